This design comes from an exercise in tuning for small area, a short achievable clock period and few clock cycles per item on the open sky130 flow, not from production work.
RTL that was checked went through simulation tests only; none was proved equivalent to the original.
Runs are listed by start time; runs that overlapped did not see each other's results, and the first one shown may already differ from the original design.
Some runs may be left out. An edit can pass the tests and still lose a function that they never use.
For runs 2 to 5, 7, 16 and 17, only the layout was checked, not whether the RTL still works.
No activity file was given, so power comes from the tool's default toggle rates.

File: config.mk
export PLATFORM = sky130hd
export DESIGN_NAME = bitmap_table_with_find_first_unit
export DESIGN_NICKNAME = bitmap_table_with_find_first_unit
export VERILOG_FILES = /design/flow/design.v
export SDC_FILE = /design/flow/constraint.sdc
export NUM_CORES = 4
export LEC_CHECK = 0
export CAP_MARGIN = 20
export CORE_MARGIN = 2
export CORE_UTILIZATION = 40
export SLEW_MARGIN = 20
File: constraint.sdc
create_clock -name core_clock -period 7.0 [get_ports {clock}]
set_input_delay 1.4000 -clock core_clock [delete_from_list [all_inputs] [get_ports {clock}]]
set_output_delay 1.4000 -clock core_clock [all_outputs]
set_load 0.01 [all_outputs]
File: design.v
`timescale 1ns / 1ps
package bmff_pkg;
   localparam int MAX_BITS   = 1024;
   localparam int WORD_BITS  = 32;
   localparam int WORD_COUNT = (MAX_BITS + WORD_BITS - 1) / WORD_BITS;
   localparam int WORD_AW    = $clog2(WORD_COUNT);
   localparam int OFF_W      = $clog2(WORD_BITS);
   localparam int POS_W      = 10;
   localparam int CNT_W      = 11;
   localparam int VAL_W      = 8;
   localparam int CODE_W     = 3;
   localparam int CSR_AW     = 3;
   localparam int CSR_DW     = 32;
   localparam logic [CNT_W-1:0]     BIT_COUNT_RESET = CNT_W'(MAX_BITS);
   localparam logic [WORD_BITS-1:0] TOP_BIT         = {1'b1, {(WORD_BITS-1){1'b0}}};
   localparam logic [WORD_BITS-1:0] ALL_ONES        = {WORD_BITS{1'b1}};
   localparam logic REG_BIT_COUNT = 1'b0;
   typedef enum logic [CODE_W-1:0] {
      REQ_READ  = 3'd0,
      REQ_WRITE = 3'd1,
      REQ_FILL  = 3'd2,
      REQ_TEST  = 3'd3,
      REQ_FIND  = 3'd4
   } req_code_type;
   typedef enum logic [2:0] {
      ST_IDLE,
      ST_DECODE,
      ST_READ,
      ST_WRITE,
      ST_FILL,
      ST_SCAN,
      ST_DONE
   } state_type;
   typedef struct packed {
      logic capture;
      logic mem_rd;
      logic idx_step;
      logic latch_bit;
      logic write_bit;
      logic fill_word;
      logic scan_eval;
      logic load_rsp;
   } ctrl_cmd_type;
   typedef struct packed {
      logic [CODE_W-1:0] req_code;
      logic              bad;
      logic              val_ok;
      logic              n_zero;
      logic              idx_last;
      logic              scan_stop;
      logic              rsp_pending;
   } dp_status_type;
endpackage
`timescale 1ns / 1ps
module bmff_csr (
   input  logic                          clock,
   input  logic                          reset,
   input  logic                          csr_psel,
   input  logic                          csr_penable,
   input  logic                          csr_pwrite,
   input  logic [bmff_pkg::CSR_AW-1:0]   csr_paddr,
   input  logic [bmff_pkg::CSR_DW-1:0]   csr_pwdata,
   output logic [bmff_pkg::CSR_DW-1:0]   csr_prdata,
   output logic                          csr_pready,
   output logic [bmff_pkg::CNT_W-1:0]    bit_count
);
   logic [bmff_pkg::CNT_W-1:0] bit_count_ff;
   logic [bmff_pkg::CNT_W-1:0] bit_count_in;
   logic                       hit_count;
   assign hit_count = (csr_paddr[2] == bmff_pkg::REG_BIT_COUNT);
   always_comb begin
      bit_count_in = bit_count_ff;
      if (csr_psel && csr_penable && csr_pwrite && hit_count) begin
         bit_count_in = csr_pwdata[bmff_pkg::CNT_W-1:0];
      end
   end
   always_ff @(posedge clock) begin
      if (reset) begin
         bit_count_ff <= bmff_pkg::BIT_COUNT_RESET;
      end else begin
         bit_count_ff <= bit_count_in;
      end
   end
   assign csr_pready = 1'b1;
   assign csr_prdata = hit_count ?
                       {{(bmff_pkg::CSR_DW-bmff_pkg::CNT_W){1'b0}}, bit_count_ff} : '0;
   assign bit_count  = bit_count_ff;
endmodule
`timescale 1ns / 1ps
module bmff_ctrl (
   input  logic                    clock,
   input  logic                    reset,
   input  logic                    req_valid,
   output logic                    req_ready,
   input  bmff_pkg::dp_status_type status,
   output bmff_pkg::ctrl_cmd_type  cmd
);
   bmff_pkg::state_type state_ff;
   bmff_pkg::state_type state_in;
   always_comb begin
      state_in = state_ff;
      unique case (state_ff)
         bmff_pkg::ST_IDLE: begin
            if (req_valid) state_in = bmff_pkg::ST_DECODE;
         end
         bmff_pkg::ST_DECODE: begin
            unique case (status.req_code)
               bmff_pkg::REQ_READ:
                  state_in = status.bad ? bmff_pkg::ST_DONE : bmff_pkg::ST_READ;
               bmff_pkg::REQ_WRITE:
                  state_in = status.bad ? bmff_pkg::ST_DONE : bmff_pkg::ST_WRITE;
               bmff_pkg::REQ_FILL:
                  state_in = (status.val_ok && !status.n_zero) ?
                             bmff_pkg::ST_FILL : bmff_pkg::ST_DONE;
               bmff_pkg::REQ_TEST:
                  state_in = (status.val_ok && !status.n_zero) ?
                             bmff_pkg::ST_SCAN : bmff_pkg::ST_DONE;
               bmff_pkg::REQ_FIND:
                  state_in = (status.val_ok && !status.bad) ?
                             bmff_pkg::ST_SCAN : bmff_pkg::ST_DONE;
               default:
                  state_in = bmff_pkg::ST_DONE;
            endcase
         end
         bmff_pkg::ST_READ:  state_in = bmff_pkg::ST_DONE;
         bmff_pkg::ST_WRITE: state_in = bmff_pkg::ST_DONE;
         bmff_pkg::ST_FILL: begin
            if (status.idx_last) state_in = bmff_pkg::ST_DONE;
         end
         bmff_pkg::ST_SCAN: begin
            if (status.scan_stop) state_in = bmff_pkg::ST_DONE;
         end
         bmff_pkg::ST_DONE: begin
            if (!status.rsp_pending) state_in = bmff_pkg::ST_IDLE;
         end
         default: state_in = bmff_pkg::ST_IDLE;
      endcase
   end
   always_comb begin
      cmd       = '0;
      req_ready = 1'b0;
      unique case (state_ff)
         bmff_pkg::ST_IDLE: begin
            req_ready   = 1'b1;
            cmd.capture = req_valid;
         end
         bmff_pkg::ST_DECODE: begin
            unique case (status.req_code)
               bmff_pkg::REQ_READ,
               bmff_pkg::REQ_WRITE: begin
                  cmd.mem_rd = !status.bad;
               end
               bmff_pkg::REQ_TEST: begin
                  cmd.mem_rd   = status.val_ok && !status.n_zero;
                  cmd.idx_step = status.val_ok && !status.n_zero;
               end
               bmff_pkg::REQ_FIND: begin
                  cmd.mem_rd   = status.val_ok && !status.bad;
                  cmd.idx_step = status.val_ok && !status.bad;
               end
               default: ;
            endcase
         end
         bmff_pkg::ST_READ:  cmd.latch_bit = 1'b1;
         bmff_pkg::ST_WRITE: cmd.write_bit = 1'b1;
         bmff_pkg::ST_FILL: begin
            cmd.fill_word = 1'b1;
            cmd.idx_step  = 1'b1;
         end
         bmff_pkg::ST_SCAN: begin
            cmd.scan_eval = 1'b1;
            cmd.mem_rd    = 1'b1;
            cmd.idx_step  = 1'b1;
         end
         bmff_pkg::ST_DONE: cmd.load_rsp = !status.rsp_pending;
         default: ;
      endcase
   end
   always_ff @(posedge clock) begin
      if (reset) begin
         state_ff <= bmff_pkg::ST_IDLE;
      end else begin
         state_ff <= state_in;
      end
   end
endmodule
`timescale 1ns / 1ps
module bmff_dpath (
   input  logic                          clock,
   input  logic                          reset,
   input  logic [bmff_pkg::CODE_W-1:0]   req_type,
   input  logic [bmff_pkg::POS_W-1:0]    req_position,
   input  logic [bmff_pkg::VAL_W-1:0]    req_value,
   input  logic [bmff_pkg::CNT_W-1:0]    bit_count,
   input  bmff_pkg::ctrl_cmd_type        cmd,
   output bmff_pkg::dp_status_type       status,
   input  logic                          rsp_ready,
   output logic                          rsp_valid,
   output logic                          rsp_bit_value,
   output logic                          rsp_found,
   output logic [bmff_pkg::POS_W-1:0]    rsp_found_position,
   output logic                          rsp_all_equal,
   output logic                          rsp_bad_position
);
   localparam int WB = bmff_pkg::WORD_BITS;
   localparam int AW = bmff_pkg::WORD_AW;
   localparam int OW = bmff_pkg::OFF_W;
   function automatic logic [4:0] first_set(input logic [31:0] x);
      logic [31:0] v;
      logic [4:0]  c;
      v = x;
      c = '0;
      if (v[31:16] == '0) begin c[4] = 1'b1; v = v << 16; end
      if (v[31:24] == '0) begin c[3] = 1'b1; v = v << 8;  end
      if (v[31:28] == '0) begin c[2] = 1'b1; v = v << 4;  end
      if (v[31:30] == '0) begin c[1] = 1'b1; v = v << 2;  end
      if (!v[31])         begin c[0] = 1'b1;              end
      first_set = c;
   endfunction
   logic [WB-1:0] mem [0:bmff_pkg::WORD_COUNT-1];
   logic [bmff_pkg::WORD_COUNT-1:0] valid_ff;
   logic [bmff_pkg::CODE_W-1:0] code_ff;
   logic [bmff_pkg::POS_W-1:0]  pos_ff;
   logic [bmff_pkg::VAL_W-1:0]  val_ff;
   logic [bmff_pkg::CNT_W-1:0]  n_ff, n_in, n_m1;
   logic [AW-1:0]               last_ff;
   logic [OW-1:0]               tail_ff;
   logic [AW-1:0]               idx_ff, idx_in, idx_start;
   logic [AW-1:0]               ev_idx_ff;
   logic [WB-1:0]               rd_word_ff;
   logic                        rd_vld_ff;
   logic                        bit_ff;
   logic                        hit_ff;
   logic [bmff_pkg::POS_W-1:0]  hit_pos_ff;
   logic                        rsp_valid_ff;
   logic                        rsp_bit_ff, rsp_found_ff, rsp_all_ff, rsp_bad_ff;
   logic [bmff_pkg::POS_W-1:0]  rsp_fpos_ff;
   logic                        rsp_bit_in, rsp_found_in, rsp_all_in, rsp_bad_in;
   logic [bmff_pkg::POS_W-1:0]  rsp_fpos_in;
   logic [WB-1:0] word, pattern, use_mask, start_mask, hit_bits, bit_mask, wr_data_in;
   logic [OW-1:0] pos_off, hit_off;
   logic          bad, val_ok, n_zero, word_hit, ev_last;
   logic          is_read, is_write, is_test, is_find;
   always_comb begin
      n_in = (bit_count > bmff_pkg::CNT_W'(bmff_pkg::MAX_BITS)) ?
             bmff_pkg::CNT_W'(bmff_pkg::MAX_BITS) : bit_count;
      n_m1 = n_in - bmff_pkg::CNT_W'(1);
      idx_start = ((req_type == bmff_pkg::REQ_FILL) || (req_type == bmff_pkg::REQ_TEST)) ?
                  '0 : req_position[OW +: AW];
   end
   always_ff @(posedge clock) begin
      if (cmd.capture) begin
         code_ff <= req_type;
         pos_ff  <= req_position;
         val_ff  <= req_value;
         n_ff    <= n_in;
         last_ff <= n_m1[OW +: AW];
         tail_ff <= n_in[OW-1:0];
      end
   end
   assign is_read  = (code_ff == bmff_pkg::REQ_READ);
   assign is_write = (code_ff == bmff_pkg::REQ_WRITE);
   assign is_test  = (code_ff == bmff_pkg::REQ_TEST);
   assign is_find  = (code_ff == bmff_pkg::REQ_FIND);
   assign bad     = ({1'b0, pos_ff} >= n_ff);
   assign val_ok  = (val_ff[bmff_pkg::VAL_W-1:1] == '0);
   assign n_zero  = (n_ff == '0);
   assign pos_off = pos_ff[OW-1:0];
   always_comb begin
      idx_in = idx_ff;
      if (cmd.capture) begin
         idx_in = idx_start;
      end else if (cmd.idx_step) begin
         idx_in = idx_ff + AW'(1);
      end
   end
   always_ff @(posedge clock) begin
      idx_ff <= idx_in;
      if (cmd.mem_rd) begin
         rd_word_ff <= mem[idx_ff];
         rd_vld_ff  <= valid_ff[idx_ff];
         ev_idx_ff  <= idx_ff;
      end
   end
   always_comb begin
      word       = rd_vld_ff ? rd_word_ff : '0;
      pattern    = {WB{val_ff[0]}};
      ev_last    = (ev_idx_ff == last_ff);
      use_mask   = (ev_last && (tail_ff != '0)) ? ~(bmff_pkg::ALL_ONES >> tail_ff) :
                   bmff_pkg::ALL_ONES;
      start_mask = (is_find && (ev_idx_ff == pos_ff[OW +: AW])) ?
                   (bmff_pkg::ALL_ONES >> pos_off) : bmff_pkg::ALL_ONES;
      hit_bits   = is_find ? (~(word ^ pattern) & use_mask & start_mask) :
                             ((word ^ pattern) & use_mask);
      word_hit   = |hit_bits;
      hit_off    = first_set(hit_bits);
      bit_mask   = bmff_pkg::TOP_BIT >> pos_off;
      if (cmd.fill_word) begin
         wr_data_in = pattern;
      end else if (val_ff == bmff_pkg::VAL_W'(0)) begin
         wr_data_in = word & ~bit_mask;
      end else if (val_ff == bmff_pkg::VAL_W'(1)) begin
         wr_data_in = word | bit_mask;
      end else begin
         wr_data_in = '0;
      end
   end
   always_ff @(posedge clock) begin
      if (cmd.write_bit || cmd.fill_word) begin
         mem[idx_ff] <= wr_data_in;
      end
   end
   always_ff @(posedge clock) begin
      if (reset) begin
         valid_ff <= '0;
      end else if (cmd.write_bit || cmd.fill_word) begin
         valid_ff[idx_ff] <= 1'b1;
      end
   end
   always_ff @(posedge clock) begin
      if (cmd.latch_bit) begin
         bit_ff <= word[OW'(WB-1) - pos_off];
      end
      if (cmd.capture) begin
         hit_ff <= 1'b0;
      end else if (cmd.scan_eval && word_hit) begin
         hit_ff     <= 1'b1;
         hit_pos_ff <= {ev_idx_ff, hit_off};
      end
   end
   always_comb begin
      rsp_bad_in   = (is_read || is_write || is_find) && bad;
      rsp_bit_in   = is_read && !bad && bit_ff;
      rsp_found_in = is_find && !bad && val_ok && hit_ff;
      rsp_fpos_in  = rsp_found_in ? hit_pos_ff : '0;
      rsp_all_in   = is_test && (n_zero || (val_ok && !hit_ff));
   end
   always_ff @(posedge clock) begin
      if (reset) begin
         rsp_valid_ff <= 1'b0;
      end else if (cmd.load_rsp) begin
         rsp_valid_ff <= 1'b1;
      end else if (rsp_ready) begin
         rsp_valid_ff <= 1'b0;
      end
   end
   always_ff @(posedge clock) begin
      if (cmd.load_rsp) begin
         rsp_bit_ff   <= rsp_bit_in;
         rsp_found_ff <= rsp_found_in;
         rsp_fpos_ff  <= rsp_fpos_in;
         rsp_all_ff   <= rsp_all_in;
         rsp_bad_ff   <= rsp_bad_in;
      end
   end
   always_comb begin
      status.req_code    = code_ff;
      status.bad         = bad;
      status.val_ok      = val_ok;
      status.n_zero      = n_zero;
      status.idx_last    = (idx_ff == last_ff);
      status.scan_stop   = word_hit || ev_last;
      status.rsp_pending = rsp_valid_ff && !rsp_ready;
   end
   assign rsp_valid          = rsp_valid_ff;
   assign rsp_bit_value      = rsp_bit_ff;
   assign rsp_found          = rsp_found_ff;
   assign rsp_found_position = rsp_fpos_ff;
   assign rsp_all_equal      = rsp_all_ff;
   assign rsp_bad_position   = rsp_bad_ff;
endmodule
`timescale 1ns / 1ps
module bitmap_table_with_find_first_unit (
   input  logic                          clock,
   input  logic                          reset,
   input  logic                          req_valid,
   output logic                          req_ready,
   input  logic [bmff_pkg::CODE_W-1:0]   req_type,
   input  logic [bmff_pkg::POS_W-1:0]    req_position,
   input  logic [bmff_pkg::VAL_W-1:0]    req_value,
   output logic                          rsp_valid,
   input  logic                          rsp_ready,
   output logic                          rsp_bit_value,
   output logic                          rsp_found,
   output logic [bmff_pkg::POS_W-1:0]    rsp_found_position,
   output logic                          rsp_all_equal,
   output logic                          rsp_bad_position,
   input  logic                          csr_psel,
   input  logic                          csr_penable,
   input  logic                          csr_pwrite,
   input  logic [bmff_pkg::CSR_AW-1:0]   csr_paddr,
   input  logic [bmff_pkg::CSR_DW-1:0]   csr_pwdata,
   output logic [bmff_pkg::CSR_DW-1:0]   csr_prdata,
   output logic                          csr_pready
);
   logic [bmff_pkg::CNT_W-1:0] bit_count;
   bmff_pkg::ctrl_cmd_type     cmd;
   bmff_pkg::dp_status_type    status;
   bmff_csr u_csr (
      .clock       (clock),
      .reset       (reset),
      .csr_psel    (csr_psel),
      .csr_penable (csr_penable),
      .csr_pwrite  (csr_pwrite),
      .csr_paddr   (csr_paddr),
      .csr_pwdata  (csr_pwdata),
      .csr_prdata  (csr_prdata),
      .csr_pready  (csr_pready),
      .bit_count   (bit_count)
   );
   bmff_ctrl u_ctrl (
      .clock     (clock),
      .reset     (reset),
      .req_valid (req_valid),
      .req_ready (req_ready),
      .status    (status),
      .cmd       (cmd)
   );
   bmff_dpath u_dpath (
      .clock              (clock),
      .reset              (reset),
      .req_type           (req_type),
      .req_position       (req_position),
      .req_value          (req_value),
      .bit_count          (bit_count),
      .cmd                (cmd),
      .status             (status),
      .rsp_ready          (rsp_ready),
      .rsp_valid          (rsp_valid),
      .rsp_bit_value      (rsp_bit_value),
      .rsp_found          (rsp_found),
      .rsp_found_position (rsp_found_position),
      .rsp_all_equal      (rsp_all_equal),
      .rsp_bad_position   (rsp_bad_position)
   );
endmodule
File: run.sh
#!/bin/bash
# synth_recipe.tcl (not shown) runs the flow's synth.tcl, then flattens the netlist and writes it again
# the make line also repeats each setting of config.mk as NAME=value (left out here)
make -C /OpenROAD-flow-scripts/flow DESIGN_CONFIG=/design/flow/config.mk WORK_HOME=/design/flow/orfs CLKGATE_MAP_FILE= SYNTH_SCRIPT=/design/flow/synth_recipe.tcl finish
==> results of run 1 <==
registers in the layout (all words and copies together) (netlist names), 3 cells and up:
| name | count |
|---|---|
| u_dpath.last_ff | 5 |
| u_dpath.valid_ff | 32 |
| u_dpath.rsp_fpos_ff | 10 |
| u_dpath.ev_idx_ff | 5 |
| u_dpath.n_ff | 7 |
| u_dpath.tail_ff | 4 |
| u_dpath.idx_ff | 5 |
| u_dpath.rd_word_ff | 32 |
| u_dpath.hit_pos_ff | 10 |
| u_dpath.mem | 1024 |
| u_dpath.val_ff | 8 |
| u_dpath.code_ff | 3 |
| u_csr.bit_count_ff | 11 |
| u_ctrl.state_ff | 3 |
| u_dpath.pos_ff | 10 |
kinds of logic after synthesis:
family          share of synthesized area
mux                                0.1396
other cells                     0.0001560
simple gates                      0.04666
buf+inv                           0.01853
xor+xnor                          0.01248
compound gates                    0.05438
fa+ha+maj                        0.003899
flops                              0.7243
layout make-up:
cell class	instances	share of cell area
Sequential cell	1177	0.6344
Multi-Input combinational cell	1281	0.2346
Clock buffer	131	0.05307
Tap cell	1612	0.03670
Timing Repair Buffer	147	0.02404
Clock inverter	84	0.01557
Inverter	23	0.001571
Antenna cell	1	0.00004554
critical path, stage by stage, from the launching register on:
cell and delay, ns:
edfxtp_1 0.51, nor3b_4 0.25, buf_4 0.40, and4_1 0.61, a31o_2 0.25, a31oi_1 0.06
or4_1 0.58, or4_1 0.70, a21oi_4 0.31, a221oi_1 0.14, o21ai_0 0.29, a211oi_2 0.11
through the flow:
step	power [mW]	hold WS, ns	util
after detailed placement	15.62	0.4503	0.4271
after global routing	22.51	0.4781	0.4592
after floorplan	13.34	0.4244	-
final	21.66	0.4630	0.4593
after global placement	15.50	0.4424	0.4270
after CTS	21.79	0.4639	0.4586
power by group through the flow:
stage | logic, mW | registers [mW] | clock network [mW]
final | 6.57 | 8.91 | 6.19
after global routing | 7.01 | 8.93 | 6.57
after CTS | 6.58 | 8.91 | 6.29
after detailed placement | 6.56 | 9.06 | 0
after global placement | 6.47 | 9.04 | 0
after floorplan | 4.39 | 8.95 | 0
per-layer routing:
layer  up-vias  wire, µm  track usage
li1      10920         -            -
met1     13750     51190       0.2767
met2      1174     62530       0.3411
met3       184      9099      0.02877
met4         0      2569      0.05518
met5         -         0            0
how the worst max path moves through the flow:
stage	start	to	slack, ns	cells past startpoint
4_1_cts	u_dpath.code_ff[1]	u_dpath.hit_pos_ff[0]	2.52	11
5_1_grt	u_dpath.code_ff[1]	u_dpath.hit_pos_ff[0]	2.30	11
2_1_floorplan	u_dpath.pos_ff[0]	u_dpath.ev_idx_ff[0]	1.18	13
3_3_place_gp	u_dpath.code_ff[1]	u_dpath.hit_pos_ff[0]	2.63	11
3_5_place_dp	u_dpath.code_ff[1]	u_dpath.hit_pos_ff[0]	2.55	11
6_report	u_dpath.code_ff[1]	u_dpath.hit_pos_ff[0]	2.49	11
Yosys cell counts, types with 13 or more instances:
| master | count | area, µm² |
|---|---|---|
| edfxtp_1 | 1129 | 33900 |
| mux4_2 | 273 | 6148 |
| nand2_1 | 151 | 566.8 |
| nor2_1 | 116 | 435.4 |
| o21ai_0 | 106 | 530.5 |
| clkbuf_1 | 103 | 386.6 |
| a21oi_1 | 87 | 435.4 |
| a22oi_1 | 67 | 503.0 |
| nand3_1 | 54 | 270.3 |
| dfxtp_1 | 48 | 960.9 |
| buf_1 | 45 | 168.9 |
| nor2b_1 | 34 | 212.7 |
| mux2i_1 | 31 | 310.3 |
| xnor2_1 | 29 | 254.0 |
| o2111ai_1 | 26 | 227.7 |
| and3_1 | 25 | 156.4 |
| buf_4 | 23 | 172.7 |
| mux2_2 | 23 | 259.0 |
| inv_1 | 22 | 82.58 |
| xor2_1 | 18 | 157.7 |
| ha_1 | 15 | 187.7 |
| nand2b_1 | 15 | 93.84 |
| nor3_1 | 14 | 70.07 |
| o31ai_1 | 13 | 97.59 |
==> results by group, run 1 <==
Floorplan
  • Ports: 112
  • Die height: 350.9 µm
  • Starting Density: 0.4023
  • Core area: 119700 µm²
  • Die W: 350.9 µm
  • Die Footprint: 123100 µm²
  • Std cell rows: 127

Power and ir drop
  • Leak pwr: 17.40 nW
  • Cell-internal power: 14.70 mW
  • NetSw: 6.963 mW
  • Clock power share: 0.286
  • Gate power share: 0.303
  • Power per cell area: 394.2 nW/µm²
  • VDD IR-drop max: 0.0003140 V
  • Register share of total power: 0.411
  • Switching part of the total: 0.3215

Logic synthesis
  • Synth Area per Inst: 18.20 µm²
  • Count of cell types in the netlist: 82
  • Warnings, synthesis: 3
  • Seq/Total Area, Yosys: 0.7243
  • Synth Cell Area: 48130 µm²
  • Most used DFF post-synth: edfxtp_1
  • Syn Inst Count: 2645
  • EDFF count, synth: 1129
  • FF+latch count, synth: 1177
  • Async SR Flop Fraction: 0

STA
  • Fin crit share: 0.6442
  • Clock Skew: 0.02402 ns
  • Worst-Margin Slew: 1.084 ns
  • Rel. slew slack: 0.2751
  • RSZ-0062 raised after global routing: false
  • FMAX: 221.8 MHz
  • Worst setup margin: 2.491 ns
  • Final hold vios: 0
  • Final setup viols: 0
  • Slew Viols, Final: 0
  • Final worst path period need: 4.509 ns
  • Setup tns final: 0 ns

Place
  • IO buf count: 66
  • Routability cong.: 0.8937
  • Place WS: 2.551 ns
  • Cell Area, Placed: 51100 µm²
  • DP Cell Count: 4240
  • Post-DP HPWL: 71570 µm

Hold path
  • Hold WC Path Type: reg -> reg
  • Hold worst-path end: u_dpath.valid_ff[22]
  • Worst Hold Depth: 2
  • Hold Startpoint: u_dpath.valid_ff[22]

Clock network
  • CTS buffer count: 114
  • H-tree levels: 3
  • CTS Hold Bufs: 0
  • Worst skew pair latency: 0.72 ns
  • Clock root buffer: clkbuf_16
  • # clock sinks: 1177
  • Clock Pin Slew Worst Setup and Hold Paths: 0.06 ns
  • # resized after CTS: 0
  • CTS max path bufs: 3
  • TritonCTS clock tree: built
  • Post-CTS setup buffers: 0

Setup path
  • Startpoint Class: flip-flop
  • Worst Setup End Kind: flip-flop
  • CP max FO: 33
  • Worst flop-to-flop path endpoint: u_dpath.hit_pos_ff[0]
  • Crit path arrival time: 4.95 ns
  • FF-to-FF setup slack: 2.49 ns
  • Reg-to-reg startpoint: u_dpath.code_ff[1]
  • Reg2Reg Depth: 11
  • Data required time of the critical path: 7.44 ns
  • CP Class: reg -> reg

Layout
  • Commonest non-fill, non-tap cell in the layout: edfxtp_1
  • Commonest cells after routing, fill and taps aside: edfxtp_1 (1129), mux4_2 (273), nand2_1 (151)
  • Fillers: 9973
  • Fraction of layout cells with a size suffix above 1: 0.2251
  • Area of the multi-input gates: 12890 µm²
  • Finished Cell Area: 54950 µm²
  • Synthesis-to-finish area growth: 14.17%
  • Final nets: 2822
  • Reg area: 34860 µm²
  • Final std cells w/o fill: 4456

Routing
  • Routed Antenna Nets: 0
  • Routed wire per std cell: 28.14 µm
  • # DRC: 0
  • Via Count: 26.02k
  • Drt pass-1 iters: 5
  • Detailed router's first-iteration violation count: 3109
  • Vias per inst: 5.840
  • Total Wirelength: 125400 µm

GRT
  • First-pass GRT wire length: 181000 µm
  • Initial antenna violation count: 2
  • Vias in the first global route: 25.96k
  • Grt total ovfl: 0
  • Pin count of the biggest net entering global routing: 116
  • Total GRT Usage: 0.2027

Job
  • Max-Cap Viols: 0

Outcome
  • Result of the run: no timing/DRC/antenna violations
Testbench counts, summed over its fixed seeds: cycles 43,493, requests 6,400.
==> inputs of run 2 (changes only) <==
==> design.v (replaced) <==
`timescale 1ns / 1ps
package bmff_pkg;
   localparam int MAX_BITS   = 1024;
   localparam int WORD_BITS  = 32;
   localparam int WORD_COUNT = (MAX_BITS + WORD_BITS - 1) / WORD_BITS;
   localparam int WORD_AW    = $clog2(WORD_COUNT);
   localparam int OFF_W      = $clog2(WORD_BITS);
   localparam int POS_W      = 10;
   localparam int CNT_W      = 11;
   localparam int VAL_W      = 8;
   localparam int CODE_W     = 3;
   localparam int CSR_AW     = 3;
   localparam int CSR_DW     = 32;
   localparam logic [CNT_W-1:0]     BIT_COUNT_RESET = CNT_W'(MAX_BITS);
   localparam logic [WORD_BITS-1:0] TOP_BIT         = {1'b1, {(WORD_BITS-1){1'b0}}};
   localparam logic [WORD_BITS-1:0] ALL_ONES        = {WORD_BITS{1'b1}};
   localparam logic REG_BIT_COUNT = 1'b0;
   typedef enum logic [CODE_W-1:0] {
      REQ_READ  = 3'd0,
      REQ_WRITE = 3'd1,
      REQ_FILL  = 3'd2,
      REQ_TEST  = 3'd3,
      REQ_FIND  = 3'd4
   } req_code_type;
   typedef enum logic [2:0] {
      ST_IDLE,
      ST_DECODE,
      ST_READ,
      ST_WRITE,
      ST_FILL,
      ST_SCAN,
      ST_DONE
   } state_type;
   typedef struct packed {
      logic capture;
      logic mem_rd;
      logic idx_step;
      logic latch_bit;
      logic write_bit;
      logic fill_word;
      logic scan_eval;
      logic load_rsp;
   } ctrl_cmd_type;
   typedef struct packed {
      logic [CODE_W-1:0] req_code;
      logic              bad;
      logic              val_ok;
      logic              n_zero;
      logic              idx_last;
      logic              scan_stop;
      logic              rsp_pending;
   } dp_status_type;
endpackage
`timescale 1ns / 1ps
module bmff_csr (
   input  logic        clock,
   input  logic        reset,
   input  logic        csr_psel,
   input  logic        csr_penable,
   input  logic        csr_pwrite,
   input  logic [2:0]  csr_paddr,
   input  logic [31:0] csr_pwdata,
   output logic [31:0] csr_prdata,
   output logic        csr_pready,
   output logic [10:0] bit_count
);
   logic [10:0] bit_count_ff;
   always_ff @(posedge clock) begin
      if (reset) begin
         bit_count_ff <= 11'd1024;
      end else if (csr_psel && csr_penable && csr_pwrite && !csr_paddr[2]) begin
         bit_count_ff <= csr_pwdata[10:0];
      end
   end
   assign csr_pready = 1'b1;
   assign csr_prdata = csr_paddr[2] ? 32'd0 : {21'd0, bit_count_ff};
   assign bit_count  = bit_count_ff;
endmodule
`timescale 1ns / 1ps
`timescale 1ns / 1ps
`timescale 1ns / 1ps
module bitmap_table_with_find_first_unit (
   input  logic        clock,
   input  logic        reset,
   input  logic        req_valid,
   output logic        req_ready,
   input  logic [2:0]  req_type,
   input  logic [9:0]  req_position,
   input  logic [7:0]  req_value,
   output logic        rsp_valid,
   input  logic        rsp_ready,
   output logic        rsp_bit_value,
   output logic        rsp_found,
   output logic [9:0]  rsp_found_position,
   output logic        rsp_all_equal,
   output logic        rsp_bad_position,
   input  logic        csr_psel,
   input  logic        csr_penable,
   input  logic        csr_pwrite,
   input  logic [2:0]  csr_paddr,
   input  logic [31:0] csr_pwdata,
   output logic [31:0] csr_prdata,
   output logic        csr_pready
);
   function automatic logic [5:0] first32(input logic [31:0] x);
      logic [4:0]  c;
      logic [31:0] v;
      v = x;
      c = '0;
      if (v[15:0] == '0) begin c[4] = 1'b1; v = v >> 16; end
      if (v[7:0] == '0)  begin c[3] = 1'b1; v = v >> 8;  end
      if (v[3:0] == '0)  begin c[2] = 1'b1; v = v >> 4;  end
      if (v[1:0] == '0)  begin c[1] = 1'b1; v = v >> 2;  end
      if (!v[0])         begin c[0] = 1'b1;              end
      first32 = {|x, c};
   endfunction
   logic [10:0] bit_count;
   bmff_csr u_csr (
      .clock       (clock),
      .reset       (reset),
      .csr_psel    (csr_psel),
      .csr_penable (csr_penable),
      .csr_pwrite  (csr_pwrite),
      .csr_paddr   (csr_paddr),
      .csr_pwdata  (csr_pwdata),
      .csr_prdata  (csr_prdata),
      .csr_pready  (csr_pready),
      .bit_count   (bit_count)
   );
   logic        n_full, n_zero;
   logic [9:0]  n_m1;
   logic [4:0]  last_w;
   logic [31:0] tail_mask;    
   assign n_full = bit_count[10];
   assign n_zero = (bit_count == 11'd0);
   assign n_m1   = bit_count[9:0] - 10'd1;
   assign last_w = n_full ? 5'd31 : n_m1[9:5];
   always_comb begin
      for (int b = 0; b < 32; b++) begin
         tail_mask[b] = n_full || (5'(b) <= n_m1[4:0]);
      end
   end
   logic [2:0] occ;        
   logic       ready_ff;
   logic       acc, take;
   logic [2:0] occ_in;
   assign req_ready = ready_ff;
   assign acc       = req_valid && ready_ff;
   assign take      = rsp_valid && rsp_ready;
   assign occ_in    = occ + {2'd0, acc} - {2'd0, take};
   always_ff @(posedge clock) begin
      if (reset) begin
         occ      <= 3'd0;
         ready_ff <= 1'b1;
      end else begin
         occ      <= occ_in;
         ready_ff <= (occ_in != 3'd4);
      end
   end
   logic [31:0] tbl [0:31];
   logic [31:0] w_any, w_all;
   logic        is_read, is_write, is_fill, is_test, is_find;
   logic        vok, v0, bad, tgt;
   logic [4:0]  sw, sb;
   assign is_read  = (req_type == 3'd0);
   assign is_write = (req_type == 3'd1);
   assign is_fill  = (req_type == 3'd2);
   assign is_test  = (req_type == 3'd3);
   assign is_find  = (req_type == 3'd4);
   assign vok      = (req_value[7:1] == 7'd0);
   assign v0       = req_value[0];
   assign bad      = !n_full && (req_position >= bit_count[9:0]);
   assign tgt      = is_read ? 1'b1 : (is_test ? !v0 : v0);
   assign sw       = is_test ? 5'd0 : req_position[9:5];
   assign sb       = is_test ? 5'd0 : req_position[4:0];
   logic [31:0] a_word, a_hit;
   logic        a_bit;
   always_comb begin
      a_word = tbl[sw];
      a_bit  = a_word[sb];
      for (int b = 0; b < 32; b++) begin
         a_hit[b] = (a_word[b] == tgt) && (5'(b) >= sb) &&
                    ((sw != last_w) || tail_mask[b]);
      end
   end
   logic [31:0] w_cand;
   logic [5:0]  w_first;
   always_comb begin
      for (int w = 0; w < 32; w++) begin
         w_cand[w] = (tgt ? w_any[w] : !w_all[w]) && (5'(w) > sw) && (5'(w) <= last_w);
      end
      w_first = first32(w_cand);
   end
   logic        wr_en, fill_en;
   logic [31:0] word_en, bit_en;
   logic        new_bit;
   assign wr_en   = acc && is_write && !bad;
   assign fill_en = acc && is_fill && vok && !n_zero;
   assign new_bit = vok && v0 && !reset;
   always_comb begin
      for (int w = 0; w < 32; w++) begin
         word_en[w] = reset || (wr_en && (req_position[9:5] == 5'(w))) ||
                      (fill_en && (5'(w) <= last_w));
      end
      for (int b = 0; b < 32; b++) begin
         bit_en[b] = reset || fill_en || !vok || (req_position[4:0] == 5'(b));
      end
   end
   always_ff @(posedge clock) begin
      for (int w = 0; w < 32; w++) begin
         for (int b = 0; b < 32; b++) begin
            if (word_en[w] && bit_en[b]) begin
               tbl[w][b] <= new_bit;
            end
         end
      end
   end
   logic [31:0] other;
   logic        new_any, new_all;
   always_comb begin
      for (int b = 0; b < 32; b++) begin
         other[b] = (req_position[4:0] != 5'(b));
      end
      if (reset || fill_en) begin
         new_any = new_bit;
         new_all = new_bit;
      end else if (!vok) begin
         new_any = 1'b0;
         new_all = 1'b0;
      end else begin
         new_any = v0 || |(a_word & other);
         new_all = v0 && &(a_word | ~other);
      end
   end
   always_ff @(posedge clock) begin
      for (int w = 0; w < 32; w++) begin
         if (word_en[w]) begin
            w_any[w] <= new_any;
            w_all[w] <= new_all;
         end
      end
   end
   logic        s1_v, s1_read, s1_find, s1_test, s1_bad, s1_vok, s1_tgt, s1_bit, s1_bany;
   logic        s1_blast;
   logic [4:0]  s1_sw, s1_bw;
   logic [31:0] s1_ahit;
   always_ff @(posedge clock) begin
      if (reset) begin
         s1_v <= 1'b0;
      end else begin
         s1_v <= acc;
      end
      s1_read  <= is_read;
      s1_find  <= is_find;
      s1_test  <= is_test;
      s1_bad   <= bad && (is_read || is_write || is_find);
      s1_vok   <= vok;
      s1_tgt   <= tgt;
      s1_bit   <= a_bit;
      s1_sw    <= sw;
      s1_ahit  <= a_hit;
      s1_bany  <= w_first[5];
      s1_bw    <= w_first[4:0];
      s1_blast <= (w_first[4:0] == last_w);
   end
   logic [31:0] b_word, b_hit;
   logic [5:0]  a_first;
   always_comb begin
      b_word = tbl[s1_bw];
      for (int b = 0; b < 32; b++) begin
         b_hit[b] = (b_word[b] == s1_tgt) && (!s1_blast || tail_mask[b]);
      end
      a_first = first32(s1_ahit);
   end
   logic        s2_v, s2_read, s2_find, s2_test, s2_bad, s2_vok, s2_bit, s2_bany, s2_aany;
   logic [4:0]  s2_sw, s2_bw, s2_apos;
   logic [31:0] s2_bhit;
   always_ff @(posedge clock) begin
      if (reset) begin
         s2_v <= 1'b0;
      end else begin
         s2_v <= s1_v;
      end
      s2_read <= s1_read;
      s2_find <= s1_find;
      s2_test <= s1_test;
      s2_bad  <= s1_bad;
      s2_vok  <= s1_vok;
      s2_bit  <= s1_bit;
      s2_bany <= s1_bany;
      s2_aany <= a_first[5];
      s2_apos <= a_first[4:0];
      s2_sw   <= s1_sw;
      s2_bw   <= s1_bw;
      s2_bhit <= b_hit;
   end
   logic [5:0] b_first;
   logic       f_any;
   logic [9:0] f_pos;
   always_comb begin
      b_first = first32(s2_bhit);
      f_any   = s2_aany || (s2_bany && b_first[5]);
      f_pos   = s2_aany ? {s2_sw, s2_apos} : {s2_bw, b_first[4:0]};
   end
   logic       r_bit, r_found, r_all;
   logic [9:0] r_pos;
   assign r_bit   = s2_read && !s2_bad && s2_bit;
   assign r_found = s2_find && !s2_bad && s2_vok && f_any;
   assign r_pos   = r_found ? f_pos : 10'd0;
   assign r_all   = s2_test && (n_zero || (s2_vok && !f_any));
   logic [13:0] q_data [0:3];
   logic [13:0] r_data;
   logic [2:0]  q_cnt;
   logic [2:0]  q_cnt_in;
   logic        rsp_valid_ff;
   assign r_data   = {r_bit, r_found, r_pos, r_all, s2_bad};
   assign q_cnt_in = q_cnt + {2'd0, s2_v} - {2'd0, take};
   always_ff @(posedge clock) begin
      if (reset) begin
         q_cnt        <= 3'd0;
         rsp_valid_ff <= 1'b0;
      end else begin
         q_cnt        <= q_cnt_in;
         rsp_valid_ff <= (q_cnt_in != 3'd0);
      end
      for (int i = 0; i < 4; i++) begin
         if (take) begin
            if (s2_v && (q_cnt == 3'(i + 1))) begin
               q_data[i] <= r_data;
            end else if (i < 3) begin
               q_data[i] <= q_data[i < 3 ? i + 1 : i];
            end
         end else if (s2_v && (q_cnt == 3'(i))) begin
            q_data[i] <= r_data;
         end
      end
   end
   assign rsp_valid          = rsp_valid_ff;
   assign rsp_bit_value      = q_data[0][13];
   assign rsp_found          = q_data[0][12];
   assign rsp_found_position = q_data[0][11:2];
   assign rsp_all_equal      = q_data[0][1];
   assign rsp_bad_position   = q_data[0][0];
endmodule
--- a/config.mk
+++ b/config.mk
@@ -6,6 +6,9 @@
 export NUM_CORES = 4
 export LEC_CHECK = 0
 export CAP_MARGIN = 20
+export CELL_PAD_IN_SITES_DETAIL_PLACEMENT = 1
+export CELL_PAD_IN_SITES_GLOBAL_PLACEMENT = 2
 export CORE_MARGIN = 2
-export CORE_UTILIZATION = 40
+export CORE_UTILIZATION = 35
+export PLACE_DENSITY = 0.45
 export SLEW_MARGIN = 20
==> results by group, run 2 <==
Outcome
  • Result of the run: no timing/DRC/antenna violations

Logic synthesis
  • Top-area cell type share of the netlist area: 0.5352
  • Warnings, synthesis: 4
  • Syn Inst Count: 5890
  • FF+latch count, synth: 1269
  • Most common cell in the synthesized netlist: nor2_1
  • Seq/Total Area, Yosys: 0.5848
  • Largest cells by area after synthesis: edfxtp_1 (54%), nor2_1 (7.6%), dfxtp_1 (5.0%)
  • EDFF count, synth: 1114
  • Most used DFF post-synth: edfxtp_1
  • Synth Cell Area: 62510 µm²
  • Count of cell types in the netlist: 103
  • Async SR Flop Fraction: 0
  • Synth cell count leaders: nor2_1 (1262), edfxtp_1 (1114), clkbuf_1 (502)
  • Synth Area per Inst: 10.61 µm²
  • Yosys top cell by area: edfxtp_1

Place
  • Routability cong.: 0.9227
  • Place WS: 0.3221 ns
  • Cell Area, Placed: 68680 µm²
  • Post-DP HPWL: 233500 µm
  • IO buf count: 66

Power and ir drop
  • Overall power: 21.23 mW
  • Power per cell area: 288.6 nW/µm²
  • Leak pwr: 26.63 nW
  • VDD IR-drop max: 0.0002704 V

Layout
  • Reg with most FFs: tbl
  • Synthesis-to-finish area growth: 17.72%
  • Final Util: 0.4133
  • Final nets: 6014
  • Area of the multi-input gates: 24820 µm²
  • Max reg flops: 1024
  • Largest registers: tbl: 1024 flops, q_data: 56 flops
  • Commonest non-fill, non-tap cell in the layout: nor2_1
  • Commonest cells after routing, fill and taps aside: nor2_1 (1209), edfxtp_1 (1114), a22oi_1 (388)
  • Fraction of layout cells with a size suffix above 1: 0.1398
  • Reg area: 36560 µm²
  • Fillers: 19.21k
  • Finished Cell Area: 73580 µm²

STA
  • Final hold vios: 0
  • RSZ-0062 raised after global routing: false
  • Fin crit share: 0.8607
  • Final setup viols: 0
  • Clock Skew: 0.04012 ns
  • Worst setup margin: 0.9753 ns
  • Fin Hold WS: 0.3202 ns
  • Slew Viols, Final: 0
  • Final worst path period need: 6.025 ns
  • FMAX: 166.0 MHz
  • Rel. slew slack: 0.1400
  • Worst-Margin Slew: 1.290 ns

Routing
  • Total Wirelength: 385400 µm
  • Routed Antenna Nets: 0
  • Drt pass-1 iters: 8
  • # DRC: 0
  • Detailed router's first-iteration violation count: 11.12k
  • Vias per inst: 7.010
  • Via Count: 59.01k
  • Routed wire per std cell: 45.79 µm

Floorplan
  • Die Footprint: 182000 µm²
  • Die height: 426.6 µm
  • Starting Density: 0.3511
  • Core area: 178000 µm²
  • Die W: 426.6 µm
  • Std cell rows: 155
  • Ports: 112

Setup path
  • Data required time of the critical path: 7.66 ns
  • CP peak stage delay: 0.99 ns
  • CP Class: in -> reg
  • Crit path max-delay cell type: nor2_4
  • CP Buf/Inv Count: 5
  • CP cell instances: clkdlybuf4s50_1, nand3b_4, buf_12, nand2_2, nor2_4, a222oi_1, nand3_1, a221oi_1, a31oi_1, buf_4, o22ai_1, a21oi_1, nand3_1, a2111oi_2, nand4_1, buf_4, o21ai_4, buf_12
  • Crit path arrival time: 6.68 ns
  • Startpoint Class: primary input
  • Largest delay contributor family on the critical path: simple AND/OR/NAND/NOR gates
  • Worst Setup End Kind: flip-flop
  • CP max FO: 31

GRT
  • Initial antenna violation count: 31
  • Pin count of the biggest net entering global routing: 261
  • First-pass GRT wire length: 509900 µm
  • Vias in the first global route: 56.30k
  • Grt total ovfl: 0
  • Total GRT Usage: 0.4142

Job
  • Max-Cap Viols: 0

Clock network
  • Post-CTS setup buffers: 0
  • CTS max path bufs: 3
  • H-tree levels: 4
  • # clock sinks: 1269
  • # resized after CTS: 0
  • CTS Hold Bufs: 0
  • TritonCTS clock tree: built
  • Clock Pin Slew Worst Setup and Hold Paths: 0.07 ns
  • CTS buffer count: 152
  • Clock root buffer: clkbuf_16
  • Worst skew pair latency: 0.85 ns

Hold path
  • Hold WC Path Type: reg -> reg
## run 2: cell types whose count changed after synthesis, sizes merged, moves of 200 or more
cell	delta
nor2	+1147
clkbuf	+400
a22oi	+321
mux4	-270
a221oi	+247
a21oi	+213
a22o	+200
## run 2: cell families (layout without fill, tap and decap cells)
| group | Yosys count | count (layout) | share of synthesized area |
|---|---|---|---|
| AOI/OAI and AO/OA | 1732 | 1732 | 0.2028 |
| muxes | 43 | 43 | 0.007906 |
| and+or+nand+nor | 2079 | 2079 | 0.1468 |
| buffers and inverters | 662 | 803 | 0.04167 |
| adders and majority gates | 20 | 20 | 0.004244 |
| xor gates and xnor gates | 83 | 83 | 0.01163 |
| DFF | 1269 | 1269 | 0.5848 |
| other | 2 | 33 | 0.0001201 |
## run 2: cell type report
type,instances,area share
multi-input combinational,3979,0.3373
clock buffer,195,0.05574
sequential,1269,0.4968
antenna,11,0.0003741
timing repair buffer,444,0.05603
tap,2355,0.04004
clock inverter,79,0.009284
inverter,85,0.004438
## run 2: worst paths after layout
kind	end	slack (ns)	cells after the start	from
hold / removal	s2_read	0.32	0	s1_read
setup / recovery	w_all[12]	0.98	18	req_type[2]
setup reg to reg	s1_blast	1.24	16	u_csr.bit_count_ff[0]
hold reg to reg	s2_read	0.32	0	s1_read
## run 2: where the power goes
| group | internal [mW] | switching (mW) | leakage (nW) |
|---|---|---|---|
| combinational | 1.16 | 2.99 | 11.1 |
| clock | 4.51 | 3.44 | 2.34 |
| sequential | 8.75 | 0.384 | 13.2 |
| total | 14.4 | 6.82 | 26.6 |
## run 2: stage by stage
step / instances / TNS, ns
detailed placement: 8130 / 0
floorplan: 5910 / -988.38
finish: 8417 / 0
global route: 8406 / 0
CTS: 8404 / 0
global placement: 8125 / 0
## run 2: layer usage
layer | GRT usage | routed length [µm]
met5 | 0 | 190
met4 | 0.2242 | 24320
met2 | 0.6126 | 164600
met1 | 0.5480 | 147900
met3 | 0.1156 | 48400
## run 2: worst register-to-register path, cell delays in order, from the launching register on
cell and delay (ns):
dfxtp_1 0.30, buf_4 0.19, inv_1 0.22, ha_1 0.72, nand3_2 0.24, o311ai_4 0.62, nand3_1 0.41, and2_1 0.28
or4_4 0.44, nor2_1 0.40, and3_4 0.30, nor2_2 0.06, o2111a_1 0.25, o311a_1 0.32, or3_1 0.36, a211oi_1 0.41
buf_4 0.18
==> inputs of run 3 (changes only) <==
--- a/design.v
+++ b/design.v
@@ -62,19 +62,48 @@
    input  logic [31:0] csr_pwdata,
    output logic [31:0] csr_prdata,
    output logic        csr_pready,
-   output logic [10:0] bit_count
+   output logic [10:0] bit_count,
+   output logic        n_full,      
+   output logic        n_zero,      
+   output logic [4:0]  last_w,      
+   output logic [4:0]  last_b       
 );
    logic [10:0] bit_count_ff;
+   logic        n_full_ff, n_zero_ff;
+   logic [4:0]  last_w_ff, last_b_ff;
+   logic [10:0] wd;
+   logic [9:0]  wd_m1;
+   assign wd = csr_pwdata[10:0];
+   logic borrow;
+   always_comb begin
+      borrow = 1'b1;
+      for (int i = 0; i < 10; i++) begin
+         wd_m1[i] = wd[i] ^ borrow;
+         borrow   = borrow && !wd[i];
+      end
+   end
    always_ff @(posedge clock) begin
       if (reset) begin
          bit_count_ff <= 11'd1024;
+         n_full_ff    <= 1'b1;
+         n_zero_ff    <= 1'b0;
+         last_w_ff    <= 5'd31;
+         last_b_ff    <= 5'd31;
       end else if (csr_psel && csr_penable && csr_pwrite && !csr_paddr[2]) begin
-         bit_count_ff <= csr_pwdata[10:0];
+         bit_count_ff <= wd;
+         n_full_ff    <= wd[10];
+         n_zero_ff    <= (wd == 11'd0);
+         last_w_ff    <= wd[10] ? 5'd31 : wd_m1[9:5];
+         last_b_ff    <= wd[10] ? 5'd31 : wd_m1[4:0];
       end
    end
    assign csr_pready = 1'b1;
    assign csr_prdata = csr_paddr[2] ? 32'd0 : {21'd0, bit_count_ff};
    assign bit_count  = bit_count_ff;
+   assign n_full     = n_full_ff;
+   assign n_zero     = n_zero_ff;
+   assign last_w     = last_w_ff;
+   assign last_b     = last_b_ff;
 endmodule
 `timescale 1ns / 1ps
 `timescale 1ns / 1ps
@@ -114,7 +143,25 @@
       if (!v[0])         begin c[0] = 1'b1;              end
       first32 = {|x, c};
    endfunction
+   function automatic logic lt10(input logic [9:0] a, input logic [9:0] b);
+      logic r;
+      r = 1'b0;
+      for (int i = 0; i < 10; i++) begin
+         r = (!a[i] && b[i]) || ((a[i] == b[i]) && r);
+      end
+      lt10 = r;
+   endfunction
+   function automatic logic lt5(input logic [4:0] a, input logic [4:0] b);
+      logic r;
+      r = 1'b0;
+      for (int i = 0; i < 5; i++) begin
+         r = (!a[i] && b[i]) || ((a[i] == b[i]) && r);
+      end
+      lt5 = r;
+   endfunction
    logic [10:0] bit_count;
+   logic        n_full, n_zero;
+   logic [4:0]  last_w, last_b;
    bmff_csr u_csr (
       .clock       (clock),
       .reset       (reset),
@@ -125,19 +172,20 @@
       .csr_pwdata  (csr_pwdata),
       .csr_prdata  (csr_prdata),
       .csr_pready  (csr_pready),
-      .bit_count   (bit_count)
+      .bit_count   (bit_count),
+      .n_full      (n_full),
+      .n_zero      (n_zero),
+      .last_w      (last_w),
+      .last_b      (last_b)
    );
-   logic        n_full, n_zero;
-   logic [9:0]  n_m1;
-   logic [4:0]  last_w;
    logic [31:0] tail_mask;    
-   assign n_full = bit_count[10];
-   assign n_zero = (bit_count == 11'd0);
-   assign n_m1   = bit_count[9:0] - 10'd1;
-   assign last_w = n_full ? 5'd31 : n_m1[9:5];
+   logic [31:0] w_used;       
    always_comb begin
       for (int b = 0; b < 32; b++) begin
-         tail_mask[b] = n_full || (5'(b) <= n_m1[4:0]);
+         tail_mask[b] = !lt5(last_b, 5'(b));
+      end
+      for (int w = 0; w < 32; w++) begin
+         w_used[w] = !lt5(last_w, 5'(w));
       end
    end
    logic [2:0] occ;        
@@ -154,32 +202,52 @@
          ready_ff <= 1'b1;
       end else begin
          occ      <= occ_in;
-         ready_ff <= (occ_in != 3'd4);
+         ready_ff <= (occ_in != 3'd5);
       end
    end
+   logic       s0_v, s0_vok, s0_v0, s0_tgt, s0_bad;
+   logic [2:0] s0_type;
+   logic [4:0] s0_sw, s0_sb;
+   logic       in_test, in_vok;
+   assign in_test = (req_type == 3'd3);
+   assign in_vok  = (req_value[7:1] == 7'd0);
+   always_ff @(posedge clock) begin
+      if (reset) begin
+         s0_v <= 1'b0;
+      end else begin
+         s0_v <= acc;
+      end
+      s0_type <= req_type;
+      s0_sw   <= in_test ? 5'd0 : req_position[9:5];
+      s0_sb   <= in_test ? 5'd0 : req_position[4:0];
+      s0_vok  <= in_vok;
+      s0_v0   <= req_value[0];
+      s0_tgt  <= (req_type == 3'd0) ? 1'b1 : (in_test ? !req_value[0] : req_value[0]);
+      s0_bad  <= !n_full && !lt10(req_position, bit_count[9:0]);
+   end
    logic [31:0] tbl [0:31];
-   logic [31:0] w_any, w_all;
+   logic [31:0] w_any, w_all;    
    logic        is_read, is_write, is_fill, is_test, is_find;
    logic        vok, v0, bad, tgt;
    logic [4:0]  sw, sb;
-   assign is_read  = (req_type == 3'd0);
-   assign is_write = (req_type == 3'd1);
-   assign is_fill  = (req_type == 3'd2);
-   assign is_test  = (req_type == 3'd3);
-   assign is_find  = (req_type == 3'd4);
-   assign vok      = (req_value[7:1] == 7'd0);
-   assign v0       = req_value[0];
-   assign bad      = !n_full && (req_position >= bit_count[9:0]);
-   assign tgt      = is_read ? 1'b1 : (is_test ? !v0 : v0);
-   assign sw       = is_test ? 5'd0 : req_position[9:5];
-   assign sb       = is_test ? 5'd0 : req_position[4:0];
+   assign is_read  = (s0_type == 3'd0);
+   assign is_write = (s0_type == 3'd1);
+   assign is_fill  = (s0_type == 3'd2);
+   assign is_test  = (s0_type == 3'd3);
+   assign is_find  = (s0_type == 3'd4);
+   assign vok      = s0_vok;
+   assign v0       = s0_v0;
+   assign bad      = s0_bad;
+   assign tgt      = s0_tgt;
+   assign sw       = s0_sw;
+   assign sb       = s0_sb;
    logic [31:0] a_word, a_hit;
    logic        a_bit;
    always_comb begin
       a_word = tbl[sw];
       a_bit  = a_word[sb];
       for (int b = 0; b < 32; b++) begin
-         a_hit[b] = (a_word[b] == tgt) && (5'(b) >= sb) &&
+         a_hit[b] = (a_word[b] == tgt) && !lt5(5'(b), sb) &&
                     ((sw != last_w) || tail_mask[b]);
       end
    end
@@ -187,68 +255,45 @@
    logic [5:0]  w_first;
    always_comb begin
       for (int w = 0; w < 32; w++) begin
-         w_cand[w] = (tgt ? w_any[w] : !w_all[w]) && (5'(w) > sw) && (5'(w) <= last_w);
+         w_cand[w] = (tgt ? w_any[w] : !w_all[w]) && lt5(sw, 5'(w)) && w_used[w];
       end
       w_first = first32(w_cand);
    end
    logic        wr_en, fill_en;
-   logic [31:0] word_en, bit_en;
-   logic        new_bit;
-   assign wr_en   = acc && is_write && !bad;
-   assign fill_en = acc && is_fill && vok && !n_zero;
-   assign new_bit = vok && v0 && !reset;
+   logic [31:0] word_en, new_word;
+   assign wr_en   = s0_v && is_write && !bad;
+   assign fill_en = s0_v && is_fill && vok && !n_zero;
    always_comb begin
       for (int w = 0; w < 32; w++) begin
-         word_en[w] = reset || (wr_en && (req_position[9:5] == 5'(w))) ||
-                      (fill_en && (5'(w) <= last_w));
+         word_en[w] = reset || (wr_en && (sw == 5'(w))) || (fill_en && w_used[w]);
       end
       for (int b = 0; b < 32; b++) begin
-         bit_en[b] = reset || fill_en || !vok || (req_position[4:0] == 5'(b));
-      end
-   end
-   always_ff @(posedge clock) begin
-      for (int w = 0; w < 32; w++) begin
-         for (int b = 0; b < 32; b++) begin
-            if (word_en[w] && bit_en[b]) begin
-               tbl[w][b] <= new_bit;
-            end
+         if (reset || !vok) begin
+            new_word[b] = 1'b0;
+         end else if (is_fill || (sb == 5'(b))) begin
+            new_word[b] = v0;
+         end else begin
+            new_word[b] = a_word[b];
          end
       end
    end
-   logic [31:0] other;
-   logic        new_any, new_all;
-   always_comb begin
-      for (int b = 0; b < 32; b++) begin
-         other[b] = (req_position[4:0] != 5'(b));
-      end
-      if (reset || fill_en) begin
-         new_any = new_bit;
-         new_all = new_bit;
-      end else if (!vok) begin
-         new_any = 1'b0;
-         new_all = 1'b0;
-      end else begin
-         new_any = v0 || |(a_word & other);
-         new_all = v0 && &(a_word | ~other);
-      end
-   end
    always_ff @(posedge clock) begin
       for (int w = 0; w < 32; w++) begin
          if (word_en[w]) begin
-            w_any[w] <= new_any;
-            w_all[w] <= new_all;
+            tbl[w] <= new_word;
+            w_any[w] <= |new_word;
+            w_all[w] <= &new_word;
          end
       end
    end
    logic        s1_v, s1_read, s1_find, s1_test, s1_bad, s1_vok, s1_tgt, s1_bit, s1_bany;
-   logic        s1_blast;
    logic [4:0]  s1_sw, s1_bw;
    logic [31:0] s1_ahit;
    always_ff @(posedge clock) begin
       if (reset) begin
          s1_v <= 1'b0;
       end else begin
-         s1_v <= acc;
+         s1_v <= s0_v;
       end
       s1_read  <= is_read;
       s1_find  <= is_find;
@@ -261,14 +306,13 @@
       s1_ahit  <= a_hit;
       s1_bany  <= w_first[5];
       s1_bw    <= w_first[4:0];
-      s1_blast <= (w_first[4:0] == last_w);
    end
    logic [31:0] b_word, b_hit;
    logic [5:0]  a_first;
    always_comb begin
       b_word = tbl[s1_bw];
       for (int b = 0; b < 32; b++) begin
-         b_hit[b] = (b_word[b] == s1_tgt) && (!s1_blast || tail_mask[b]);
+         b_hit[b] = (b_word[b] == s1_tgt) && ((s1_bw != last_w) || tail_mask[b]);
       end
       a_first = first32(s1_ahit);
    end
@@ -308,7 +352,7 @@
    assign r_found = s2_find && !s2_bad && s2_vok && f_any;
    assign r_pos   = r_found ? f_pos : 10'd0;
    assign r_all   = s2_test && (n_zero || (s2_vok && !f_any));
-   logic [13:0] q_data [0:3];
+   logic [13:0] q_data [0:4];
    logic [13:0] r_data;
    logic [2:0]  q_cnt;
    logic [2:0]  q_cnt_in;
@@ -323,12 +367,12 @@
          q_cnt        <= q_cnt_in;
          rsp_valid_ff <= (q_cnt_in != 3'd0);
       end
-      for (int i = 0; i < 4; i++) begin
+      for (int i = 0; i < 5; i++) begin
          if (take) begin
             if (s2_v && (q_cnt == 3'(i + 1))) begin
                q_data[i] <= r_data;
-            end else if (i < 3) begin
-               q_data[i] <= q_data[i < 3 ? i + 1 : i];
+            end else if (i < 4) begin
+               q_data[i] <= q_data[i < 4 ? i + 1 : i];
             end
          end else if (s2_v && (q_cnt == 3'(i))) begin
             q_data[i] <= r_data;
--- a/config.mk
+++ b/config.mk
@@ -5,10 +5,13 @@
 export SDC_FILE = /design/flow/constraint.sdc
 export NUM_CORES = 4
 export LEC_CHECK = 0
-export CAP_MARGIN = 20
+export CAP_MARGIN = 30
 export CELL_PAD_IN_SITES_DETAIL_PLACEMENT = 1
 export CELL_PAD_IN_SITES_GLOBAL_PLACEMENT = 2
 export CORE_MARGIN = 2
 export CORE_UTILIZATION = 35
+export CTS_BUF_LIST = sky130_fd_sc_hd__clkbuf_8
+export CTS_CLUSTER_DIAMETER = 50
+export CTS_CLUSTER_SIZE = 16
 export PLACE_DENSITY = 0.45
-export SLEW_MARGIN = 20
+export SLEW_MARGIN = 30
==> results by group, run 3 <==
Outcome
  • Result of the run: no timing/DRC/antenna violations

GRT
  • First-pass GRT wire length: 470500 µm
  • Vias in the first global route: 49.69k
  • Pin count of the biggest net entering global routing: 74
  • Initial antenna violation count: 31
  • Total GRT Usage: 0.4040
  • Grt total ovfl: 0

Routing
  • Routed wire per std cell: 49.07 µm
  • Vias per inst: 7.120
  • Detailed router's first-iteration violation count: 8949
  • Drt pass-1 iters: 6
  • Total Wirelength: 359400 µm
  • Via Count: 52.15k
  • # DRC: 0
  • Routed Antenna Nets: 0

Hold path
  • Hold WC Path Type: reg -> reg

Logic synthesis
  • Warnings, synthesis: 4
  • Synth Area per Inst: 12.35 µm²
  • Syn Inst Count: 4819
  • FF+latch count, synth: 1311
  • Synth cell count leaders: edfxtp_1 (1114), and3_1 (348), a22oi_1 (289)
  • Seq/Total Area, Yosys: 0.6284
  • Synth Cell Area: 59510 µm²
  • Top-area cell type share of the netlist area: 0.5621
  • Largest cells by area after synthesis: edfxtp_1 (56%), dfxtp_1 (6.6%), and3_1 (3.7%)
  • Most used DFF post-synth: edfxtp_1
  • Yosys top cell by area: edfxtp_1
  • Count of cell types in the netlist: 106
  • Most common cell in the synthesized netlist: edfxtp_1
  • EDFF count, synth: 1114
  • Async SR Flop Fraction: 0

Setup path
  • Worst Setup End Kind: flip-flop
  • CP max FO: 32
  • Startpoint Class: flip-flop
  • CP Class: reg -> reg
  • Data required time of the critical path: 7.44 ns
  • Crit path arrival time: 6.46 ns

Floorplan
  • Die Footprint: 173400 µm²
  • Std cell rows: 151
  • Starting Density: 0.3520
  • Die W: 416.4 µm
  • Ports: 112
  • Core area: 169100 µm²
  • Die height: 416.4 µm

Power and ir drop
  • Power per cell area: 299.3 nW/µm²
  • Leak pwr: 24.78 nW
  • VDD IR-drop max: 0.0002147 V

Job
  • Max-Cap Viols: 0

Place
  • Post-DP HPWL: 220900 µm
  • IO buf count: 66
  • Routability cong.: 0.9347

STA
  • Clock Skew: 0.07535 ns
  • Final worst path period need: 6.021 ns
  • Fin Hold WS: 0.3252 ns
  • Setup tns final: 0 ns
  • Final hold vios: 0
  • FMAX: 166.1 MHz
  • Slew Viols, Final: 0
  • Final setup viols: 0
  • Fin crit share: 0.8602
  • Worst-Margin Slew: 1.186 ns
  • Rel. slew slack: 0.2074
  • RSZ-0062 raised after global routing: false

Clock network
  • TritonCTS clock tree: built
  • # resized after CTS: 0
  • Worst skew pair latency: 1.03 ns
  • CTS max path bufs: 3
  • CTS buffer count: 165
  • CTS Hold Bufs: 0
  • Post-CTS setup buffers: 0
  • # clock sinks: 1311
  • H-tree levels: 4
  • Clock root buffer: clkbuf_8
  • Clock Pin Slew Worst Setup and Hold Paths: 0.08 ns

Layout
  • Final nets: 5030
  • Reg with most FFs: tbl
  • Fillers: 17.54k
  • Commonest non-fill, non-tap cell in the layout: edfxtp_1
  • Max reg flops: 1024
  • Synthesis-to-finish area growth: 15.24%
  • Commonest cells after routing, fill and taps aside: edfxtp_1 (1114), and3_1 (347), a22oi_1 (289)
  • Largest registers: tbl: 1024 flops, q_data: 70 flops
  • Fraction of layout cells with a size suffix above 1: 0.1577
run 3: cell types whose count changed after synthesis, sizes merged, moves of 50 or more:
cell	change
nor2	-1013
buf	+78
a222oi	-56
clkbuf	-245
nand3	+81
a221oi	-50
a2111oi	+92
o21ai	-62
a22oi	-99
and3	+325
nand2	-73
nor3	-52
run 3: area by class of cell:
class,instances,area [µm²],share of cell area
multi-input combinational,3052,21160,0.3085
antenna,22,55.05,0.0008027
sequential,1311,37420,0.5456
inverter,66,247.7,0.003612
clock buffer,170,2340,0.03412
tap,2218,2775,0.04046
timing repair buffer,348,3346,0.04878
clock inverter,138,1242,0.01812
run 3: final timing paths:
check	start	endpoint	slack (ns)	depth (start not counted)
worst max-delay path	s0_sw[4]	tbl[4][4]	0.98	9
worst min-delay path	s1_sw[4]	s2_sw[4]	0.33	0
worst max register to register	s0_sw[4]	tbl[4][4]	0.98	9
worst min register to register	s1_sw[4]	s2_sw[4]	0.33	0
run 3: through the flow:
stage                     power [mW]  cell area, µm²  utilization  setup WS [ns]  instances
after floorplan                11.46           59590            -          1.224       4839
after global placement         14.07           64560       0.3818          1.397       6981
after detailed placement       14.13           64840       0.3835          1.284       6991
after CTS                      20.35           68430       0.4047          1.238       7299
after global routing           20.95           68540       0.4053         0.9404       7308
final                          20.53           68580       0.4056         0.9786       7325
run 3: report_power, final:
part	internal (mW)	leakage (nW)	total, mW	switching (mW)
clock network	2.73	1.84	6.32	3.59
registers	9.10	13.1	9.52	0.417
logic	1.28	9.83	4.69	3.42
run 3: routing by layer:
metal	wire (µm)	up-vias	track usage
met5	184	-	0
met4	24830	28	0.2333
met3	41660	1113	0.1124
met2	152400	4127	0.5955
met1	140400	27190	0.5318
li1	-	19700	-
run 3: kinds of logic (layout without fill, tap and decap cells):
| kind of cell | Yosys count | in the layout | synth area share |
|---|---|---|---|
| muxes | 24 | 24 | 0.004268 |
| AOI/OAI and AO/OA | 1426 | 1426 | 0.1778 |
| xor gates and xnor gates | 79 | 79 | 0.01163 |
| adders and majority gates | 23 | 23 | 0.005088 |
| other | 2 | 44 | 0.0001262 |
| DFF | 1311 | 1311 | 0.6284 |
| and+or+nand+nor | 1478 | 1478 | 0.1374 |
| buffers and inverters | 476 | 722 | 0.03532 |
run 3: worst max-delay path, cell delays in order, from the launching register on:
cell,delay (ns)
dfxtp_4,0.72
buf_4,0.55
or3_1,0.66
nor2_2,0.19
buf_4,0.35
a2111oi_0,0.48
nand4_1,0.15
o22a_1,0.47
a22oi_1,0.79
clkinv_1,1.02
==> inputs of run 4 (changes only) <==
--- a/config.mk
+++ b/config.mk
@@ -10,8 +10,6 @@
 export CELL_PAD_IN_SITES_GLOBAL_PLACEMENT = 2
 export CORE_MARGIN = 2
 export CORE_UTILIZATION = 35
-export CTS_BUF_LIST = sky130_fd_sc_hd__clkbuf_8
-export CTS_CLUSTER_DIAMETER = 50
-export CTS_CLUSTER_SIZE = 16
 export PLACE_DENSITY = 0.45
+export SETUP_SLACK_MARGIN = 2.5
 export SLEW_MARGIN = 30
==> results by group, run 4 <==
Logic synthesis
  • EDFF count, synth: 1114
  • FF+latch count, synth: 1311
  • Synth Cell Area: 59510 µm²
  • Seq/Total Area, Yosys: 0.6284
  • Count of cell types in the netlist: 106
  • Most common cell in the synthesized netlist: edfxtp_1
  • Syn Inst Count: 4819
  • Warnings, synthesis: 4
  • Synth Area per Inst: 12.35 µm²
  • Top-area cell type share of the netlist area: 0.5621
  • Most used DFF post-synth: edfxtp_1
  • Synth cell count leaders: edfxtp_1 (1114), and3_1 (348), a22oi_1 (289)
  • Largest cells by area after synthesis: edfxtp_1 (56%), dfxtp_1 (6.6%), and3_1 (3.7%)
  • Yosys top cell by area: edfxtp_1
  • Async SR Flop Fraction: 0

Clock network
  • Clock root buffer: clkbuf_16
  • TritonCTS clock tree: built
  • CTS buffer count: 157
  • CTS Hold Bufs: 0
  • Clock Pin Slew Worst Setup and Hold Paths: 0.06 ns
  • Worst skew pair latency: 0.84 ns
  • CTS max path bufs: 3
  • H-tree levels: 4
  • # clock sinks: 1311

Floorplan
  • Std cell rows: 151
  • Die height: 416.4 µm
  • Ports: 112
  • Die Footprint: 173400 µm²
  • Core area: 169100 µm²
  • Die W: 416.4 µm
  • Starting Density: 0.3520

Layout
  • Finished Cell Area: 71010 µm²
  • Max reg flops: 1024
  • Synthesis-to-finish area growth: 19.31%
  • Fillers: 17.35k
  • Commonest cells after routing, fill and taps aside: edfxtp_1 (1114), and3_1 (347), a22oi_1 (288)
  • Final nets: 5075
  • Reg with most FFs: tbl
  • Commonest non-fill, non-tap cell in the layout: edfxtp_1
  • Fraction of layout cells with a size suffix above 1: 0.1605
  • Largest registers: tbl: 1024 flops, q_data: 70 flops

GRT
  • Vias in the first global route: 50.44k
  • Total GRT Usage: 0.4113
  • Grt total ovfl: 0
  • First-pass GRT wire length: 479200 µm
  • Initial antenna violation count: 41
  • Pin count of the biggest net entering global routing: 69

Setup path
  • Worst setup path startpoint: s0_sw[3]
  • CP peak stage delay: 0.63 ns
  • Largest delay contributor family on the critical path: simple AND/OR/NAND/NOR gates
  • Data required time of the critical path: 7.61 ns
  • Crit path arrival time: 5.23 ns
  • Startpoint Class: flip-flop
  • Reg-to-reg startpoint: s0_sw[3]
  • CP max FO: 49
  • CP cell instances: buf_4, and3b_4, buf_12, and3_1, a2111oi_2, nand4_1, o22ai_4, o22ai_2, buf_4, and4_1, nand4_1, nor4_4, buf_12
  • Crit path max-delay cell type: and3b_4
  • Worst Setup End Kind: flip-flop
  • CP Class: reg -> reg
  • CP Buf/Inv Count: 4

Routing
  • # DRC: 0
  • Via Count: 52.76k
  • Routed wire per std cell: 49.69 µm
  • Detailed router's first-iteration violation count: 9417
  • Total Wirelength: 365600 µm
  • Vias per inst: 7.171
  • Routed Antenna Nets: 0
  • Drt pass-1 iters: 5

Place
  • Routability cong.: 0.9575
  • Cell Area, Placed: 64690 µm²
  • IO buf count: 66
  • Post-DP HPWL: 220700 µm

STA
  • Final hold vios: 0
  • RSZ-0062 raised after global routing: true
  • Final worst path period need: 4.620 ns
  • Fin crit share: 0.6600
  • Setup tns final: 0 ns
  • Slew Viols, Final: 0
  • Worst-Margin Slew: 1.143 ns
  • Clock Skew: 0.05905 ns
  • Rel. slew slack: 0.2352
  • Final setup viols: 0
  • FMAX: 216.4 MHz

Job
  • Max-Cap Viols: 0

Power and ir drop
  • Leak pwr: 25.81 nW
  • VDD IR-drop max: 0.0002540 V
  • Power per cell area: 314.6 nW/µm²

Outcome
  • Result of the run: no timing/DRC/antenna violations

Hold path
  • Hold WC Path Type: reg -> reg
  • Hold Startpoint: s1_sw[0]
==> run 4: cells by family (layout without fill, tap and decap cells) <==
logic type / Yosys count / count (layout) / share of synthesized area
AO/OA/AOI/OAI: 1426 / 1426 / 0.1778
multiplexers: 24 / 24 / 0.004268
AND/OR/NAND/NOR: 1478 / 1483 / 0.1374
flip-flops: 1311 / 1311 / 0.6284
buffers and inverters: 476 / 748 / 0.03532
other: 2 / 45 / 0.0001262
XOR/XNOR: 79 / 79 / 0.01163
adder cells (fa/ha/maj): 23 / 23 / 0.005088
==> run 4: timing repair <==
item | CTS | global route
gates resized for setup | 84 | 40
setup endpoints to repair | 580 | 160
gates cloned | 6 | 1
pin swaps | 18 | 9
setup buffers | 53 | 9
hold endpoints to repair | 0 | 0
==> run 4: metrics by stage <==
stage	worst slack [ns]	hold slack, ns	util	std cells	total power [mW]
finish	2.380	0.3179	0.4199	7357	22.34
global route	2.431	0.3327	0.4197	7341	22.77
CTS	2.499	0.3268	0.4173	7322	22.11
detailed placement	1.411	0.3150	0.3826	6977	14.06
global placement	1.488	0.3125	0.3807	6966	14.00
floorplan	2.527	0.3096	-	4839	11.46
==> run 4: final cells by class <==
type	count	area (µm²)	area share
well taps	2218	2775	0.03908
repair buffers	396	3938	0.05545
multi-input cells	3057	21660	0.3051
clock inverters	70	564.3	0.007947
clock buffers	216	4337	0.06107
flip-flops and latches	1311	37420	0.5270
diodes	23	57.56	0.0008106
inverters	66	251.5	0.003542
==> run 4: routing by layer <==
metal	track usage	share of wire	up-vias
met5	0	0.00036	-
met4	0.2312	0.065	20
met3	0.1106	0.12	1055
met2	0.6081	0.43	4168
met1	0.5447	0.39	27720
li1	-	-	19800
==> run 4: worst paths after layout <==
check                                 end  slack [ns]  depth (start not counted)
worst max-delay path            w_all[12]        2.38                         13
worst max register to register  w_all[12]        2.38                         13
worst min register to register   s2_sw[0]        0.32                          0
worst min-delay path             s2_sw[0]        0.32                          0
==> run 4: report_power, final <==
group	leakage (nW)	switching (mW)	internal (mW)
logic	10.3	3.43	1.32
clock network	2.38	3.52	4.52
registers	13.1	0.429	9.12
==> inputs of run 5 (changes only) <==
--- a/config.mk
+++ b/config.mk
@@ -10,6 +10,9 @@
 export CELL_PAD_IN_SITES_GLOBAL_PLACEMENT = 2
 export CORE_MARGIN = 2
 export CORE_UTILIZATION = 35
+export CTS_BUF_LIST = sky130_fd_sc_hd__clkbuf_8
+export CTS_CLUSTER_DIAMETER = 50
+export CTS_CLUSTER_SIZE = 16
 export PLACE_DENSITY = 0.45
-export SETUP_SLACK_MARGIN = 2.5
+export SETUP_SLACK_MARGIN = 3.5
 export SLEW_MARGIN = 30
==> results by group, run 5 <==
Clock network
  • Clock Pin Slew Worst Setup and Hold Paths: 0.08 ns
  • H-tree levels: 4
  • Clock root buffer: clkbuf_8
  • TritonCTS clock tree: built
  • Worst skew pair latency: 1.03 ns
  • CTS max path bufs: 3
  • # clock sinks: 1311
  • CTS buffer count: 174

Layout
  • Reg with most FFs: tbl
  • Largest registers: tbl: 1024 flops, q_data: 70 flops
  • Reg area: 37430 µm²
  • Synthesis-to-finish area growth: 27.58%
  • Area of the multi-input gates: 22870 µm²
  • Final nets: 5462
  • Fraction of layout cells with a size suffix above 1: 0.2605
  • Commonest cells after routing, fill and taps aside: edfxtp_1 (1114), buf_4 (411), and3_1 (339)
  • Fillers: 17.27k
  • Max reg flops: 1024
  • Final std cells w/o fill: 7759
  • Commonest non-fill, non-tap cell in the layout: edfxtp_1

Floorplan
  • Die W: 416.4 µm
  • Die height: 416.4 µm
  • Core area: 169100 µm²
  • Ports: 112
  • Std cell rows: 151
  • Die Footprint: 173400 µm²
  • Starting Density: 0.3520

Routing
  • Total Wirelength: 392000 µm
  • Via Count: 55.93k
  • Routed wire per std cell: 50.53 µm
  • Drt pass-1 iters: 8
  • Routed Antenna Nets: 0
  • # DRC: 0
  • Detailed router's first-iteration violation count: 10.32k
  • Vias per inst: 7.209

GRT
  • Vias in the first global route: 52.70k
  • First-pass GRT wire length: 506700 µm
  • Pin count of the biggest net entering global routing: 72
  • Grt total ovfl: 0
  • Total GRT Usage: 0.4381
  • Initial antenna violation count: 32

Outcome
  • Result of the run: no timing/DRC/antenna violations

Logic synthesis
  • Seq/Total Area, Yosys: 0.6284
  • Count of cell types in the netlist: 106
  • Most common cell in the synthesized netlist: edfxtp_1
  • Async SR Flop Fraction: 0
  • Synth Area per Inst: 12.35 µm²
  • Syn Inst Count: 4819
  • Top-area cell type share of the netlist area: 0.5621
  • FF+latch count, synth: 1311
  • Synth Cell Area: 59510 µm²
  • Synth cell count leaders: edfxtp_1 (1114), and3_1 (348), a22oi_1 (289)
  • Yosys top cell by area: edfxtp_1
  • Most used DFF post-synth: edfxtp_1
  • EDFF count, synth: 1114
  • Largest cells by area after synthesis: edfxtp_1 (56%), dfxtp_1 (6.6%), and3_1 (3.7%)
  • Warnings, synthesis: 4

Place
  • IO buf count: 66
  • Post-DP HPWL: 221400 µm
  • Routability cong.: 0.9513
  • DP Cell Count: 6997

Setup path
  • CP Class: reg -> reg
  • Data required time of the critical path: 7.85 ns
  • Worst Setup End Kind: flip-flop
  • Startpoint Class: flip-flop
  • CP max FO: 8
  • Crit path arrival time: 5.09 ns

STA
  • Final setup viols: 0
  • Clock Skew: 0.06086 ns
  • Slew Viols, Final: 0
  • Rel. slew slack: 0.2088
  • FMAX: 235.9 MHz
  • Final worst path period need: 4.239 ns
  • RSZ-0062 raised after global routing: true
  • Fin crit share: 0.6055
  • Final hold vios: 0
  • Setup tns final: 0 ns
  • Worst-Margin Slew: 1.187 ns

Hold path
  • Hold WC Path Type: reg -> reg

Power and ir drop
  • VDD IR-drop max: 0.0002298 V
  • Leak pwr: 28.01 nW
  • Power per cell area: 283.6 nW/µm²

Job
  • Max-Cap Viols: 0
-- run 5: through the flow --
step                power [mW]  utilization  setup WS [ns]  area, µm²  hold slack, ns
detailed placement       14.09       0.3838          1.544      64900          0.3144
CTS                      21.15       0.4402          2.911      74430          0.3336
finish                   21.54       0.4490          2.761      75930          0.3313
floorplan                11.46            -          3.042      59870          0.3096
global route             21.89       0.4488          2.841      75890          0.3340
global placement         14.04       0.3820          1.541      64590          0.3109
-- run 5: final timing paths --
check | start | to | slack (ns) | cells after the start
min | s1_sw[4] | s2_sw[4] | 0.33 | 0
max reg2reg | s0_sw[1] | w_all[15] | 2.76 | 15
min reg2reg | s1_sw[4] | s2_sw[4] | 0.33 | 0
max | s0_sw[1] | w_all[15] | 2.76 | 15
-- run 5: cells by family (layout without fill, tap and decap cells) --
family,after synthesis,in the layout,synth area share
AOI/OAI and AO/OA,1426,1429,0.1778
xor gates and xnor gates,79,79,0.01163
adders and majority gates,23,23,0.005088
buffers and inverters,476,1147,0.03532
DFF,1311,1311,0.6284
muxes,24,24,0.004268
other,2,40,0.0001262
and+or+nand+nor,1478,1488,0.1374
-- run 5: final cells by class --
| cell class | count | share of cell area |
|---|---|---|
| Clock buffer | 182 | 0.03299 |
| Timing Repair Buffer | 743 | 0.1128 |
| Tap cell | 2218 | 0.03655 |
| Clock inverter | 141 | 0.01743 |
| Sequential cell | 1311 | 0.4930 |
| Multi-Input combinational cell | 3065 | 0.3012 |
| Antenna cell | 18 | 0.0005932 |
| Timing Repair inverter | 15 | 0.001483 |
| Inverter | 66 | 0.003955 |
-- run 5: metal layers --
layer  wire [µm]  vias to the layer above  share of wire  global-route usage
li1            -                    20630              -                   -
met1      142300                    28640           0.36              0.5550
met2      162100                     5149           0.41              0.6318
met3       53830                     1495           0.14              0.1460
met4       33640                       24          0.086              0.2988
met5         166                        -        0.00042                   0
-- run 5: timing repair --
action | CTS | global route
setup buffers | 300 | 63
pin swaps | 117 | 58
gates cloned | 48 | 9
hold buffers | 0 | 0
setup endpoints to repair | 1903 | 856
gates resized for setup | 458 | 174
-- run 5: worst max-delay path, stage by stage (launching register included) --
cell and delay [ns]:
dfxtp_4 0.51, buf_16 0.23, buf_4 0.19, nand4_1 0.51, a21oi_4 0.64, a221o_1 0.25
nor4_2 0.08, a21oi_1 0.15, nor2_1 0.06, buf_4 0.21, nor4_2 0.26, nand4_1 0.18
nor4_4 0.35, buf_12 0.21, buf_12 0.12, buf_16 0.11
-- run 5: power breakdown --
part,internal [mW],leakage [nW],switching [mW],total (mW)
registers,9.10,13.1,0.469,9.57
clock network,3.01,1.92,3.64,6.65
logic,1.64,13.0,3.68,5.31
==> inputs of run 6 (changes only) <==
--- a/design.v
+++ b/design.v
@@ -208,6 +208,7 @@
    logic       s0_v, s0_vok, s0_v0, s0_tgt, s0_bad;
    logic [2:0] s0_type;
    logic [4:0] s0_sw, s0_sb;
+   logic [31:0] s0_sw_oh;       
    logic       in_test, in_vok;
    assign in_test = (req_type == 3'd3);
    assign in_vok  = (req_value[7:1] == 7'd0);
@@ -220,6 +221,9 @@
       s0_type <= req_type;
       s0_sw   <= in_test ? 5'd0 : req_position[9:5];
       s0_sb   <= in_test ? 5'd0 : req_position[4:0];
+      for (int w = 0; w < 32; w++) begin
+         s0_sw_oh[w] <= in_test ? (w == 0) : (req_position[9:5] == 5'(w));
+      end
       s0_vok  <= in_vok;
       s0_v0   <= req_value[0];
       s0_tgt  <= (req_type == 3'd0) ? 1'b1 : (in_test ? !req_value[0] : req_value[0]);
@@ -244,20 +248,29 @@
    logic [31:0] a_word, a_hit;
    logic        a_bit;
    always_comb begin
-      a_word = tbl[sw];
+      a_word = '0;
+      for (int w = 0; w < 32; w++) begin
+         a_word = a_word | (tbl[w] & {32{s0_sw_oh[w]}});
+      end
       a_bit  = a_word[sb];
       for (int b = 0; b < 32; b++) begin
          a_hit[b] = (a_word[b] == tgt) && !lt5(5'(b), sb) &&
                     ((sw != last_w) || tail_mask[b]);
       end
    end
-   logic [31:0] w_cand;
+   logic [31:0] w_cand, w_first_oh;
    logic [5:0]  w_first;
+   logic        w_seen;
    always_comb begin
       for (int w = 0; w < 32; w++) begin
          w_cand[w] = (tgt ? w_any[w] : !w_all[w]) && lt5(sw, 5'(w)) && w_used[w];
       end
       w_first = first32(w_cand);
+      w_seen  = 1'b0;
+      for (int w = 0; w < 32; w++) begin
+         w_first_oh[w] = w_cand[w] && !w_seen;
+         w_seen        = w_seen || w_cand[w];
+      end
    end
    logic        wr_en, fill_en;
    logic [31:0] word_en, new_word;
@@ -265,7 +278,7 @@
    assign fill_en = s0_v && is_fill && vok && !n_zero;
    always_comb begin
       for (int w = 0; w < 32; w++) begin
-         word_en[w] = reset || (wr_en && (sw == 5'(w))) || (fill_en && w_used[w]);
+         word_en[w] = reset || (wr_en && s0_sw_oh[w]) || (fill_en && w_used[w]);
       end
       for (int b = 0; b < 32; b++) begin
          if (reset || !vok) begin
@@ -288,7 +301,7 @@
    end
    logic        s1_v, s1_read, s1_find, s1_test, s1_bad, s1_vok, s1_tgt, s1_bit, s1_bany;
    logic [4:0]  s1_sw, s1_bw;
-   logic [31:0] s1_ahit;
+   logic [31:0] s1_ahit, s1_bw_oh;
    always_ff @(posedge clock) begin
       if (reset) begin
          s1_v <= 1'b0;
@@ -306,11 +319,15 @@
       s1_ahit  <= a_hit;
       s1_bany  <= w_first[5];
       s1_bw    <= w_first[4:0];
+      s1_bw_oh <= w_first_oh;
    end
    logic [31:0] b_word, b_hit;
    logic [5:0]  a_first;
    always_comb begin
-      b_word = tbl[s1_bw];
+      b_word = '0;
+      for (int w = 0; w < 32; w++) begin
+         b_word = b_word | (tbl[w] & {32{s1_bw_oh[w]}});
+      end
       for (int b = 0; b < 32; b++) begin
          b_hit[b] = (b_word[b] == s1_tgt) && ((s1_bw != last_w) || tail_mask[b]);
       end
--- a/config.mk
+++ b/config.mk
@@ -10,9 +10,6 @@
 export CELL_PAD_IN_SITES_GLOBAL_PLACEMENT = 2
 export CORE_MARGIN = 2
 export CORE_UTILIZATION = 35
-export CTS_BUF_LIST = sky130_fd_sc_hd__clkbuf_8
-export CTS_CLUSTER_DIAMETER = 50
-export CTS_CLUSTER_SIZE = 16
 export PLACE_DENSITY = 0.45
-export SETUP_SLACK_MARGIN = 3.5
+export SETUP_SLACK_MARGIN = 3.0
 export SLEW_MARGIN = 30
==> results by group, run 6 <==
Outcome
  • Result of the run: no timing/DRC/antenna violations

Clock network
  • CTS Hold Bufs: 0
  • Clock Pin Slew Worst Setup and Hold Paths: 0.06 ns
  • Clock root buffer: clkbuf_16
  • # clock sinks: 1374
  • CTS buffer count: 155
  • H-tree levels: 4
  • TritonCTS clock tree: built
  • CTS max path bufs: 3
  • Worst skew pair latency: 0.83 ns

Floorplan
  • Die W: 409.9 µm
  • Ports: 112
  • Core area: 163100 µm²
  • Starting Density: 0.3535
  • Die height: 409.9 µm
  • Std cell rows: 148
  • Die Footprint: 168000 µm²

Setup path
  • Crit path arrival time: 4.67 ns
  • Worst flop-to-flop path endpoint: w_all[19]
  • CP Class: reg -> reg
  • CP max FO: 34
  • Reg-to-reg startpoint: s0_sw_oh[4]
  • Reg2Reg Depth: 11
  • FF-to-FF setup slack: 2.96 ns
  • Startpoint Class: flip-flop
  • Data required time of the critical path: 7.63 ns
  • Worst Setup End Kind: flip-flop

Routing
  • Vias per inst: 6.995
  • Via Count: 47.59k
  • Detailed router's first-iteration violation count: 8001
  • Drt pass-1 iters: 7
  • Routed Antenna Nets: 0
  • Total Wirelength: 330200 µm
  • Routed wire per std cell: 48.54 µm
  • # DRC: 0

GRT
  • Pin count of the biggest net entering global routing: 63
  • Total GRT Usage: 0.3843
  • Grt total ovfl: 0
  • Initial antenna violation count: 16
  • Vias in the first global route: 45.73k
  • First-pass GRT wire length: 432700 µm

Logic synthesis
  • Count of cell types in the netlist: 97
  • Top-area cell type share of the netlist area: 0.5800
  • Warnings, synthesis: 4
  • EDFF count, synth: 1114
  • Synth cell count leaders: edfxtp_1 (1114), a22oi_1 (578), dfxtp_1 (260)
  • Yosys top cell by area: edfxtp_1
  • FF+latch count, synth: 1374
  • Synth Cell Area: 57670 µm²
  • Most common cell in the synthesized netlist: edfxtp_1
  • Most used DFF post-synth: edfxtp_1
  • Largest cells by area after synthesis: edfxtp_1 (58%), dfxtp_1 (9.0%), a22oi_1 (7.5%)
  • Synth Area per Inst: 13.31 µm²
  • Seq/Total Area, Yosys: 0.6703
  • Async SR Flop Fraction: 0
  • Syn Inst Count: 4334

Layout
  • Commonest cells after routing, fill and taps aside: edfxtp_1 (1114), a22oi_1 (578), buf_4 (222)
  • Reg with most FFs: tbl
  • Commonest non-fill, non-tap cell in the layout: edfxtp_1
  • Fillers: 16.62k
  • Fraction of layout cells with a size suffix above 1: 0.1489
  • Synthesis-to-finish area growth: 17.95%
  • Final Util: 0.4170
  • Largest registers: tbl: 1024 flops, q_data: 70 flops
  • Final nets: 4583
  • Max reg flops: 1024

Hold path
  • Hold Startpoint: s1_sw[1]
  • Worst Hold Depth: 0
  • Hold WC Path Type: reg -> reg
  • Hold worst-path end: s2_sw[1]

Power and ir drop
  • Leak pwr: 23.51 nW
  • Power per cell area: 304.7 nW/µm²
  • Overall power: 20.72 mW
  • VDD IR-drop max: 0.0002719 V

Place
  • Post-DP HPWL: 196600 µm
  • IO buf count: 66
  • Routability cong.: 0.9079
  • Place WS: 1.894 ns

STA
  • Setup tns final: 0 ns
  • FMAX: 247.5 MHz
  • Final setup viols: 0
  • Final hold vios: 0
  • Clock Skew: 0.02987 ns
  • Rel. slew slack: 0.3038
  • RSZ-0062 raised after global routing: false
  • Slew Viols, Final: 0
  • Worst-Margin Slew: 1.044 ns
  • Fin crit share: 0.5772
  • Worst setup margin: 2.960 ns
  • Final worst path period need: 4.040 ns

Job
  • Max-Cap Viols: 0
run 6: cell families after synthesis:
family / share of synthesized area
XOR/XNOR: 0.01185
flip-flops: 0.6703
multiplexers: 0.007376
other: 0.0001302
AO/OA/AOI/OAI: 0.1941
adder cells (fa/ha/maj): 0.005250
buffers and inverters: 0.02653
AND/OR/NAND/NOR: 0.08450
run 6: cell type report:
type,instances,area [µm²],area share
clock inverters,79,808.3,0.01188
clock buffers,207,4250,0.06248
diodes,3,7.507,0.0001104
repair buffers,320,2869,0.04218
multi-input cells,2606,18410,0.2707
flip-flops and latches,1374,38800,0.5705
well taps,2175,2721,0.04001
inverters,40,150.1,0.002207
run 6: stage by stage:
stage	hold slack (ns)	area, µm²	cells
global route	0.3303	68020	6801
CTS	0.3254	67950	6800
global placement	0.3106	62410	6487
finish	0.3230	68020	6804
detailed placement	0.3132	62500	6488
floorplan	0.3096	58000	4354
run 6: critical path, stage by stage (launching register included):
cell,delay [ns]
dfxtp_4,0.74
buf_4,0.46
a22oi_1,0.16
nand4_1,0.12
nor2_1,0.14
a311oi_4,0.30
buf_4,0.39
nand4_1,0.20
or4_1,0.63
nor2_4,0.16
buf_12,0.16
buf_4,0.26
run 6: layer usage:
layer,global-route usage,vias to the layer above,share of wire
met5,0,-,0.000076
met3,0.09460,849,0.11
met1,0.5185,25100,0.40
met4,0.2020,4,0.063
li1,-,18030,-
met2,0.5707,3610,0.43
run 6: worst max path at each step:
stage,cells past startpoint,slack (ns),to,from
after floorplan,6,2.76,tbl[27][0],u_csr.last_w_ff[3]
after global placement,9,1.92,w_all[19],reset
after detailed placement,9,1.89,w_all[30],reset
after CTS,11,3.00,w_any[12],s0_sw_oh[19]
after global routing,10,3.00,s1_bw[0],s0_tgt
final,11,2.96,w_all[19],s0_sw_oh[4]
run 6: repair_timing:
| item | 4_1_cts | 5_1_grt |
|---|---|---|
| setup endpoints to repair | 81 | 57 |
| pin swaps | 2 | 0 |
| setup buffers | 26 | 0 |
| resized for setup | 35 | 15 |
| gates cloned | 0 | 1 |
run 6: power breakdown:
part           leakage [nW]  switching, mW  internal [mW]  total [mW]
sequential             13.7          0.450           9.43        9.88
combinational          7.37           1.75          0.743        2.50
clock                  2.47           3.50           4.85        8.35
total                  23.5           5.70           15.0        20.7
Testbench counts for the RTL of run 6, summed over its fixed seeds: cycles 6,432, requests 6,400.
==> inputs of run 7 (changes only) <==
--- a/design.v
+++ b/design.v
@@ -258,22 +258,23 @@
                     ((sw != last_w) || tail_mask[b]);
       end
    end
-   logic [31:0] w_cand, w_first_oh;
-   logic [5:0]  w_first;
-   logic        w_seen;
+   logic [31:0] w_cand, w_before, w_first_oh;
+   logic        w_found;
    always_comb begin
       for (int w = 0; w < 32; w++) begin
          w_cand[w] = (tgt ? w_any[w] : !w_all[w]) && lt5(sw, 5'(w)) && w_used[w];
       end
-      w_first = first32(w_cand);
-      w_seen  = 1'b0;
-      for (int w = 0; w < 32; w++) begin
-         w_first_oh[w] = w_cand[w] && !w_seen;
-         w_seen        = w_seen || w_cand[w];
-      end
+      w_before = {w_cand[30:0], 1'b0};
+      w_before = w_before | {w_before[30:0], 1'b0};
+      w_before = w_before | {w_before[29:0], 2'b0};
+      w_before = w_before | {w_before[27:0], 4'b0};
+      w_before = w_before | {w_before[23:0], 8'b0};
+      w_before = w_before | {w_before[15:0], 16'b0};
+      w_first_oh = w_cand & ~w_before;
+      w_found    = |w_cand;
    end
    logic        wr_en, fill_en;
-   logic [31:0] word_en, new_word;
+   logic [31:0] word_en, new_word, sb_oh;
    assign wr_en   = s0_v && is_write && !bad;
    assign fill_en = s0_v && is_fill && vok && !n_zero;
    always_comb begin
@@ -283,24 +284,40 @@
       for (int b = 0; b < 32; b++) begin
          if (reset || !vok) begin
             new_word[b] = 1'b0;
-         end else if (is_fill || (sb == 5'(b))) begin
+         end else if (is_fill || sb_oh[b]) begin
             new_word[b] = v0;
          end else begin
             new_word[b] = a_word[b];
          end
       end
    end
+   logic        new_any, new_all;
+   always_comb begin
+      for (int b = 0; b < 32; b++) begin
+         sb_oh[b] = (sb == 5'(b));
+      end
+      if (reset || !vok) begin
+         new_any = 1'b0;
+         new_all = 1'b0;
+      end else if (is_fill) begin
+         new_any = v0;
+         new_all = v0;
+      end else begin
+         new_any = v0 || |(a_word & ~sb_oh);
+         new_all = v0 && &(a_word | sb_oh);
+      end
+   end
    always_ff @(posedge clock) begin
       for (int w = 0; w < 32; w++) begin
          if (word_en[w]) begin
-            tbl[w] <= new_word;
-            w_any[w] <= |new_word;
-            w_all[w] <= &new_word;
+            tbl[w]   <= new_word;
+            w_any[w] <= new_any;
+            w_all[w] <= new_all;
          end
       end
    end
    logic        s1_v, s1_read, s1_find, s1_test, s1_bad, s1_vok, s1_tgt, s1_bit, s1_bany;
-   logic [4:0]  s1_sw, s1_bw;
+   logic [4:0]  s1_sw;
    logic [31:0] s1_ahit, s1_bw_oh;
    always_ff @(posedge clock) begin
       if (reset) begin
@@ -317,21 +334,28 @@
       s1_bit   <= a_bit;
       s1_sw    <= sw;
       s1_ahit  <= a_hit;
-      s1_bany  <= w_first[5];
-      s1_bw    <= w_first[4:0];
+      s1_bany  <= w_found;
       s1_bw_oh <= w_first_oh;
    end
    logic [31:0] b_word, b_hit;
    logic [5:0]  a_first;
+   logic [4:0]  s1_bw;
+   logic        b_last;
    always_comb begin
       b_word = '0;
       for (int w = 0; w < 32; w++) begin
          b_word = b_word | (tbl[w] & {32{s1_bw_oh[w]}});
       end
       for (int b = 0; b < 32; b++) begin
-         b_hit[b] = (b_word[b] == s1_tgt) && ((s1_bw != last_w) || tail_mask[b]);
+         b_hit[b] = (b_word[b] == s1_tgt) && (!b_last || tail_mask[b]);
       end
       a_first = first32(s1_ahit);
+      s1_bw   = '0;
+      b_last  = 1'b0;
+      for (int w = 0; w < 32; w++) begin
+         s1_bw  = s1_bw | (5'(w) & {5{s1_bw_oh[w]}});
+         b_last = b_last || (s1_bw_oh[w] && (last_w == 5'(w)));
+      end
    end
    logic        s2_v, s2_read, s2_find, s2_test, s2_bad, s2_vok, s2_bit, s2_bany, s2_aany;
    logic [4:0]  s2_sw, s2_bw, s2_apos;
--- a/config.mk
+++ b/config.mk
@@ -10,6 +10,8 @@
 export CELL_PAD_IN_SITES_GLOBAL_PLACEMENT = 2
 export CORE_MARGIN = 2
 export CORE_UTILIZATION = 35
+export CTS_CLUSTER_DIAMETER = 80
+export CTS_CLUSTER_SIZE = 30
 export PLACE_DENSITY = 0.45
-export SETUP_SLACK_MARGIN = 3.0
+export SETUP_SLACK_MARGIN = 3.5
 export SLEW_MARGIN = 30
==> results by group, run 7 <==
Clock network
  • Clock Pin Slew Worst Setup and Hold Paths: 0.10 ns
  • Worst skew pair latency: 0.80 ns
  • CTS max path bufs: 3
  • CTS Hold Bufs: 0
  • CTS buffer count: 95
  • TritonCTS clock tree: built
  • Clock root buffer: clkbuf_16
  • H-tree levels: 3
  • # clock sinks: 1369

Routing
  • Vias per inst: 7.099
  • Detailed router's first-iteration violation count: 8659
  • Routed wire per std cell: 49.82 µm
  • Via Count: 49.38k
  • Total Wirelength: 346500 µm
  • # DRC: 0
  • Drt pass-1 iters: 6
  • Routed Antenna Nets: 0

Setup path
  • CP Class: reg -> reg
  • Crit path top cell by count: buf_6
  • CP cell instances: buf_12, a22oi_1, nand4_1, nor4_4, buf_6, buf_6, nor2_1, a211oi_2, o2111ai_2, or4_4, o41ai_4, a21oi_4, clkbuf_16
  • Crit path max-delay cell type: or4_4
  • Crit path arrival time: 4.38 ns
  • CP peak stage delay: 0.56 ns
  • Worst Setup End Kind: flip-flop
  • CP max FO: 33
  • Startpoint Class: flip-flop
  • Data required time of the critical path: 7.52 ns

Place
  • DP Cell Count: 6622
  • IO buf count: 66
  • Routability cong.: 0.9785
  • Post-DP HPWL: 202900 µm

Layout
  • Synthesis-to-finish area growth: 19.47%
  • Commonest cells after routing, fill and taps aside: edfxtp_1 (1114), a22oi_1 (633), buf_4 (241)
  • Fraction of layout cells with a size suffix above 1: 0.1838
  • Final Util: 0.4219
  • Final nets: 4764
  • Final std cells w/o fill: 6956
  • Reg with most FFs: tbl
  • Commonest non-fill, non-tap cell in the layout: edfxtp_1
  • Largest registers: tbl: 1024 flops, q_data: 70 flops
  • Max reg flops: 1024

Floorplan
  • Core area: 165200 µm²
  • Ports: 112
  • Die W: 412.2 µm
  • Die height: 412.2 µm
  • Starting Density: 0.3531
  • Die Footprint: 169900 µm²
  • Std cell rows: 149

Power and ir drop
  • Clock power share: 0.349
  • Leak pwr: 24.00 nW
  • Overall power: 19.03 mW
  • Power per cell area: 273.0 nW/µm²
  • Switching part of the total: 0.3134
  • Gate power share: 0.135
  • VDD IR-drop max: 0.0002492 V
  • Register share of total power: 0.516
  • Cell-internal power: 13.06 mW
  • NetSw: 5.963 mW

STA
  • Setup tns final: 0 ns
  • Fin crit share: 0.5508
  • Final setup viols: 0
  • FMAX: 259.3 MHz
  • RSZ-0062 raised after global routing: true
  • Clock Skew: 0.06740 ns
  • Slew Viols, Final: 0
  • Final hold vios: 0
  • Worst-Margin Slew: 1.127 ns
  • Final worst path period need: 3.856 ns
  • Rel. slew slack: 0.2484

Logic synthesis
  • Yosys top cell by area: edfxtp_1
  • Most used DFF post-synth: edfxtp_1
  • Count of cell types in the netlist: 91
  • Synth Cell Area: 58330 µm²
  • Seq/Total Area, Yosys: 0.6610
  • Async SR Flop Fraction: 0
  • Top-area cell type share of the netlist area: 0.5735
  • Synth Area per Inst: 13.01 µm²
  • Largest cells by area after synthesis: edfxtp_1 (57%), dfxtp_1 (8.8%), a22oi_1 (8.5%)
  • Warnings, synthesis: 4
  • FF+latch count, synth: 1369
  • Synth cell count leaders: edfxtp_1 (1114), a22oi_1 (661), clkbuf_1 (262)
  • EDFF count, synth: 1114
  • Syn Inst Count: 4483
  • Most common cell in the synthesized netlist: edfxtp_1

GRT
  • Grt total ovfl: 0
  • GRT Max-Usage Layer: met2
  • Met3 GRT Util: 0.1009
  • Total GRT Usage: 0.3964
  • Met2 Usage GRT: 0.5875
  • Grt met1 use: 0.5308
  • Pin count of the biggest net entering global routing: 52
  • First-pass GRT wire length: 450400 µm
  • Vias in the first global route: 47.24k
  • Initial antenna violation count: 24

Job
  • Max-Cap Viols: 0

Outcome
  • Result of the run: no timing/DRC/antenna violations

Hold path
  • Hold WC Path Type: reg -> reg
## run 7: changes by cell type after synthesis, sizes merged, moves of 14 or more
cell    delta
a22oi     +85
a21oi     +40
clkbuf    +16
nand3     +22
or4       -18
a22o      -37
xor2      -15
buf       +28
nor4      +27
a211oi    +18
nand2     +33
a221oi    -36
nand4     +14
## run 7: layout make-up
type	instances	area, µm²
Antenna cell	6	15.01
Multi-Input combinational cell	2708	19440
Timing Repair Buffer	456	4903
Clock inverter	82	1202
Inverter	48	183.9
Tap cell	2189	2739
Sequential cell	1369	38790
Fill cell	16840	95490
Clock buffer	98	2410
## run 7: layer usage
layer	part of all wire	wire length, µm
met5	0.00020	71
met4	0.066	23020
met3	0.12	40260
met2	0.43	148300
met1	0.39	134900
## run 7: path summary, 6_finish.rpt
path,startpoint,endpoint,slack [ns],depth (start not counted)
setup / recovery,s0_sw_oh[13],w_any[20],3.14,13
hold / removal,s1_sw[2],s2_sw[2],0.33,0
setup reg to reg,s0_sw_oh[13],w_any[20],3.14,13
hold reg to reg,s1_sw[2],s2_sw[2],0.33,0
## run 7: logic make-up (layout without fill, tap and decap cells)
kind of cell	Yosys count	count (layout)	share of synthesized area
XOR/XNOR	73	73	0.01096
flip-flops	1369	1369	0.6610
AND/OR/NAND/NOR	1030	1030	0.09174
multiplexers	34	34	0.006907
buffers and inverters	427	684	0.03046
other	2	28	0.0001287
adder cells (fa/ha/maj)	23	23	0.005191
AO/OA/AOI/OAI	1525	1526	0.1936
## run 7: stage by stage
stage               setup WS, ns  hold WS, ns  cell area, µm²
detailed placement         2.365       0.3132           63410
floorplan                  3.144       0.3096           58580
finish                     3.144       0.3263           69690
CTS                        3.233       0.3274           68950
global placement           2.123       0.3109           62990
global route               3.139       0.3375           69670
## run 7: repair_timing
action                     CTS  global route
pin swaps                   10            22
gates resized for setup    151            73
gates cloned                 4             5
setup endpoints to repair  408           144
setup buffers              114            25
## run 7: worst max-delay path, delay by kind of cell (launching register included)
kind	cells	cell delay (ns)
compound gates	5	1.12
simple gates	4	1.10
buf+inv	4	0.78
flops	1	0.34
## run 7: power groups by stage
stage,Clock [mW],Sequential [mW],Combinational [mW]
detailed placement,0,10.0,2.34
global route,6.94,9.85,2.68
floorplan,0,9.76,1.28
finish,6.64,9.81,2.58
CTS,6.69,9.79,2.47
global placement,0,10.0,2.31
==> inputs of run 8 (changes only) <==
==> design.v: back to that of run 6 <==
--- a/config.mk
+++ b/config.mk
@@ -10,8 +10,6 @@
 export CELL_PAD_IN_SITES_GLOBAL_PLACEMENT = 2
 export CORE_MARGIN = 2
 export CORE_UTILIZATION = 35
-export CTS_CLUSTER_DIAMETER = 80
-export CTS_CLUSTER_SIZE = 30
 export PLACE_DENSITY = 0.45
 export SETUP_SLACK_MARGIN = 3.5
 export SLEW_MARGIN = 30
==> results by group, run 8 <==
Outcome
  • Result of the run: no timing/DRC/antenna violations

STA
  • Slew Viols, Final: 0
  • Final worst path period need: 3.623 ns
  • Fin crit share: 0.5176
  • FMAX: 276.0 MHz
  • Setup tns final: 0 ns
  • Final setup viols: 0
  • Worst-Margin Slew: 1.062 ns
  • Final hold vios: 0
  • Clock Skew: 0.04278 ns
  • Rel. slew slack: 0.2884
  • RSZ-0062 raised after global routing: true

Routing
  • Routed wire per std cell: 49.80 µm
  • Total Wirelength: 347800 µm
  • Routed Antenna Nets: 0
  • Detailed router's first-iteration violation count: 9105
  • Drt pass-1 iters: 9
  • Via Count: 49.52k
  • # DRC: 0
  • Vias per inst: 7.092

Power and ir drop
  • VDD IR-drop max: 0.0002879 V
  • Overall power: 21.01 mW
  • Leak pwr: 24.97 nW
  • Power per cell area: 294.1 nW/µm²

Setup path
  • Worst Setup End Kind: flip-flop
  • Crit path arrival time: 4.14 ns
  • Data required time of the critical path: 7.52 ns
  • CP max FO: 13
  • Startpoint Class: flip-flop
  • CP Class: reg -> reg

Floorplan
  • Core area: 163100 µm²
  • Die Footprint: 168000 µm²
  • Die height: 409.9 µm
  • Die W: 409.9 µm
  • Std cell rows: 148
  • Ports: 112
  • Starting Density: 0.3535

Layout
  • Synthesis-to-finish area growth: 23.87%
  • Max reg flops: 1024
  • Final nets: 4754
  • Fraction of layout cells with a size suffix above 1: 0.2004
  • Final std cells w/o fill: 6983
  • Largest registers: tbl: 1024 flops, q_data: 70 flops
  • Commonest cells after routing, fill and taps aside: edfxtp_1 (1114), a22oi_1 (570), buf_4 (273)
  • Area of the multi-input gates: 19190 µm²
  • Reg area: 38830 µm²
  • Fillers: 16.39k
  • Reg with most FFs: tbl
  • Commonest non-fill, non-tap cell in the layout: edfxtp_1

Logic synthesis
  • Yosys top cell by area: edfxtp_1
  • Largest cells by area after synthesis: edfxtp_1 (58%), dfxtp_1 (9.0%), a22oi_1 (7.5%)
  • Count of cell types in the netlist: 97
  • Warnings, synthesis: 4
  • Most used DFF post-synth: edfxtp_1
  • Async SR Flop Fraction: 0
  • Synth Cell Area: 57670 µm²
  • Synth cell count leaders: edfxtp_1 (1114), a22oi_1 (578), dfxtp_1 (260)
  • Most common cell in the synthesized netlist: edfxtp_1
  • Synth Area per Inst: 13.31 µm²
  • Top-area cell type share of the netlist area: 0.5800
  • Syn Inst Count: 4334
  • EDFF count, synth: 1114
  • FF+latch count, synth: 1374
  • Seq/Total Area, Yosys: 0.6703

GRT
  • First-pass GRT wire length: 446200 µm
  • Total GRT Usage: 0.3972
  • Vias in the first global route: 46.80k
  • Grt total ovfl: 0
  • Pin count of the biggest net entering global routing: 57
  • Initial antenna violation count: 17

Clock network
  • CTS buffer count: 156
  • Worst skew pair latency: 0.85 ns
  • Clock root buffer: clkbuf_16
  • TritonCTS clock tree: built
  • CTS max path bufs: 3
  • Clock Pin Slew Worst Setup and Hold Paths: 0.06 ns
  • CTS Hold Bufs: 0
  • # clock sinks: 1374
  • H-tree levels: 4

Place
  • Post-DP HPWL: 194300 µm
  • DP Cell Count: 6477
  • IO buf count: 66
  • Routability cong.: 0.8982

Hold path
  • Hold WC Path Type: reg -> reg

Job
  • Max-Cap Viols: 0
## run 8: cell types whose count changed in the layout (fill, tap and decap cells not counted), moves of 24 or more
cell	change
clkbuf_16	+69
a22oi_1	-63
a21oi_1	-37
a22o_1	+37
buf_6	-33
buf_4	+32
clkinv_1	+31
dfxtp_2	+30
a221oi_1	+29
dfxtp_4	-26
clkbuf_1	+24
## run 8: layout make-up
type | count | share of cell area
antenna | 12 | 0.0004203
clock buffer | 199 | 0.06023
clock inverter | 87 | 0.01194
inverter | 40 | 0.002102
multi-input combinational | 2620 | 0.2686
sequential | 1374 | 0.5436
tap | 2175 | 0.03809
timing repair buffer | 476 | 0.07505
## run 8: logic make-up after synthesis
family	synth area share
AOI/OAI and AO/OA	0.1941
DFF	0.6703
xor gates and xnor gates	0.01185
buffers and inverters	0.02653
adders and majority gates	0.005250
other	0.0001302
and+or+nand+nor	0.08450
muxes	0.007376
## run 8: final timing paths
kind,to,slack [ns],from,cells after the start
worst max register to register,w_any[27],3.38,s0_sw_oh[16],12
worst min register to register,s2_bad,0.32,s1_bad,0
worst max-delay path,w_any[27],3.38,s0_sw_oh[16],12
worst min-delay path,s2_bad,0.32,s1_bad,0
## run 8: critical path, stage by stage, from the launching register on
cell      delay (ns)
dfxtp_4         0.40
buf_16          0.18
a22o_1          0.25
a221oi_2        0.20
nand3_1         0.13
or4_4           0.55
mux2i_4         0.22
nor2_4          0.07
buf_12          0.13
nor4_4          0.31
nand4_1         0.22
buf_6           0.22
or2_4           0.35
## run 8: report_power, final
group | total (mW) | leakage (nW) | switching [mW] | internal, mW
Sequential | 9.85 | 13.7 | 0.418 | 9.43
Combinational | 2.71 | 8.79 | 1.87 | 0.840
Clock | 8.46 | 2.51 | 3.62 | 4.84
## run 8: timing repair
action | in CTS | in global routing
pin swaps | 37 | 39
gates cloned | 25 | 12
setup buffers | 112 | 59
gates resized for setup | 214 | 107
setup endpoints to repair | 295 | 127
## run 8: through the flow
step | hold WS [ns] | cell area [µm²] | utilization | setup WS (ns)
6_report | 0.3246 | 71440 | 0.4379 | 3.377
5_1_grt | 0.3309 | 71410 | 0.4377 | 3.378
4_1_cts | 0.3250 | 70070 | 0.4295 | 3.433
3_5_place_dp | 0.3135 | 62520 | 0.3832 | 1.870
3_3_place_gp | 0.3102 | 62370 | 0.3823 | 1.811
2_1_floorplan | 0.3096 | 58140 | - | 3.224
## run 8: metal layers
metal	global-route usage	wire (µm)
met5	0	53
met4	0.2334	23530
met3	0.1162	43360
met2	0.5828	147700
met1	0.5201	133200
Testbench counts for the RTL of run 8, summed over its fixed seeds: cycles 6,432, requests 6,400.
==> inputs of run 9 (changes only) <==
--- a/design.v
+++ b/design.v
@@ -258,49 +258,70 @@
                     ((sw != last_w) || tail_mask[b]);
       end
    end
-   logic [31:0] w_cand, w_first_oh;
-   logic [5:0]  w_first;
-   logic        w_seen;
+   logic [31:0] w_cand, w_before, w_first_oh;
+   logic        w_found;
    always_comb begin
       for (int w = 0; w < 32; w++) begin
          w_cand[w] = (tgt ? w_any[w] : !w_all[w]) && lt5(sw, 5'(w)) && w_used[w];
       end
-      w_first = first32(w_cand);
-      w_seen  = 1'b0;
-      for (int w = 0; w < 32; w++) begin
-         w_first_oh[w] = w_cand[w] && !w_seen;
-         w_seen        = w_seen || w_cand[w];
-      end
+      w_before = {w_cand[30:0], 1'b0};
+      w_before = w_before | {w_before[30:0], 1'b0};
+      w_before = w_before | {w_before[29:0], 2'b0};
+      w_before = w_before | {w_before[27:0], 4'b0};
+      w_before = w_before | {w_before[23:0], 8'b0};
+      w_before = w_before | {w_before[15:0], 16'b0};
+      w_first_oh = w_cand & ~w_before;
+      w_found    = |w_cand;
+   end
+   logic clear;
+   always_ff @(posedge clock) begin
+      clear <= reset;
    end
    logic        wr_en, fill_en;
-   logic [31:0] word_en, new_word;
+   logic [31:0] word_en, new_word, sb_oh;
    assign wr_en   = s0_v && is_write && !bad;
    assign fill_en = s0_v && is_fill && vok && !n_zero;
    always_comb begin
       for (int w = 0; w < 32; w++) begin
-         word_en[w] = reset || (wr_en && s0_sw_oh[w]) || (fill_en && w_used[w]);
+         word_en[w] = clear || (wr_en && s0_sw_oh[w]) || (fill_en && w_used[w]);
       end
       for (int b = 0; b < 32; b++) begin
-         if (reset || !vok) begin
+         if (clear || !vok) begin
             new_word[b] = 1'b0;
-         end else if (is_fill || (sb == 5'(b))) begin
+         end else if (is_fill || sb_oh[b]) begin
             new_word[b] = v0;
          end else begin
             new_word[b] = a_word[b];
          end
       end
    end
+   logic        new_any, new_all;
+   always_comb begin
+      for (int b = 0; b < 32; b++) begin
+         sb_oh[b] = (sb == 5'(b));
+      end
+      if (clear || !vok) begin
+         new_any = 1'b0;
+         new_all = 1'b0;
+      end else if (is_fill) begin
+         new_any = v0;
+         new_all = v0;
+      end else begin
+         new_any = v0 || |(a_word & ~sb_oh);
+         new_all = v0 && &(a_word | sb_oh);
+      end
+   end
    always_ff @(posedge clock) begin
       for (int w = 0; w < 32; w++) begin
          if (word_en[w]) begin
-            tbl[w] <= new_word;
-            w_any[w] <= |new_word;
-            w_all[w] <= &new_word;
+            tbl[w]   <= new_word;
+            w_any[w] <= new_any;
+            w_all[w] <= new_all;
          end
       end
    end
    logic        s1_v, s1_read, s1_find, s1_test, s1_bad, s1_vok, s1_tgt, s1_bit, s1_bany;
-   logic [4:0]  s1_sw, s1_bw;
+   logic [4:0]  s1_sw;
    logic [31:0] s1_ahit, s1_bw_oh;
    always_ff @(posedge clock) begin
       if (reset) begin
@@ -317,21 +338,28 @@
       s1_bit   <= a_bit;
       s1_sw    <= sw;
       s1_ahit  <= a_hit;
-      s1_bany  <= w_first[5];
-      s1_bw    <= w_first[4:0];
+      s1_bany  <= w_found;
       s1_bw_oh <= w_first_oh;
    end
    logic [31:0] b_word, b_hit;
    logic [5:0]  a_first;
+   logic [4:0]  s1_bw;
+   logic        b_last;
    always_comb begin
       b_word = '0;
       for (int w = 0; w < 32; w++) begin
          b_word = b_word | (tbl[w] & {32{s1_bw_oh[w]}});
       end
       for (int b = 0; b < 32; b++) begin
-         b_hit[b] = (b_word[b] == s1_tgt) && ((s1_bw != last_w) || tail_mask[b]);
+         b_hit[b] = (b_word[b] == s1_tgt) && (!b_last || tail_mask[b]);
       end
       a_first = first32(s1_ahit);
+      s1_bw   = '0;
+      b_last  = 1'b0;
+      for (int w = 0; w < 32; w++) begin
+         s1_bw  = s1_bw | (5'(w) & {5{s1_bw_oh[w]}});
+         b_last = b_last || (s1_bw_oh[w] && (last_w == 5'(w)));
+      end
    end
    logic        s2_v, s2_read, s2_find, s2_test, s2_bad, s2_vok, s2_bit, s2_bany, s2_aany;
    logic [4:0]  s2_sw, s2_bw, s2_apos;
==> results by group, run 9 <==
Outcome
  • Result of the run: no timing/DRC/antenna violations

Routing
  • Total Wirelength: 340400 µm
  • Drt pass-1 iters: 8
  • Routed wire per std cell: 48.33 µm
  • Vias per inst: 7.058
  • Routed Antenna Nets: 0
  • # DRC: 0
  • Detailed router's first-iteration violation count: 8705
  • Via Count: 49.71k

Place
  • Place WS: 2.513 ns
  • Post-DP HPWL: 202600 µm
  • IO buf count: 66
  • Cell Area, Placed: 63170 µm²
  • DP Cell Count: 6654
  • Routability cong.: 1.002

Logic synthesis
  • Yosys top cell by area: edfxtp_1
  • Syn Inst Count: 4524
  • Seq/Total Area, Yosys: 0.6601
  • Synth Area per Inst: 12.92 µm²
  • Largest cells by area after synthesis: edfxtp_1 (57%), dfxtp_1 (8.8%), a22oi_1 (8.3%)
  • Warnings, synthesis: 4
  • Async SR Flop Fraction: 0
  • Count of cell types in the netlist: 91
  • Top-area cell type share of the netlist area: 0.5724
  • EDFF count, synth: 1114
  • Most used DFF post-synth: edfxtp_1
  • Synth Cell Area: 58440 µm²
  • Most common cell in the synthesized netlist: edfxtp_1
  • FF+latch count, synth: 1370
  • Synth cell count leaders: edfxtp_1 (1114), a22oi_1 (649), nand2_1 (273)

Layout
  • Max reg flops: 1024
  • Final Util: 0.4235
  • Final nets: 4801
  • Largest registers: tbl: 1024 flops, q_data: 70 flops
  • Final std cells w/o fill: 7043
  • Reg with most FFs: tbl
  • Finished Cell Area: 70040 µm²
  • Synthesis-to-finish area growth: 19.85%
  • Fraction of layout cells with a size suffix above 1: 0.1661
  • Commonest non-fill, non-tap cell in the layout: edfxtp_1
  • Commonest cells after routing, fill and taps aside: edfxtp_1 (1114), a22oi_1 (648), nand2_1 (264)

Floorplan
  • Starting Density: 0.3534
  • Core area: 165400 µm²
  • Ports: 112
  • Die Footprint: 170300 µm²
  • Std cell rows: 149
  • Die W: 412.6 µm
  • Die height: 412.6 µm

STA
  • Final hold vios: 0
  • Final setup viols: 0
  • Worst setup margin: 3.415 ns
  • Clock Skew: 0.03249 ns
  • Rel. slew slack: 0.2716
  • Setup tns final: 0 ns
  • Final worst path period need: 3.585 ns
  • RSZ-0062 raised after global routing: true
  • Fin crit share: 0.5122
  • Fin Hold WS: 0.3182 ns
  • Slew Viols, Final: 0
  • FMAX: 278.9 MHz
  • Worst-Margin Slew: 1.084 ns

Clock network
  • CTS Hold Bufs: 0
  • CTS buffer count: 157
  • Clock root buffer: clkbuf_16
  • # clock sinks: 1370
  • TritonCTS clock tree: built
  • H-tree levels: 4
  • Clock Pin Slew Worst Setup and Hold Paths: 0.06 ns
  • CTS max path bufs: 3
  • Worst skew pair latency: 0.83 ns

Hold path
  • Hold WC Path Type: reg -> reg
  • Hold Startpoint: s1_bit
  • Hold worst-path end: s2_bit
  • Worst Hold Depth: 0

Setup path
  • Worst Setup End Kind: flip-flop
  • CP Class: reg -> reg
  • FF-to-FF setup slack: 3.41 ns
  • Crit path arrival time: 4.17 ns
  • Startpoint Class: flip-flop
  • Reg2Reg Depth: 12
  • Worst flop-to-flop path endpoint: s1_bit
  • Data required time of the critical path: 7.58 ns
  • CP max FO: 14
  • Reg-to-reg startpoint: s0_sw_oh[5]

GRT
  • Total GRT Usage: 0.3916
  • Pin count of the biggest net entering global routing: 54
  • Vias in the first global route: 47.29k
  • First-pass GRT wire length: 445800 µm
  • Grt total ovfl: 0
  • Initial antenna violation count: 19

Power and ir drop
  • Power per cell area: 296.7 nW/µm²
  • VDD IR-drop max: 0.0002569 V
  • Overall power: 20.78 mW
  • Leak pwr: 24.47 nW

Job
  • Max-Cap Viols: 0
-- run 9: kinds of logic after synthesis --
logic type,count (synthesis),synth area share
AO/OA/AOI/OAI,1529,0.1951
XOR/XNOR,74,0.01109
adder cells (fa/ha/maj),23,0.005181
buffers and inverters,421,0.03045
flip-flops,1370,0.6601
multiplexers,32,0.005759
other,2,0.0001285
AND/OR/NAND/NOR,1073,0.09221
-- run 9: how the worst max path moves through the flow --
stage | from | endpoint | slack [ns]
floorplan | s0_type[1] | tbl[25][0] | 2.59
global placement | s0_sw_oh[8] | w_all[15] | 2.09
detailed placement | rsp_ready | rsp_valid_ff | 2.51
CTS | s0_sw_oh[14] | w_any[21] | 3.15
global route | s0_sw_oh[20] | w_any[21] | 3.49
finish | s0_sw_oh[5] | s1_bit | 3.41
-- run 9: layout make-up --
| class | count | area [µm²] |
|---|---|---|
| antenna | 7 | 17.52 |
| clock buffer | 194 | 4234 |
| clock inverter | 97 | 890.9 |
| fill | 16850 | 95320 |
| inverter | 42 | 158.9 |
| multi-input combinational | 2755 | 19290 |
| sequential | 1370 | 38800 |
| tap | 2189 | 2739 |
| timing repair buffer | 389 | 3913 |
-- run 9: repair_timing --
action,in CTS,in global routing
hold endpoints to repair,0,0
pin swaps,13,11
resized for setup,162,47
gates cloned,4,1
setup buffers,77,9
endpoints found under the setup margin,529,106
-- run 9: report_power, final --
part | internal (mW) | leakage, nW | total [mW] | switching (mW)
clock | 4.78 | 2.49 | 8.38 | 3.60
sequential | 9.38 | 13.7 | 9.86 | 0.475
combinational | 0.789 | 8.32 | 2.54 | 1.75
-- run 9: layer usage --
layer  vias up  part of all wire  GRT usage
li1      18740                 -          -
met1     26050              0.39     0.5228
met2      3916              0.43     0.5773
met3       990              0.12     0.1158
met4        12             0.060     0.1957
met5         -           0.00037   0.002826
-- run 9: worst max-delay path, stage by stage (launching register included) --
cell and delay [ns]:
dfxtp_2 0.32, clkbuf_8 0.27, buf_8 0.26, a22oi_1 0.22, nand4_1 0.18, nor4_4 0.29, buf_4 0.20, buf_4 0.18
nor2_1 0.05, a211oi_1 0.22, o21ai_0 0.14, a2111oi_0 0.62, a21oi_1 0.36
Testbench counts for the RTL of run 9, summed over its fixed seeds: cycles 6,432, requests 6,400.
==> inputs of run 10 (changes only) <==
--- a/config.mk
+++ b/config.mk
@@ -10,6 +10,8 @@
 export CELL_PAD_IN_SITES_GLOBAL_PLACEMENT = 2
 export CORE_MARGIN = 2
 export CORE_UTILIZATION = 35
+export CTS_CLUSTER_DIAMETER = 60
+export CTS_CLUSTER_SIZE = 24
 export PLACE_DENSITY = 0.45
 export SETUP_SLACK_MARGIN = 3.5
 export SLEW_MARGIN = 30
==> results by group, run 10 <==
Power and ir drop
  • Switching part of the total: 0.2894
  • Power per cell area: 293.9 nW/µm²
  • Gate power share: 0.123
  • VDD IR-drop max: 0.0002696 V
  • Cell-internal power: 14.56 mW
  • NetSw: 5.931 mW
  • Clock power share: 0.396
  • Register share of total power: 0.481
  • Leak pwr: 24.32 nW

Clock network
  • TritonCTS clock tree: built
  • Worst skew pair latency: 0.83 ns
  • Clock root buffer: clkbuf_16
  • # clock sinks: 1370
  • Clock Pin Slew Worst Setup and Hold Paths: 0.07 ns
  • CTS Hold Bufs: 0
  • H-tree levels: 4
  • CTS max path bufs: 3
  • CTS buffer count: 139

Layout
  • Fillers: 16.85k
  • Fraction of layout cells with a size suffix above 1: 0.1702
  • Largest registers: tbl: 1024 flops, q_data: 70 flops
  • Finished Cell Area: 69730 µm²
  • Reg with most FFs: tbl
  • Max reg flops: 1024
  • Commonest non-fill, non-tap cell in the layout: edfxtp_1
  • Commonest cells after routing, fill and taps aside: edfxtp_1 (1114), a22oi_1 (649), nand2_1 (264)
  • Final nets: 4780
  • Synthesis-to-finish area growth: 19.33%

STA
  • Setup tns final: 0 ns
  • Slew Viols, Final: 0
  • Worst-Margin Slew: 1.056 ns
  • Final setup viols: 0
  • FMAX: 281.4 MHz
  • RSZ-0062 raised after global routing: true
  • Rel. slew slack: 0.2909
  • Fin crit share: 0.5076
  • Final hold vios: 0
  • Final worst path period need: 3.553 ns
  • Fin Hold WS: 0.3245 ns
  • Clock Skew: 0.03818 ns

Setup path
  • Startpoint Class: flip-flop
  • Crit path arrival time: 4.14 ns
  • CP Class: reg -> reg
  • Data required time of the critical path: 7.58 ns
  • FF-to-FF setup slack: 3.45 ns
  • CP max FO: 16
  • Worst Setup End Kind: flip-flop

Floorplan
  • Die height: 412.6 µm
  • Ports: 112
  • Core area: 165400 µm²
  • Starting Density: 0.3534
  • Std cell rows: 149
  • Die W: 412.6 µm
  • Die Footprint: 170300 µm²

Logic synthesis
  • Largest cells by area after synthesis: edfxtp_1 (57%), dfxtp_1 (8.8%), a22oi_1 (8.3%)
  • Count of cell types in the netlist: 91
  • Async SR Flop Fraction: 0
  • Synth cell count leaders: edfxtp_1 (1114), a22oi_1 (649), nand2_1 (273)
  • Warnings, synthesis: 4
  • FF+latch count, synth: 1370
  • EDFF count, synth: 1114
  • Most used DFF post-synth: edfxtp_1
  • Seq/Total Area, Yosys: 0.6601
  • Synth Cell Area: 58440 µm²
  • Synth Area per Inst: 12.92 µm²
  • Most common cell in the synthesized netlist: edfxtp_1
  • Yosys top cell by area: edfxtp_1
  • Top-area cell type share of the netlist area: 0.5724
  • Syn Inst Count: 4524

Hold path
  • Hold WC Path Type: reg -> reg

Routing
  • Drt pass-1 iters: 9
  • Routed wire per std cell: 48.39 µm
  • # DRC: 0
  • Routed Antenna Nets: 0
  • Detailed router's first-iteration violation count: 8628
  • Vias per inst: 7.070
  • Via Count: 49.51k
  • Total Wirelength: 338800 µm

Place
  • Routability cong.: 1.002
  • Post-DP HPWL: 202600 µm
  • Cell Area, Placed: 63170 µm²
  • IO buf count: 66

Outcome
  • Result of the run: no timing/DRC/antenna violations

GRT
  • Grt total ovfl: 0
  • Initial antenna violation count: 18
  • Total GRT Usage: 0.3902
  • Pin count of the biggest net entering global routing: 54
  • First-pass GRT wire length: 444300 µm
  • Vias in the first global route: 47.22k

Job
  • Max-Cap Viols: 0
## run 10: cells by family after synthesis
group	Yosys count	share of synthesized area
AO/OA/AOI/OAI	1529	0.1951
AND/OR/NAND/NOR	1073	0.09221
XOR/XNOR	74	0.01109
multiplexers	32	0.005759
buffers and inverters	421	0.03045
flip-flops	1370	0.6601
adder cells (fa/ha/maj)	23	0.005181
other	2	0.0001285
## run 10: metrics by stage
stage	power [mW]	instances	utilization	worst slack (ns)
after floorplan	11.05	4544	-	2.590
after global placement	12.35	6636	0.3803	2.091
after detailed placement	12.37	6654	0.3820	2.513
after CTS	20.44	6988	0.4198	3.137
after global routing	21.02	7001	0.4217	3.441
final	20.49	7003	0.4217	3.447
## run 10: final cells by class
cell class                 instances  area (µm²)  share of cell area
inverter                          42       158.9            0.002279
antenna                            3       7.507           0.0001077
sequential                      1370       38800              0.5564
multi-input combinational       2755       19290              0.2767
tap                             2189        2739             0.03928
timing repair buffer             386        3857             0.05532
clock inverter                    98        1099             0.01575
clock buffer                     160        3781             0.05422
## run 10: power groups by stage
stage	Combinational, mW	Sequential, mW	Clock [mW]
2_1_floorplan	1.27	9.78	0
3_3_place_gp	2.33	10.0	0
3_5_place_dp	2.34	10.0	0
4_1_cts	2.43	9.83	8.19
5_1_grt	2.64	9.89	8.49
6_report	2.53	9.85	8.11
## run 10: what timing repair did
item	4_1_cts	5_1_grt
setup endpoints to repair	500	92
cloned	4	1
pin swaps	13	13
hold endpoints to repair	0	0
setup buffers	72	11
gates resized for setup	157	48
## run 10: metal layers
layer	vias up	track usage	wire length [µm]
met5	-	0.002826	157
met4	16	0.1824	18950
met3	914	0.1168	41480
met2	3955	0.5802	145500
met1	25920	0.5206	132800
li1	18700	-	-
## run 10: worst paths after layout
| kind | startpoint | to | cells after the start |
|---|---|---|---|
| worst max-delay path | s0_sw_oh[24] | s1_bit | 10 |
| worst min-delay path | s1_bit | s2_bit | 0 |
| worst max register to register | s0_sw_oh[24] | s1_bit | 10 |
| worst min register to register | s1_bit | s2_bit | 0 |
## run 10: critical path, cell delays in order, from the launching register on
cell	delay [ns]
dfxtp_4	0.37
buf_6	0.19
a22o_1	0.27
a221oi_1	0.24
nand3_1	0.15
or4_4	0.59
buf_4	0.19
a32oi_1	0.18
mux2i_1	0.11
a2111oi_0	0.64
a21oi_1	0.35
==> inputs of run 11 (changes only) <==
--- a/config.mk
+++ b/config.mk
@@ -9,9 +9,9 @@
 export CELL_PAD_IN_SITES_DETAIL_PLACEMENT = 1
 export CELL_PAD_IN_SITES_GLOBAL_PLACEMENT = 2
 export CORE_MARGIN = 2
-export CORE_UTILIZATION = 35
+export CORE_UTILIZATION = 40
 export CTS_CLUSTER_DIAMETER = 60
 export CTS_CLUSTER_SIZE = 24
-export PLACE_DENSITY = 0.45
+export PLACE_DENSITY = 0.55
 export SETUP_SLACK_MARGIN = 3.5
 export SLEW_MARGIN = 30
==> results by group, run 11 <==
Logic synthesis
  • EDFF count, synth: 1114
  • Synth Area per Inst: 12.92 µm²
  • Compound-gate portion of the synthesized area: 0.1951
  • Synth cell count leaders: edfxtp_1 (1114), a22oi_1 (649), nand2_1 (273)
  • Most common cell in the synthesized netlist: edfxtp_1
  • Async SR Flop Fraction: 0
  • FF+latch count, synth: 1370
  • Seq/Total Area, Yosys: 0.6601
  • Main combinational cell family by area after synthesis: compound AO/OA/AOI/OAI gates
  • Adder-Cell Fraction of Synth Area: 0.005181
  • Warnings, synthesis: 4
  • Count of cell types in the netlist: 91
  • Most used DFF post-synth: edfxtp_1
  • Top-area cell type share of the netlist area: 0.5724
  • Largest cells by area after synthesis: edfxtp_1 (57%), dfxtp_1 (8.8%), a22oi_1 (8.3%)
  • Yosys top cell by area: edfxtp_1
  • Simple-gate share of the synthesized area: 0.09221
  • Synth Cell Area: 58440 µm²
  • XOR/XNOR Fraction of Synth Area: 0.01109
  • Mux cell area share after synthesis: 0.005759
  • Syn Inst Count: 4524

Layout
  • Commonest cells after routing, fill and taps aside: edfxtp_1 (1114), a22oi_1 (645), nand2_1 (265)
  • Synthesis-to-finish area growth: 16.96%
  • Final nets: 4736
  • Largest registers: tbl: 1024 flops, q_data: 70 flops
  • Fillers: 14.48k
  • Commonest non-fill, non-tap cell in the layout: edfxtp_1
  • Fraction of layout cells with a size suffix above 1: 0.1582
  • Max reg flops: 1024
  • Reg with most FFs: tbl

STA
  • Slew Viols, Final: 0
  • Fin Hold WS: 0.3254 ns
  • Worst-Margin Slew: 1.046 ns
  • Fin crit share: 0.5088
  • RSZ-0062 raised after global routing: true
  • FMAX: 280.8 MHz
  • Clock Skew: 0.04373 ns
  • Final setup viols: 0
  • Rel. slew slack: 0.2976
  • Final hold vios: 0
  • Setup tns final: 0 ns
  • Final worst path period need: 3.562 ns

Clock network
  • CTS max path bufs: 3
  • Clock root buffer: clkbuf_16
  • TritonCTS clock tree: built
  • # clock sinks: 1370
  • CTS buffer count: 134
  • CTS Hold Bufs: 0
  • Clock Pin Slew Worst Setup and Hold Paths: 0.07 ns
  • Worst skew pair latency: 0.81 ns
  • H-tree levels: 4

Routing
  • WL met3: 39610 µm
  • Detailed router's first-iteration violation count: 8710
  • Metal2 WL: 135400 µm
  • Total Wirelength: 317700 µm
  • Routed wire per std cell: 47.53 µm
  • Top Layer Used: met5
  • Drt pass-1 iters: 6
  • Vias per inst: 7.358
  • # DRC: 0
  • Routed Antenna Nets: 0
  • M1 WL: 121300 µm
  • Via Count: 49.19k

Floorplan
  • Starting Density: 0.4020
  • Std cell rows: 140
  • Die W: 386.2 µm
  • Ports: 112
  • Die height: 386.2 µm
  • Die Footprint: 149200 µm²
  • Core area: 145400 µm²

Setup path
  • Reg2Reg Depth: 11
  • Worst Setup End Kind: flip-flop
  • CP cell instances: buf_6, a22o_1, a221oi_1, nand3_1, or4_4, buf_12, mux2_2, a32o_1, nand4_1, a211oi_4, buf_12
  • Worst flop-to-flop path endpoint: w_all[19]
  • CP max FO: 31
  • FF-to-FF setup slack: 3.44 ns
  • Crit path arrival time: 4.05 ns
  • CP Class: reg -> reg
  • CP peak stage delay: 0.61 ns
  • Crit path max-delay cell type: or4_4
  • Data required time of the critical path: 7.49 ns
  • Crit path top cell by count: buf_12
  • Reg-to-reg startpoint: s0_sw_oh[0]
  • Startpoint Class: flip-flop

Place
  • Post-DP HPWL: 191600 µm
  • IO buf count: 66
  • Routability cong.: 1.032

GRT
  • Grt total ovfl: 0
  • Pin count of the biggest net entering global routing: 60
  • Initial antenna violation count: 12
  • Total GRT Usage: 0.4187
  • Vias in the first global route: 46.99k
  • First-pass GRT wire length: 421200 µm

Hold path
  • Worst Hold Depth: 0
  • Hold WC Path Type: reg -> reg
  • Hold Startpoint: s1_read
  • Hold worst-path end: s2_read

Outcome
  • Result of the run: no timing/DRC/antenna violations

Power and ir drop
  • VDD IR-drop max: 0.0002428 V
  • Leak pwr: 23.89 nW
  • Power per cell area: 291.5 nW/µm²

Job
  • Max-Cap Viols: 0
## run 11: cell types whose count changed in the layout (fill, tap and decap cells not counted), sizes merged
cell / change
bufbuf: -2
buf: -34
inv: -2
clkinv: +1
clkinvlp: -7
a221o: -1
bufinv: -5
diode: +4
## run 11: metal layers
layer  global-route usage  up-vias
li1                     -    18600
met1               0.5606    25330
met2               0.6189     4161
met3               0.1068     1076
met4               0.2343       14
met5             0.001300        -
## run 11: metrics by stage
stage	power, mW	utilization	instances	cell area [µm²]	worst slack, ns
after detailed placement	12.29	0.4316	6382	62750	2.469
after global placement	12.25	0.4296	6370	62460	2.223
after global routing	20.40	0.4700	6678	68340	3.456
after CTS	19.87	0.4676	6658	67980	3.501
after floorplan	11.05	-	4544	58520	2.590
final	19.92	0.4701	6685	68350	3.438
## run 11: cells by family after synthesis
logic type / Yosys count
AOI/OAI and AO/OA: 1529
xor gates and xnor gates: 74
adders and majority gates: 23
buffers and inverters: 421
DFF: 1370
muxes: 32
other: 2
and+or+nand+nor: 1073
## run 11: layout make-up
class,count,area [µm²],area share
Antenna cell,7,17.52,0.0002563
Clock buffer,162,3659,0.05352
Clock inverter,85,890.9,0.01303
Inverter,42,158.9,0.002325
Multi-Input combinational cell,2754,19210,0.2810
Sequential cell,1370,38720,0.5665
Tap cell,1917,2399,0.03509
Timing Repair Buffer,348,3294,0.04820
## run 11: where the power goes
group | switching (mW) | total [mW] | internal, mW
clock network | 3.59 | 7.65 | 4.06
logic | 1.71 | 2.47 | 0.759
registers | 0.428 | 9.81 | 9.38
## run 11: worst max-delay path, delay by kind of cell, from the launching register on
family | cells | cell delay, ns
AND/OR/NAND/NOR | 3 | 0.95
AO/OA/AOI/OAI | 4 | 0.87
buffers and inverters | 3 | 0.64
flip-flops | 1 | 0.45
multiplexers | 1 | 0.25
## run 11: repair_timing
| item | 4_1_cts | 5_1_grt |
|---|---|---|
| gates resized for setup | 114 | 37 |
| pin swaps | 9 | 9 |
| endpoints found under the setup margin | 346 | 142 |
| setup buffers | 28 | 20 |
| cloned | 1 | 0 |
## run 11: worst max-delay path by stage
stage,start,end,depth (start not counted)
finish,s0_sw_oh[0],w_all[19],11
global route,s0_sb[4],w_any[18],10
CTS,s0_sw_oh[7],w_any[18],11
detailed placement,s0_sw_oh[27],w_any[14],11
global placement,s0_sw_oh[27],w_any[16],11
floorplan,s0_type[1],tbl[25][0],4
==> inputs of run 12 (changes only) <==
--- a/config.mk
+++ b/config.mk
@@ -9,9 +9,9 @@
 export CELL_PAD_IN_SITES_DETAIL_PLACEMENT = 1
 export CELL_PAD_IN_SITES_GLOBAL_PLACEMENT = 2
 export CORE_MARGIN = 2
-export CORE_UTILIZATION = 40
+export CORE_UTILIZATION = 45
 export CTS_CLUSTER_DIAMETER = 60
 export CTS_CLUSTER_SIZE = 24
-export PLACE_DENSITY = 0.55
-export SETUP_SLACK_MARGIN = 3.5
+export PLACE_DENSITY = 0.65
+export SETUP_SLACK_MARGIN = 3.75
 export SLEW_MARGIN = 30
==> results by group, run 12 <==
Layout
  • Final nets: 4781
  • Reg area: 38730 µm²
  • Max reg flops: 1024
  • Commonest cells after routing, fill and taps aside: edfxtp_1 (1114), a22oi_1 (642), nand2_1 (262)
  • Fraction of layout cells with a size suffix above 1: 0.1771
  • Synthesis-to-finish area growth: 18.35%
  • Reg with most FFs: tbl
  • Fillers: 12.66k
  • Area of the multi-input gates: 19390 µm²
  • Commonest non-fill, non-tap cell in the layout: edfxtp_1
  • Largest registers: tbl: 1024 flops, q_data: 70 flops

STA
  • Worst-Margin Slew: 1.225 ns
  • Clock Skew: 0.06709 ns
  • Slew Viols, Final: 0
  • Fin crit share: 0.5025
  • Rel. slew slack: 0.1836
  • Setup tns final: 0 ns
  • Final hold vios: 0
  • FMAX: 284.3 MHz
  • Final setup viols: 0
  • Fin Hold WS: 0.3271 ns
  • RSZ-0062 raised after global routing: true
  • Final worst path period need: 3.517 ns

Setup path
  • Startpoint Class: flip-flop
  • Worst flop-to-flop path endpoint: w_all[5]
  • Reg-to-reg startpoint: s0_sw_oh[9]
  • Worst setup path end: w_all[5]
  • Worst setup path startpoint: s0_sw_oh[9]
  • CP max FO: 11
  • Reg2Reg Depth: 13
  • FF-to-FF setup slack: 3.48 ns
  • CP Class: reg -> reg
  • Data required time of the critical path: 7.50 ns
  • Worst Setup End Kind: flip-flop
  • Crit path arrival time: 4.02 ns

Place
  • Post-DP HPWL: 178600 µm
  • IO buf count: 66
  • Routability cong.: 1.056

Logic synthesis
  • Yosys top cell by area: edfxtp_1
  • Top-area cell type share of the netlist area: 0.5724
  • Async SR Flop Fraction: 0
  • Syn Inst Count: 4524
  • Count of cell types in the netlist: 91
  • Seq/Total Area, Yosys: 0.6601
  • FF+latch count, synth: 1370
  • Largest cells by area after synthesis: edfxtp_1 (57%), dfxtp_1 (8.8%), a22oi_1 (8.3%)
  • Synth Cell Area: 58440 µm²
  • Synth Area per Inst: 12.92 µm²
  • Warnings, synthesis: 4
  • EDFF count, synth: 1114
  • Most used DFF post-synth: edfxtp_1
  • Synth cell count leaders: edfxtp_1 (1114), a22oi_1 (649), nand2_1 (273)
  • Most common cell in the synthesized netlist: edfxtp_1

GRT
  • Initial antenna violation count: 11
  • First-pass GRT wire length: 412500 µm
  • Grt total ovfl: 0
  • Pin count of the biggest net entering global routing: 61
  • Vias in the first global route: 47.07k
  • Total GRT Usage: 0.4599

Clock network
  • H-tree levels: 3
  • CTS max path bufs: 3
  • CTS buffer count: 117
  • Clock Pin Slew Worst Setup and Hold Paths: 0.10 ns
  • Worst skew pair latency: 0.81 ns
  • # clock sinks: 1370
  • Clock root buffer: clkbuf_16
  • TritonCTS clock tree: built

Floorplan
  • Core area: 129200 µm²
  • Die height: 364.4 µm
  • Starting Density: 0.4525
  • Die Footprint: 132800 µm²
  • Die W: 364.4 µm
  • Std cell rows: 132
  • Ports: 112

Hold path
  • Hold WC Path Type: reg -> reg

Power and ir drop
  • Power per cell area: 281.7 nW/µm²
  • VDD IR-drop max: 0.0002646 V
  • Leak pwr: 24.28 nW

Routing
  • Routed wire per std cell: 47.62 µm
  • Total Wirelength: 312300 µm
  • Drt pass-1 iters: 10
  • Vias per inst: 7.681
  • Via Count: 50.38k
  • Detailed router's first-iteration violation count: 9891
  • # DRC: 0
  • Routed Antenna Nets: 0

Job
  • Max-Cap Viols: 0

Outcome
  • Result of the run: no timing/DRC/antenna violations
-- run 12: final cells by class --
class,instances,area share
multi-input combinational,2755,0.2804
clock buffer,129,0.04497
antenna,18,0.0006513
inverter,42,0.002478
timing repair buffer,409,0.06466
clock inverter,94,0.01527
tap,1742,0.03151
sequential,1370,0.5600
-- run 12: worst min path at each step --
stage	slack, ns	start	depth (start not counted)	to
after floorplan	0.31	s1_bad	0	s2_bad
after global placement	0.31	s1_vok	0	s2_vok
after detailed placement	0.31	s1_find	0	s2_find
after CTS	0.33	s1_sw[4]	0	s2_sw[4]
after global routing	0.34	s1_sw[2]	0	s2_sw[2]
final	0.33	s1_sw[4]	0	s2_sw[4]
-- run 12: kinds of logic (layout without fill, tap and decap cells) --
group,count (synthesis),count (layout),synth area share
DFF,1370,1370,0.6601
other,2,40,0.0001285
and+or+nand+nor,1073,1075,0.09221
xor gates and xnor gates,74,74,0.01109
AOI/OAI and AO/OA,1529,1529,0.1951
adders and majority gates,23,23,0.005181
muxes,32,32,0.005759
buffers and inverters,421,674,0.03045
-- run 12: repair_timing --
item                       CTS  global route
setup buffers               76            24
pin swaps                   23            25
hold buffers                 0             0
setup endpoints to repair  845           365
resized for setup          239            67
gates cloned                12             3
-- run 12: per-layer routing --
metal  vias to the layer above  part of all wire  GRT usage
met3                      1292              0.15     0.1645
li1                      18710                 -          -
met2                      4843              0.42     0.6575
met4                        10             0.078     0.2940
met5                         -           0.00025          0
met1                     25520              0.36     0.5920
-- run 12: worst max-delay path: stages, from the launching register on --
cell	delay (ns)
dfxtp_4	0.40
buf_8	0.19
buf_6	0.18
a221oi_2	0.25
nand3_1	0.14
or4_4	0.57
buf_6	0.15
mux2_4	0.26
a32o_1	0.22
nand4_1	0.23
a211oi_4	0.12
buf_12	0.18
buf_12	0.13
buf_16	0.14
-- run 12: where the power goes --
part / switching [mW] / internal [mW]
logic: 1.73 / 0.795
registers: 0.432 / 9.38
clock network: 3.61 / 3.53
-- run 12: through the flow --
step,cells,instance area [µm²],setup slack (ns),power [mW],utilization
after global placement,6184,62190,2.388,12.20,0.4815
final,6559,69160,3.483,19.48,0.5355
after floorplan,4544,58620,3.629,11.06,-
after CTS,6514,68560,3.508,19.30,0.5308
after global routing,6546,69130,3.455,19.85,0.5352
after detailed placement,6203,62550,2.442,12.24,0.4843
==> inputs of run 13 (changes only) <==
--- a/config.mk
+++ b/config.mk
@@ -9,9 +9,9 @@
 export CELL_PAD_IN_SITES_DETAIL_PLACEMENT = 1
 export CELL_PAD_IN_SITES_GLOBAL_PLACEMENT = 2
 export CORE_MARGIN = 2
-export CORE_UTILIZATION = 45
+export CORE_UTILIZATION = 50
 export CTS_CLUSTER_DIAMETER = 60
 export CTS_CLUSTER_SIZE = 24
-export PLACE_DENSITY = 0.65
+export PLACE_DENSITY = 0.72
 export SETUP_SLACK_MARGIN = 3.75
 export SLEW_MARGIN = 30
==> results by group, run 13 <==
Outcome
  • Result of the run: no timing/DRC/antenna violations

STA
  • Worst-Margin Slew: 1.181 ns
  • RSZ-0062 raised after global routing: true
  • Final worst path period need: 3.561 ns
  • Slew Viols, Final: 0
  • Final hold vios: 0
  • Clock Skew: 0.05749 ns
  • FMAX: 280.8 MHz
  • Setup tns final: 0 ns
  • Worst setup margin: 3.439 ns
  • Fin crit share: 0.5088
  • Fin Hold WS: 0.3286 ns
  • Final setup viols: 0
  • Rel. slew slack: 0.2124

Layout
  • Finished Cell Area: 69060 µm²
  • Commonest cells after routing, fill and taps aside: edfxtp_1 (1114), a22oi_1 (645), nand2_1 (262)
  • Final std cells w/o fill: 6369
  • Fillers: 10.99k
  • Final Util: 0.5951
  • Synthesis-to-finish area growth: 18.16%
  • Reg with most FFs: tbl
  • Commonest non-fill, non-tap cell in the layout: edfxtp_1
  • Max reg flops: 1024
  • Largest registers: tbl: 1024 flops, q_data: 70 flops
  • Final nets: 4816
  • Fraction of layout cells with a size suffix above 1: 0.1866

Logic synthesis
  • Seq/Total Area, Yosys: 0.6601
  • Most common cell in the synthesized netlist: edfxtp_1
  • Synth Cell Area: 58440 µm²
  • Mux cell area share after synthesis: 0.005759
  • XOR/XNOR Fraction of Synth Area: 0.01109
  • FF+latch count, synth: 1370
  • EDFF count, synth: 1114
  • Synth cell count leaders: edfxtp_1 (1114), a22oi_1 (649), nand2_1 (273)
  • Compound-gate portion of the synthesized area: 0.1951
  • Main combinational cell family by area after synthesis: compound AO/OA/AOI/OAI gates
  • Simple-gate share of the synthesized area: 0.09221
  • Yosys top cell by area: edfxtp_1
  • Async SR Flop Fraction: 0
  • Top-area cell type share of the netlist area: 0.5724
  • Warnings, synthesis: 4
  • Adder-Cell Fraction of Synth Area: 0.005181
  • Largest cells by area after synthesis: edfxtp_1 (57%), dfxtp_1 (8.8%), a22oi_1 (8.3%)
  • Count of cell types in the netlist: 91
  • Synth Area per Inst: 12.92 µm²
  • Most used DFF post-synth: edfxtp_1
  • Syn Inst Count: 4524

Place
  • Place WS: 2.507 ns
  • DP Cell Count: 5986
  • IO buf count: 66
  • Cell Area, Placed: 62330 µm²
  • Routability cong.: 1.079
  • Post-DP HPWL: 181100 µm

Setup path
  • Startpoint Class: flip-flop
  • CP cell instances: buf_4, a22oi_1, nand4_1, nor3_4, nand2_1, a2111oi_4, nand4_1, o31ai_4, a21oi_4, buf_4, buf_12
  • CP peak stage delay: 0.43 ns
  • Crit path arrival time: 4.06 ns
  • Worst Setup End Kind: flip-flop
  • Largest delay contributor family on the critical path: compound AO/OA/AOI/OAI gates
  • Crit path max-delay cell type: a2111oi_4
  • Data required time of the critical path: 7.50 ns
  • CP Buf/Inv Count: 3
  • CP Class: reg -> reg
  • CP max FO: 16
  • FF-to-FF setup slack: 3.44 ns

GRT
  • First-pass GRT wire length: 409100 µm
  • Initial antenna violation count: 18
  • Pin count of the biggest net entering global routing: 60
  • Grt total ovfl: 0
  • Total GRT Usage: 0.4974
  • Vias in the first global route: 48.98k

Floorplan
  • Die W: 345.9 µm
  • Starting Density: 0.5036
  • Core area: 116000 µm²
  • Std cell rows: 125
  • Die height: 345.9 µm
  • Die Footprint: 119600 µm²
  • Ports: 112

Clock network
  • Worst skew pair latency: 0.79 ns
  • Clock root buffer: clkbuf_16
  • # clock sinks: 1370
  • CTS max path bufs: 3
  • TritonCTS clock tree: built
  • Clock Pin Slew Worst Setup and Hold Paths: 0.07 ns
  • H-tree levels: 3
  • CTS buffer count: 117

Power and ir drop
  • Leak pwr: 24.41 nW
  • Power per cell area: 282.9 nW/µm²
  • VDD IR-drop max: 0.0002922 V
  • Overall power: 19.54 mW

Routing
  • # DRC: 0
  • Drt pass-1 iters: 10
  • Via Count: 51.57k
  • Vias per inst: 8.097
  • Total Wirelength: 305500 µm
  • Detailed router's first-iteration violation count: 10.22k
  • Routed Antenna Nets: 0
  • Routed wire per std cell: 47.97 µm

Job
  • Max-Cap Viols: 0

Hold path
  • Hold WC Path Type: reg -> reg
[run 13: final cells by class]
class | instances | area, µm² | share of cell area
antenna | 11 | 27.53 | 0.0003986
clock buffer | 127 | 3039 | 0.04401
clock inverter | 96 | 1091 | 0.01580
inverter | 42 | 175.2 | 0.002537
multi-input combinational | 2756 | 19510 | 0.2825
sequential | 1370 | 38730 | 0.5609
tap | 1524 | 1907 | 0.02761
timing repair buffer | 443 | 4578 | 0.06630
[run 13: logic make-up after synthesis]
| logic type | Yosys count |
|---|---|
| other | 2 |
| buffers and inverters | 421 |
| AO/OA/AOI/OAI | 1529 |
| multiplexers | 32 |
| flip-flops | 1370 |
| adder cells (fa/ha/maj) | 23 |
| XOR/XNOR | 74 |
| AND/OR/NAND/NOR | 1073 |
[run 13: final timing paths]
kind	startpoint	to	cells after the start
max	s0_sw_oh[23]	w_any[23]	11
min	s1_bany	s2_bany	0
max reg2reg	s0_sw_oh[23]	w_any[23]	11
min reg2reg	s1_bany	s2_bany	0
[run 13: power breakdown]
group | switching [mW] | internal [mW] | leakage, nW
clock network | 3.62 | 3.48 | 2.02
registers | 0.404 | 9.38 | 13.6
logic | 1.83 | 0.822 | 8.74
total | 5.86 | 13.7 | 24.4
[run 13: what timing repair did]
item,CTS,global route
hold buffers,0,0
setup endpoints to repair,779,216
setup buffers,99,39
pin swaps,31,17
gates cloned,8,2
resized for setup,248,71
[run 13: per-layer routing]
layer  track usage  vias to the layer above  share of wire
met5             0                        -        0.00028
met4        0.3501                        7          0.091
met3        0.2186                     1672           0.17
met2        0.6865                     5684           0.40
met1        0.6231                    25410           0.34
li1              -                    18800              -
==> inputs of run 14 (changes only) <==
--- a/config.mk
+++ b/config.mk
@@ -9,9 +9,9 @@
 export CELL_PAD_IN_SITES_DETAIL_PLACEMENT = 1
 export CELL_PAD_IN_SITES_GLOBAL_PLACEMENT = 2
 export CORE_MARGIN = 2
-export CORE_UTILIZATION = 50
-export CTS_CLUSTER_DIAMETER = 60
-export CTS_CLUSTER_SIZE = 24
-export PLACE_DENSITY = 0.72
-export SETUP_SLACK_MARGIN = 3.75
+export CORE_UTILIZATION = 45
+export CTS_CLUSTER_DIAMETER = 80
+export CTS_CLUSTER_SIZE = 30
+export PLACE_DENSITY = 0.65
+export SETUP_SLACK_MARGIN = 3.5
 export SLEW_MARGIN = 30
==> results by group, run 14 <==
Routing
  • Detailed router's first-iteration violation count: 9771
  • Vias per inst: 7.741
  • M1 WL: 110000 µm
  • Routed Antenna Nets: 0
  • Drt pass-1 iters: 9
  • Metal2 WL: 126700 µm
  • WL met3: 48460 µm
  • Routed wire per std cell: 48.32 µm
  • Total Wirelength: 309100 µm
  • Via Count: 49.52k
  • # DRC: 0
  • Top Layer Used: met5

Hold path
  • Hold Startpoint: s1_bad
  • Hold WC Path Type: reg -> reg

Setup path
  • Crit path top cell by count: a21oi_1
  • CP peak stage delay: 0.56 ns
  • CP Class: reg -> reg
  • CP cell instances: buf_6, a22oi_1, nand4_1, nor3_2, nand2_1, o211ai_1, a21oi_1, a2111oi_0, a21oi_1
  • Worst setup path startpoint: s0_sw_oh[12]
  • Crit path max-delay cell type: a2111oi_0
  • CP max FO: 11
  • Crit path arrival time: 4.17 ns
  • Reg-to-reg startpoint: s0_sw_oh[12]
  • Data required time of the critical path: 7.55 ns
  • Worst Setup End Kind: flip-flop
  • CP Buf/Inv Count: 1
  • Largest delay contributor family on the critical path: compound AO/OA/AOI/OAI gates
  • Startpoint Class: flip-flop

Clock network
  • TritonCTS clock tree: built
  • CTS Hold Bufs: 0
  • CTS max path bufs: 3
  • CTS buffer count: 76
  • H-tree levels: 3
  • Worst skew pair latency: 0.77 ns
  • Clock Pin Slew Worst Setup and Hold Paths: 0.12 ns
  • Clock root buffer: clkbuf_16
  • # clock sinks: 1370

Logic synthesis
  • Synth cell count leaders: edfxtp_1 (1114), a22oi_1 (649), nand2_1 (273)
  • Adder-Cell Fraction of Synth Area: 0.005181
  • Main combinational cell family by area after synthesis: compound AO/OA/AOI/OAI gates
  • Async SR Flop Fraction: 0
  • Synth Cell Area: 58440 µm²
  • Top-area cell type share of the netlist area: 0.5724
  • Most used DFF post-synth: edfxtp_1
  • Yosys top cell by area: edfxtp_1
  • FF+latch count, synth: 1370
  • Synth Area per Inst: 12.92 µm²
  • XOR/XNOR Fraction of Synth Area: 0.01109
  • Seq/Total Area, Yosys: 0.6601
  • Warnings, synthesis: 4
  • Syn Inst Count: 4524
  • Count of cell types in the netlist: 91
  • Most common cell in the synthesized netlist: edfxtp_1
  • Mux cell area share after synthesis: 0.005759
  • Simple-gate share of the synthesized area: 0.09221
  • Largest cells by area after synthesis: edfxtp_1 (57%), dfxtp_1 (8.8%), a22oi_1 (8.3%)
  • Compound-gate portion of the synthesized area: 0.1951
  • EDFF count, synth: 1114

GRT
  • Vias in the first global route: 46.56k
  • Total GRT Usage: 0.4569
  • Pin count of the biggest net entering global routing: 65
  • Grt total ovfl: 0
  • First-pass GRT wire length: 409600 µm
  • Initial antenna violation count: 7

Floorplan
  • Core area: 129200 µm²
  • Starting Density: 0.4525
  • Ports: 112
  • Std cell rows: 132
  • Die height: 364.4 µm
  • Die W: 364.4 µm
  • Die Footprint: 132800 µm²

STA
  • Rel. slew slack: 0.2500
  • Clock Skew: 0.04767 ns
  • Fin crit share: 0.5170
  • FMAX: 276.3 MHz
  • RSZ-0062 raised after global routing: false
  • Final setup viols: 0
  • Worst-Margin Slew: 1.125 ns
  • Slew Viols, Final: 0
  • Final worst path period need: 3.619 ns
  • Setup tns final: 0 ns
  • Final hold vios: 0

Layout
  • Max reg flops: 1024
  • Commonest non-fill, non-tap cell in the layout: edfxtp_1
  • Fraction of layout cells with a size suffix above 1: 0.1406
  • Largest registers: tbl: 1024 flops, q_data: 70 flops
  • Commonest cells after routing, fill and taps aside: edfxtp_1 (1114), a22oi_1 (649), nand2_1 (268)
  • Reg with most FFs: tbl
  • Synthesis-to-finish area growth: 13.49%
  • Final nets: 4677
  • Final Util: 0.5135

Power and ir drop
  • Power per cell area: 270.3 nW/µm²
  • Gate power share: 0.140
  • Switching part of the total: 0.3040
  • VDD IR-drop max: 0.0003100 V
  • Cell-internal power: 12.48 mW
  • NetSw: 5.450 mW
  • Leak pwr: 22.99 nW
  • Register share of total power: 0.545
  • Clock power share: 0.315

Place
  • Post-DP HPWL: 180600 µm
  • Routability cong.: 1.022
  • IO buf count: 66

Job
  • Max-Cap Viols: 0

Outcome
  • Result of the run: no timing/DRC/antenna violations
run 14: cell counts after synthesis:
No cell type changed its count.
run 14: path summary, 6_finish.rpt:
check	slack [ns]	depth (start not counted)	to
worst min-delay path	0.34	0	s2_bad
worst min register to register	0.34	0	s2_bad
worst max register to register	3.38	9	s1_bit
worst max-delay path	3.38	9	s1_bit
run 14: routing by layer:
layer | vias up | GRT usage
met3 | 1242 | 0.1729
met4 | 12 | 0.2819
met5 | - | 0
met2 | 4672 | 0.6519
li1 | 18390 | -
met1 | 25200 | 0.5870
run 14: layout make-up:
class	instances	area, µm²
tap	1742	2180
multi-input combinational	2753	19080
clock buffer	78	1931
antenna	4	10.01
sequential	1370	38720
fill	12770	62830
inverter	42	163.9
clock inverter	60	858.3
timing repair buffer	348	3381
run 14: through the flow:
| step | hold WS (ns) | setup WS [ns] | instance area [µm²] | instances | power (mW) |
|---|---|---|---|---|---|
| floorplan | 0.3096 | 2.590 | 58520 | 4544 | 11.05 |
| CTS | 0.3374 | 3.285 | 65890 | 6367 | 17.75 |
| global route | 0.3476 | 3.467 | 66310 | 6393 | 18.31 |
| global placement | 0.3121 | 2.304 | 62070 | 6178 | 12.22 |
| finish | 0.3392 | 3.381 | 66320 | 6397 | 17.93 |
| detailed placement | 0.3132 | 2.382 | 62360 | 6190 | 12.28 |
run 14: what timing repair did:
action,4_1_cts,5_1_grt
resized for setup,103,39
setup buffers,39,25
endpoints found under the setup margin,751,185
pin swaps,8,8
run 14: power by group through the flow:
stage               clock, mW  sequential, mW  combinational [mW]
CTS                      5.62            9.76                2.37
detailed placement          0            9.96                2.32
global route             5.90            9.82                2.59
finish                   5.64            9.78                2.51
floorplan                   0            9.78                1.27
global placement            0            9.94                2.28
run 14: logic make-up after synthesis:
kind of cell	Yosys count
XOR/XNOR	74
AND/OR/NAND/NOR	1073
other	2
adder cells (fa/ha/maj)	23
AO/OA/AOI/OAI	1529
buffers and inverters	421
multiplexers	32
flip-flops	1370
==> inputs of run 15 (changes only) <==
--- a/config.mk
+++ b/config.mk
@@ -9,9 +9,9 @@
 export CELL_PAD_IN_SITES_DETAIL_PLACEMENT = 1
 export CELL_PAD_IN_SITES_GLOBAL_PLACEMENT = 2
 export CORE_MARGIN = 2
-export CORE_UTILIZATION = 45
+export CORE_UTILIZATION = 40
 export CTS_CLUSTER_DIAMETER = 80
 export CTS_CLUSTER_SIZE = 30
-export PLACE_DENSITY = 0.65
-export SETUP_SLACK_MARGIN = 3.5
+export PLACE_DENSITY = 0.55
+export SETUP_SLACK_MARGIN = 3.75
 export SLEW_MARGIN = 30
==> results by group, run 15 <==
Setup path
  • Worst Setup End Kind: flip-flop
  • CP max FO: 31
  • Data required time of the critical path: 7.45 ns
  • Crit path arrival time: 3.97 ns
  • Startpoint Class: flip-flop
  • Crit path max-delay cell type: nor4_2
  • CP cell instances: buf_4, buf_12, a22oi_1, nand4_1, nor2_1, a21oi_1, nor4_2, nand4_1, o31ai_2, a21oi_2, buf_12
  • Largest delay contributor family on the critical path: simple AND/OR/NAND/NOR gates
  • CP Buf/Inv Count: 3
  • CP Class: reg -> reg
  • CP peak stage delay: 0.48 ns

Floorplan
  • Core area: 145400 µm²
  • Die height: 386.2 µm
  • Starting Density: 0.4020
  • Ports: 112
  • Std cell rows: 140
  • Die W: 386.2 µm
  • Die Footprint: 149200 µm²

GRT
  • Total GRT Usage: 0.4236
  • Initial antenna violation count: 6
  • Grt total ovfl: 0
  • Vias in the first global route: 46.51k
  • First-pass GRT wire length: 423600 µm
  • Pin count of the biggest net entering global routing: 63

Power and ir drop
  • Overall power: 18.55 mW
  • Power per cell area: 272.0 nW/µm²
  • VDD IR-drop max: 0.0002042 V
  • Leak pwr: 23.72 nW

STA
  • FMAX: 284.1 MHz
  • Setup tns final: 0 ns
  • Rel. slew slack: 0.2223
  • Fin crit share: 0.5028
  • RSZ-0062 raised after global routing: true
  • Fin Hold WS: 0.3363 ns
  • Clock Skew: 0.04574 ns
  • Slew Viols, Final: 0
  • Final worst path period need: 3.519 ns
  • Worst-Margin Slew: 1.167 ns
  • Final hold vios: 0
  • Final setup viols: 0

Clock network
  • TritonCTS clock tree: built
  • CTS max path bufs: 3
  • CTS Hold Bufs: 0
  • Clock Pin Slew Worst Setup and Hold Paths: 0.10 ns
  • CTS buffer count: 85
  • # clock sinks: 1370
  • H-tree levels: 3
  • Clock root buffer: clkbuf_16
  • Worst skew pair latency: 0.78 ns

Layout
  • Max reg flops: 1024
  • Largest registers: tbl: 1024 flops, q_data: 70 flops
  • Synthesis-to-finish area growth: 16.66%
  • Finished Cell Area: 68170 µm²
  • Commonest cells after routing, fill and taps aside: edfxtp_1 (1114), a22oi_1 (648), nand2_1 (266)
  • Final std cells w/o fill: 6657
  • Fillers: 14.54k
  • Fraction of layout cells with a size suffix above 1: 0.1645
  • Final nets: 4750
  • Commonest non-fill, non-tap cell in the layout: edfxtp_1
  • Reg with most FFs: tbl

Place
  • DP Cell Count: 6366
  • Routability cong.: 1.008
  • IO buf count: 66
  • Post-DP HPWL: 186300 µm
  • Cell Area, Placed: 62640 µm²

Logic synthesis
  • Async SR Flop Fraction: 0
  • Syn Inst Count: 4524
  • Most used DFF post-synth: edfxtp_1
  • Synth Cell Area: 58440 µm²
  • EDFF count, synth: 1114
  • Warnings, synthesis: 4
  • Largest cells by area after synthesis: edfxtp_1 (57%), dfxtp_1 (8.8%), a22oi_1 (8.3%)
  • FF+latch count, synth: 1370
  • Top-area cell type share of the netlist area: 0.5724
  • Most common cell in the synthesized netlist: edfxtp_1
  • Seq/Total Area, Yosys: 0.6601
  • Yosys top cell by area: edfxtp_1
  • Synth Area per Inst: 12.92 µm²
  • Synth cell count leaders: edfxtp_1 (1114), a22oi_1 (649), nand2_1 (273)
  • Count of cell types in the netlist: 91

Hold path
  • Hold WC Path Type: reg -> reg

Job
  • Max-Cap Viols: 0

Routing
  • Detailed router's first-iteration violation count: 8973
  • Drt pass-1 iters: 8
  • # DRC: 0
  • Routed Antenna Nets: 0
  • Total Wirelength: 323800 µm
  • WL met3: 44110 µm
  • Via Count: 49.43k
  • Metal2 WL: 135900 µm
  • Routed wire per std cell: 48.64 µm
  • Top Layer Used: met5
  • Vias per inst: 7.426
  • M1 WL: 121100 µm

Outcome
  • Result of the run: no timing/DRC/antenna violations
[run 15: worst reg2reg max path, delay by kind of cell (launching register included)]
family	cells	cell delay (ns)
buffers and inverters	3	0.63
AO/OA/AOI/OAI	4	0.94
AND/OR/NAND/NOR	4	1.14
flip-flops	1	0.44
[run 15: final cells by class]
class | instances | area, µm² | area share
tap | 1917 | 2399 | 0.03518
clock buffer | 90 | 2231 | 0.03272
clock inverter | 69 | 1028 | 0.01509
multi-input combinational | 2757 | 19260 | 0.2825
sequential | 1370 | 38740 | 0.5683
inverter | 42 | 170.2 | 0.002496
timing repair buffer | 408 | 4337 | 0.06361
antenna | 4 | 10.01 | 0.0001468
[run 15: logic make-up (layout without fill, tap and decap cells)]
family                     count (synthesis)  count (layout)  share of synthesized area
xor gates and xnor gates                  74              74                    0.01109
muxes                                     32              32                   0.005759
and+or+nand+nor                         1073            1075                    0.09221
buffers and inverters                    421             609                    0.03045
DFF                                     1370            1370                     0.6601
other                                      2              26                  0.0001285
AOI/OAI and AO/OA                       1529            1531                     0.1951
adders and majority gates                 23              23                   0.005181
[run 15: per-layer routing]
layer  track usage  up-vias
met4        0.2440       10
met1        0.5591    25430
met3        0.1253     1097
met5             0        -
met2        0.6194     4325
li1              -    18570
[run 15: power breakdown]
| group | switching, mW | internal, mW |
|---|---|---|
| combinational | 1.76 | 0.783 |
| sequential | 0.416 | 9.37 |
| clock | 3.51 | 2.71 |
[run 15: path summary, 6_finish.rpt]
kind          startpoint  endpoint  slack, ns  depth (start not counted)
max          s0_sw_oh[3]  w_any[1]       3.48                         11
min              s1_read   s2_read       0.34                          0
max reg2reg  s0_sw_oh[3]  w_any[1]       3.48                         11
min reg2reg      s1_read   s2_read       0.34                          0
[run 15: stage by stage]
| stage | worst slack [ns] | utilization |
|---|---|---|
| 6_report | 3.481 | 0.4689 |
| 3_3_place_gp | 2.427 | 0.4293 |
| 5_1_grt | 3.555 | 0.4688 |
| 4_1_cts | 3.476 | 0.4657 |
| 3_5_place_dp | 2.478 | 0.4309 |
| 2_1_floorplan | 3.629 | - |
[run 15: repair_timing]
action / 4_1_cts / 5_1_grt
setup buffers: 91 / 25
pin swaps: 18 / 16
endpoints found under the setup margin: 1048 / 343
resized for setup: 251 / 39
cloned: 8 / 4
==> inputs of run 16 (changes only) <==
--- a/design.v
+++ b/design.v
@@ -245,89 +245,106 @@
    assign tgt      = s0_tgt;
    assign sw       = s0_sw;
    assign sb       = s0_sb;
-   logic [31:0] a_word, a_hit;
-   logic        a_bit;
+   logic        s1_v, s1_read, s1_find, s1_test, s1_bad, s1_vok, s1_tgt, s1_bit, s1_bany;
+   logic [4:0]  s1_sw;
+   logic [31:0] s1_ahit, s1_bw_oh;
+   logic        clear;
+   logic [31:0] s1_wen;       
+   logic [31:0] s1_word;      
+   logic        s1_fill, s1_v0;
+   logic [4:0]  s1_sb;
+   logic [31:0] s1_sb_oh, new_word;
+   logic        new_any, new_all;
    always_comb begin
-      a_word = '0;
-      for (int w = 0; w < 32; w++) begin
-         a_word = a_word | (tbl[w] & {32{s0_sw_oh[w]}});
-      end
-      a_bit  = a_word[sb];
       for (int b = 0; b < 32; b++) begin
-         a_hit[b] = (a_word[b] == tgt) && !lt5(5'(b), sb) &&
-                    ((sw != last_w) || tail_mask[b]);
-      end
-   end
-   logic [31:0] w_cand, w_before, w_first_oh;
-   logic        w_found;
-   always_comb begin
-      for (int w = 0; w < 32; w++) begin
-         w_cand[w] = (tgt ? w_any[w] : !w_all[w]) && lt5(sw, 5'(w)) && w_used[w];
-      end
-      w_before = {w_cand[30:0], 1'b0};
-      w_before = w_before | {w_before[30:0], 1'b0};
-      w_before = w_before | {w_before[29:0], 2'b0};
-      w_before = w_before | {w_before[27:0], 4'b0};
-      w_before = w_before | {w_before[23:0], 8'b0};
-      w_before = w_before | {w_before[15:0], 16'b0};
-      w_first_oh = w_cand & ~w_before;
-      w_found    = |w_cand;
-   end
-   logic clear;
-   always_ff @(posedge clock) begin
-      clear <= reset;
-   end
-   logic        wr_en, fill_en;
-   logic [31:0] word_en, new_word, sb_oh;
-   assign wr_en   = s0_v && is_write && !bad;
-   assign fill_en = s0_v && is_fill && vok && !n_zero;
-   always_comb begin
-      for (int w = 0; w < 32; w++) begin
-         word_en[w] = clear || (wr_en && s0_sw_oh[w]) || (fill_en && w_used[w]);
+         s1_sb_oh[b] = (s1_sb == 5'(b));
       end
       for (int b = 0; b < 32; b++) begin
-         if (clear || !vok) begin
+         if (clear || !s1_vok) begin
             new_word[b] = 1'b0;
-         end else if (is_fill || sb_oh[b]) begin
-            new_word[b] = v0;
+         end else if (s1_fill || s1_sb_oh[b]) begin
+            new_word[b] = s1_v0;
          end else begin
-            new_word[b] = a_word[b];
+            new_word[b] = s1_word[b];
          end
       end
-   end
-   logic        new_any, new_all;
-   always_comb begin
-      for (int b = 0; b < 32; b++) begin
-         sb_oh[b] = (sb == 5'(b));
-      end
-      if (clear || !vok) begin
+      if (clear || !s1_vok) begin
          new_any = 1'b0;
          new_all = 1'b0;
-      end else if (is_fill) begin
-         new_any = v0;
-         new_all = v0;
+      end else if (s1_fill) begin
+         new_any = s1_v0;
+         new_all = s1_v0;
       end else begin
-         new_any = v0 || |(a_word & ~sb_oh);
-         new_all = v0 && &(a_word | sb_oh);
+         new_any = s1_v0 || |(s1_word & ~s1_sb_oh);
+         new_all = s1_v0 && &(s1_word | s1_sb_oh);
       end
    end
    always_ff @(posedge clock) begin
+      clear <= reset;
       for (int w = 0; w < 32; w++) begin
-         if (word_en[w]) begin
+         if (clear || s1_wen[w]) begin
             tbl[w]   <= new_word;
             w_any[w] <= new_any;
             w_all[w] <= new_all;
          end
       end
    end
-   logic        s1_v, s1_read, s1_find, s1_test, s1_bad, s1_vok, s1_tgt, s1_bit, s1_bany;
-   logic [4:0]  s1_sw;
-   logic [31:0] s1_ahit, s1_bw_oh;
+   logic [31:0] a_tbl, a_word, a_hit;
+   logic        a_fwd, a_bit;
+   always_comb begin
+      a_tbl = '0;
+      for (int w = 0; w < 32; w++) begin
+         a_tbl = a_tbl | (tbl[w] & {32{s0_sw_oh[w]}});
+      end
+      a_fwd  = |(s0_sw_oh & s1_wen);
+      a_word = a_fwd ? new_word : a_tbl;
+      a_bit  = a_word[sb];
+      for (int b = 0; b < 32; b++) begin
+         a_hit[b] = (a_word[b] == tgt) && !lt5(5'(b), sb) &&
+                    ((sw != last_w) || tail_mask[b]);
+      end
+   end
+   logic [31:0] w_base, w_range, w_cx, w_cy, w_bx, w_by, w_first_oh;
+   logic        w_late, w_found;
+   always_comb begin
+      for (int w = 0; w < 32; w++) begin
+         w_base[w]  = tgt ? w_any[w] : !w_all[w];
+         w_range[w] = lt5(sw, 5'(w)) && w_used[w];
+      end
+      w_cx = (w_base | s1_wen) & w_range;
+      w_cy = w_base & ~s1_wen & w_range;
+      w_bx = {w_cx[30:0], 1'b0};
+      w_bx = w_bx | {w_bx[30:0], 1'b0};
+      w_bx = w_bx | {w_bx[29:0], 2'b0};
+      w_bx = w_bx | {w_bx[27:0], 4'b0};
+      w_bx = w_bx | {w_bx[23:0], 8'b0};
+      w_bx = w_bx | {w_bx[15:0], 16'b0};
+      w_by = {w_cy[30:0], 1'b0};
+      w_by = w_by | {w_by[30:0], 1'b0};
+      w_by = w_by | {w_by[29:0], 2'b0};
+      w_by = w_by | {w_by[27:0], 4'b0};
+      w_by = w_by | {w_by[23:0], 8'b0};
+      w_by = w_by | {w_by[15:0], 16'b0};
+      w_late     = tgt ? new_any : !new_all;
+      w_first_oh = w_late ? (w_cx & ~w_bx) : (w_cy & ~w_by);
+      w_found    = w_late ? |w_cx : |w_cy;
+   end
+   logic        wr_en, fill_en;
+   logic [31:0] word_en;
+   assign wr_en   = s0_v && is_write && !bad;
+   assign fill_en = s0_v && is_fill && vok && !n_zero;
+   always_comb begin
+      for (int w = 0; w < 32; w++) begin
+         word_en[w] = (wr_en && s0_sw_oh[w]) || (fill_en && w_used[w]);
+      end
+   end
    always_ff @(posedge clock) begin
       if (reset) begin
-         s1_v <= 1'b0;
+         s1_v   <= 1'b0;
+         s1_wen <= '0;
       end else begin
-         s1_v <= s0_v;
+         s1_v   <= s0_v;
+         s1_wen <= word_en;
       end
       s1_read  <= is_read;
       s1_find  <= is_find;
@@ -340,6 +357,10 @@
       s1_ahit  <= a_hit;
       s1_bany  <= w_found;
       s1_bw_oh <= w_first_oh;
+      s1_word  <= a_word;
+      s1_fill  <= is_fill;
+      s1_v0    <= v0;
+      s1_sb    <= sb;
    end
    logic [31:0] b_word, b_hit;
    logic [5:0]  a_first;
--- a/config.mk
+++ b/config.mk
@@ -9,9 +9,9 @@
 export CELL_PAD_IN_SITES_DETAIL_PLACEMENT = 1
 export CELL_PAD_IN_SITES_GLOBAL_PLACEMENT = 2
 export CORE_MARGIN = 2
-export CORE_UTILIZATION = 40
+export CORE_UTILIZATION = 45
 export CTS_CLUSTER_DIAMETER = 80
 export CTS_CLUSTER_SIZE = 30
-export PLACE_DENSITY = 0.55
-export SETUP_SLACK_MARGIN = 3.75
+export PLACE_DENSITY = 0.65
+export SETUP_SLACK_MARGIN = 4.0
 export SLEW_MARGIN = 30
==> results by group, run 16 <==
Logic synthesis
  • EDFF count, synth: 1114
  • Seq/Total Area, Yosys: 0.6477
  • Most used DFF post-synth: edfxtp_1
  • Synth cell count leaders: edfxtp_1 (1114), a22oi_1 (456), clkbuf_1 (327), dfxtp_1 (327), a221oi_1 (280)
  • Synth Cell Area: 61750 µm²
  • Count of cell types in the netlist: 95
  • Warnings, synthesis: 4
  • Yosys top cell by area: edfxtp_1
  • Top-area cell type share of the netlist area: 0.5417
  • FF+latch count, synth: 1441
  • Async SR Flop Fraction: 0
  • Synth Area per Inst: 12.73 µm²
  • Most common cell in the synthesized netlist: edfxtp_1
  • Largest cells by area after synthesis: edfxtp_1 (54%), dfxtp_1 (11%), a22oi_1 (5.5%)
  • Syn Inst Count: 4852

Clock network
  • TritonCTS clock tree: built
  • CTS Hold Bufs: 0
  • CTS buffer count: 77
  • Clock root buffer: clkbuf_16
  • H-tree levels: 3
  • CTS max path bufs: 3
  • Worst skew pair latency: 0.78 ns
  • Clock Pin Slew Worst Setup and Hold Paths: 0.12 ns
  • # clock sinks: 1441

STA
  • Final worst path period need: 3.350 ns
  • Worst setup margin: 3.650 ns
  • Clock Skew: 0.07521 ns
  • Final hold vios: 0
  • Final setup viols: 0
  • Fin crit share: 0.4785
  • Fin Hold WS: 0.3361 ns
  • FMAX: 298.5 MHz
  • Rel. slew slack: 0.2329
  • RSZ-0062 raised after global routing: true
  • Slew Viols, Final: 0
  • Setup tns final: 0 ns
  • Worst-Margin Slew: 1.151 ns

Place
  • DP Cell Count: 6523
  • Routability cong.: 0.9120
  • Post-DP HPWL: 186100 µm
  • Place WS: 2.415 ns
  • IO buf count: 66
  • Cell Area, Placed: 65530 µm²

GRT
  • Pin count of the biggest net entering global routing: 66
  • First-pass GRT wire length: 426800 µm
  • Grt met1 use: 0.5678
  • Met2 Usage GRT: 0.6388
  • Vias in the first global route: 49.92k
  • GRT Max-Usage Layer: met2
  • Initial antenna violation count: 21
  • Grt total ovfl: 0
  • Total GRT Usage: 0.4438
  • Met3 GRT Util: 0.1686

Floorplan
  • Ports: 112
  • Die height: 374.4 µm
  • Core area: 135800 µm²
  • Die W: 374.4 µm
  • Starting Density: 0.4547
  • Die Footprint: 140200 µm²
  • Std cell rows: 135

Setup path
  • CP Class: reg -> reg
  • CP max FO: 32
  • Crit path max-delay cell type: o31ai_1
  • Worst Setup End Kind: flip-flop
  • Crit path arrival time: 4.01 ns
  • Startpoint Class: flip-flop
  • Data required time of the critical path: 7.66 ns
  • CP peak stage delay: 0.40 ns
  • CP cell instances: buf_12, o31ai_1, a221o_1, or2_1, nand4b_1, and4bb_2, nand4_1, nor2_2, nand3b_1, or3_1, a221oi_2

Routing
  • Routed wire per std cell: 47.87 µm
  • Total Wirelength: 327000 µm
  • Drt pass-1 iters: 7
  • Detailed router's first-iteration violation count: 10.45k
  • # DRC: 0
  • Routed Antenna Nets: 0
  • Via Count: 52.52k
  • Vias per inst: 7.688

Power and ir drop
  • VDD IR-drop max: 0.0002947 V
  • Power per cell area: 261.4 nW/µm²
  • Leak pwr: 25.35 nW
  • Overall power: 18.82 mW

Layout
  • Commonest cells after routing, fill and taps aside: edfxtp_1 (1114), a22oi_1 (451), a22o_1 (271)
  • Reg with most FFs: tbl
  • Final std cells w/o fill: 6831
  • Fraction of layout cells with a size suffix above 1: 0.1958
  • Largest registers: tbl: 1024 flops, q_data: 70 flops
  • Final Util: 0.5300
  • Max reg flops: 1024
  • Synthesis-to-finish area growth: 16.56%
  • Finished Cell Area: 71980 µm²
  • Final nets: 5070
  • Commonest non-fill, non-tap cell in the layout: edfxtp_1

Outcome
  • Result of the run: no timing/DRC/antenna violations

Job
  • Max-Cap Viols: 0

Hold path
  • Hold WC Path Type: reg -> reg
-- run 16: path summary, 6_finish.rpt --
check	slack (ns)	endpoint	cells past startpoint	start
setup / recovery	3.65	s1_bw_oh[31]	11	u_csr.last_w_ff[1]
hold / removal	0.34	s2_sw[1]	0	s1_sw[1]
setup reg to reg	3.65	s1_bw_oh[31]	11	u_csr.last_w_ff[1]
hold reg to reg	0.34	s2_sw[1]	0	s1_sw[1]
-- run 16: worst max-delay path: cells and delay by family (launching register included) --
family,cells,cell delay (ns)
DFF,1,0.33
and+or+nand+nor,7,1.76
AOI/OAI and AO/OA,3,0.98
buffers and inverters,1,0.16
-- run 16: layer usage --
| metal | vias up | share of wire |
|---|---|---|
| li1 | 19700 | - |
| met1 | 26630 | 0.35 |
| met2 | 4844 | 0.41 |
| met3 | 1329 | 0.16 |
| met4 | 18 | 0.075 |
| met5 | - | 0.0020 |
-- run 16: cell families after synthesis --
logic type / Yosys count / synth area share
compound gates: 1619 / 0.1959
flops: 1441 / 0.6477
simple gates: 1081 / 0.09136
buf+inv: 532 / 0.03436
mux: 80 / 0.01509
xor+xnor: 73 / 0.01035
fa+ha+maj: 24 / 0.005106
other cells: 2 / 0.0001216
-- run 16: layout make-up --
| type | instances | area (µm²) |
|---|---|---|
| fillers | 13440 | 63820 |
| clock inverters | 53 | 732.0 |
| inverters | 111 | 462.9 |
| flip-flops and latches | 1441 | 40180 |
| well taps | 1781 | 2228 |
| multi-input cells | 2907 | 21660 |
| diodes | 9 | 22.52 |
| clock buffers | 84 | 1996 |
| repair buffers | 445 | 4698 |
-- run 16: where the power goes --
group          switching, mW  internal [mW]
combinational           1.84          0.941
sequential             0.540           9.82
clock                   3.28           2.39
-- run 16: timing repair --
action / CTS / global route
gates resized for setup: 341 / 245
endpoints found under the setup margin: 252 / 151
setup buffers: 63 / 73
pin swaps: 47 / 65
cloned: 10 / 16
==> inputs of run 17 (changes only) <==
--- a/config.mk
+++ b/config.mk
@@ -13,5 +13,5 @@
 export CTS_CLUSTER_DIAMETER = 80
 export CTS_CLUSTER_SIZE = 30
 export PLACE_DENSITY = 0.65
-export SETUP_SLACK_MARGIN = 4.0
+export SETUP_SLACK_MARGIN = 3.5
 export SLEW_MARGIN = 30
==> results by group, run 17 <==
Outcome
  • Result of the run: no timing/DRC/antenna violations

Layout
  • Synthesis-to-finish area growth: 12.12%
  • Fraction of layout cells with a size suffix above 1: 0.1408
  • Finished Cell Area: 69240 µm²
  • Final nets: 4946
  • Largest registers: tbl: 1024 flops, q_data: 70 flops
  • Commonest non-fill, non-tap cell in the layout: edfxtp_1
  • Commonest cells after routing, fill and taps aside: edfxtp_1 (1114), a22oi_1 (455), a221oi_1 (277)
  • Final Util: 0.5098
  • Reg with most FFs: tbl
  • Final std cells w/o fill: 6706
  • Max reg flops: 1024

Routing
  • Detailed router's first-iteration violation count: 10.17k
  • Routed Antenna Nets: 0
  • # DRC: 0
  • Routed wire per std cell: 46.29 µm
  • Vias per inst: 7.683
  • Drt pass-1 iters: 9
  • Total Wirelength: 310400 µm
  • Via Count: 51.53k

STA
  • Rel. slew slack: 0.2136
  • FMAX: 279.5 MHz
  • Fin crit share: 0.5112
  • Final worst path period need: 3.578 ns
  • RSZ-0062 raised after global routing: true
  • Clock Skew: 0.06036 ns
  • Slew Viols, Final: 0
  • Final hold vios: 0
  • Final setup viols: 0
  • Worst-Margin Slew: 1.180 ns
  • Setup tns final: 0 ns

Setup path
  • CP Class: reg -> reg
  • Crit path arrival time: 4.27 ns
  • Startpoint Class: flip-flop
  • Data required time of the critical path: 7.69 ns
  • CP peak stage delay: 0.85 ns
  • FF-to-FF setup slack: 3.42 ns
  • Worst Setup End Kind: flip-flop
  • Crit path max-delay cell type: dfxtp_2
  • CP cell instances: buf_4, a221oi_1, nand4_1, nor3_2, nand2_2, o21ai_0, buf_4, mux4_2, nor2b_1, a31oi_1, mux4_2
  • CP max FO: 21

Clock network
  • TritonCTS clock tree: built
  • H-tree levels: 3
  • Clock root buffer: clkbuf_16
  • Clock Pin Slew Worst Setup and Hold Paths: 0.10 ns
  • CTS max path bufs: 3
  • # clock sinks: 1441
  • Worst skew pair latency: 0.77 ns
  • CTS buffer count: 77

GRT
  • Vias in the first global route: 48.55k
  • Initial antenna violation count: 11
  • Grt total ovfl: 0
  • Total GRT Usage: 0.4302
  • First-pass GRT wire length: 416200 µm
  • Pin count of the biggest net entering global routing: 66

Power and ir drop
  • Gate power share: 0.138
  • Register share of total power: 0.553
  • Clock power share: 0.310
  • Overall power: 18.66 mW
  • Switching part of the total: 0.2965
  • NetSw: 5.534 mW
  • Power per cell area: 269.6 nW/µm²
  • Leak pwr: 24.32 nW
  • Cell-internal power: 13.13 mW
  • VDD IR-drop max: 0.0002885 V

Floorplan
  • Std cell rows: 135
  • Die Footprint: 140200 µm²
  • Starting Density: 0.4547
  • Die W: 374.4 µm
  • Ports: 112
  • Die height: 374.4 µm
  • Core area: 135800 µm²

Logic synthesis
  • Warnings, synthesis: 4
  • Synth Area per Inst: 12.73 µm²
  • Count of cell types in the netlist: 95
  • EDFF count, synth: 1114
  • Synth cell count leaders: edfxtp_1 (1114), a22oi_1 (456), clkbuf_1 (327), dfxtp_1 (327), a221oi_1 (280)
  • Seq/Total Area, Yosys: 0.6477
  • Most common cell in the synthesized netlist: edfxtp_1
  • Top-area cell type share of the netlist area: 0.5417
  • Yosys top cell by area: edfxtp_1
  • Most used DFF post-synth: edfxtp_1
  • Syn Inst Count: 4852
  • Async SR Flop Fraction: 0
  • Synth Cell Area: 61750 µm²
  • Largest cells by area after synthesis: edfxtp_1 (54%), dfxtp_1 (11%), a22oi_1 (5.5%)
  • FF+latch count, synth: 1441

Place
  • Post-DP HPWL: 183100 µm
  • DP Cell Count: 6510
  • Cell Area, Placed: 65130 µm²
  • IO buf count: 66
  • Routability cong.: 0.9494

Job
  • Max-Cap Viols: 0

Hold path
  • Hold WC Path Type: reg -> reg
## run 17: cell counts after synthesis
No cell type changed its count.
## run 17: power groups by stage
| stage | combinational, mW | sequential (mW) | clock (mW) |
|---|---|---|---|
| 2_1_floorplan | 1.33 | 10.2 | 0 |
| 3_3_place_gp | 2.34 | 10.5 | 0 |
| 3_5_place_dp | 2.38 | 10.5 | 0 |
| 4_1_cts | 2.42 | 10.3 | 5.79 |
| 5_1_grt | 2.66 | 10.4 | 6.04 |
| 6_report | 2.57 | 10.3 | 5.78 |
## run 17: cells by family after synthesis
group,count (synthesis),share of synthesized area
compound gates,1619,0.1959
xor+xnor,73,0.01035
fa+ha+maj,24,0.005106
buf+inv,532,0.03436
flops,1441,0.6477
mux,80,0.01509
other cells,2,0.0001216
simple gates,1081,0.09136
## run 17: path summary, 6_finish.rpt
check,from,endpoint,depth (start not counted)
worst min register to register,s1_read,s2_read,0
worst max register to register,s0_sw_oh[17],s1_bit,11
worst max-delay path,s0_sw_oh[17],s1_bit,11
worst min-delay path,s1_read,s2_read,0
## run 17: critical path, delay by kind of cell (launching register included)
family                 cells  cell delay, ns
and+or+nand+nor            4            0.53
muxes                      2            0.73
DFF                        1            0.85
AOI/OAI and AO/OA          3            0.47
buffers and inverters      2            0.88
## run 17: repair_timing
action                     4_1_cts  5_1_grt
resized for setup              116       92
pin swaps                       10       25
hold buffers                     0        0
setup endpoints to repair      100       73
setup buffers                   12       28
gates cloned                     3        5
## run 17: area by class of cell
class | count | area (µm²)
diodes | 4 | 10.01
clock buffers | 84 | 2047
clock inverters | 57 | 793.3
fillers | 13510 | 66570
inverters | 111 | 419.2
multi-input cells | 2900 | 20420
flip-flops and latches | 1441 | 40150
well taps | 1781 | 2228
repair buffers | 328 | 3162
## run 17: metrics by stage
stage               setup WS, ns  hold slack (ns)
CTS                        3.459           0.3377
floorplan                  3.540           0.3096
detailed placement         2.449           0.3150
finish                     3.422           0.3352
global route               3.447           0.3408
global placement           2.127           0.3105
## run 17: layer usage
layer	part of all wire	GRT usage	routed length, µm
met1	0.37	0.5833	114800
met2	0.41	0.6130	127800
met3	0.15	0.1368	45760
met4	0.071	0.2312	22060
met5	0.00016	0	51
==> inputs of run 18 (changes only) <==
==> design.v: back to that of run 9 <==
--- a/config.mk
+++ b/config.mk
@@ -13,5 +13,5 @@
 export CTS_CLUSTER_DIAMETER = 80
 export CTS_CLUSTER_SIZE = 30
 export PLACE_DENSITY = 0.65
-export SETUP_SLACK_MARGIN = 3.5
+export SETUP_SLACK_MARGIN = 3.75
 export SLEW_MARGIN = 30
==> results by group, run 18 <==
Logic synthesis
  • Adder-Cell Fraction of Synth Area: 0.005181
  • Most common cell in the synthesized netlist: edfxtp_1
  • Largest cells by area after synthesis: edfxtp_1 (57%), dfxtp_1 (8.8%), a22oi_1 (8.3%)
  • Syn Inst Count: 4524
  • Synth Area per Inst: 12.92 µm²
  • Simple-gate share of the synthesized area: 0.09221
  • Count of cell types in the netlist: 91
  • Async SR Flop Fraction: 0
  • Mux cell area share after synthesis: 0.005759
  • Main combinational cell family by area after synthesis: compound AO/OA/AOI/OAI gates
  • Synth cell count leaders: edfxtp_1 (1114), a22oi_1 (649), nand2_1 (273)
  • Most used DFF post-synth: edfxtp_1
  • FF+latch count, synth: 1370
  • XOR/XNOR Fraction of Synth Area: 0.01109
  • Yosys top cell by area: edfxtp_1
  • Top-area cell type share of the netlist area: 0.5724
  • Synth Cell Area: 58440 µm²
  • EDFF count, synth: 1114
  • Seq/Total Area, Yosys: 0.6601
  • Warnings, synthesis: 4
  • Compound-gate portion of the synthesized area: 0.1951

Setup path
  • Data required time of the critical path: 7.58 ns
  • Crit path arrival time: 4.12 ns
  • Worst Setup End Kind: flip-flop
  • CP max FO: 8
  • CP Class: reg -> reg
  • Startpoint Class: flip-flop

STA
  • Clock Skew: 0.06369 ns
  • Setup tns final: 0 ns
  • Fin Hold WS: 0.3360 ns
  • Final hold vios: 0
  • Rel. slew slack: 0.2770
  • Fin crit share: 0.5053
  • FMAX: 282.7 MHz
  • RSZ-0062 raised after global routing: true
  • Final worst path period need: 3.537 ns
  • Worst-Margin Slew: 1.076 ns
  • Final setup viols: 0
  • Slew Viols, Final: 0

Power and ir drop
  • Cell-internal power: 12.43 mW
  • Leak pwr: 23.52 nW
  • Register share of total power: 0.553
  • NetSw: 5.305 mW
  • Switching part of the total: 0.2991
  • Power per cell area: 262.5 nW/µm²
  • Gate power share: 0.142
  • Clock power share: 0.305
  • VDD IR-drop max: 0.0003105 V

Hold path
  • Hold WC Path Type: reg -> reg

Place
  • IO buf count: 66
  • Post-DP HPWL: 178600 µm
  • Routability cong.: 1.056
  • Cell Area, Placed: 62550 µm²

Routing
  • Detailed router's first-iteration violation count: 9959
  • Total Wirelength: 310600 µm
  • Vias per inst: 7.706
  • Drt pass-1 iters: 9
  • Via Count: 49.80k
  • # DRC: 0
  • Routed Antenna Nets: 0
  • Routed wire per std cell: 48.06 µm

Floorplan
  • Std cell rows: 132
  • Ports: 112
  • Starting Density: 0.4525
  • Die height: 364.4 µm
  • Die Footprint: 132800 µm²
  • Die W: 364.4 µm
  • Core area: 129200 µm²

GRT
  • Initial antenna violation count: 9
  • First-pass GRT wire length: 410800 µm
  • Grt total ovfl: 0
  • Total GRT Usage: 0.4583
  • Vias in the first global route: 46.68k
  • Pin count of the biggest net entering global routing: 61

Clock network
  • Clock root buffer: clkbuf_16
  • Clock Pin Slew Worst Setup and Hold Paths: 0.09 ns
  • H-tree levels: 3
  • Worst skew pair latency: 0.77 ns
  • # clock sinks: 1370
  • TritonCTS clock tree: built
  • CTS max path bufs: 3
  • CTS buffer count: 74

Layout
  • Final Util: 0.5231
  • Fillers: 12.71k
  • Fraction of layout cells with a size suffix above 1: 0.1620
  • Final nets: 4743
  • Synthesis-to-finish area growth: 15.61%
  • Finished Cell Area: 67560 µm²
  • Commonest non-fill, non-tap cell in the layout: edfxtp_1
  • Max reg flops: 1024
  • Reg with most FFs: tbl
  • Largest registers: tbl: 1024 flops, q_data: 70 flops
  • Area of the multi-input gates: 19350 µm²
  • Reg area: 38730 µm²
  • Commonest cells after routing, fill and taps aside: edfxtp_1 (1114), a22oi_1 (645), nand2_1 (263)

Outcome
  • Result of the run: no timing/DRC/antenna violations

Job
  • Max-Cap Viols: 0
run 18: cell types whose count changed after synthesis, moves of 19 or more:
cell	change
a22oi_1	+193
a22o_1	-112
a221oi_1	-110
clkbuf_1	-106
dfxtp_1	-71
inv_1	-69
nand2_1	+63
buf_2	+62
a21oi_1	-39
o21ai_0	-35
mux2i_1	-34
or2_2	-24
a311oi_1	+19
xor2_1	+19
run 18: cell type report:
class,count,area share
flip-flops and latches,1370,0.5733
multi-input cells,2755,0.2864
repair buffers,414,0.06624
well taps,1742,0.03226
clock buffers,81,0.02858
clock inverters,53,0.01046
inverters,42,0.002537
diodes,5,0.0001852
run 18: path summary, 6_finish.rpt:
check / from / slack, ns / to / cells past startpoint
max: s0_sw_oh[6] / 3.46 / w_all[23] / 13
min: s1_bad / 0.34 / s2_bad / 0
max reg2reg: s0_sw_oh[6] / 3.46 / w_all[23] / 13
min reg2reg: s1_bad / 0.34 / s2_bad / 0
run 18: worst max-delay path: stages, from the launching register on:
cell      delay (ns)
dfxtp_4         0.47
buf_16          0.20
buf_4           0.30
a22oi_1         0.17
nand4_1         0.17
nor2_2          0.11
a32oi_1         0.34
o221ai_1        0.19
nor4_1          0.28
nand4_1         0.38
a211oi_4        0.36
buf_12          0.19
buf_12          0.11
buf_16          0.12
run 18: power groups by stage:
stage	clock network (mW)	registers (mW)	logic (mW)
2_1_floorplan	0	9.77	1.28
3_3_place_gp	0	9.96	2.24
3_5_place_dp	0	9.97	2.27
4_1_cts	5.43	9.78	2.40
5_1_grt	5.68	9.84	2.60
6_report	5.41	9.80	2.52
run 18: timing repair:
item,4_1_cts,5_1_grt
hold buffers,0,0
resized for setup,254,44
pin swaps,27,14
endpoints found under the setup margin,867,210
setup buffers,95,11
cloned,13,1
run 18: metal layers:
metal / routed length [µm] / part of all wire / up-vias / GRT usage
met4: 24260 / 0.078 / 0 / 0.2901
met5: 0 / 0 / - / 0.005084
met1: 110900 / 0.36 / 25280 / 0.5900
met2: 129600 / 0.42 / 4757 / 0.6609
met3: 45840 / 0.15 / 1238 / 0.1572
li1: - / - / 18520 / -
run 18: cells by family (layout without fill, tap and decap cells):
kind of cell | count (synthesis) | in the layout
AO/OA/AOI/OAI | 1529 | 1529
flip-flops | 1370 | 1370
AND/OR/NAND/NOR | 1073 | 1075
buffers and inverters | 421 | 590
XOR/XNOR | 74 | 74
multiplexers | 32 | 32
adder cells (fa/ha/maj) | 23 | 23
other | 2 | 27
run 18: metrics by stage:
step	setup slack (ns)	power (mW)	instances
floorplan	3.629	11.06	4544
global placement	2.388	12.20	6184
detailed placement	2.442	12.24	6203
CTS	3.511	17.61	6445
global route	3.497	18.11	6458
finish	3.463	17.74	6462
Testbench counts for the RTL of run 18, summed over its fixed seeds: cycles 6,432, requests 6,400.
==> inputs of run 19 (changes only) <==
--- a/config.mk
+++ b/config.mk
@@ -5,7 +5,7 @@
 export SDC_FILE = /design/flow/constraint.sdc
 export NUM_CORES = 4
 export LEC_CHECK = 0
-export CAP_MARGIN = 30
+export CAP_MARGIN = 25
 export CELL_PAD_IN_SITES_DETAIL_PLACEMENT = 1
 export CELL_PAD_IN_SITES_GLOBAL_PLACEMENT = 2
 export CORE_MARGIN = 2
@@ -13,5 +13,5 @@
 export CTS_CLUSTER_DIAMETER = 80
 export CTS_CLUSTER_SIZE = 30
 export PLACE_DENSITY = 0.65
-export SETUP_SLACK_MARGIN = 3.75
-export SLEW_MARGIN = 30
+export SETUP_SLACK_MARGIN = 3.5
+export SLEW_MARGIN = 25
==> results by group, run 19 <==
Floorplan
  • Die W: 364.4 µm
  • Die height: 364.4 µm
  • Std cell rows: 132
  • Starting Density: 0.4525
  • Die Footprint: 132800 µm²
  • Core area: 129200 µm²
  • Ports: 112

Logic synthesis
  • FF+latch count, synth: 1370
  • Synth Area per Inst: 12.92 µm²
  • Synth Cell Area: 58440 µm²
  • Top-area cell type share of the netlist area: 0.5724
  • Async SR Flop Fraction: 0
  • Syn Inst Count: 4524
  • Synth cell count leaders: edfxtp_1 (1114), a22oi_1 (649), nand2_1 (273)
  • Count of cell types in the netlist: 91
  • Most common cell in the synthesized netlist: edfxtp_1
  • Warnings, synthesis: 4
  • Yosys top cell by area: edfxtp_1
  • Seq/Total Area, Yosys: 0.6601
  • Largest cells by area after synthesis: edfxtp_1 (57%), dfxtp_1 (8.8%), a22oi_1 (8.3%)
  • Most used DFF post-synth: edfxtp_1
  • EDFF count, synth: 1114

Hold path
  • Hold Startpoint: s1_sw[3]
  • Hold worst-path end: s2_sw[3]
  • Hold WC Path Type: reg -> reg
  • Worst Hold Depth: 0

Setup path
  • FF-to-FF setup slack: 3.32 ns
  • Crit path arrival time: 4.29 ns
  • Reg2Reg Depth: 9
  • Data required time of the critical path: 7.61 ns
  • CP max FO: 22
  • Worst flop-to-flop path endpoint: s2_bhit[3]
  • CP peak stage delay: 1.13 ns
  • Reg-to-reg startpoint: s1_bw_oh[3]
  • Startpoint Class: flip-flop
  • CP Buf/Inv Count: 2
  • Crit path max-delay cell type: dfxtp_2
  • CP cell instances: buf_4, nor3b_1, a311oi_1, a31oi_1, nor3_1, o22ai_2, buf_4, and3_1, a31oi_1
  • Largest delay contributor family on the critical path: flip-flops
  • CP Class: reg -> reg
  • Worst Setup End Kind: flip-flop

STA
  • Worst-Margin Slew: 1.214 ns
  • Rel. slew slack: 0.1908
  • Clock Skew: 0.04785 ns
  • Setup tns final: 0 ns
  • FMAX: 271.9 MHz
  • Final hold vios: 0
  • Final setup viols: 0
  • Fin crit share: 0.5253
  • Final worst path period need: 3.677 ns
  • RSZ-0062 raised after global routing: true
  • Slew Viols, Final: 0

Layout
  • Final Util: 0.5127
  • Reg with most FFs: tbl
  • Commonest cells after routing, fill and taps aside: edfxtp_1 (1114), a22oi_1 (649), nand2_1 (265)
  • Final std cells w/o fill: 6397
  • Max reg flops: 1024
  • Commonest non-fill, non-tap cell in the layout: edfxtp_1
  • Synthesis-to-finish area growth: 13.32%
  • Finished Cell Area: 66220 µm²
  • Fraction of layout cells with a size suffix above 1: 0.1398
  • Final nets: 4678
  • Largest registers: tbl: 1024 flops, q_data: 70 flops

Clock network
  • # clock sinks: 1370
  • CTS Hold Bufs: 0
  • H-tree levels: 3
  • Worst skew pair latency: 0.77 ns
  • CTS buffer count: 75
  • Clock Pin Slew Worst Setup and Hold Paths: 0.11 ns
  • TritonCTS clock tree: built
  • CTS max path bufs: 3
  • Clock root buffer: clkbuf_16

GRT
  • Vias in the first global route: 46.40k
  • Pin count of the biggest net entering global routing: 65
  • First-pass GRT wire length: 408200 µm
  • Initial antenna violation count: 6
  • Total GRT Usage: 0.4556
  • Grt total ovfl: 0

Routing
  • Detailed router's first-iteration violation count: 10.22k
  • Total Wirelength: 308800 µm
  • Routed Antenna Nets: 0
  • # DRC: 0
  • Vias per inst: 7.702
  • Drt pass-1 iters: 8
  • Routed wire per std cell: 48.27 µm
  • Via Count: 49.27k

Place
  • Cell Area, Placed: 62310 µm²
  • IO buf count: 66
  • DP Cell Count: 6189
  • Post-DP HPWL: 180600 µm
  • Routability cong.: 1.022

Job
  • Max-Cap Viols: 0

Power and ir drop
  • Leak pwr: 22.98 nW
  • VDD IR-drop max: 0.0002632 V
  • Power per cell area: 268.6 nW/µm²

Outcome
  • Result of the run: no timing/DRC/antenna violations
-- run 19: layout make-up --
type | instances | area, µm²
well taps | 1742 | 2180
clock inverters | 55 | 735.7
flip-flops and latches | 1370 | 38720
clock buffers | 81 | 1973
diodes | 4 | 10.01
fillers | 12810 | 62930
multi-input cells | 2753 | 19070
repair buffers | 350 | 3372
inverters | 42 | 163.9
-- run 19: worst max-delay path by stage --
stage                      from     endpoint  depth (start not counted)
floorplan            s0_type[1]   tbl[25][0]                          4
global placement     s0_type[1]  tbl[28][18]                          6
detailed placement   s0_type[1]  tbl[27][11]                          6
CTS                  s0_type[1]   tbl[8][10]                          6
global route        s1_bw_oh[3]   s2_bhit[3]                          9
finish              s1_bw_oh[3]   s2_bhit[3]                          9
-- run 19: metrics by stage --
step                power (mW)  hold WS [ns]  worst slack, ns
floorplan                11.05        0.3096            2.590
global placement         12.22        0.3121            2.304
detailed placement       12.28        0.3132            2.315
CTS                      17.63        0.3254            3.246
global route             18.16        0.3323            3.500
finish                   17.79        0.3233            3.323
-- run 19: kinds of logic after synthesis --
| kind of cell | after synthesis | synth area share |
|---|---|---|
| other | 2 | 0.0001285 |
| buffers and inverters | 421 | 0.03045 |
| multiplexers | 32 | 0.005759 |
| AND/OR/NAND/NOR | 1073 | 0.09221 |
| adder cells (fa/ha/maj) | 23 | 0.005181 |
| XOR/XNOR | 74 | 0.01109 |
| flip-flops | 1370 | 0.6601 |
| AO/OA/AOI/OAI | 1529 | 0.1951 |
-- run 19: power by group --
part	switching, mW	total [mW]	internal [mW]
clock network	3.13	5.50	2.37
logic	1.75	2.51	0.760
registers	0.405	9.78	9.37
-- run 19: layer usage --
layer	wire length [µm]	vias to the layer above	global-route usage
met5	80	-	0.003268
met4	25240	6	0.2975
met3	45940	1239	0.1628
met2	126500	4662	0.6463
met1	111100	24970	0.5881
li1	-	18390	-
-- run 19: timing repair --
action | 4_1_cts | 5_1_grt
gates cloned | 0 | 0
hold endpoints to repair | 0 | 0
setup endpoints to repair | 1052 | 158
pin swaps | 7 | 7
gates resized for setup | 101 | 49
setup buffers | 37 | 29

==> port drivers added, routing unchanged <==
In the flow no input, the clock included, has a driving cell. The finished layouts below were timed again as built, in two steps.
Step 1 (the two cells are an assumption about what drives the block):
set clk [get_ports {clock}]
set_driving_cell -lib_cell sky130_fd_sc_hd__clkbuf_16 $clk
set_driving_cell -lib_cell sky130_fd_sc_hd__buf_2 [delete_from_list [all_inputs] $clk]
Step 2 adds t to the input delays and takes it off the output delays; t is the mean of the earliest and latest rising clock arrival at the registers after step 1. Input paths then give back, and output paths get back, about the clock's delay inside the block.
Slacks: ideal / step 1 / step 2; pairs: ideal / step 1.
run	t (ns)	setup WS [ns]	hold slack, ns
run 1	0.784	2.491 / 2.491 / 2.491	0.463 / 0.463 / 0.463
run 2	0.926	0.975 / 1.048 / 0.122	0.320 / 0.320 / 0.320
run 3	1.078	0.979 / 0.979 / 0.979	0.325 / 0.325 / 0.325
run 4	0.903	2.380 / 2.380 / 1.923	0.318 / 0.318 / 0.318
run 5	1.079	2.761 / 2.761 / 1.916	0.331 / 0.331 / 0.331
run 6	0.907	2.960 / 2.960 / 2.317	0.323 / 0.323 / 0.323
run 7	0.854	3.144 / 3.144 / 2.608	0.326 / 0.326 / 0.326
run 8	0.915	3.377 / 3.377 / 2.654	0.325 / 0.325 / 0.325
run 9	0.909	3.415 / 3.415 / 2.841	0.318 / 0.318 / 0.318
run 10	0.899	3.447 / 3.447 / 2.847	0.324 / 0.324 / 0.324
run 11	0.867	3.438 / 3.438 / 2.907	0.325 / 0.325 / 0.325
run 12	0.857	3.483 / 3.483 / 3.077	0.327 / 0.327 / 0.327
run 13	0.849	3.439 / 3.439 / 3.043	0.329 / 0.329 / 0.329
run 14	0.829	3.381 / 3.381 / 3.051	0.339 / 0.339 / 0.339
run 15	0.829	3.481 / 3.481 / 3.110	0.336 / 0.336 / 0.336
run 16	0.821	3.650 / 3.650 / 3.304	0.336 / 0.336 / 0.336
run 17	0.819	3.422 / 3.422 / 2.970	0.335 / 0.335 / 0.335
run 18	0.821	3.463 / 3.463 / 3.075	0.336 / 0.336 / 0.336
run 19	0.824	3.323 / 3.323 / 2.996	0.323 / 0.323 / 0.323
After both steps every run listed still meets setup and hold. For run 2, which loses most, drivers alone change the setup slack by +0.073 ns; drivers and shift together by -0.853 ns.
